This design comes from an exercise in tuning for small area on the open sky130 flow, not from production work. The RTL was checked by simulation tests, not by an equivalence proof against the original design. Order is by start time. A run may have started before the one above it ended, and the first run may already hold edits. Some runs may be left out. An edit can pass the tests and still lose a function that they never use. The clock port is modelled as an ideal driver; clocking choices that lean on that would not hold on a real chip. No activity file was given, so power comes from the tool's default toggle rates.

--- flow/run.sh ---
#!/bin/bash
# synth_recipe.tcl (not shown) runs the flow's synth.tcl, then flattens the netlist and writes it again
# the make line also repeats each setting of config.mk as NAME=value (left out here)
make -C /OpenROAD-flow-scripts/flow DESIGN_CONFIG=/design/flow/config.mk WORK_HOME=/design/flow/orfs CLKGATE_MAP_FILE= SYNTH_SCRIPT=/design/flow/synth_recipe.tcl finish
--- flow/constraint.sdc ---
create_clock -name core_clock -period 7.0 [get_ports {Clk_Snake}]
set_input_delay 1.4000 -clock core_clock [delete_from_list [all_inputs] [get_ports {Clk_Snake}]]
set_output_delay 1.4000 -clock core_clock [all_outputs]
set_load 0.01 [all_outputs]
--- flow/design.v ---
package snake_pkg;
    typedef logic [9:0] coord_t;       
    typedef struct packed {
        coord_t x;
        coord_t y;
    } cell_pos_t;
    localparam coord_t CELL     = 10'd32;
    localparam coord_t SCREEN_W = 10'd640;
    localparam coord_t SCREEN_H = 10'd480;
    typedef enum logic [2:0] {
        DIR_IDLE  = 3'd0,
        DIR_UP    = 3'd1,
        DIR_DOWN  = 3'd2,
        DIR_LEFT  = 3'd3,
        DIR_RIGHT = 3'd4,
        DIR_OVER  = 3'd5
    } dir_t;
    typedef logic [7:0] food_count_t;    
    localparam int MAX_LEN_DEFAULT = 15;
    typedef logic [$clog2(MAX_LEN_DEFAULT + 1)-1:0] len_t;
    localparam cell_pos_t HEAD_START  = {10'd288, 10'd224};
    localparam cell_pos_t BODY0_START = {10'd256, 10'd224};
    localparam cell_pos_t BODY1_START = {10'd224, 10'd224};
    localparam cell_pos_t FOOD_START  = {10'd416, 10'd160};
    localparam cell_pos_t COUNT_START = {10'd0, 10'd448};
    localparam len_t START_LEN       = 4'd3;
    localparam len_t COLLIDE_MIN_LEN = 4'd5;    
endpackage
`timescale 1ns/1ps
module snake_head_step (
    input  logic                 Clk_Snake,
    input  logic                 reset,
    input  snake_pkg::dir_t      dir,
    output snake_pkg::cell_pos_t head
);
    localparam snake_pkg::coord_t LAST_X = snake_pkg::SCREEN_W - snake_pkg::CELL;    
    localparam snake_pkg::coord_t LAST_Y = snake_pkg::SCREEN_H - snake_pkg::CELL;    
    always_ff @(posedge Clk_Snake or posedge reset) begin
        if (reset) begin
            head <= snake_pkg::HEAD_START;
        end else begin
            case (dir)
                snake_pkg::DIR_UP: begin
                    if (head.y == '0)
                        head.y <= LAST_Y;    
                    else
                        head.y <= head.y - snake_pkg::CELL;
                end
                snake_pkg::DIR_DOWN: begin
                    if (head.y == LAST_Y)
                        head.y <= '0;
                    else
                        head.y <= head.y + snake_pkg::CELL;
                end
                snake_pkg::DIR_LEFT: begin
                    if (head.x == '0)
                        head.x <= LAST_X;    
                    else
                        head.x <= head.x - snake_pkg::CELL;
                end
                snake_pkg::DIR_RIGHT: begin
                    if (head.x == LAST_X)
                        head.x <= '0;
                    else
                        head.x <= head.x + snake_pkg::CELL;
                end
                default: begin
                    head <= head;
                end
            endcase
        end
    end
endmodule
`timescale 1ns/1ps
module snake_body_shift #(
    parameter int MAX_LEN = snake_pkg::MAX_LEN_DEFAULT
) (
    input  logic                              Clk_Snake,
    input  logic                              reset,
    input  snake_pkg::dir_t                   dir,
    input  snake_pkg::cell_pos_t              head,
    output logic [MAX_LEN-2:0][19:0] body
);
    logic frozen;
    assign frozen = (dir == snake_pkg::DIR_IDLE) || (dir == snake_pkg::DIR_OVER);
    always_ff @(posedge Clk_Snake or posedge reset) begin
        if (reset) begin
            body    <= '0;             
            body[0] <= snake_pkg::BODY0_START;
            body[1] <= snake_pkg::BODY1_START;
        end else if (!frozen) begin
            body <= {body[MAX_LEN-3:0], head};
        end
    end
endmodule
`timescale 1ns/1ps
module snake_food_keeper #(
    parameter int MAX_LEN = snake_pkg::MAX_LEN_DEFAULT
) (
    input  logic                   Clk_Snake,
    input  logic                   reset,
    input  snake_pkg::cell_pos_t   head,
    output snake_pkg::cell_pos_t   food,
    output snake_pkg::food_count_t food_count,
    output snake_pkg::len_t        len
);
    localparam snake_pkg::coord_t LAST_X   = snake_pkg::SCREEN_W - snake_pkg::CELL;
    localparam snake_pkg::coord_t LAST_Y   = snake_pkg::SCREEN_H - snake_pkg::CELL;
    localparam snake_pkg::len_t   LEN_FULL = snake_pkg::len_t'(MAX_LEN);
    snake_pkg::cell_pos_t cnt;    
    logic      eat;
    assign eat = (head == food);
    always_ff @(posedge Clk_Snake or posedge reset) begin
        if (reset) begin
            cnt <= snake_pkg::COUNT_START;
        end else begin
            cnt.x <= (cnt.x == LAST_X) ? '0 : cnt.x + snake_pkg::CELL;
            cnt.y <= (cnt.y == '0) ? LAST_Y : cnt.y - snake_pkg::CELL;
        end
    end
    always_ff @(posedge Clk_Snake or posedge reset) begin
        if (reset) begin
            food       <= snake_pkg::FOOD_START;
            food_count <= '0;
            len        <= snake_pkg::START_LEN;
        end else if (eat) begin
            food       <= cnt;
            food_count <= food_count + 1'b1;
            if (len != LEN_FULL)
                len <= len + 1'b1;    
        end
    end
endmodule
`timescale 1ns/1ps
module snake_pixel_hit #(
    parameter int MAX_LEN = snake_pkg::MAX_LEN_DEFAULT
) (
    input  snake_pkg::cell_pos_t               pix,
    input  snake_pkg::cell_pos_t               head,
    input  logic [MAX_LEN-2:0][19:0]          body,
    input  snake_pkg::cell_pos_t               food,
    input  snake_pkg::len_t                    len,
    output logic                               head_draw,
    output logic                               snake_draw,
    output logic                               collide,
    output logic                               food_draw
);
    logic [MAX_LEN-2:0] seg_live;    
    logic [MAX_LEN-2:0] seg_hit;
    logic [MAX_LEN-2:0] seg_bite;
    function automatic logic cell_hit(input snake_pkg::cell_pos_t p, input snake_pkg::cell_pos_t c);
        logic in_x;
        logic in_y;
        in_x = (p.x > c.x) && (p.x < c.x + snake_pkg::CELL);
        in_y = (p.y > c.y) && (p.y < c.y + snake_pkg::CELL);
        cell_hit = in_x && in_y;
    endfunction
    always_comb begin
        for (int i = 0; i < MAX_LEN - 1; i++) begin
            seg_live[i] = (i + 1) < int'(len);
            seg_hit[i]  = seg_live[i] && cell_hit(pix, body[i]);
            seg_bite[i] = seg_live[i] && (head == body[i]);
        end
    end
    assign head_draw  = cell_hit(pix, head);
    assign food_draw  = cell_hit(pix, food);
    assign snake_draw = |seg_hit;
    assign collide = (len >= snake_pkg::COLLIDE_MIN_LEN) && (|seg_bite);
endmodule
`timescale 1ns/1ps
module snake_game_top #(
    parameter int MAX_LEN = snake_pkg::MAX_LEN_DEFAULT
) (
    input  logic                   Clk_Snake,
    input  logic                   reset,
    input  snake_pkg::coord_t      sx,
    input  snake_pkg::coord_t      sy,
    input  snake_pkg::dir_t        dir,
    output logic                   head_draw,
    output logic                   snake_draw,
    output logic                   collide,
    output logic                   food_draw,
    output snake_pkg::food_count_t food_count
);
    snake_pkg::cell_pos_t                head;
    logic [MAX_LEN-2:0][19:0]            body;
    snake_pkg::cell_pos_t                food;
    snake_pkg::cell_pos_t                pix;     
    snake_pkg::len_t                     len;
    assign pix = {sx, sy};
    snake_head_step u_head_step (
        .Clk_Snake (Clk_Snake),
        .reset     (reset),
        .dir       (dir),
        .head      (head)
    );
    snake_food_keeper #(
        .MAX_LEN (MAX_LEN)
    ) u_food_keeper (
        .Clk_Snake  (Clk_Snake),
        .reset      (reset),
        .head       (head),
        .food       (food),
        .food_count (food_count),
        .len        (len)
    );
    snake_body_shift #(
        .MAX_LEN (MAX_LEN)
    ) u_body_shift (
        .Clk_Snake (Clk_Snake),
        .reset     (reset),
        .dir       (dir),
        .head      (head),
        .body      (body)
    );
    snake_pixel_hit #(
        .MAX_LEN (MAX_LEN)
    ) u_pixel_hit (
        .pix        (pix),
        .head       (head),
        .body       (body),
        .food       (food),
        .len        (len),
        .head_draw  (head_draw),
        .snake_draw (snake_draw),
        .collide    (collide),
        .food_draw  (food_draw)
    );
endmodule
--- flow/config.mk ---
export PLATFORM = sky130hd
export DESIGN_NAME = snake_game_top
export DESIGN_NICKNAME = snake_game_top
export VERILOG_FILES = /design/flow/design.v
export SDC_FILE = /design/flow/constraint.sdc
export NUM_CORES = 4
export LEC_CHECK = 0
export CAP_MARGIN = 20
export CORE_MARGIN = 2
export CORE_UTILIZATION = 40
export SLEW_MARGIN = 20
==> results.sh, run 1 <==
export IMPL_synth_nets=2518
export IMPL_grt_max_degree=281
export IMPL_crit_path_end_kind="output pin"
export IMPL_synth_area_um2=18100
export IMPL_min_period_over_period_pct=86.8
export IMPL_antenna_left=0
export IMPL_rsz0062_at_grt="no"
export IMPL_cts_hold_buffers=0
export IMPL_status="no timing/DRC/antenna violations"
export IMPL_overflow=0
export IMPL_critPathSlowestCell="or4_4"
export IMPL_slew_viol_final=0
export IMPL_fin_nets=2502
export IMPL_dpl_cell_count=2691
export IMPL_worstPathRequired_ns=5.60
export IMPL_yosysWarnings=4
export IMPL_gp_congestion=0.896
export IMPL_drive_above_1_share_pct=5.21
export IMPL_placed_area_um2=18900
export IMPL_post_cts_repair_setup_buffers=0
export IMPL_antenna_found_initial=0
export IMPL_path_max_fanout=11
export IMPL_clk_path_buf_depth=2
export IMPL_drcViolationCount=0
export IMPL_synth_common_cells="ha_1 (359), inv_1 (220), nand2_1 (213)"
export IMPL_initial_core_util_pct=40.7
export IMPL_crit_chain="clkdlybuf4s50_1 -> or4_4 -> nor2_4 -> a311oi_1 -> o211ai_1 -> o22ai_1 -> nor4_1 -> nand3_1 -> clkdlybuf4s50_1"
export IMPL_finClkSkew_ns=0.0144
export IMPL_cpPeakStageDelay_ns=0.66
export IMPL_vdd_drop_max_v=0.000169
export IMPL_ys_types=64
export IMPL_clkLatencyLatePin_ns=0.48
export IMPL_dp_hpwl_um=37300
export IMPL_grt_pass1_wl_um=85200
export IMPL_clockRootBuffer="clkbuf_16"
export IMPL_tightest_slew_ns=1.06
export IMPL_max_cap_violations=0
export IMPL_postSynthAreaPerCell_um2=8.47
export IMPL_die_area_um2=46900
export IMPL_portBuffers=36
export IMPL_hp_class="register to register"
export IMPL_max_freq_mhz=165
export IMPL_yosys_area_top_type_share_pct=24.8
export IMPL_die_h_um=217
export IMPL_grt_pass1_vias=15010
export IMPL_path_clk_slew_ns=0.08
export IMPL_die_w_um=217
export IMPL_io_pins=37
export IMPL_worstPathArrival_ns=4.68
export IMPL_syn_inst=2134
export IMPL_ys_top_cells_by_area="ha_1 (25%), dfrtp_1 (22%), xnor2_1 (8.4%)"
export IMPL_async_flop_share_pct=100
export IMPL_design_area_um2=19500
export IMPL_layoutNonFillerInstCount=2723
export IMPL_p_per_area_nw_per_um2=359
export IMPL_startpoint_type="input pin"
export IMPL_final_hold_viol_count=0
export IMPL_grt_util_all_layers_pct=23.2
export IMPL_synth_edf_count=0
export IMPL_yosysSeqAreaShare_pct=25.4
export IMPL_wl_um=52600
export IMPL_synth_ff_type="dfrtp_1"
export IMPL_fin_tns_setup_ns=0
export IMPL_post_drt_via_cell_ratio=5.54
export IMPL_maxSlewHeadroom_pct=29.7
export IMPL_antenna_cells=0
export IMPL_post_synth_top_count_cell="ha_1"
export IMPL_cts_tree="done"
export IMPL_first_iter_violations=1099
export IMPL_cts_num_sinks=182
export IMPL_core_area_um2=44400
export IMPL_finalCriticalPeriod_ns=6.08
export IMPL_leakage_nw=8.68
export IMPL_row_count=77
export IMPL_setup_viol=0
export IMPL_vias=15074
export IMPL_crit_top_cell="clkdlybuf4s50_1"
export IMPL_synth_top_area_cell="ha_1"
export IMPL_area_growth_syn_to_layout_pct=7.99
export IMPL_drt_first_pass_iters=5
export IMPL_cts_buffers=17
export IMPL_wl_per_cell_um=19.3
export IMPL_post_cts_resized=0
export IMPL_ys_ff_latch=182
export IMPL_cts_max_level=4
export IMPL_critPathKind="input pin to output pin"
[worst max-delay path: cells and delay by family]
family | cells | cell delay, ns
buffers and inverters | 2 | 0.95
AOI/OAI and AO/OA | 3 | 0.48
and+or+nand+nor | 4 | 1.84
[layout by cell type, fill, tap and decap left out, drive strengths merged, types with 25 or more instances in the layout]
| cell type | n |
|---|---|
| ha | 359 |
| o21ai | 228 |
| inv | 226 |
| nand2 | 213 |
| xnor2 | 174 |
| dfrtp | 157 |
| nand3 | 97 |
| xor2 | 84 |
| nor2 | 81 |
| a21oi | 71 |
| nand4 | 46 |
| nor4 | 45 |
| buf | 36 |
| nand2b | 27 |
| a21o | 27 |
| clkdlybuf4s50 | 26 |
| dfstp | 25 |
[flip-flops by register name (all words and copies together) (netlist names)]
signal	cells
u_body_shift.body	140
u_food_keeper.cnt	10
u_food_keeper.food	10
u_head_step.head	10
u_food_keeper.food_count	8
u_food_keeper.len	4
[per-layer routing]
layer | track usage (%) | routed length (um) | up-vias
met5 | 0 | 0 | -
met4 | 7.92 | 1330 | 0
met3 | 2.41 | 2570 | 84
met2 | 36.7 | 23600 | 382
met1 | 32.9 | 25200 | 7234
li1 | - | - | 7374
[stage by stage]
step	worst slack, ns	power, mW	util, %	hold slack [ns]
global route	0.772	7.70	44.0	0.517
finish	0.922	7.01	44.0	0.494
global placement	0.808	5.81	42.6	0.468
detailed placement	0.879	5.96	42.6	0.484
floorplan	0.698	4.84	-	0.462
CTS	0.870	7.01	44.0	0.495
[logic make-up (layout without fill, tap and decap cells)]
| family | after synthesis | after routing | synth area share, % |
|---|---|---|---|
| AND/OR/NAND/NOR | 569 | 569 | 15.3 |
| AO/OA/AOI/OAI | 446 | 446 | 14.8 |
| adder cells (fa/ha/maj) | 359 | 359 | 24.8 |
| buffers and inverters | 317 | 314 | 7.00 |
| XOR/XNOR | 258 | 258 | 12.5 |
| flip-flops | 182 | 182 | 25.4 |
| multiplexers | 3 | 3 | 0.180 |
[final timing paths]
kind / from / end / slack (ns) / cells after the start
min: u_food_keeper.food_count[7] / u_food_keeper.food_count[7] / 0.49 / 1
max: sy[3] / snake_draw / 0.92 / 9
max in group asynchronous: reset / u_body_shift.body[216] / 4.39 / 3
max reg2reg: u_head_step.head[7] / u_food_keeper.food_count[7] / 4.23 / 8
min in group asynchronous: reset / u_head_step.head[17] / 1.32 / 2
min reg2reg: u_food_keeper.food_count[7] / u_food_keeper.food_count[7] / 0.49 / 1
[final cells by class]
cell class	instances	area, um^2
Multi-Input combinational cell	1635	12200
Sequential cell	182	4590
Inverter	220	833
Fill cell	4325	24900
Clock buffer	19	453
Clock inverter	13	138
Tap cell	592	741
Timing Repair Buffer	62	531
[power breakdown]
| group | switching [mW] | leakage, nW | internal [mW] |
|---|---|---|---|
| clock network | 0.497 | 0.285 | 0.521 |
| logic | 2.16 | 6.10 | 1.68 |
| registers | 0.696 | 2.29 | 1.45 |
| total | 3.36 | 8.68 | 3.66 |
==> inputs of run 2 (changes only) <==
==> flow/design.v (replaced) <==
package snake_pkg;
    typedef logic [4:0] cx_t;
    typedef logic [3:0] cy_t;
    localparam cx_t LAST_X = 5'd19;
    localparam cy_t LAST_Y = 4'd14;
    localparam cx_t HEAD_X  = 5'd9;    
    localparam cy_t HEAD_Y  = 4'd7;
    localparam cx_t BODY0_X = 5'd8;    
    localparam cy_t BODY0_Y = 4'd7;
    localparam cx_t BODY1_X = 5'd7;    
    localparam cy_t BODY1_Y = 4'd7;
    localparam cx_t FOOD_X  = 5'd13;   
    localparam cy_t FOOD_Y  = 4'd5;
    localparam cx_t CNT_X   = 5'd0;    
    localparam cy_t CNT_Y   = 4'd14;
    localparam int NSEG = 14;          
endpackage
`timescale 1ns/1ps
module snake_head_step (
    input  logic              Clk_Snake,
    input  logic              reset,
    input  logic [2:0]        dir,
    output snake_pkg::cx_t    hx,
    output snake_pkg::cy_t    hy
);
    always_ff @(posedge Clk_Snake or posedge reset) begin
        if (reset) begin
            hx <= snake_pkg::HEAD_X;
            hy <= snake_pkg::HEAD_Y;
        end else begin
            case (dir)
                3'd1: hy <= (hy == 4'd0) ? snake_pkg::LAST_Y : hy - 4'd1;
                3'd2: hy <= (hy == snake_pkg::LAST_Y) ? 4'd0 : hy + 4'd1;
                3'd3: hx <= (hx == 5'd0) ? snake_pkg::LAST_X : hx - 5'd1;
                3'd4: hx <= (hx == snake_pkg::LAST_X) ? 5'd0 : hx + 5'd1;
                default: ;
            endcase
        end
    end
endmodule
`timescale 1ns/1ps
module snake_body_shift (
    input  logic                              Clk_Snake,
    input  logic                              reset,
    input  logic [2:0]                        dir,
    input  snake_pkg::cx_t                    hx,
    input  snake_pkg::cy_t                    hy,
    output logic [snake_pkg::NSEG-1:0][4:0] bx,
    output logic [snake_pkg::NSEG-1:0][3:0] by,
    output logic [3:0]                        fill
);
    logic shift;
    assign shift = (dir != 3'd0) && (dir != 3'd5);
    always_ff @(posedge Clk_Snake or posedge reset) begin
        if (reset) begin
            bx[0] <= snake_pkg::BODY0_X;
            by[0] <= snake_pkg::BODY0_Y;
            bx[1] <= snake_pkg::BODY1_X;
            by[1] <= snake_pkg::BODY1_Y;
            fill  <= 4'd0;
        end else if (shift) begin
            bx[0] <= hx;
            by[0] <= hy;
            bx[1] <= bx[0];
            by[1] <= by[0];
            if (fill != 4'd12)
                fill <= fill + 4'd1;
        end
    end
    always_ff @(posedge Clk_Snake) begin
        if (shift) begin
            bx[snake_pkg::NSEG-1:2] <= bx[snake_pkg::NSEG-2:1];
            by[snake_pkg::NSEG-1:2] <= by[snake_pkg::NSEG-2:1];
        end
    end
endmodule
`timescale 1ns/1ps
module snake_food_keeper (
    input  logic              Clk_Snake,
    input  logic              reset,
    input  snake_pkg::cx_t    hx,
    input  snake_pkg::cy_t    hy,
    output snake_pkg::cx_t    fx,
    output snake_pkg::cy_t    fy,
    output logic [7:0]        food_count,
    output logic [3:0]        len
);
    snake_pkg::cx_t cx;    
    snake_pkg::cy_t cy;
    logic           eat;
    assign eat = (hx == fx) && (hy == fy);
    always_ff @(posedge Clk_Snake or posedge reset) begin
        if (reset) begin
            cx <= snake_pkg::CNT_X;
            cy <= snake_pkg::CNT_Y;
        end else begin
            cx <= (cx == snake_pkg::LAST_X) ? 5'd0 : cx + 5'd1;
            cy <= (cy == 4'd0) ? snake_pkg::LAST_Y : cy - 4'd1;
        end
    end
    always_ff @(posedge Clk_Snake or posedge reset) begin
        if (reset) begin
            fx         <= snake_pkg::FOOD_X;
            fy         <= snake_pkg::FOOD_Y;
            food_count <= 8'd0;
            len        <= 4'd3;
        end else if (eat) begin
            fx         <= cx;
            fy         <= cy;
            food_count <= food_count + 8'd1;
            if (len != 4'd15)
                len <= len + 4'd1;
        end
    end
endmodule
`timescale 1ns/1ps
module snake_pixel_hit (
    input  logic [9:0]                        sx,
    input  logic [9:0]                        sy,
    input  snake_pkg::cx_t                    hx,
    input  snake_pkg::cy_t                    hy,
    input  logic [snake_pkg::NSEG-1:0][4:0] bx,
    input  logic [snake_pkg::NSEG-1:0][3:0] by,
    input  logic [3:0]                        fill,
    input  snake_pkg::cx_t                    fx,
    input  snake_pkg::cy_t                    fy,
    input  logic [3:0]                        len,
    output logic                              head_draw,
    output logic                              snake_draw,
    output logic                              collide,
    output logic                              food_draw
);
    logic            in_cell;
    snake_pkg::cx_t  px;
    snake_pkg::cy_t  py;
    logic [snake_pkg::NSEG-1:0] live;    
    logic [snake_pkg::NSEG-1:0] hit;
    logic [snake_pkg::NSEG-1:0] bite;
    logic            stale;              
    assign px     = sx[9:5];
    assign py     = sy[8:5];
    assign in_cell = (sx[4:0] != 5'd0) && (sy[4:0] != 5'd0) && !sy[9];
    always_comb begin
        for (int i = 0; i < snake_pkg::NSEG; i++) begin
            live[i] = (i + 2 <= int'(len)) && (i < 2 || i - 1 <= int'(fill));
            hit[i]  = live[i] && (bx[i] == px) && (by[i] == py);
            bite[i] = live[i] && (bx[i] == hx) && (by[i] == hy);
        end
    end
    assign stale = (len >= 4'd4) && ({1'b0, len} >= {1'b0, fill} + 5'd4);
    assign head_draw  = in_cell && (hx == px) && (hy == py);
    assign food_draw  = in_cell && (fx == px) && (fy == py);
    assign snake_draw = in_cell && ((|hit) || (stale && px == 5'd0 && py == 4'd0));
    assign collide    = (len >= 4'd5) && ((|bite) || (stale && hx == 5'd0 && hy == 4'd0));
endmodule
`timescale 1ns/1ps
module snake_game_top (
    input  logic       Clk_Snake,
    input  logic       reset,
    input  logic [9:0] sx,
    input  logic [9:0] sy,
    input  logic [2:0] dir,
    output logic       head_draw,
    output logic       snake_draw,
    output logic       collide,
    output logic       food_draw,
    output logic [7:0] food_count
);
    snake_pkg::cx_t                       hx, fx;
    snake_pkg::cy_t                       hy, fy;
    logic [snake_pkg::NSEG-1:0][4:0] bx;
    logic [snake_pkg::NSEG-1:0][3:0] by;
    logic [3:0]                           fill;
    logic [3:0]                           len;
    snake_head_step u_head_step (
        .Clk_Snake (Clk_Snake),
        .reset     (reset),
        .dir       (dir),
        .hx        (hx),
        .hy        (hy)
    );
    snake_food_keeper u_food_keeper (
        .Clk_Snake  (Clk_Snake),
        .reset      (reset),
        .hx         (hx),
        .hy         (hy),
        .fx         (fx),
        .fy         (fy),
        .food_count (food_count),
        .len        (len)
    );
    snake_body_shift u_body_shift (
        .Clk_Snake (Clk_Snake),
        .reset     (reset),
        .dir       (dir),
        .hx        (hx),
        .hy        (hy),
        .bx        (bx),
        .by        (by),
        .fill      (fill)
    );
    snake_pixel_hit u_pixel_hit (
        .sx         (sx),
        .sy         (sy),
        .hx         (hx),
        .hy         (hy),
        .bx         (bx),
        .by         (by),
        .fill       (fill),
        .fx         (fx),
        .fy         (fy),
        .len        (len),
        .head_draw  (head_draw),
        .snake_draw (snake_draw),
        .collide    (collide),
        .food_draw  (food_draw)
    );
endmodule
==> results.sh, run 2 <==
export IMPL_regMostFlops="u_body_shift.bx"
export IMPL_overflow=0
export IMPL_die_area_um2=26500
export IMPL_cpPeakStageDelay_ns=1.02
export IMPL_tightest_slew_ns=1.06
export IMPL_crit_buf_inv=3
export IMPL_utilization_pct=45.4
export IMPL_core_area_um2=25000
export IMPL_status="no timing/DRC/antenna violations"
export IMPL_first_iter_violations=609
export IMPL_vdd_drop_max_v=0.000228
export IMPL_die_h_um=163
export IMPL_synth_comb_area_leader="XOR/XNOR gates"
export IMPL_post_cts_repair_setup_buffers=0
export IMPL_grt_pass1_vias=6843
export IMPL_path_clk_slew_ns=0.06
export IMPL_synthXorXnorAreaFrac_pct=25.5
export IMPL_synth_ff_type="edfxtp_1"
export IMPL_yosysWarnings=4
export IMPL_synth_simple_gate_area_share_pct=11.1
export IMPL_clkLatencyLatePin_ns=0.43
export IMPL_finalCriticalPeriod_ns=5.94
export IMPL_post_cts_resized=0
export IMPL_maxSlewHeadroom_pct=28.4
export IMPL_finClkSkew_ns=0.00949
export IMPL_cts_hold_buffers=0
export IMPL_path_max_fanout=11
export IMPL_crit_chain="clkdlybuf4s50_1 -> buf_4 -> xnor2_1 -> nand4_1 -> or4_1 -> o21ai_0 -> nor4_1 -> a31oi_1 -> clkdlybuf4s50_1"
export IMPL_initial_core_util_pct=40.4
export IMPL_ys_types=52
export IMPL_max_cap_violations=0
export IMPL_layout_area_seq_um2=4800
export IMPL_syn_inst=888
export IMPL_largest_reg_flops=70
export IMPL_post_drt_via_cell_ratio=5.48
export IMPL_final_hold_viol_count=0
export IMPL_ys_top_cells_by_area="edfxtp_1 (32%), xor2_1 (15%), xnor2_1 (11%)"
export IMPL_io_pins=37
export IMPL_yosys_area_top_type_share_pct=32.2
export IMPL_cpLargestDelayFamily="buffers and inverters"
export IMPL_postSynthAreaPerCell_um2=11.4
export IMPL_fin_tns_setup_ns=0
export IMPL_clockRootBuffer="clkbuf_16"
export IMPL_worstPathArrival_ns=4.54
export IMPL_portBuffers=36
export IMPL_area_growth_syn_to_layout_pct=12.5
export IMPL_synth_edf_count=108
export IMPL_synth_area_um2=10100
export IMPL_synth_nets=940
export IMPL_ys_ff_latch=169
export IMPL_antenna_found_initial=0
export IMPL_crit_top_cell="clkdlybuf4s50_1"
export IMPL_post_synth_top_count_cell="xor2_1"
export IMPL_min_period_over_period_pct=84.8
export IMPL_final_common_cell="xor2_1"
export IMPL_yosysSeqAreaShare_pct=47.6
export IMPL_cts_max_level=4
export IMPL_leakage_nw=4.21
export IMPL_synth_fa_ha_area_share_pct=3.35
export IMPL_fin_nets=961
export IMPL_drt_first_pass_iters=4
export IMPL_p_per_area_nw_per_um2=389
export IMPL_cts_buffers=17
export IMPL_drive_above_1_share_pct=11.1
export IMPL_antenna_left=0
export IMPL_synth_common_cells="xor2_1 (172), xnor2_1 (121), edfxtp_1 (108)"
export IMPL_slew_viol_final=0
export IMPL_startpoint_type="input pin"
export IMPL_die_w_um=163
export IMPL_multi_input_area_um2=4930
export IMPL_critPathSlowestCell="clkdlybuf4s50_1"
export IMPL_crit_path_end_kind="output pin"
export IMPL_grt_pass1_wl_um=41300
export IMPL_fill_cells=2313
export IMPL_vias=6861
export IMPL_row_count=58
export IMPL_grt_util_all_layers_pct=20.8
export IMPL_synth_top_area_cell="edfxtp_1"
export IMPL_grt_max_degree=69
export IMPL_cts_num_sinks=169
export IMPL_hold_slack_ns=0.467
export IMPL_hp_class="register to register"
export IMPL_synth_compound_area_share_pct=5.97
export IMPL_rsz0062_at_grt="no"
export IMPL_muxShareOfSynthArea_pct=2.97
export IMPL_gp_congestion=0.853
export IMPL_worstPathRequired_ns=5.60
export IMPL_clk_path_buf_depth=2
export IMPL_cts_tree="done"
export IMPL_dp_hpwl_um=18400
export IMPL_setup_viol=0
export IMPL_async_flop_share_pct=36.1
export IMPL_wl_per_cell_um=21.2
export IMPL_critPathKind="input pin to output pin"
export IMPL_max_freq_mhz=168
export IMPL_wl_um=26500
export IMPL_largestRegisters="u_body_shift.bx: 70 flops, u_body_shift.by: 56 flops, u_food_keeper.food_count: 8 flops"
export IMPL_drcViolationCount=0
export IMPL_p_total_mw=4.42
export IMPL_antenna_cells=0
export IMPL_mostFrequentLayoutCells="xor2_1 (172), xnor2_1 (121), edfxtp_1 (108)"
run 2: changes by cell type after synthesis, sizes merged, moves of 62 or more:
cell,change
o21ai,-199
ha,-332
dfrtp,-121
nand2,-188
nand3,-62
inv,-194
xor2,+88
edfxtp,+108
run 2: final cells by class:
cell class,instances,area share [%]
clock buffer,23,4.51
sequential,169,42.3
tap,330,3.64
inverter,26,0.883
multi-input combinational,640,43.4
clock inverter,9,0.750
timing repair buffer,55,4.44
run 2: where the power goes:
| part | internal [mW] | switching (mW) | leakage (nW) | total (mW) |
|---|---|---|---|---|
| Sequential | 1.45 | 0.582 | 1.82 | 2.03 |
| Combinational | 0.712 | 0.706 | 2.10 | 1.42 |
| Clock | 0.554 | 0.409 | 0.288 | 0.964 |
| Total | 2.72 | 1.70 | 4.21 | 4.42 |
run 2: layer usage:
| metal | share of wire, % | up-vias | global-route usage [%] |
|---|---|---|---|
| li1 | - | 3196 | - |
| met1 | 45 | 3426 | 28.8 |
| met2 | 48 | 202 | 33.2 |
| met3 | 4.9 | 37 | 3.59 |
| met4 | 2.4 | 0 | 7.00 |
| met5 | 0 | - | 0 |
run 2: final timing paths:
check	start	endpoint	slack (ns)	cells after the start
worst max-delay path	sy[8]	snake_draw	1.06	9
worst min-delay path	u_food_keeper.food_count[7]	u_food_keeper.food_count[7]	0.47	1
worst max register to register	u_head_step.hx[0]	u_head_step.hx[3]	4.24	8
worst min register to register	u_food_keeper.food_count[7]	u_food_keeper.food_count[7]	0.47	1
max in group asynchronous	reset	u_body_shift.fill[3]	4.99	3
min in group asynchronous	reset	u_head_step.hx[4]	1.51	3
run 2: logic make-up after synthesis:
| kind of cell | after synthesis |
|---|---|
| adders and majority gates | 27 |
| xor gates and xnor gates | 293 |
| muxes | 27 |
| buffers and inverters | 79 |
| DFF | 169 |
| AOI/OAI and AO/OA | 95 |
| and+or+nand+nor | 198 |
run 2: stage by stage:
stage                     setup slack [ns]  instances  area (um^2)
after global routing                 0.876       1252        11300
final                                 1.06       1252        11300
after global placement                1.10       1220        10700
after CTS                             1.08       1252        11300
after detailed placement              1.09       1220        10700
after floorplan                       2.35        888        10100
==> inputs of run 3 (changes only) <==
--- a/flow/config.mk
+++ b/flow/config.mk
@@ -10,2 +10,3 @@
 export CORE_UTILIZATION = 40
+export CTS_BUF_LIST = sky130_fd_sc_hd__clkbuf_8
 export SLEW_MARGIN = 20
==> results.sh, run 3 <==
export IMPL_cpPeakStageDelay_ns=1.05
export IMPL_finClkSkew_ns=0.0163
export IMPL_vdd_drop_max_v=0.000231
export IMPL_core_area_um2=25000
export IMPL_cpLargestDelayFamily="buffers and inverters"
export IMPL_post_drt_via_cell_ratio=5.45
export IMPL_gp_congestion=0.853
export IMPL_io_pins=37
export IMPL_ys_top_cells_by_area="edfxtp_1 (32%), xor2_1 (15%), xnor2_1 (11%)"
export IMPL_route_top_layer_used="met4"
export IMPL_post_cts_repair_setup_buffers=0
export IMPL_setup_ws_ns=1.02
export IMPL_ys_types=52
export IMPL_crit_chain="clkdlybuf4s50_1 -> buf_4 -> xnor2_1 -> nand4_1 -> or4_1 -> o21ai_0 -> nor4_1 -> a31oi_1 -> clkdlybuf4s50_1"
export IMPL_grt_max_degree=69
export IMPL_antenna_cells=0
export IMPL_max_cap_violations=0
export IMPL_regMostFlops="u_body_shift.bx"
export IMPL_antenna_found_initial=0
export IMPL_wl_per_cell_um=21.2
export IMPL_vias=6827
export IMPL_syn_inst=888
export IMPL_design_area_um2=11200
export IMPL_rsz0062_at_grt="no"
export IMPL_area_growth_syn_to_layout_pct=10.8
export IMPL_row_count=58
export IMPL_portBuffers=36
export IMPL_die_w_um=163
export IMPL_yosys_area_top_type_share_pct=32.2
export IMPL_synth_nets=940
export IMPL_status="no timing/DRC/antenna violations"
export IMPL_leakage_nw=4.14
export IMPL_wl_um=26500
export IMPL_p_per_area_nw_per_um2=377
export IMPL_maxSlewHeadroom_pct=33.8
export IMPL_finalCriticalPeriod_ns=5.98
export IMPL_synth_top_area_cell="edfxtp_1"
export IMPL_path_clk_slew_ns=0.09
export IMPL_setup_viol=0
export IMPL_slew_viol_final=0
export IMPL_cts_num_sinks=169
export IMPL_worstPathArrival_ns=4.58
export IMPL_post_synth_top_count_cell="xor2_1"
export IMPL_critPathSlowestCell="clkdlybuf4s50_1"
export IMPL_dr_wl_met2_um=12700
export IMPL_grt_pass1_wl_um=41200
export IMPL_grt_util_all_layers_pct=20.7
export IMPL_synth_ff_type="edfxtp_1"
export IMPL_largestRegisters="u_body_shift.bx: 70 flops, u_body_shift.by: 56 flops, u_food_keeper.food_count: 8 flops"
export IMPL_drt_first_pass_iters=7
export IMPL_die_h_um=163
export IMPL_crit_path_end_kind="output pin"
export IMPL_worstPathRequired_ns=5.60
export IMPL_yosysWarnings=4
export IMPL_clockRootBuffer="clkbuf_8"
export IMPL_dp_hpwl_um=18400
export IMPL_drcViolationCount=0
export IMPL_first_iter_violations=652
export IMPL_mostFrequentLayoutCells="xor2_1 (172), xnor2_1 (121), edfxtp_1 (108)"
export IMPL_cts_tree="done"
export IMPL_cts_max_level=4
export IMPL_final_common_cell="xor2_1"
export IMPL_critPathKind="input pin to output pin"
export IMPL_drive_above_1_share_pct=11.1
export IMPL_ys_ff_latch=169
export IMPL_startpoint_type="input pin"
export IMPL_clk_path_buf_depth=2
export IMPL_path_max_fanout=11
export IMPL_initial_core_util_pct=40.4
export IMPL_grt_pass1_vias=6911
export IMPL_largest_reg_flops=70
export IMPL_yosysSeqAreaShare_pct=47.6
export IMPL_fin_nets=961
export IMPL_min_period_over_period_pct=85.4
export IMPL_hp_class="register to register"
export IMPL_synth_common_cells="xor2_1 (172), xnor2_1 (121), edfxtp_1 (108)"
export IMPL_crit_buf_inv=3
export IMPL_final_hold_viol_count=0
export IMPL_tightest_slew_ns=0.981
export IMPL_overflow=0
export IMPL_synth_area_um2=10100
export IMPL_async_flop_share_pct=36.1
export IMPL_postSynthAreaPerCell_um2=11.4
export IMPL_cts_hold_buffers=0
export IMPL_wl_met3_um=1590
export IMPL_cts_buffers=17
export IMPL_crit_top_cell="clkdlybuf4s50_1"
export IMPL_die_area_um2=26500
export IMPL_max_freq_mhz=167
export IMPL_synth_edf_count=108
export IMPL_fin_tns_setup_ns=0
export IMPL_clkLatencyLatePin_ns=0.47
export IMPL_antenna_left=0
export IMPL_placed_area_um2=10700
export IMPL_drt_met1_wl_um=11600
export IMPL_place_ws_ns=1.09
export IMPL_post_cts_resized=0
[run 3: cell counts after synthesis]
Identical to the previous run, type by type.
[run 3: metrics by stage]
step                      power (mW)  hold slack (ns)  util [%]  cells
after floorplan                 2.99            0.437         -    888
after global placement          3.43            0.461      43.0   1220
final                           4.21            0.471      44.7   1252
after global routing            4.45            0.500      44.7   1252
after CTS                       4.22            0.482      44.7   1252
after detailed placement        3.45            0.458      43.0   1220
[run 3: area by class of cell]
type                       instances  area [um^2]
clock buffer                      17          234
clock inverter                    15          186
fill                            2330        13800
inverter                          26          100
multi-input combinational        640         4930
sequential                       169         4800
tap                              330          413
timing repair buffer              55          503
[run 3: path summary, 6_finish.rpt]
check / to / slack [ns] / depth (start not counted) / from
setup / recovery: snake_draw / 1.02 / 9 / sy[8]
hold / removal: u_food_keeper.food_count[7] / 0.47 / 1 / u_food_keeper.food_count[7]
setup reg to reg: u_head_step.hx[3] / 4.24 / 8 / u_head_step.hx[0]
hold reg to reg: u_food_keeper.food_count[7] / 0.47 / 1 / u_food_keeper.food_count[7]
max in group asynchronous: u_body_shift.bx[4] / 5.03 / 3 / reset
min in group asynchronous: u_head_step.hx[4] / 1.47 / 3 / reset
[run 3: where the power goes]
group | switching, mW | internal (mW) | leakage (nW)
clock network | 0.375 | 0.384 | 0.219
registers | 0.584 | 1.45 | 1.82
logic | 0.707 | 0.712 | 2.10
total | 1.67 | 2.55 | 4.14
[run 3: kinds of logic after synthesis]
family	share of synthesized area, %
buf+inv	3.51
compound gates	5.97
mux	2.97
fa+ha+maj	3.35
xor+xnor	25.5
simple gates	11.1
flops	47.6
[run 3: metal layers]
| metal | vias to the layer above | track usage, % |
|---|---|---|
| met5 | - | 0 |
| met4 | 0 | 6.84 |
| met3 | 36 | 3.85 |
| met2 | 214 | 33.2 |
| met1 | 3393 | 28.4 |
| li1 | 3184 | - |
==> inputs of run 4 (changes only) <==
--- a/flow/design.v
+++ b/flow/design.v
@@ -49,3 +49,4 @@
     output logic [snake_pkg::NSEG-1:0][3:0] by,
-    output logic [3:0]                        fill
+    output logic [3:0]                        fill,
+    output logic                              same0
 );
@@ -60,3 +61,5 @@
             fill  <= 4'd0;
+            same0 <= 1'b0;
         end else if (shift) begin
+            same0 <= dir[2] && dir[1];    
             bx[0] <= hx;
@@ -124,2 +127,3 @@
     input  logic [3:0]                        fill,
+    input  logic                              same0,
     input  snake_pkg::cx_t                    fx,
@@ -144,5 +148,8 @@
         for (int i = 0; i < snake_pkg::NSEG; i++) begin
-            live[i] = (i + 2 <= int'(len)) && (i < 2 || i - 1 <= int'(fill));
+            live[i] = (i < 2) || ((i + 2 <= int'(len)) && (i - 1 <= int'(fill)));
             hit[i]  = live[i] && (bx[i] == px) && (by[i] == py);
-            bite[i] = live[i] && (bx[i] == hx) && (by[i] == hy);
+            if (i == 0)
+                bite[i] = same0;
+            else
+                bite[i] = live[i] && (bx[i] == hx) && (by[i] == hy);
         end
@@ -174,2 +181,3 @@
     logic [3:0]                           len;
+    logic                                 same0;
     snake_head_step u_head_step (
@@ -199,3 +207,4 @@
         .by        (by),
-        .fill      (fill)
+        .fill      (fill),
+        .same0     (same0)
     );
@@ -209,2 +218,3 @@
         .fill       (fill),
+        .same0      (same0),
         .fx         (fx),
--- a/flow/config.mk
+++ b/flow/config.mk
@@ -7,3 +7,3 @@
 export LEC_CHECK = 0
-export CAP_MARGIN = 20
+export CAP_MARGIN = 0
 export CORE_MARGIN = 2
@@ -11,2 +11,2 @@
 export CTS_BUF_LIST = sky130_fd_sc_hd__clkbuf_8
-export SLEW_MARGIN = 20
+export SLEW_MARGIN = 0
==> results.sh, run 4 <==
export IMPL_status="no timing/DRC/antenna violations"
export IMPL_setup_viol=0
export IMPL_tightest_slew_ns=1.18
export IMPL_placed_area_um2=10600
export IMPL_design_area_um2=11000
export IMPL_async_flop_share_pct=36.5
export IMPL_cp_startpoint="sy[8]"
export IMPL_io_pins=37
export IMPL_grt_pass1_vias=6678
export IMPL_fill_cells=2292
export IMPL_r2r_end="u_food_keeper.food_count[5]"
export IMPL_core_area_um2=24400
export IMPL_die_area_um2=26200
export IMPL_dp_hpwl_um=17800
export IMPL_yosys_area_top_type_share_pct=32.5
export IMPL_critPathKind="input pin to output pin"
export IMPL_cts_hold_buffers=0
export IMPL_cts_max_level=4
export IMPL_post_cts_resized=0
export IMPL_regMostFlops="u_body_shift.bx"
export IMPL_antenna_found_initial=0
export IMPL_path_max_fanout=10
export IMPL_leakage_nw=4.12
export IMPL_yosysSeqAreaShare_pct=48.4
export IMPL_startpoint_type="input pin"
export IMPL_path_clk_slew_ns=0.10
export IMPL_yosysWarnings=4
export IMPL_synth_top_area_cell="edfxtp_1"
export IMPL_ys_types=59
export IMPL_crit_path_end_kind="output pin"
export IMPL_wl_um=25700
export IMPL_max_freq_mhz=168
export IMPL_finClkSkew_ns=0.0128
export IMPL_antenna_cells=0
export IMPL_postSynthAreaPerCell_um2=11.5
export IMPL_cts_tree="done"
export IMPL_gp_congestion=0.874
export IMPL_drt_first_pass_iters=5
export IMPL_die_h_um=162
export IMPL_slew_viol_final=0
export IMPL_worstPathArrival_ns=4.55
export IMPL_hp_class="register to register"
export IMPL_die_w_um=162
export IMPL_final_hold_viol_count=0
export IMPL_clk_path_buf_depth=2
export IMPL_endpoint="snake_draw"
export IMPL_synth_nets=918
export IMPL_drive_above_1_share_pct=10.4
export IMPL_ys_ff_latch=170
export IMPL_drcViolationCount=0
export IMPL_grt_pass1_wl_um=39600
export IMPL_initial_core_util_pct=40.9
export IMPL_rsz0062_at_grt="no"
export IMPL_final_common_cell="xor2_1"
export IMPL_cts_buffers=17
export IMPL_maxSlewHeadroom_pct=21.3
export IMPL_vdd_drop_max_v=0.000387
export IMPL_worstHoldStart="u_food_keeper.food_count[7]"
export IMPL_largest_reg_flops=70
export IMPL_worstReg2RegStart="u_head_step.hx[3]"
export IMPL_portBuffers=36
export IMPL_min_period_over_period_pct=85.0
export IMPL_syn_inst=866
export IMPL_largestRegisters="u_body_shift.bx: 70 flops, u_body_shift.by: 56 flops, u_food_keeper.food_count: 8 flops"
export IMPL_clockRootBuffer="clkbuf_8"
export IMPL_ys_top_cells_by_area="edfxtp_1 (33%), xor2_1 (17%), dfrtp_1 (9.3%)"
export IMPL_first_iter_violations=497
export IMPL_finalCriticalPeriod_ns=5.95
export IMPL_fin_tns_setup_ns=0
export IMPL_post_synth_top_count_cell="xor2_1"
export IMPL_fin_nets=942
export IMPL_r2r_cells=7
export IMPL_p_per_area_nw_per_um2=353
export IMPL_worstPathRequired_ns=5.60
export IMPL_synth_ff_type="edfxtp_1"
export IMPL_post_drt_via_cell_ratio=5.44
export IMPL_synth_edf_count=108
export IMPL_synth_common_cells="xor2_1 (190), edfxtp_1 (108), xnor2_1 (95)"
export IMPL_overflow=0
export IMPL_cts_num_sinks=170
export IMPL_grt_max_degree=66
export IMPL_clkLatencyLatePin_ns=0.50
export IMPL_post_cts_repair_setup_buffers=0
export IMPL_row_count=57
export IMPL_synth_area_um2=9960
export IMPL_antenna_left=0
export IMPL_area_growth_syn_to_layout_pct=10.3
export IMPL_vias=6672
export IMPL_grt_util_all_layers_pct=20.1
export IMPL_mostFrequentLayoutCells="xor2_1 (190), edfxtp_1 (108), xnor2_1 (95)"
export IMPL_wl_per_cell_um=20.9
export IMPL_r2r_slack_ns=4.50
export IMPL_max_cap_violations=0
==> run 4: changes by cell type in the layout (fill, tap and decap cells not counted), sizes merged, moves of 4 or more <==
cell,change
nand3,-11
a41oi,-4
xor2,+18
o31ai,-5
inv,+4
nor3,+6
nor2,+5
xnor2,-26
clkinv,-4
==> run 4: logic make-up (layout without fill, tap and decap cells) <==
| kind of cell | count (synthesis) | count (layout) | share of synthesized area (%) |
|---|---|---|---|
| xor+xnor | 285 | 285 | 25.1 |
| mux | 27 | 27 | 3.01 |
| simple gates | 194 | 194 | 10.8 |
| flops | 170 | 170 | 48.4 |
| compound gates | 91 | 91 | 5.86 |
| fa+ha+maj | 27 | 27 | 3.39 |
| buf+inv | 72 | 109 | 3.45 |
==> run 4: worst min path at each step <==
stage	end	slack [ns]	cells past startpoint
final	u_food_keeper.food_count[7]	0.49	1
after global routing	u_food_keeper.food_count[3]	0.51	1
after CTS	u_food_keeper.food_count[3]	0.50	1
after detailed placement	u_food_keeper.food_count[7]	0.47	1
after global placement	u_food_keeper.food_count[7]	0.47	1
after floorplan	u_food_keeper.cy[0]	0.44	1
==> run 4: where the power goes <==
group / internal, mW / leakage, nW / switching [mW]
combinational: 0.595 / 2.11 / 0.652
sequential: 1.43 / 1.82 / 0.486
clock: 0.295 / 0.193 / 0.415
==> run 4: area by class of cell <==
| cell class | count | area [um^2] | share of cell area, % |
|---|---|---|---|
| tap | 324 | 405 | 3.69 |
| sequential | 170 | 4830 | 43.9 |
| inverter | 24 | 92.6 | 0.842 |
| clock buffer | 17 | 234 | 2.13 |
| clock inverter | 15 | 153 | 1.39 |
| multi-input combinational | 624 | 4800 | 43.6 |
| timing repair buffer | 53 | 488 | 4.44 |
==> run 4: routing by layer <==
layer  wire, um  track usage, %
met2      12600            33.5
met3       1340            3.60
met4        502            5.99
met1      11300            26.9
met5          0               0
==> run 4: critical path: stages <==
cell             delay (ns)
clkdlybuf4s50_1        0.89
buf_4                  0.36
xor2_1                 0.11
nor4_1                 0.37
nand4_1                0.16
o2111ai_1              0.23
nor4_1                 0.08
a21oi_1                0.32
clkdlybuf4s50_1        0.61
==> run 4: through the flow <==
step / hold WS, ns / total power, mW / instances / worst slack (ns) / util [%]
5_1_grt: 0.512 / 4.11 / 1227 / 0.915 / 45.1
3_5_place_dp: 0.474 / 3.18 / 1195 / 1.12 / 43.5
2_1_floorplan: 0.438 / 2.78 / 866 / 2.26 / -
4_1_cts: 0.496 / 3.89 / 1227 / 1.10 / 45.1
3_3_place_gp: 0.467 / 3.17 / 1195 / 1.09 / 43.5
6_report: 0.493 / 3.88 / 1227 / 1.05 / 45.1
==> inputs of run 5 (changes only) <==
==> flow/flow/run.sh (new file) <==
#!/bin/bash
# Layout with the standard flow, changed in three places:
#  - port buffers are sky130_fd_sc_hd__buf_1 (the default picks a larger cell),
#  - clock tree synthesis inserts no dummy loads,
#  - synthesis leaves adders to abc (no extract_fa / adder techmap).
# Each make run writes its full output to a log file in the work folder.
set -euo pipefail
bash standard.sh \
    "BUFFER_PORTS_ARGS=-buffer_cell sky130_fd_sc_hd__buf_1" \
    "CTS_ARGS=-sink_clustering_enable -repair_clock_nets -dont_use_dummy_load -buf_list sky130_fd_sc_hd__clkbuf_8" \
    "ADDER_MAP_FILE=" \
    finish > make_finish.log 2>&1
==> flow/standard.sh (new file) <==
#!/bin/bash
# synth_recipe.tcl (not shown) runs the flow's synth.tcl, then flattens the netlist and writes it again
# the make line also repeats each setting of config.mk as NAME=value (left out here)
make -C /OpenROAD-flow-scripts/flow DESIGN_CONFIG=/design/flow/config.mk WORK_HOME=/design/flow/orfs CLKGATE_MAP_FILE= SYNTH_SCRIPT=/design/flow/synth_recipe.tcl "${@:-finish}"
removed: flow/run.sh
==> results.sh, run 5 <==
export IMPL_synth_top_area_cell="edfxtp_1"
export IMPL_grt_pass1_vias=6108
export IMPL_critPathKind="input pin to output pin"
export IMPL_worstPathArrival_ns=3.72
export IMPL_grt_max_degree=63
export IMPL_setup_viol=0
export IMPL_p_total_mw=3.46
export IMPL_synth_area_um2=9560
export IMPL_crit_path_end_kind="output pin"
export IMPL_grt_pass1_wl_um=37300
export IMPL_rsz0062_at_grt="no"
export IMPL_final_hold_viol_count=0
export IMPL_slew_viol_final=0
export IMPL_yosys_area_top_type_share_pct=33.9
export IMPL_die_w_um=159
export IMPL_clk_path_buf_depth=2
export IMPL_placed_area_um2=9940
export IMPL_startpoint_type="input pin"
export IMPL_maxSlewHeadroom_pct=38.0
export IMPL_max_freq_mhz=195
export IMPL_vias=6213
export IMPL_portBuffers=36
export IMPL_leakage_nw=3.64
export IMPL_drt_first_pass_iters=5
export IMPL_p_per_area_nw_per_um2=340
export IMPL_synth_edf_count=108
export IMPL_fin_tns_setup_ns=0
export IMPL_synth_ff_type="edfxtp_1"
export IMPL_cts_buffers=17
export IMPL_clkLatencyLatePin_ns=0.47
export IMPL_ys_types=51
export IMPL_first_iter_violations=497
export IMPL_max_cap_violations=0
export IMPL_status="no timing/DRC/antenna violations"
export IMPL_design_area_um2=10200
export IMPL_cts_tree="done"
export IMPL_antenna_left=0
export IMPL_dp_hpwl_um=16800
export IMPL_ys_top_cells_by_area="edfxtp_1 (34%), xor2_1 (17%), dfrtp_1 (9.7%)"
export IMPL_gp_congestion=0.929
export IMPL_final_common_cell="xor2_1"
export IMPL_row_count=56
export IMPL_fin_nets=856
export IMPL_tightest_slew_ns=0.931
export IMPL_fill_cells=2219
export IMPL_synth_nets=842
export IMPL_cts_num_sinks=170
export IMPL_hold_slack_ns=0.473
export IMPL_post_cts_resized=0
export IMPL_synth_common_cells="xor2_1 (188), edfxtp_1 (108), xnor2_1 (101)"
export IMPL_io_pins=37
export IMPL_post_synth_top_count_cell="xor2_1"
export IMPL_core_area_um2=23500
export IMPL_area_growth_syn_to_layout_pct=6.47
export IMPL_wl_um=24300
export IMPL_largest_reg_flops=70
export IMPL_antenna_cells=0
export IMPL_path_clk_slew_ns=0.08
export IMPL_mostFrequentLayoutCells="xor2_1 (188), edfxtp_1 (108), xnor2_1 (101)"
export IMPL_drcViolationCount=0
export IMPL_antenna_found_initial=0
export IMPL_syn_inst=817
export IMPL_finalCriticalPeriod_ns=5.12
export IMPL_die_h_um=159
export IMPL_vdd_drop_max_v=0.000238
export IMPL_regMostFlops="u_body_shift.bx"
export IMPL_finClkSkew_ns=0.0274
export IMPL_grt_util_all_layers_pct=20.3
export IMPL_yosysWarnings=4
export IMPL_worstPathRequired_ns=5.60
export IMPL_die_area_um2=25100
export IMPL_initial_core_util_pct=40.7
export IMPL_wl_per_cell_um=21.1
export IMPL_largestRegisters="u_body_shift.bx: 70 flops, u_body_shift.by: 56 flops, u_food_keeper.food_count: 8 flops"
export IMPL_overflow=0
export IMPL_path_max_fanout=9
export IMPL_async_flop_share_pct=36.5
export IMPL_min_period_over_period_pct=73.2
export IMPL_hp_class="register to register"
export IMPL_cts_hold_buffers=0
export IMPL_postSynthAreaPerCell_um2=11.7
export IMPL_post_drt_via_cell_ratio=5.41
export IMPL_cts_max_level=4
export IMPL_drive_above_1_share_pct=11.2
export IMPL_clockRootBuffer="clkbuf_8"
export IMPL_post_cts_repair_setup_buffers=0
export IMPL_ys_ff_latch=170
export IMPL_yosysSeqAreaShare_pct=50.5
run 5: area by class of cell:
class	instances	area [um^2]	area share [%]
well taps	319	399	3.92
multi-input cells	581	4410	43.4
inverters	6	25.0	0.246
flip-flops and latches	170	4830	47.4
clock buffers	17	234	2.30
repair buffers	55	278	2.73
run 5: logic make-up after synthesis:
kind of cell               count (synthesis)  share of synthesized area (%)
buffers and inverters                     66                           3.35
adders and majority gates                  2                          0.209
and+or+nand+nor                          196                           11.4
muxes                                     30                           3.51
AOI/OAI and AO/OA                         62                           4.22
DFF                                      170                           50.5
xor gates and xnor gates                 291                           26.8
run 5: where the power goes:
part | switching [mW] | internal, mW | total, mW
combinational | 0.516 | 0.524 | 1.04
sequential | 0.471 | 1.42 | 1.89
clock | 0.319 | 0.215 | 0.534
total | 1.31 | 2.15 | 3.46
run 5: per-stage QoR:
step / setup slack, ns / cells / utilization, %
3_5_place_dp: 1.96 / 1131 / 42.4
6_report: 1.88 / 1148 / 43.4
5_1_grt: 1.86 / 1148 / 43.4
3_3_place_gp: 1.93 / 1131 / 42.4
4_1_cts: 1.94 / 1148 / 43.4
2_1_floorplan: 2.45 / 817 / -
run 5: worst paths after layout:
| check | startpoint | to | slack, ns | cells past startpoint |
|---|---|---|---|---|
| worst max-delay path | sx[8] | snake_draw | 1.88 | 9 |
| worst min-delay path | u_food_keeper.food_count[7] | u_food_keeper.food_count[7] | 0.47 | 1 |
| worst max register to register | u_head_step.hy[1] | u_food_keeper.food_count[7] | 4.03 | 8 |
| worst min register to register | u_food_keeper.food_count[7] | u_food_keeper.food_count[7] | 0.47 | 1 |
| max in group asynchronous | reset | u_food_keeper.cx[0] | 5.35 | 3 |
| min in group asynchronous | reset | u_food_keeper.food_count[5] | 1.12 | 3 |
run 5: layer usage:
layer  GRT usage [%]  wire length (um)  vias up
met5               0                 0        -
met2            32.3             11600      201
li1                -                 -     2887
met1            28.0             10800     3090
met4            6.39               465        0
met3            3.86              1450       35
run 5: critical path, stage by stage:
cell and delay (ns):
buf_1 0.59, buf_4 0.36, xor2_1 0.16, nor4_1 0.07, nand4_1 0.14, o32ai_1 0.11, a2111oi_0 0.50, a21oi_1 0.21
buf_1 0.18
==> inputs of run 6 (changes only) <==
==> flow/flow/run.sh (replaced) <==
#!/bin/bash
# Layout with the standard flow, changed in a few places:
#  - port buffers are sky130_fd_sc_hd__buf_1 (the default picks a larger cell),
#  - clock tree synthesis arguments are set here (no dummy loads),
#  - synthesis leaves adders to abc (no extract_fa / adder techmap).
# The make run writes its full output to make_finish.log in the work folder.
set -euo pipefail
bash standard.sh \
    "BUFFER_PORTS_ARGS=-buffer_cell sky130_fd_sc_hd__buf_1" \
    "CTS_ARGS=-sink_clustering_enable -repair_clock_nets -dont_use_dummy_load -buf_list sky130_fd_sc_hd__clkbuf_8 -sink_clustering_size 25 -sink_clustering_max_diameter 100" \
    "ADDER_MAP_FILE=" \
    finish > make_finish.log 2>&1
--- a/flow/config.mk
+++ b/flow/config.mk
@@ -10,3 +10,2 @@
 export CORE_UTILIZATION = 40
-export CTS_BUF_LIST = sky130_fd_sc_hd__clkbuf_8
 export SLEW_MARGIN = 0
==> results.sh, run 6 <==
export IMPL_ys_top_cells_by_area="edfxtp_1 (34%), xor2_1 (17%), dfrtp_1 (9.7%)"
export IMPL_hp_class="register to register"
export IMPL_drive_above_1_share_pct=11.2
export IMPL_status="no timing/DRC/antenna violations"
export IMPL_antenna_left=0
export IMPL_tightest_slew_ns=0.931
export IMPL_worstReg2RegStart="u_head_step.hy[1]"
export IMPL_largestRegisters="u_body_shift.bx: 70 flops, u_body_shift.by: 56 flops, u_food_keeper.food_count: 8 flops"
export IMPL_overflow=0
export IMPL_ys_types=51
export IMPL_cts_max_level=4
export IMPL_hold_path_cell_count=1
export IMPL_crit_chain="buf_1 -> buf_4 -> xor2_1 -> nor4_1 -> nand4_1 -> o32ai_1 -> a2111oi_0 -> a21oi_1 -> buf_1"
export IMPL_yosys_area_top_type_share_pct=33.9
export IMPL_rsz0062_at_grt="no"
export IMPL_drt_first_pass_iters=5
export IMPL_leakage_nw=3.64
export IMPL_critPathKind="input pin to output pin"
export IMPL_synth_area_um2=9560
export IMPL_final_common_cell="xor2_1"
export IMPL_first_iter_violations=497
export IMPL_cts_num_sinks=170
export IMPL_worstPathRequired_ns=5.60
export IMPL_post_cts_repair_setup_buffers=0
export IMPL_place_ws_ns=1.96
export IMPL_dpl_cell_count=1131
export IMPL_clockRootBuffer="clkbuf_8"
export IMPL_critPathSlowestCell="buf_1"
export IMPL_regMostFlops="u_body_shift.bx"
export IMPL_r2r_slack_ns=4.03
export IMPL_path_max_fanout=9
export IMPL_io_pins=37
export IMPL_maxSlewHeadroom_pct=38.0
export IMPL_max_cap_violations=0
export IMPL_ys_ff_latch=170
export IMPL_fin_nets=856
export IMPL_clkLatencyLatePin_ns=0.47
export IMPL_synth_comb_area_leader="XOR/XNOR gates"
export IMPL_vias=6213
export IMPL_largest_reg_flops=70
export IMPL_crit_path_end_kind="output pin"
export IMPL_crit_buf_inv=3
export IMPL_cts_hold_buffers=0
export IMPL_cts_tree="done"
export IMPL_layoutNonFillerInstCount=1148
export IMPL_dp_hpwl_um=16800
export IMPL_row_count=56
export IMPL_synth_top_area_cell="edfxtp_1"
export IMPL_antenna_cells=0
export IMPL_r2r_cells=8
export IMPL_worstHoldStart="u_food_keeper.food_count[7]"
export IMPL_finClkSkew_ns=0.0274
export IMPL_synth_simple_gate_area_share_pct=11.4
export IMPL_yosysSeqAreaShare_pct=50.5
export IMPL_worstPathArrival_ns=3.72
export IMPL_r2r_end="u_food_keeper.food_count[7]"
export IMPL_final_hold_viol_count=0
export IMPL_hold_slack_ns=0.473
export IMPL_hold_end="u_food_keeper.food_count[7]"
export IMPL_path_clk_slew_ns=0.08
export IMPL_muxShareOfSynthArea_pct=3.51
export IMPL_vdd_drop_max_v=0.000238
export IMPL_cpPeakStageDelay_ns=0.59
export IMPL_async_flop_share_pct=36.5
export IMPL_drcViolationCount=0
export IMPL_synth_common_cells="xor2_1 (188), edfxtp_1 (108), xnor2_1 (101)"
export IMPL_synth_nets=842
export IMPL_post_synth_top_count_cell="xor2_1"
export IMPL_antenna_found_initial=0
export IMPL_initial_core_util_pct=40.7
export IMPL_synth_compound_area_share_pct=4.22
export IMPL_syn_inst=817
export IMPL_yosysWarnings=4
export IMPL_grt_max_degree=63
export IMPL_clk_path_buf_depth=2
export IMPL_crit_top_cell="buf_1"
export IMPL_max_freq_mhz=195
export IMPL_grt_pass1_wl_um=37300
export IMPL_fill_cells=2219
export IMPL_die_area_um2=25100
export IMPL_p_per_area_nw_per_um2=340
export IMPL_postSynthAreaPerCell_um2=11.7
export IMPL_wl_um=24300
export IMPL_cpLargestDelayFamily="buffers and inverters"
export IMPL_synth_edf_count=108
export IMPL_post_cts_resized=0
export IMPL_cts_buffers=17
export IMPL_gp_congestion=0.929
export IMPL_startpoint_type="input pin"
export IMPL_portBuffers=36
export IMPL_setup_viol=0
export IMPL_area_growth_syn_to_layout_pct=6.47
export IMPL_finalCriticalPeriod_ns=5.12
export IMPL_slew_viol_final=0
export IMPL_grt_util_all_layers_pct=20.3
export IMPL_wl_per_cell_um=21.1
export IMPL_grt_pass1_vias=6108
export IMPL_die_w_um=159
export IMPL_synthXorXnorAreaFrac_pct=26.8
export IMPL_synth_fa_ha_area_share_pct=0.209
export IMPL_fin_tns_setup_ns=0
export IMPL_mostFrequentLayoutCells="xor2_1 (188), edfxtp_1 (108), xnor2_1 (101)"
export IMPL_core_area_um2=23500
export IMPL_synth_ff_type="edfxtp_1"
export IMPL_die_h_um=159
export IMPL_min_period_over_period_pct=73.2
export IMPL_post_drt_via_cell_ratio=5.41
export IMPL_setup_ws_ns=1.88
[run 6: cell counts after synthesis]
No cell type changed its count.
[run 6: how the worst max path moves through the flow]
stage	start	endpoint	slack [ns]	depth (start not counted)
2_1_floorplan	dir[0]	u_body_shift.fill[1]	2.45	6
3_3_place_gp	sx[8]	snake_draw	1.93	9
3_5_place_dp	sx[8]	snake_draw	1.96	9
4_1_cts	sx[8]	snake_draw	1.94	9
5_1_grt	sx[8]	snake_draw	1.86	9
6_report	sx[8]	snake_draw	1.88	9
[run 6: report_power, final]
part	switching [mW]	internal, mW
combinational	0.516	0.524
clock	0.319	0.215
sequential	0.471	1.42
[run 6: logic make-up after synthesis]
kind of cell             count (synthesis)
adder cells (fa/ha/maj)                  2
multiplexers                            30
XOR/XNOR                               291
AND/OR/NAND/NOR                        196
AO/OA/AOI/OAI                           62
flip-flops                             170
buffers and inverters                   66
[run 6: final cells by class]
cell class / count / area [um^2] / area share (%)
Timing Repair Buffer: 55 / 278 / 2.73
Multi-Input combinational cell: 581 / 4410 / 43.4
Clock buffer: 17 / 234 / 2.30
Inverter: 6 / 25.0 / 0.246
Sequential cell: 170 / 4830 / 47.4
Tap cell: 319 / 399 / 3.92
[run 6: metrics by stage]
step	utilization [%]	cell area (um^2)	total power, mW
global route	43.4	10200	3.67
finish	43.4	10200	3.46
floorplan	-	9560	2.63
CTS	43.4	10200	3.47
global placement	42.4	9940	2.93
detailed placement	42.4	9940	2.94
[run 6: worst register-to-register path: stages, from the launching register on]
cell	delay, ns
dfstp_2	0.80
buf_4	0.38
xnor2_1	0.16
nand4_1	0.17
nor4_4	0.44
buf_4	0.29
and4_1	0.35
nand3_1	0.13
xnor2_1	0.13
[run 6: metal layers]
layer | GRT usage, % | routed length, um
met1 | 28.0 | 10800
met4 | 6.39 | 465
met5 | 0 | 0
met3 | 3.86 | 1450
met2 | 32.3 | 11600
==> inputs of run 7 (changes only) <==
--- a/flow/design.v
+++ b/flow/design.v
@@ -49,3 +49,2 @@
     output logic [snake_pkg::NSEG-1:0][3:0] by,
-    output logic [3:0]                        fill,
     output logic                              same0
@@ -60,3 +59,2 @@
             by[1] <= snake_pkg::BODY1_Y;
-            fill  <= 4'd0;
             same0 <= 1'b0;
@@ -68,4 +66,2 @@
             by[1] <= by[0];
-            if (fill != 4'd12)
-                fill <= fill + 4'd1;
         end
@@ -126,3 +122,2 @@
     input  logic [snake_pkg::NSEG-1:0][3:0] by,
-    input  logic [3:0]                        fill,
     input  logic                              same0,
@@ -142,3 +137,2 @@
     logic [snake_pkg::NSEG-1:0] bite;
-    logic            stale;              
     assign px     = sx[9:5];
@@ -148,3 +142,3 @@
         for (int i = 0; i < snake_pkg::NSEG; i++) begin
-            live[i] = (i < 2) || ((i + 2 <= int'(len)) && (i - 1 <= int'(fill)));
+            live[i] = (i < 2) || (i + 2 <= int'(len));
             hit[i]  = live[i] && (bx[i] == px) && (by[i] == py);
@@ -156,7 +150,6 @@
     end
-    assign stale = (len >= 4'd4) && ({1'b0, len} >= {1'b0, fill} + 5'd4);
     assign head_draw  = in_cell && (hx == px) && (hy == py);
     assign food_draw  = in_cell && (fx == px) && (fy == py);
-    assign snake_draw = in_cell && ((|hit) || (stale && px == 5'd0 && py == 4'd0));
-    assign collide    = (len >= 4'd5) && ((|bite) || (stale && hx == 5'd0 && hy == 4'd0));
+    assign snake_draw = in_cell && (|hit);
+    assign collide    = (len >= 4'd5) && (|bite);
 endmodule
@@ -179,3 +172,2 @@
     logic [snake_pkg::NSEG-1:0][3:0] by;
-    logic [3:0]                           fill;
     logic [3:0]                           len;
@@ -207,3 +199,2 @@
         .by        (by),
-        .fill      (fill),
         .same0     (same0)
@@ -217,3 +208,2 @@
         .by         (by),
-        .fill       (fill),
         .same0      (same0),
==> flow/flow/run.sh (replaced) <==
#!/bin/bash
# Layout with the standard flow, changed in a few places:
#  - port buffers are sky130_fd_sc_hd__buf_1 (the default picks a larger cell),
#  - clock tree synthesis arguments are set here (no dummy loads),
#  - synthesis leaves adders to abc (no extract_fa / adder techmap), and its
#    abc mapping runs the area script flow/abc_area.abc (see flow/synth_area.tcl).
# The make run writes its full output to make_finish.log in the work folder.
set -euo pipefail
bash standard.sh \
    "BUFFER_PORTS_ARGS=-buffer_cell sky130_fd_sc_hd__buf_1" \
    "CTS_ARGS=-sink_clustering_enable -repair_clock_nets -dont_use_dummy_load -buf_list sky130_fd_sc_hd__clkbuf_8" \
    "ADDER_MAP_FILE=" \
    "SYNTH_SCRIPT=$PWD/flow/synth_area.tcl" \
    finish > make_finish.log 2>&1
==> flow/flow/abc_area.abc (new file) <==
&get -n
&st
&dch -f
&nf -a -R 1000
&put
==> flow/flow/synth_area.tcl (new file) <==
# The standard flow's synthesis script (synth_recipe.tcl), with one change: the abc
# technology mapping runs the area-oriented script abc_area.abc, which sits
# beside this file, instead of ORFS's abc_speed.script.
proc synth {args} { yosys synth -nofsm -noshare {*}$args }
proc abc {args} {
    set i [lsearch -exact $args -script]
    if { $i >= 0 } {
        lset args [expr { $i + 1 }] [file join [file dirname $::env(SYNTH_SCRIPT)] abc_area.abc]
    }
    yosys abc {*}$args
}
source $::env(SCRIPTS_DIR)/synth.tcl
# left out here: clear keep_hierarchy, flatten, clean up, hide names made inside functions, write 1_2_yosys.v
==> results.sh, run 7 <==
export IMPL_cts_max_level=4
export IMPL_startpoint_type="input pin"
export IMPL_crit_chain="buf_1 -> xor2_1 -> nor4_1 -> nand3_1 -> o31ai_1 -> nor4_1 -> a21oi_1 -> buf_1"
export IMPL_drt_first_pass_iters=5
export IMPL_largestRegisters="u_body_shift.bx: 70 flops, u_body_shift.by: 56 flops, u_food_keeper.food_count: 8 flops"
export IMPL_synth_edf_count=108
export IMPL_postSynthAreaPerCell_um2=12.3
export IMPL_maxSlewHeadroom_pct=15.6
export IMPL_die_area_um2=23100
export IMPL_path_clk_slew_ns=0.08
export IMPL_fill_cells=2061
export IMPL_synth_ff_type="edfxtp_1"
export IMPL_grt_max_degree=59
export IMPL_io_pins=37
export IMPL_synth_area_um2=8770
export IMPL_first_iter_violations=388
export IMPL_post_synth_top_count_cell="xnor2_1"
export IMPL_yosysWarnings=4
export IMPL_crit_path_end_kind="output pin"
export IMPL_gp_congestion=0.817
export IMPL_post_drt_via_cell_ratio=5.15
export IMPL_worstHoldStart="u_food_keeper.cy[2]"
export IMPL_wl_per_cell_um=17.5
export IMPL_antenna_cells=0
export IMPL_hp_class="register to register"
export IMPL_r2r_slack_ns=3.75
export IMPL_antenna_left=0
export IMPL_fin_tns_setup_ns=0
export IMPL_crit_buf_inv=2
export IMPL_ys_types=31
export IMPL_ys_ff_latch=166
export IMPL_die_w_um=152
export IMPL_worstPathRequired_ns=5.60
export IMPL_tightest_slew_ns=1.27
export IMPL_leakage_nw=3.24
export IMPL_grt_pass1_vias=5481
export IMPL_hold_end="u_food_keeper.fy[2]"
export IMPL_vdd_drop_max_v=0.000214
export IMPL_initial_core_util_pct=40.4
export IMPL_cts_num_sinks=166
export IMPL_min_period_over_period_pct=73.4
export IMPL_post_cts_repair_setup_buffers=0
export IMPL_status="no timing/DRC/antenna violations"
export IMPL_cts_tree="done"
export IMPL_critPathKind="input pin to output pin"
export IMPL_ys_top_cells_by_area="edfxtp_1 (37%), xnor2_1 (18%), xor2_1 (11%)"
export IMPL_synth_nets=736
export IMPL_async_flop_share_pct=34.9
export IMPL_max_freq_mhz=195
export IMPL_p_total_mw=3.20
export IMPL_vias=5464
export IMPL_multi_input_area_um2=4020
export IMPL_wl_um=18600
export IMPL_max_cap_violations=0
export IMPL_antenna_found_initial=0
export IMPL_yosys_area_top_type_share_pct=37.0
export IMPL_drcViolationCount=0
export IMPL_r2r_end="u_food_keeper.food_count[7]"
export IMPL_final_common_cell="xnor2_1"
export IMPL_r2r_cells=7
export IMPL_dp_hpwl_um=13200
export IMPL_clockRootBuffer="clkbuf_8"
export IMPL_path_max_fanout=16
export IMPL_final_hold_viol_count=0
export IMPL_setup_viol=0
export IMPL_area_growth_syn_to_layout_pct=9.65
export IMPL_synth_common_cells="xnor2_1 (181), xor2_1 (109), edfxtp_1 (108)"
export IMPL_worstPathArrival_ns=3.74
export IMPL_grt_pass1_wl_um=30300
export IMPL_hold_path_cell_count=2
export IMPL_critPathSlowestCell="buf_1"
export IMPL_largest_reg_flops=70
export IMPL_overflow=0
export IMPL_finalCriticalPeriod_ns=5.14
export IMPL_p_per_area_nw_per_um2=333
export IMPL_cpPeakStageDelay_ns=0.90
export IMPL_cts_buffers=17
export IMPL_mostFrequentLayoutCells="xnor2_1 (181), xor2_1 (109), edfxtp_1 (108)"
export IMPL_rsz0062_at_grt="no"
export IMPL_grt_util_all_layers_pct=16.7
export IMPL_cts_hold_buffers=0
export IMPL_fin_nets=807
export IMPL_post_cts_resized=0
export IMPL_yosysSeqAreaShare_pct=53.9
export IMPL_cpLargestDelayFamily="buffers and inverters"
export IMPL_drive_above_1_share_pct=7.82
export IMPL_synth_top_area_cell="edfxtp_1"
export IMPL_slew_viol_final=0
export IMPL_regMostFlops="u_body_shift.bx"
export IMPL_die_h_um=152
export IMPL_portBuffers=36
export IMPL_worstReg2RegStart="u_head_step.hy[3]"
export IMPL_core_area_um2=21700
export IMPL_syn_inst=711
export IMPL_clkLatencyLatePin_ns=0.44
export IMPL_finClkSkew_ns=0.0186
export IMPL_row_count=54
export IMPL_clk_path_buf_depth=2
export IMPL_layout_area_seq_um2=4730
run 7: cell count changes in the layout (fill, tap and decap cells not counted), moves of 14 or more:
| cell | delta |
|---|---|
| mux2_1 | +14 |
| mux2_2 | -24 |
| nand2_1 | +26 |
| nand3_1 | -19 |
| nand4_1 | +21 |
| nor3_1 | -14 |
| xnor2_1 | +80 |
| xor2_1 | -79 |
run 7: stage by stage:
stage / instances / worst slack (ns) / area (um^2) / hold slack, ns / util (%)
floorplan: 711 / 0.839 / 8770 / 0.444 / -
global placement: 1043 / 1.94 / 9380 / 0.454 / 43.3
detailed placement: 1043 / 1.92 / 9380 / 0.456 / 43.3
CTS: 1060 / 1.89 / 9610 / 0.468 / 44.3
global route: 1060 / 1.75 / 9610 / 0.497 / 44.3
finish: 1060 / 1.86 / 9610 / 0.470 / 44.3
run 7: worst reg2reg max path, delay by kind of cell, from the launching register on:
kind / cells / cell delay (ns)
DFF: 1 / 0.74
and+or+nand+nor: 4 / 1.81
buffers and inverters: 1 / 0.34
xor gates and xnor gates: 2 / 0.24
run 7: power by group:
part | switching [mW] | internal (mW) | total (mW)
Combinational | 0.448 | 0.524 | 0.972
Clock | 0.299 | 0.215 | 0.513
Sequential | 0.378 | 1.34 | 1.71
run 7: cell type report:
| type | count | area share [%] |
|---|---|---|
| Clock buffer | 17 | 2.43 |
| Inverter | 7 | 0.299 |
| Multi-Input combinational cell | 538 | 41.8 |
| Sequential cell | 166 | 49.2 |
| Tap cell | 280 | 3.64 |
| Timing Repair Buffer | 52 | 2.65 |
run 7: how the worst max path moves through the flow:
stage | start | to | slack (ns) | cells past startpoint
floorplan | dir[0] | u_body_shift.bx[10] | 0.84 | 4
global placement | sx[8] | snake_draw | 1.94 | 8
detailed placement | sx[8] | snake_draw | 1.92 | 8
CTS | sx[8] | snake_draw | 1.89 | 8
global route | sx[8] | snake_draw | 1.75 | 8
finish | sx[8] | snake_draw | 1.86 | 8
run 7: layer usage:
layer	share of wire, %	routed length [um]	global-route usage (%)	up-vias
met5	0	0	0	-
met4	0.97	180	3.78	0
met3	4.2	773	3.91	12
met2	51	9490	28.6	95
met1	44	8120	21.5	2672
li1	-	-	-	2685
run 7: logic make-up after synthesis:
family                 share of synthesized area, %
multiplexers                                   2.31
XOR/XNOR                                       29.0
AND/OR/NAND/NOR                                10.3
buffers and inverters                         0.300
AO/OA/AOI/OAI                                  4.22
flip-flops                                     53.9
==> inputs of run 8 (changes only) <==
==> flow/flow/abc_area.abc (replaced) <==
&get -n
&st
&syn2
&dch -f
&nf -R 1000
&st
&syn2
&dch -f
&nf -a -R 1000
&put
==> results.sh, run 8 <==
export IMPL_status="no timing/DRC/antenna violations"
export IMPL_antenna_left=0
export IMPL_grt_pass1_wl_um=37100
export IMPL_postSynthAreaPerCell_um2=11.9
export IMPL_crit_chain="buf_1 -> clkinv_1 -> a22o_1 -> nor4_1 -> o2111ai_1 -> nand2_1 -> nor4_1 -> a21oi_1 -> buf_1"
export IMPL_ys_types=43
export IMPL_synth_ff_type="edfxtp_1"
export IMPL_grt_max_degree=80
export IMPL_leakage_nw=3.25
export IMPL_syn_inst=738
export IMPL_tightest_slew_ns=1.03
export IMPL_critPathKind="input pin to output pin"
export IMPL_maxSlewHeadroom_pct=31.0
export IMPL_muxShareOfSynthArea_pct=1.40
export IMPL_r2r_cells=8
export IMPL_hold_path_cell_count=1
export IMPL_gp_congestion=0.935
export IMPL_grt_pass1_vias=5982
export IMPL_hp_class="register to register"
export IMPL_first_iter_violations=590
export IMPL_wl_um=24000
export IMPL_rsz0062_at_grt="no"
export IMPL_vias=6169
export IMPL_path_max_fanout=9
export IMPL_synth_comb_area_leader="XOR/XNOR gates"
export IMPL_yosysSeqAreaShare_pct=54.0
export IMPL_cts_max_level=4
export IMPL_overflow=0
export IMPL_mostFrequentLayoutCells="xnor2_1 (134), xor2_1 (112), edfxtp_1 (108)"
export IMPL_drt_met1_wl_um=10900
export IMPL_die_w_um=152
export IMPL_largestRegisters="u_body_shift.bx: 70 flops, u_body_shift.by: 56 flops, u_food_keeper.food_count: 8 flops"
export IMPL_final_common_cell="xnor2_1"
export IMPL_post_cts_repair_setup_buffers=0
export IMPL_synth_common_cells="xnor2_1 (134), xor2_1 (112), edfxtp_1 (108)"
export IMPL_drive_above_1_share_pct=7.80
export IMPL_synth_simple_gate_area_share_pct=10.6
export IMPL_critPathSlowestCell="buf_1"
export IMPL_ys_top_cells_by_area="edfxtp_1 (37%), xnor2_1 (13%), xor2_1 (11%)"
export IMPL_post_drt_via_cell_ratio=5.67
export IMPL_post_cts_resized=0
export IMPL_initial_core_util_pct=40.5
export IMPL_slew_viol_final=0
export IMPL_die_area_um2=23100
export IMPL_final_hold_viol_count=0
export IMPL_ys_ff_latch=166
export IMPL_core_area_um2=21600
export IMPL_drcViolationCount=0
export IMPL_route_top_layer_used="met5"
export IMPL_clkLatencyLatePin_ns=0.47
export IMPL_synth_compound_area_share_pct=7.85
export IMPL_min_period_over_period_pct=75.0
export IMPL_cts_hold_buffers=0
export IMPL_row_count=54
export IMPL_max_cap_violations=0
export IMPL_yosys_area_top_type_share_pct=37.0
export IMPL_crit_path_end_kind="output pin"
export IMPL_post_synth_top_count_cell="xnor2_1"
export IMPL_finalCriticalPeriod_ns=5.25
export IMPL_dr_wl_met2_um=11300
export IMPL_fin_tns_setup_ns=0
export IMPL_wl_met3_um=1090
export IMPL_dpl_cell_count=1071
export IMPL_area_growth_syn_to_layout_pct=9.79
export IMPL_synth_nets=763
export IMPL_clockRootBuffer="clkbuf_8"
export IMPL_synth_top_area_cell="edfxtp_1"
export IMPL_clk_path_buf_depth=2
export IMPL_cpPeakStageDelay_ns=0.70
export IMPL_yosysWarnings=4
export IMPL_dp_hpwl_um=16000
export IMPL_layoutNonFillerInstCount=1088
export IMPL_worstPathArrival_ns=3.85
export IMPL_max_freq_mhz=190
export IMPL_vdd_drop_max_v=0.000156
export IMPL_async_flop_share_pct=34.9
export IMPL_drt_first_pass_iters=5
export IMPL_antenna_cells=0
export IMPL_p_per_area_nw_per_um2=341
export IMPL_synthXorXnorAreaFrac_pct=24.6
export IMPL_die_h_um=152
export IMPL_antenna_found_initial=1
export IMPL_io_pins=37
export IMPL_synth_area_um2=8750
export IMPL_synth_edf_count=108
export IMPL_cts_buffers=17
export IMPL_largest_reg_flops=70
export IMPL_portBuffers=36
export IMPL_worstPathRequired_ns=5.60
export IMPL_regMostFlops="u_body_shift.bx"
export IMPL_path_clk_slew_ns=0.07
export IMPL_fin_nets=835
export IMPL_cts_num_sinks=166
export IMPL_finClkSkew_ns=0.0277
export IMPL_cts_tree="done"
export IMPL_startpoint_type="input pin"
export IMPL_wl_per_cell_um=22.0
export IMPL_utilization_pct=44.5
export IMPL_synth_fa_ha_area_share_pct=0
export IMPL_grt_util_all_layers_pct=21.0
export IMPL_setup_viol=0
-- run 8: power by group --
group / internal [mW] / switching [mW]
combinational: 0.464 / 0.520
sequential: 1.36 / 0.422
clock: 0.214 / 0.304
-- run 8: kinds of logic (layout without fill, tap and decap cells) --
logic type / after synthesis / in the layout
XOR/XNOR: 246 / 246
AND/OR/NAND/NOR: 173 / 173
flip-flops: 166 / 166
AO/OA/AOI/OAI: 106 / 106
buffers and inverters: 36 / 106
multiplexers: 11 / 11
-- run 8: layout make-up --
class | count | area, um^2
multi-input combinational | 536 | 3900
tap | 280 | 350
inverter | 36 | 138
timing repair buffer | 53 | 263
fill | 2010 | 12000
sequential | 166 | 4730
clock buffer | 17 | 234
-- run 8: final timing paths --
kind / start / slack (ns) / endpoint
min reg2reg: u_food_keeper.food_count[7] / 0.47 / u_food_keeper.food_count[7]
min in group asynchronous: reset / 1.14 / u_body_shift.bx[2]
max: sx[6] / 1.75 / snake_draw
min: u_food_keeper.food_count[7] / 0.47 / u_food_keeper.food_count[7]
max in group asynchronous: reset / 5.37 / u_food_keeper.len[2]
max reg2reg: u_head_step.hx[3] / 4.37 / u_food_keeper.food_count[7]
-- run 8: critical path, delay by kind of cell --
kind,cells,cell delay (ns)
AOI/OAI and AO/OA,3,0.73
buffers and inverters,3,1.24
and+or+nand+nor,3,0.47
-- run 8: layer usage --
layer	track usage [%]	vias up
met3	3.39	55
li1	-	2837
met2	33.0	188
met1	29.7	3087
met4	7.12	2
met5	0	-
-- run 8: per-stage QoR --
step	setup slack [ns]	hold slack (ns)	area, um^2	total power, mW
after floorplan	0.717	0.454	8750	2.37
after global placement	1.92	0.458	9380	2.75
after detailed placement	1.84	0.463	9380	2.76
after CTS	1.81	0.476	9610	3.28
after global routing	1.61	0.516	9610	3.46
final	1.75	0.469	9610	3.28
==> inputs of run 9 (changes only) <==
--- a/flow/config.mk
+++ b/flow/config.mk
@@ -9,3 +9,3 @@
 export CORE_MARGIN = 2
-export CORE_UTILIZATION = 40
+export CORE_UTILIZATION = 65
 export SLEW_MARGIN = 0
==> results.sh, run 9 <==
export IMPL_status="no timing/DRC/antenna violations"
export IMPL_synth_common_cells="xnor2_1 (134), xor2_1 (112), edfxtp_1 (108)"
export IMPL_drive_above_1_share_pct=8.02
export IMPL_critPathKind="input pin to output pin"
export IMPL_maxSlewHeadroom_pct=29.1
export IMPL_yosysSeqAreaShare_pct=54.0
export IMPL_worstPathArrival_ns=3.78
export IMPL_finalCriticalPeriod_ns=5.18
export IMPL_cpPeakStageDelay_ns=0.59
export IMPL_leakage_nw=3.26
export IMPL_die_h_um=120
export IMPL_final_hold_viol_count=0
export IMPL_die_w_um=120
export IMPL_postSynthAreaPerCell_um2=11.9
export IMPL_min_period_over_period_pct=74.0
export IMPL_worstPathRequired_ns=5.60
export IMPL_wl_um=23900
export IMPL_critPathSlowestCell="a2111oi_0"
export IMPL_fill_cells=936
export IMPL_synth_edf_count=108
export IMPL_grt_max_degree=81
export IMPL_ys_top_cells_by_area="edfxtp_1 (37%), xnor2_1 (13%), xor2_1 (11%)"
export IMPL_row_count=42
export IMPL_overflow=0
export IMPL_synth_ff_type="edfxtp_1"
export IMPL_first_iter_violations=902
export IMPL_synth_nets=763
export IMPL_area_growth_syn_to_layout_pct=8.48
export IMPL_max_cap_violations=0
export IMPL_die_area_um2=14400
export IMPL_core_area_um2=13200
export IMPL_slew_viol_final=0
export IMPL_vias=6424
export IMPL_mostFrequentLayoutCells="xnor2_1 (134), xor2_1 (112), edfxtp_1 (108)"
export IMPL_drcViolationCount=0
export IMPL_cts_tree="done"
export IMPL_p_seq_share_pct=53.5
export IMPL_post_cts_repair_setup_buffers=0
export IMPL_dp_hpwl_um=16300
export IMPL_p_switching_mw=1.28
export IMPL_syn_inst=738
export IMPL_cts_num_sinks=166
export IMPL_hp_class="register to register"
export IMPL_r2r_cells=9
export IMPL_gp_congestion=0.949
export IMPL_ys_ff_latch=166
export IMPL_synth_top_area_cell="edfxtp_1"
export IMPL_final_common_cell="xnor2_1"
export IMPL_finClkSkew_ns=0.0302
export IMPL_p_int_mw=2.04
export IMPL_wl_per_cell_um=24.3
export IMPL_cts_buffers=17
export IMPL_post_synth_top_count_cell="xnor2_1"
export IMPL_clk_path_buf_depth=2
export IMPL_setup_viol=0
export IMPL_cts_hold_buffers=0
export IMPL_fin_nets=837
export IMPL_crit_cells=8
export IMPL_r2r_end="u_food_keeper.food_count[7]"
export IMPL_grt_util_all_layers_pct=34.6
export IMPL_largestRegisters="u_body_shift.bx: 70 flops, u_body_shift.by: 56 flops, u_food_keeper.food_count: 8 flops"
export IMPL_rsz0062_at_grt="no"
export IMPL_portBuffers=36
export IMPL_cts_max_level=4
export IMPL_antenna_cells=0
export IMPL_power_frac_comb_pct=30.9
export IMPL_yosysWarnings=4
export IMPL_io_pins=37
export IMPL_worstReg2RegStart="u_head_step.hx[3]"
export IMPL_crit_top_cell="buf_1"
export IMPL_tightest_slew_ns=1.06
export IMPL_fin_tns_setup_ns=0
export IMPL_p_per_area_nw_per_um2=349
export IMPL_startpoint_type="input pin"
export IMPL_vdd_drop_max_v=0.000260
export IMPL_antenna_found_initial=0
export IMPL_cpLargestDelayFamily="buffers and inverters"
export IMPL_grt_pass1_wl_um=36800
export IMPL_post_drt_via_cell_ratio=6.52
export IMPL_endpoint="snake_draw"
export IMPL_grt_pass1_vias=6349
export IMPL_drt_first_pass_iters=7
export IMPL_antenna_left=0
export IMPL_path_max_fanout=10
export IMPL_synth_area_um2=8750
export IMPL_max_freq_mhz=193
export IMPL_clockRootBuffer="clkbuf_8"
export IMPL_yosys_area_top_type_share_pct=37.0
export IMPL_hold_slack_ns=0.492
export IMPL_regMostFlops="u_body_shift.bx"
export IMPL_crit_chain="buf_1 -> buf_4 -> xnor2_1 -> nand4_1 -> a2111oi_0 -> nor4_1 -> a21oi_1 -> buf_1"
export IMPL_path_clk_slew_ns=0.09
export IMPL_r2r_slack_ns=4.10
export IMPL_async_flop_share_pct=34.9
export IMPL_cp_startpoint="sy[5]"
export IMPL_clkLatencyLatePin_ns=0.47
export IMPL_swShare_pct=38.6
export IMPL_crit_buf_inv=3
export IMPL_clockPowerShare_pct=15.6
export IMPL_post_cts_resized=0
export IMPL_ys_types=43
export IMPL_crit_path_end_kind="output pin"
export IMPL_largest_reg_flops=70
export IMPL_initial_core_util_pct=66.4
## run 9: changes by cell type in the layout (fill, tap and decap cells not counted), sizes merged
cell	previous run	this run
buf	53	55
## run 9: how the worst min path moves through the flow
stage / start / end / depth (start not counted)
after floorplan: u_body_shift.by[0] / u_body_shift.by[0] / 2
after global routing: u_food_keeper.food_count[7] / u_food_keeper.food_count[7] / 1
after global placement: u_food_keeper.food_count[7] / u_food_keeper.food_count[7] / 1
after CTS: u_food_keeper.food_count[7] / u_food_keeper.food_count[7] / 1
final: u_food_keeper.food_count[7] / u_food_keeper.food_count[7] / 1
after detailed placement: u_food_keeper.food_count[7] / u_food_keeper.food_count[7] / 1
## run 9: logic make-up after synthesis
logic type | share of synthesized area [%]
multiplexers | 1.40
XOR/XNOR | 24.6
AO/OA/AOI/OAI | 7.85
buffers and inverters | 1.54
flip-flops | 54.0
AND/OR/NAND/NOR | 10.6
## run 9: final cells by class
cell class / instances / area (um^2) / area share (%)
multi-input cells: 536 / 3900 / 41.1
inverters: 36 / 138 / 1.45
well taps: 176 / 220 / 2.32
flip-flops and latches: 166 / 4730 / 49.8
clock buffers: 17 / 234 / 2.46
repair buffers: 55 / 278 / 2.93
## run 9: stage by stage
stage | cell area (um^2) | utilization (%) | power (mW) | setup WS [ns] | cells
after floorplan | 8750 | - | 2.37 | 0.717 | 738
after global placement | 9260 | 70.2 | 2.73 | 1.92 | 969
after detailed placement | 9260 | 70.2 | 2.78 | 1.88 | 969
after CTS | 9500 | 72.0 | 3.28 | 1.87 | 986
after global routing | 9500 | 72.0 | 3.45 | 1.71 | 986
final | 9500 | 72.0 | 3.32 | 1.82 | 986
## run 9: power groups by stage
| stage | sequential (mW) | clock, mW | combinational (mW) |
|---|---|---|---|
| 2_1_floorplan | 1.68 | 0 | 0.690 |
| 3_3_place_gp | 1.78 | 0 | 0.957 |
| 3_5_place_dp | 1.78 | 0 | 0.997 |
| 4_1_cts | 1.76 | 0.517 | 1.01 |
| 5_1_grt | 1.79 | 0.550 | 1.10 |
| 6_report | 1.77 | 0.518 | 1.02 |
## run 9: worst register-to-register path, cell delays in order (launching register included)
cell and delay [ns]:
dfstp_2 1.08, xnor2_1 0.20, o221ai_1 0.14, nor3_2 0.14, buf_4 0.29, and3_1 0.33, nand3_1 0.15, nor2_1 0.22
nand3_1 0.12, xnor2_1 0.14
## run 9: layer usage
layer	up-vias	wire length (um)	part of all wire (%)	track usage [%]
met5	-	0	0	0
met4	0	777	3.2	13.6
met3	73	2280	9.5	7.18
met2	400	11300	47	53.4
met1	3118	9550	40	48.3
li1	2833	-	-	-
==> inputs of run 10 (changes only) <==
--- a/flow/flow/run.sh
+++ b/flow/flow/run.sh
@@ -2,3 +2,3 @@
 # Layout with the standard flow, changed in a few places:
-#  - port buffers are sky130_fd_sc_hd__buf_1 (the default picks a larger cell),
+#  - port buffers are sky130_fd_sc_hd__buf_2 (the default picks a larger cell),
 #  - clock tree synthesis arguments are set here (no dummy loads),
@@ -9,3 +9,3 @@
 bash standard.sh \
-    "BUFFER_PORTS_ARGS=-buffer_cell sky130_fd_sc_hd__buf_1" \
+    "BUFFER_PORTS_ARGS=-buffer_cell sky130_fd_sc_hd__buf_2" \
     "CTS_ARGS=-sink_clustering_enable -repair_clock_nets -dont_use_dummy_load -buf_list sky130_fd_sc_hd__clkbuf_8" \
==> flow/flow/abc_area.abc (replaced) <==
strash
dc2
dch -f
map -a
strash
dc2
dch -f
map -a
&get -n
&st
&dch -f
&nf -a -R 1000
&put
--- a/flow/config.mk
+++ b/flow/config.mk
@@ -9,3 +9,3 @@
 export CORE_MARGIN = 2
-export CORE_UTILIZATION = 65
+export CORE_UTILIZATION = 40
 export SLEW_MARGIN = 0
==> results.sh, run 10 <==
export IMPL_status="no timing/DRC/antenna violations"
export IMPL_antenna_found_initial=1
export IMPL_min_period_over_period_pct=78.2
export IMPL_drcViolationCount=0
export IMPL_portBuffers=36
export IMPL_finClkSkew_ns=0.0330
export IMPL_setup_viol=0
export IMPL_setup_ws_ns=1.52
export IMPL_grt_max_degree=61
export IMPL_p_total_mw=3.26
export IMPL_rsz0062_at_grt="no"
export IMPL_dp_hpwl_um=18600
export IMPL_maxSlewHeadroom_pct=39.0
export IMPL_yosysWarnings=4
export IMPL_worstHoldStart="u_body_shift.bx[13]"
export IMPL_clkLatencyLatePin_ns=0.49
export IMPL_fin_nets=844
export IMPL_synth_nets=775
export IMPL_utilization_pct=45.2
export IMPL_vdd_drop_max_v=0.000118
export IMPL_cts_buffers=17
export IMPL_synth_top_area_cell="edfxtp_1"
export IMPL_cts_num_sinks=166
export IMPL_finalCriticalPeriod_ns=5.48
export IMPL_post_drt_via_cell_ratio=6.33
export IMPL_leakage_nw=3.26
export IMPL_hp_class="register to register"
export IMPL_final_common_cell="edfxtp_1"
export IMPL_post_synth_top_count_cell="edfxtp_1"
export IMPL_overflow=0
export IMPL_fin_tns_setup_ns=0
export IMPL_gp_congestion=0.945
export IMPL_post_cts_resized=0
export IMPL_grt_pass1_vias=6544
export IMPL_tightest_slew_ns=0.907
export IMPL_io_pins=37
export IMPL_synth_common_cells="edfxtp_1 (108), xnor2_1 (80), xor2_1 (74)"
export IMPL_grt_pass1_wl_um=41000
export IMPL_ys_ff_latch=166
export IMPL_die_h_um=151
export IMPL_route_top_layer_used="met5"
export IMPL_design_area_um2=9570
export IMPL_area_growth_syn_to_layout_pct=10.1
export IMPL_synth_ff_type="edfxtp_1"
export IMPL_max_cap_violations=0
export IMPL_drive_above_1_share_pct=11.8
export IMPL_cp_startpoint="sx[8]"
export IMPL_grt_util_all_layers_pct=24.6
export IMPL_max_freq_mhz=183
export IMPL_drt_first_pass_iters=6
export IMPL_worstPathRequired_ns=5.60
export IMPL_antenna_left=0
export IMPL_first_iter_violations=835
export IMPL_syn_inst=750
export IMPL_cts_tree="done"
export IMPL_vias=6908
export IMPL_regMostFlops="u_body_shift.bx"
export IMPL_yosysSeqAreaShare_pct=54.3
export IMPL_clk_path_buf_depth=2
export IMPL_largest_reg_flops=70
export IMPL_critPathKind="input pin to output pin"
export IMPL_async_flop_share_pct=34.9
export IMPL_place_ws_ns=1.59
export IMPL_mostFrequentLayoutCells="edfxtp_1 (108), xnor2_1 (80), xor2_1 (74)"
export IMPL_row_count=53
export IMPL_yosys_area_top_type_share_pct=37.3
export IMPL_die_w_um=151
export IMPL_postSynthAreaPerCell_um2=11.6
export IMPL_synth_edf_count=108
export IMPL_cts_max_level=4
export IMPL_worstPathArrival_ns=4.08
export IMPL_wl_per_cell_um=24.9
export IMPL_startpoint_type="input pin"
export IMPL_slew_viol_final=0
export IMPL_path_max_fanout=14
export IMPL_die_area_um2=22900
export IMPL_antenna_cells=0
export IMPL_ys_top_cells_by_area="edfxtp_1 (37%), dfrtp_1 (9.5%), xnor2_1 (8.1%)"
export IMPL_largestRegisters="u_body_shift.bx: 70 flops, u_body_shift.by: 56 flops, u_food_keeper.food_count: 8 flops"
export IMPL_p_per_area_nw_per_um2=341
export IMPL_post_cts_repair_setup_buffers=0
export IMPL_drt_met1_wl_um=11200
export IMPL_placed_area_um2=9340
export IMPL_final_hold_viol_count=0
export IMPL_path_clk_slew_ns=0.07
export IMPL_worstReg2RegStart="u_head_step.hx[3]"
export IMPL_synth_area_um2=8700
export IMPL_wl_um=27200
export IMPL_core_area_um2=21200
export IMPL_fill_cells=1923
export IMPL_cts_hold_buffers=0
export IMPL_ys_types=48
export IMPL_wl_met3_um=2350
export IMPL_crit_path_end_kind="output pin"
export IMPL_clockRootBuffer="clkbuf_8"
export IMPL_initial_core_util_pct=41.1
export IMPL_dr_wl_met2_um=12400
==> run 10: changes by cell type after synthesis, moves of 15 or more <==
cell	delta
xor2_1	-38
clkinv_1	+26
xnor2_1	-54
nor4_1	-15
o22ai_1	+24
nand4_1	-19
==> run 10: layer usage <==
metal	GRT usage [%]	vias to the layer above
met5	0	-
met4	12.1	2
met3	4.94	87
met2	38.1	385
met1	33.1	3389
li1	-	3045
==> run 10: cells by family after synthesis <==
| kind of cell | share of synthesized area [%] |
|---|---|
| AOI/OAI and AO/OA | 17.6 |
| xor gates and xnor gates | 15.5 |
| buffers and inverters | 2.68 |
| DFF | 54.3 |
| muxes | 1.55 |
| and+or+nand+nor | 8.32 |
==> run 10: worst paths after layout <==
kind / endpoint / slack (ns) / depth (start not counted)
min in group asynchronous: u_food_keeper.cy[0] / 1.10 / 3
hold / removal: u_body_shift.bx[18] / 0.47 / 0
setup / recovery: snake_draw / 1.52 / 10
max in group asynchronous: u_head_step.hx[2] / 5.39 / 3
hold reg to reg: u_body_shift.bx[18] / 0.47 / 0
setup reg to reg: u_head_step.hx[2] / 4.36 / 5
==> run 10: metrics by stage <==
stage          instances  hold slack, ns
6_report            1092           0.471
2_1_floorplan        750           0.435
5_1_grt             1092           0.491
4_1_cts             1092           0.468
3_5_place_dp        1075           0.451
3_3_place_gp        1075           0.443
==> run 10: critical path: stages <==
cell and delay [ns]:
buf_2 0.34, clkinv_1 0.53, a221oi_1 0.39, nand3_1 0.09
a2111oi_0 0.36, o2111ai_1 0.20, o311ai_0 0.16, nor4_1 0.12
a21oi_1 0.28, buf_2 0.19
==> run 10: power breakdown <==
group,switching (mW),internal [mW],total [mW]
clock,0.311,0.214,0.525
sequential,0.352,1.32,1.67
combinational,0.622,0.445,1.07
==> run 10: cell type report <==
cell class	instances	area [um^2]	area share, %
Inverter	62	235	2.46
Sequential cell	166	4730	49.4
Tap cell	275	344	3.60
Multi-Input combinational cell	522	3750	39.1
Clock buffer	17	234	2.44
Timing Repair Buffer	50	285	2.98
==> inputs of run 11 (changes only) <==
--- a/flow/flow/run.sh
+++ b/flow/flow/run.sh
@@ -2,3 +2,3 @@
 # Layout with the standard flow, changed in a few places:
-#  - port buffers are sky130_fd_sc_hd__buf_2 (the default picks a larger cell),
+#  - port buffers are sky130_fd_sc_hd__buf_1 (the default picks a larger cell),
 #  - clock tree synthesis arguments are set here (no dummy loads),
@@ -9,3 +9,3 @@
 bash standard.sh \
-    "BUFFER_PORTS_ARGS=-buffer_cell sky130_fd_sc_hd__buf_2" \
+    "BUFFER_PORTS_ARGS=-buffer_cell sky130_fd_sc_hd__buf_1" \
     "CTS_ARGS=-sink_clustering_enable -repair_clock_nets -dont_use_dummy_load -buf_list sky130_fd_sc_hd__clkbuf_8" \
==> results.sh, run 11 <==
export IMPL_synth_common_cells="edfxtp_1 (108), xnor2_1 (80), xor2_1 (74)"
export IMPL_fin_nets=852
export IMPL_clockRootBuffer="clkbuf_8"
export IMPL_max_freq_mhz=181
export IMPL_antenna_cells=0
export IMPL_final_common_cell="edfxtp_1"
export IMPL_min_period_over_period_pct=78.9
export IMPL_rsz0062_at_grt="no"
export IMPL_hp_class="register to register"
export IMPL_place_ws_ns=1.72
export IMPL_synth_ff_type="edfxtp_1"
export IMPL_regMostFlops="u_body_shift.bx"
export IMPL_muxShareOfSynthArea_pct=1.55
export IMPL_initial_core_util_pct=41.1
export IMPL_crit_top_cell="a31oi_1"
export IMPL_post_drt_via_cell_ratio=6.35
export IMPL_syn_inst=750
export IMPL_synth_simple_gate_area_share_pct=8.32
export IMPL_grt_pass1_wl_um=40400
export IMPL_yosysSeqAreaShare_pct=54.3
export IMPL_worstPathRequired_ns=5.60
export IMPL_cpLargestDelayFamily="compound AO/OA/AOI/OAI gates"
export IMPL_maxSlewHeadroom_pct=35.0
export IMPL_path_max_fanout=16
export IMPL_post_cts_resized=0
export IMPL_max_cap_violations=0
export IMPL_area_growth_syn_to_layout_pct=10.2
export IMPL_post_synth_top_count_cell="edfxtp_1"
export IMPL_vdd_drop_max_v=0.000160
export IMPL_die_area_um2=22900
export IMPL_synth_top_area_cell="edfxtp_1"
export IMPL_grt_util_all_layers_pct=24.2
export IMPL_p_per_area_nw_per_um2=338
export IMPL_grt_max_degree=59
export IMPL_io_pins=37
export IMPL_finalCriticalPeriod_ns=5.52
export IMPL_ys_ff_latch=166
export IMPL_core_area_um2=21200
export IMPL_synth_nets=775
export IMPL_critPathKind="register to output pin"
export IMPL_post_cts_repair_setup_buffers=0
export IMPL_dp_hpwl_um=17900
export IMPL_die_w_um=151
export IMPL_clk_path_buf_depth=2
export IMPL_synth_comb_area_leader="compound AO/OA/AOI/OAI gates"
export IMPL_first_iter_violations=1122
export IMPL_mostFrequentLayoutCells="edfxtp_1 (108), xnor2_1 (80), xor2_1 (74)"
export IMPL_worstPathArrival_ns=4.12
export IMPL_row_count=53
export IMPL_largest_reg_flops=70
export IMPL_synth_fa_ha_area_share_pct=0
export IMPL_wl_um=26800
export IMPL_ys_types=48
export IMPL_leakage_nw=3.18
export IMPL_fin_tns_setup_ns=0
export IMPL_synth_compound_area_share_pct=17.6
export IMPL_path_clk_slew_ns=0.08
export IMPL_startpoint_type="register"
export IMPL_finClkSkew_ns=0.0225
export IMPL_critPathSlowestCell="dfstp_2"
export IMPL_vias=6983
export IMPL_slew_viol_final=0
export IMPL_yosys_area_top_type_share_pct=37.3
export IMPL_crit_chain="clkinv_1 -> o22ai_1 -> nor2_1 -> nand4_1 -> nor3_1 -> a31oi_1 -> o41ai_1 -> nor4_1 -> a31oi_1 -> buf_1"
export IMPL_largestRegisters="u_body_shift.bx: 70 flops, u_body_shift.by: 56 flops, u_food_keeper.food_count: 8 flops"
export IMPL_overflow=0
export IMPL_antenna_found_initial=0
export IMPL_crit_buf_inv=2
export IMPL_crit_path_end_kind="output pin"
export IMPL_cts_buffers=17
export IMPL_yosysWarnings=4
export IMPL_grt_pass1_vias=6640
export IMPL_tightest_slew_ns=0.976
export IMPL_cts_hold_buffers=0
export IMPL_synth_area_um2=8700
export IMPL_drt_first_pass_iters=7
export IMPL_die_h_um=151
export IMPL_ys_top_cells_by_area="edfxtp_1 (37%), dfrtp_1 (9.5%), xnor2_1 (8.1%)"
export IMPL_final_hold_viol_count=0
export IMPL_setup_viol=0
export IMPL_postSynthAreaPerCell_um2=11.6
export IMPL_wl_per_cell_um=24.4
export IMPL_cts_tree="done"
export IMPL_setup_ws_ns=1.48
export IMPL_synth_edf_count=108
export IMPL_fill_cells=1945
export IMPL_synthXorXnorAreaFrac_pct=15.5
export IMPL_gp_congestion=0.913
export IMPL_antenna_left=0
export IMPL_drcViolationCount=0
export IMPL_drive_above_1_share_pct=8.24
export IMPL_async_flop_share_pct=34.9
export IMPL_cts_num_sinks=166
export IMPL_cpPeakStageDelay_ns=0.93
export IMPL_status="no timing/DRC/antenna violations"
export IMPL_cts_max_level=4
export IMPL_portBuffers=36
export IMPL_clkLatencyLatePin_ns=0.47
[run 11: changes by cell type in the layout (fill, tap and decap cells not counted)]
cell   delta
buf_2    -36
buf_4     +8
buf_1    +36
[run 11: cells by family after synthesis]
kind of cell / count (synthesis)
AND/OR/NAND/NOR: 146
XOR/XNOR: 154
flip-flops: 166
AO/OA/AOI/OAI: 210
buffers and inverters: 62
multiplexers: 12
[run 11: path summary, 6_finish.rpt]
kind | to | start | slack, ns | cells after the start
setup / recovery | collide | u_head_step.hx[0] | 1.48 | 10
setup reg to reg | u_head_step.hx[3] | u_head_step.hx[0] | 4.16 | 5
max in group asynchronous | u_head_step.hx[4] | reset | 5.40 | 3
hold / removal | u_body_shift.bx[18] | u_body_shift.bx[13] | 0.47 | 0
hold reg to reg | u_body_shift.bx[18] | u_body_shift.bx[13] | 0.47 | 0
min in group asynchronous | u_food_keeper.food_count[5] | reset | 1.11 | 3
[run 11: metrics by stage]
stage / area [um^2] / hold WS, ns / instances / utilization, % / power (mW)
5_1_grt: 9590 / 0.464 / 1100 / 45.3 / 3.39
3_5_place_dp: 9350 / 0.450 / 1083 / 44.2 / 2.70
3_3_place_gp: 9350 / 0.441 / 1083 / 44.2 / 2.69
4_1_cts: 9590 / 0.463 / 1100 / 45.3 / 3.22
2_1_floorplan: 8700 / 0.435 / 750 / - / 2.26
6_report: 9590 / 0.466 / 1100 / 45.3 / 3.24
[run 11: worst reg2reg max path, cell delays in order (launching register included)]
cell,delay (ns)
dfstp_2,0.93
clkinv_1,0.73
nor3_1,0.51
a21oi_1,0.20
a211oi_1,0.28
o22ai_1,0.11
[run 11: report_power, final]
part	total (mW)	internal (mW)	switching, mW	leakage, nW
clock network	0.524	0.214	0.309	0.122
logic	1.04	0.433	0.612	1.30
registers	1.67	1.32	0.354	1.76
total	3.24	1.97	1.27	3.18
[run 11: layout make-up]
type                       instances  area [um^2]  area share (%)
sequential                       166         4730            49.3
multi-input combinational        522         3750            39.1
tap                              275          344            3.59
timing repair buffer              58          300            3.13
clock buffer                      17          234            2.44
inverter                          62          235            2.45
[run 11: layer usage]
layer / vias up / global-route usage, % / routed length [um]
li1: 3071 / - / -
met1: 3380 / 32.6 / 10700
met2: 443 / 37.6 / 12400
met3: 89 / 3.98 / 2410
met4: 0 / 13.0 / 1270
met5: - / 0 / 0
==> inputs of run 12 (changes only) <==
--- a/flow/design.v
+++ b/flow/design.v
@@ -84,3 +84,3 @@
     output logic [7:0]        food_count,
-    output logic [3:0]        len
+    output logic              len_full
 );
@@ -104,3 +104,3 @@
             food_count <= 8'd0;
-            len        <= 4'd3;
+            len_full   <= 1'b0;
         end else if (eat) begin
@@ -109,4 +109,4 @@
             food_count <= food_count + 8'd1;
-            if (len != 4'd15)
-                len <= len + 4'd1;
+            if (food_count == 8'd11)
+                len_full <= 1'b1;
         end
@@ -125,3 +125,4 @@
     input  snake_pkg::cy_t                    fy,
-    input  logic [3:0]                        len,
+    input  logic [3:0]                        eaten,       
+    input  logic                              len_full,
     output logic                              head_draw,
@@ -142,3 +143,3 @@
         for (int i = 0; i < snake_pkg::NSEG; i++) begin
-            live[i] = (i < 2) || (i + 2 <= int'(len));
+            live[i] = (i < 2) || len_full || (i - 1 <= int'(eaten));
             hit[i]  = live[i] && (bx[i] == px) && (by[i] == py);
@@ -153,3 +154,3 @@
     assign snake_draw = in_cell && (|hit);
-    assign collide    = (len >= 4'd5) && (|bite);
+    assign collide    = (len_full || eaten >= 4'd2) && (|bite);    
 endmodule
@@ -172,3 +173,3 @@
     logic [snake_pkg::NSEG-1:0][3:0] by;
-    logic [3:0]                           len;
+    logic                                 len_full;
     logic                                 same0;
@@ -189,3 +190,3 @@
         .food_count (food_count),
-        .len        (len)
+        .len_full   (len_full)
     );
@@ -211,3 +212,4 @@
         .fy         (fy),
-        .len        (len),
+        .eaten      (food_count[3:0]),
+        .len_full   (len_full),
         .head_draw  (head_draw),
==> results.sh, run 12 <==
export IMPL_vdd_drop_max_v=0.000224
export IMPL_fin_nets=865
export IMPL_tightest_slew_ns=0.867
export IMPL_power_frac_comb_pct=31.1
export IMPL_p_switching_mw=1.14
export IMPL_row_count=53
export IMPL_die_w_um=151
export IMPL_cpPeakStageDelay_ns=0.90
export IMPL_ys_types=45
export IMPL_p_int_mw=1.82
export IMPL_antenna_left=0
export IMPL_dp_hpwl_um=17600
export IMPL_ys_ff_latch=163
export IMPL_p_seq_share_pct=51.3
export IMPL_synth_top_area_cell="edfxtp_1"
export IMPL_status="no timing/DRC/antenna violations"
export IMPL_hp_class="register to register"
export IMPL_maxSlewHeadroom_pct=42.2
export IMPL_vias=6853
export IMPL_max_freq_mhz=185
export IMPL_wl_um=26600
export IMPL_cts_num_sinks=163
export IMPL_worstPathRequired_ns=5.60
export IMPL_setup_viol=0
export IMPL_post_cts_repair_setup_buffers=0
export IMPL_yosysWarnings=4
export IMPL_ys_top_cells_by_area="edfxtp_1 (38%), dfrtp_1 (9.3%), xnor2_1 (8.5%)"
export IMPL_area_growth_syn_to_layout_pct=10.4
export IMPL_synth_ff_type="edfxtp_1"
export IMPL_initial_core_util_pct=40.9
export IMPL_crit_path_end_kind="output pin"
export IMPL_final_hold_viol_count=0
export IMPL_rsz0062_at_grt="no"
export IMPL_regMostFlops="u_body_shift.bx"
export IMPL_io_pins=37
export IMPL_grt_max_degree=65
export IMPL_async_flop_share_pct=33.7
export IMPL_cts_tree="done"
export IMPL_syn_inst=762
export IMPL_drt_first_pass_iters=5
export IMPL_synth_common_cells="edfxtp_1 (108), xnor2_1 (84), xor2_1 (81)"
export IMPL_p_total_mw=2.96
export IMPL_min_period_over_period_pct=77.3
export IMPL_post_drt_via_cell_ratio=6.16
export IMPL_clockPowerShare_pct=17.6
export IMPL_antenna_cells=0
export IMPL_largestRegisters="u_body_shift.bx: 70 flops, u_body_shift.by: 56 flops, u_food_keeper.food_count: 8 flops"
export IMPL_die_area_um2=22700
export IMPL_overflow=0
export IMPL_mostFrequentLayoutCells="edfxtp_1 (108), xnor2_1 (84), xor2_1 (81)"
export IMPL_p_per_area_nw_per_um2=311
export IMPL_startpoint_type="register"
export IMPL_die_h_um=151
export IMPL_fill_cells=1960
export IMPL_critPathSlowestCell="dfstp_2"
export IMPL_grt_util_all_layers_pct=24.1
export IMPL_synth_nets=787
export IMPL_antenna_found_initial=0
export IMPL_path_clk_slew_ns=0.09
export IMPL_postSynthAreaPerCell_um2=11.3
export IMPL_critPathKind="register to output pin"
export IMPL_clockRootBuffer="clkbuf_8"
export IMPL_slew_viol_final=0
export IMPL_finClkSkew_ns=0.0255
export IMPL_cpLargestDelayFamily="compound AO/OA/AOI/OAI gates"
export IMPL_swShare_pct=38.6
export IMPL_core_area_um2=21100
export IMPL_portBuffers=36
export IMPL_clkLatencyLatePin_ns=0.47
export IMPL_yosysSeqAreaShare_pct=53.9
export IMPL_wl_per_cell_um=23.9
export IMPL_final_common_cell="edfxtp_1"
export IMPL_cts_hold_buffers=0
export IMPL_grt_pass1_vias=6503
export IMPL_post_cts_resized=0
export IMPL_crit_chain="clkinv_1 -> a222oi_1 -> o2111ai_1 -> nor4_1 -> o21ai_0 -> nand4_1 -> a311oi_1 -> a21oi_1 -> buf_1"
export IMPL_grt_pass1_wl_um=40100
export IMPL_clk_path_buf_depth=2
export IMPL_synth_area_um2=8620
export IMPL_leakage_nw=3.18
export IMPL_yosys_area_top_type_share_pct=37.6
export IMPL_crit_buf_inv=2
export IMPL_path_max_fanout=16
export IMPL_drcViolationCount=0
export IMPL_finalCriticalPeriod_ns=5.41
export IMPL_cts_max_level=4
export IMPL_largest_reg_flops=70
export IMPL_worstPathArrival_ns=4.01
export IMPL_cts_buffers=17
export IMPL_fin_tns_setup_ns=0
export IMPL_drive_above_1_share_pct=8.00
export IMPL_post_synth_top_count_cell="edfxtp_1"
export IMPL_synth_edf_count=108
export IMPL_first_iter_violations=1058
export IMPL_max_cap_violations=0
export IMPL_gp_congestion=0.953
run 12: cell count changes after synthesis, moves of 6 or more:
cell / previous run / this run
nand2_1: 32 / 44
nor4_1: 19 / 30
a21oi_1: 25 / 33
a2111oi_0: 13 / 6
a22oi_1: 12 / 5
xor2_1: 74 / 81
o2111ai_1: 13 / 7
run 12: worst register-to-register path, stage by stage, from the launching register on:
cell and delay (ns):
dfstp_2 0.97, clkinv_1 0.65, a221o_1 0.52, nor4_2 0.13, buf_4 0.29, nand3_1 0.15
nor2_1 0.24, nand3_1 0.13, xnor2_1 0.13
run 12: worst paths after layout:
kind | end | slack, ns | from | depth (start not counted)
max | collide | 1.59 | u_head_step.hy[1] | 9
min | u_body_shift.by[23] | 0.45 | u_body_shift.by[19] | 0
max reg2reg | u_food_keeper.food_count[7] | 3.67 | u_head_step.hx[0] | 8
min reg2reg | u_body_shift.by[23] | 0.45 | u_body_shift.by[19] | 0
max in group asynchronous | u_food_keeper.fy[3] | 5.42 | reset | 3
min in group asynchronous | u_food_keeper.cy[0] | 1.09 | reset | 3
run 12: routing by layer:
metal	GRT usage (%)	routed length, um
met1	32.5	10800
met2	36.7	12000
met4	9.86	992
met3	6.87	2750
met5	0	0
run 12: final cells by class:
class                           instances  area (um^2)  area share (%)
Clock buffer                           17          234            2.46
Inverter                               59          224            2.35
Multi-Input combinational cell        540         3760            39.5
Sequential cell                       163         4650            48.8
Tap cell                              275          344            3.61
Timing Repair Buffer                   59          308            3.23
run 12: through the flow:
step	hold slack, ns	std cells	worst slack (ns)	area, um^2	utilization, %
floorplan	0.435	762	0.491	8620	-
global placement	0.446	1096	1.95	9290	44.0
detailed placement	0.449	1096	1.86	9290	44.0
CTS	0.450	1113	1.66	9520	45.1
global route	0.468	1113	1.55	9520	45.1
finish	0.450	1113	1.59	9520	45.1
run 12: logic make-up after synthesis:
family / Yosys count / synth area share [%]
multiplexers: 8 / 1.04
AO/OA/AOI/OAI: 195 / 15.9
flip-flops: 163 / 53.9
buffers and inverters: 59 / 2.57
XOR/XNOR: 165 / 16.8
AND/OR/NAND/NOR: 172 / 9.82
run 12: power groups by stage:
stage                     Sequential, mW  Clock, mW  Combinational, mW
after detailed placement            1.53          0              0.889
after global routing                1.53      0.572              0.989
after CTS                           1.51      0.530              0.894
final                               1.52      0.522              0.919
after floorplan                     1.46          0              0.568
after global placement              1.53          0              0.887
==> inputs of run 13 (changes only) <==
--- a/flow/flow/run.sh
+++ b/flow/flow/run.sh
@@ -10,3 +10,3 @@
     "BUFFER_PORTS_ARGS=-buffer_cell sky130_fd_sc_hd__buf_1" \
-    "CTS_ARGS=-sink_clustering_enable -repair_clock_nets -dont_use_dummy_load -buf_list sky130_fd_sc_hd__clkbuf_8" \
+    "CTS_ARGS=-sink_clustering_enable -repair_clock_nets -dont_use_dummy_load -buf_list sky130_fd_sc_hd__clkbuf_8 -sink_clustering_size 30 -sink_clustering_max_diameter 60" \
     "ADDER_MAP_FILE=" \
==> results.sh, run 13 <==
export IMPL_status="no timing/DRC/antenna violations"
export IMPL_critPathKind="register to output pin"
export IMPL_synth_common_cells="edfxtp_1 (108), xnor2_1 (84), xor2_1 (81)"
export IMPL_overflow=0
export IMPL_yosysSeqAreaShare_pct=53.9
export IMPL_final_common_cell="edfxtp_1"
export IMPL_synth_edf_count=108
export IMPL_drcViolationCount=0
export IMPL_hold_slack_ns=0.450
export IMPL_place_ws_ns=1.86
export IMPL_worstPathRequired_ns=5.60
export IMPL_cts_tree="done"
export IMPL_area_growth_syn_to_layout_pct=10.4
export IMPL_synth_area_um2=8620
export IMPL_rsz0062_at_grt="no"
export IMPL_synth_nets=787
export IMPL_vias=6853
export IMPL_cts_hold_buffers=0
export IMPL_clk_path_buf_depth=2
export IMPL_drt_first_pass_iters=5
export IMPL_crit_path_end_kind="output pin"
export IMPL_post_drt_via_cell_ratio=6.16
export IMPL_post_cts_repair_setup_buffers=0
export IMPL_critPathSlowestCell="dfstp_2"
export IMPL_finalCriticalPeriod_ns=5.41
export IMPL_first_iter_violations=1058
export IMPL_final_hold_viol_count=0
export IMPL_grt_pass1_vias=6503
export IMPL_row_count=53
export IMPL_cpPeakStageDelay_ns=0.90
export IMPL_post_synth_top_count_cell="edfxtp_1"
export IMPL_clkLatencyLatePin_ns=0.47
export IMPL_startpoint_type="register"
export IMPL_finClkSkew_ns=0.0255
export IMPL_largestRegisters="u_body_shift.bx: 70 flops, u_body_shift.by: 56 flops, u_food_keeper.food_count: 8 flops"
export IMPL_io_pins=37
export IMPL_synth_ff_type="edfxtp_1"
export IMPL_initial_core_util_pct=40.9
export IMPL_slew_viol_final=0
export IMPL_cts_max_level=4
export IMPL_grt_pass1_wl_um=40100
export IMPL_wl_um=26600
export IMPL_grt_max_degree=65
export IMPL_clockRootBuffer="clkbuf_8"
export IMPL_path_max_fanout=16
export IMPL_maxSlewHeadroom_pct=42.2
export IMPL_ys_ff_latch=163
export IMPL_fin_nets=865
export IMPL_async_flop_share_pct=33.7
export IMPL_path_clk_slew_ns=0.09
export IMPL_antenna_found_initial=0
export IMPL_yosysWarnings=4
export IMPL_hp_class="register to register"
export IMPL_mostFrequentLayoutCells="edfxtp_1 (108), xnor2_1 (84), xor2_1 (81)"
export IMPL_ys_types=45
export IMPL_fill_cells=1960
export IMPL_die_h_um=151
export IMPL_drive_above_1_share_pct=8.00
export IMPL_wl_per_cell_um=23.9
export IMPL_cts_buffers=17
export IMPL_antenna_cells=0
export IMPL_portBuffers=36
export IMPL_postSynthAreaPerCell_um2=11.3
export IMPL_yosys_area_top_type_share_pct=37.6
export IMPL_max_freq_mhz=185
export IMPL_largest_reg_flops=70
export IMPL_syn_inst=762
export IMPL_crit_chain="clkinv_1 -> a222oi_1 -> o2111ai_1 -> nor4_1 -> o21ai_0 -> nand4_1 -> a311oi_1 -> a21oi_1 -> buf_1"
export IMPL_max_cap_violations=0
export IMPL_die_area_um2=22700
export IMPL_core_area_um2=21100
export IMPL_gp_congestion=0.953
export IMPL_min_period_over_period_pct=77.3
export IMPL_grt_util_all_layers_pct=24.1
export IMPL_regMostFlops="u_body_shift.bx"
export IMPL_antenna_left=0
export IMPL_p_per_area_nw_per_um2=311
export IMPL_fin_tns_setup_ns=0
export IMPL_die_w_um=151
export IMPL_vdd_drop_max_v=0.000224
export IMPL_setup_viol=0
export IMPL_setup_ws_ns=1.59
export IMPL_leakage_nw=3.18
export IMPL_dp_hpwl_um=17600
export IMPL_cts_num_sinks=163
export IMPL_crit_buf_inv=2
export IMPL_synth_top_area_cell="edfxtp_1"
export IMPL_ys_top_cells_by_area="edfxtp_1 (38%), dfrtp_1 (9.3%), xnor2_1 (8.5%)"
export IMPL_worstPathArrival_ns=4.01
export IMPL_cpLargestDelayFamily="compound AO/OA/AOI/OAI gates"
export IMPL_post_cts_resized=0
export IMPL_tightest_slew_ns=0.867
-- run 13: cell counts after synthesis --
Identical to the previous run, type by type.
-- run 13: through the flow --
step	instance area (um^2)	utilization [%]	total power, mW	instances
after CTS	9520	45.1	2.93	1113
after global routing	9520	45.1	3.09	1113
final	9520	45.1	2.96	1113
after global placement	9290	44.0	2.42	1096
after detailed placement	9290	44.0	2.41	1096
after floorplan	8620	-	2.03	762
-- run 13: area by class of cell --
type | instances | area (um^2) | share of cell area (%)
Inverter | 59 | 224 | 2.35
Clock buffer | 17 | 234 | 2.46
Tap cell | 275 | 344 | 3.61
Sequential cell | 163 | 4650 | 48.8
Timing Repair Buffer | 59 | 308 | 3.23
Multi-Input combinational cell | 540 | 3760 | 39.5
-- run 13: path summary, 6_finish.rpt --
check / end / slack (ns) / from / cells after the start
worst max-delay path: collide / 1.59 / u_head_step.hy[1] / 9
worst min-delay path: u_body_shift.by[23] / 0.45 / u_body_shift.by[19] / 0
worst max register to register: u_food_keeper.food_count[7] / 3.67 / u_head_step.hx[0] / 8
worst min register to register: u_body_shift.by[23] / 0.45 / u_body_shift.by[19] / 0
max in group asynchronous: u_food_keeper.fy[3] / 5.42 / reset / 3
min in group asynchronous: u_food_keeper.cy[0] / 1.09 / reset / 3
-- run 13: per-layer routing --
| layer | vias up | part of all wire, % | track usage (%) |
|---|---|---|---|
| met2 | 434 | 45 | 36.7 |
| met4 | 0 | 3.7 | 9.86 |
| li1 | 3071 | - | - |
| met1 | 3271 | 41 | 32.5 |
| met3 | 77 | 10 | 6.87 |
| met5 | - | 0 | 0 |
-- run 13: report_power, final --
group	internal, mW	leakage (nW)	switching (mW)
logic	0.360	1.34	0.559
registers	1.24	1.71	0.275
clock network	0.214	0.122	0.308
total	1.82	3.18	1.14
-- run 13: cells by family after synthesis --
group,Yosys count,share of synthesized area (%)
muxes,8,1.04
DFF,163,53.9
AOI/OAI and AO/OA,195,15.9
buffers and inverters,59,2.57
xor gates and xnor gates,165,16.8
and+or+nand+nor,172,9.82
-- run 13: worst register-to-register path, delay by kind of cell (launching register included) --
| family | cells | cell delay, ns |
|---|---|---|
| flops | 1 | 0.97 |
| buf+inv | 2 | 0.94 |
| simple gates | 4 | 0.65 |
| compound gates | 1 | 0.52 |
| xor+xnor | 1 | 0.13 |
==> inputs of run 14 (changes only) <==
==> flow/flow/run.sh (replaced) <==
#!/bin/bash
# Layout with the standard flow, changed in a few places:
#  - port buffers are sky130_fd_sc_hd__buf_2 (the default picks a larger cell),
#  - clock tree synthesis arguments are set here (no dummy loads),
#  - synthesis leaves adders to abc (no extract_fa / adder techmap), and its
#    abc mapping runs the area script flow/abc_area.abc (see flow/synth_area.tcl).
# The make run writes its full output to make_finish.log in the work folder.
set -euo pipefail
bash standard.sh \
    "BUFFER_PORTS_ARGS=-buffer_cell sky130_fd_sc_hd__buf_2" \
    "CTS_ARGS=-sink_clustering_enable -repair_clock_nets -dont_use_dummy_load -buf_list sky130_fd_sc_hd__clkbuf_8" \
    "ADDER_MAP_FILE=" \
    "SYNTH_SCRIPT=$PWD/flow/synth_area.tcl" \
    finish > make_finish.log 2>&1
==> results.sh, run 14 <==
export IMPL_cpLargestDelayFamily="compound AO/OA/AOI/OAI gates"
export IMPL_post_cts_repair_setup_buffers=0
export IMPL_finalCriticalPeriod_ns=5.36
export IMPL_critPathKind="register to output pin"
export IMPL_die_h_um=151
export IMPL_grt_util_all_layers_pct=24.5
export IMPL_die_area_um2=22700
export IMPL_post_cts_resized=0
export IMPL_cpPeakStageDelay_ns=0.91
export IMPL_tightest_slew_ns=0.882
export IMPL_crit_buf_inv=2
export IMPL_cts_max_level=4
export IMPL_rsz0062_at_grt="no"
export IMPL_worstPathArrival_ns=3.96
export IMPL_async_flop_share_pct=33.7
export IMPL_maxSlewHeadroom_pct=40.6
export IMPL_setup_ws_ns=1.64
export IMPL_drive_above_1_share_pct=11.4
export IMPL_wl_um=27100
export IMPL_io_pins=37
export IMPL_setup_viol=0
export IMPL_first_iter_violations=1077
export IMPL_p_switching_mw=1.15
export IMPL_vdd_drop_max_v=0.000165
export IMPL_mostFrequentLayoutCells="edfxtp_1 (108), xnor2_1 (84), xor2_1 (81)"
export IMPL_worstPathRequired_ns=5.60
export IMPL_row_count=53
export IMPL_fill_cells=2028
export IMPL_drt_first_pass_iters=9
export IMPL_wl_per_cell_um=24.5
export IMPL_synth_area_um2=8620
export IMPL_antenna_left=0
export IMPL_p_int_mw=1.82
export IMPL_crit_path_end_kind="output pin"
export IMPL_synth_common_cells="edfxtp_1 (108), xnor2_1 (84), xor2_1 (81)"
export IMPL_cts_buffers=17
export IMPL_synth_compound_area_share_pct=15.9
export IMPL_ys_types=45
export IMPL_cts_hold_buffers=0
export IMPL_grt_max_degree=56
export IMPL_cts_num_sinks=163
export IMPL_p_seq_share_pct=50.2
export IMPL_cts_tree="done"
export IMPL_place_ws_ns=1.83
export IMPL_die_w_um=151
export IMPL_regMostFlops="u_body_shift.bx"
export IMPL_swShare_pct=38.7
export IMPL_post_synth_top_count_cell="edfxtp_1"
export IMPL_final_hold_viol_count=0
export IMPL_ys_top_cells_by_area="edfxtp_1 (38%), dfrtp_1 (9.3%), xnor2_1 (8.5%)"
export IMPL_gp_congestion=0.924
export IMPL_core_area_um2=21100
export IMPL_synth_fa_ha_area_share_pct=0
export IMPL_synth_top_area_cell="edfxtp_1"
export IMPL_largest_reg_flops=70
export IMPL_status="no timing/DRC/antenna violations"
export IMPL_synthXorXnorAreaFrac_pct=16.8
export IMPL_crit_chain="clkinv_1 -> a222oi_1 -> o2111ai_1 -> nor4_1 -> o21ai_0 -> nand4_1 -> a311oi_1 -> a21oi_1 -> buf_2"
export IMPL_yosysSeqAreaShare_pct=53.9
export IMPL_fin_nets=857
export IMPL_yosysWarnings=4
export IMPL_hp_class="register to register"
export IMPL_clk_path_buf_depth=2
export IMPL_synth_nets=787
export IMPL_leakage_nw=3.26
export IMPL_ys_ff_latch=163
export IMPL_initial_core_util_pct=40.9
export IMPL_yosys_area_top_type_share_pct=37.6
export IMPL_vias=6919
export IMPL_max_cap_violations=0
export IMPL_clockRootBuffer="clkbuf_8"
export IMPL_antenna_found_initial=0
export IMPL_overflow=0
export IMPL_path_max_fanout=16
export IMPL_path_clk_slew_ns=0.09
export IMPL_portBuffers=36
export IMPL_syn_inst=762
export IMPL_muxShareOfSynthArea_pct=1.04
export IMPL_slew_viol_final=0
export IMPL_max_freq_mhz=187
export IMPL_synth_simple_gate_area_share_pct=9.82
export IMPL_clkLatencyLatePin_ns=0.47
export IMPL_drcViolationCount=0
export IMPL_antenna_cells=0
export IMPL_finClkSkew_ns=0.0282
export IMPL_min_period_over_period_pct=76.6
export IMPL_clockPowerShare_pct=17.9
export IMPL_synth_comb_area_leader="XOR/XNOR gates"
export IMPL_area_growth_syn_to_layout_pct=10.2
export IMPL_grt_pass1_vias=6630
export IMPL_post_drt_via_cell_ratio=6.26
export IMPL_synth_edf_count=108
export IMPL_startpoint_type="register"
export IMPL_p_per_area_nw_per_um2=313
export IMPL_postSynthAreaPerCell_um2=11.3
export IMPL_synth_ff_type="edfxtp_1"
export IMPL_critPathSlowestCell="dfstp_2"
export IMPL_largestRegisters="u_body_shift.bx: 70 flops, u_body_shift.by: 56 flops, u_food_keeper.food_count: 8 flops"
export IMPL_power_frac_comb_pct=32.0
export IMPL_p_total_mw=2.97
export IMPL_fin_tns_setup_ns=0
export IMPL_grt_pass1_wl_um=40700
export IMPL_dp_hpwl_um=17800
export IMPL_final_common_cell="edfxtp_1"
run 14: changes by cell type in the layout (fill, tap and decap cells not counted), sizes merged:
cell,delta
buf,-8
run 14: worst paths after layout:
kind / startpoint / to / depth (start not counted) / slack [ns]
setup reg to reg: u_head_step.hx[0] / u_food_keeper.fx[1] / 5 / 3.92
min in group asynchronous: reset / u_food_keeper.cx[3] / 3 / 1.12
hold reg to reg: u_body_shift.by[19] / u_body_shift.by[23] / 0 / 0.49
setup / recovery: u_head_step.hy[1] / collide / 9 / 1.64
max in group asynchronous: reset / u_head_step.hx[4] / 3 / 5.38
hold / removal: u_body_shift.by[19] / u_body_shift.by[23] / 0 / 0.49
run 14: area by class of cell:
cell class | count | area, um^2 | share of cell area (%)
multi-input combinational | 540 | 3760 | 39.6
tap | 275 | 344 | 3.62
inverter | 59 | 224 | 2.36
timing repair buffer | 51 | 293 | 3.08
sequential | 163 | 4650 | 48.9
clock buffer | 17 | 234 | 2.46
run 14: power by group through the flow:
| stage | sequential [mW] | clock (mW) | combinational (mW) |
|---|---|---|---|
| finish | 1.49 | 0.531 | 0.950 |
| global route | 1.51 | 0.570 | 1.02 |
| CTS | 1.48 | 0.539 | 0.929 |
| detailed placement | 1.50 | 0 | 0.926 |
| global placement | 1.51 | 0 | 0.920 |
| floorplan | 1.46 | 0 | 0.568 |
run 14: routing by layer:
| metal | routed length [um] | share of wire, % | global-route usage [%] |
|---|---|---|---|
| met5 | 0 | 0 | 0 |
| met1 | 11300 | 42 | 33.0 |
| met3 | 2340 | 8.6 | 4.61 |
| met2 | 12500 | 46 | 38.9 |
| met4 | 987 | 3.6 | 10.3 |
run 14: through the flow:
stage          std cells  util [%]  cell area, um^2  hold WS [ns]
6_report            1105      45.1             9510         0.487
5_1_grt             1105      45.1             9510         0.493
4_1_cts             1105      45.1             9510         0.489
3_5_place_dp        1088      44.0             9270         0.451
3_3_place_gp        1088      44.0             9270         0.445
2_1_floorplan        762         -             8620         0.435
run 14: logic make-up (layout without fill, tap and decap cells):
group / after synthesis / after routing
AOI/OAI and AO/OA: 195 / 195
xor gates and xnor gates: 165 / 165
buffers and inverters: 59 / 127
DFF: 163 / 163
muxes: 8 / 8
and+or+nand+nor: 172 / 172
==> inputs of run 15 (changes only) <==
--- a/flow/flow/run.sh
+++ b/flow/flow/run.sh
@@ -10,3 +10,3 @@
     "BUFFER_PORTS_ARGS=-buffer_cell sky130_fd_sc_hd__buf_2" \
-    "CTS_ARGS=-sink_clustering_enable -repair_clock_nets -dont_use_dummy_load -buf_list sky130_fd_sc_hd__clkbuf_8" \
+    "CTS_ARGS=-repair_clock_nets -dont_use_dummy_load -buf_list sky130_fd_sc_hd__clkbuf_8" \
     "ADDER_MAP_FILE=" \
==> results.sh, run 15 <==
export IMPL_status="no timing/DRC/antenna violations"
export IMPL_yosysWarnings=4
export IMPL_synth_nets=787
export IMPL_fin_nets=857
export IMPL_worstReg2RegStart="u_head_step.hx[0]"
export IMPL_antenna_found_initial=0
export IMPL_gp_congestion=0.924
export IMPL_grt_util_all_layers_pct=24.5
export IMPL_async_flop_share_pct=33.7
export IMPL_die_w_um=151
export IMPL_clk_path_buf_depth=2
export IMPL_synth_edf_count=108
export IMPL_worstPathRequired_ns=5.60
export IMPL_hp_class="register to register"
export IMPL_grt_pass1_wl_um=40700
export IMPL_wl_um=27100
export IMPL_portBuffers=36
export IMPL_syn_inst=762
export IMPL_core_area_um2=21100
export IMPL_largest_reg_flops=70
export IMPL_crit_buf_inv=2
export IMPL_worstPathArrival_ns=3.96
export IMPL_endpoint="collide"
export IMPL_crit_path_end_kind="output pin"
export IMPL_fin_tns_setup_ns=0
export IMPL_cts_buffers=17
export IMPL_synth_area_um2=8620
export IMPL_swShare_pct=38.7
export IMPL_yosys_area_top_type_share_pct=37.6
export IMPL_dp_hpwl_um=17800
export IMPL_cpPeakStageDelay_ns=0.91
export IMPL_cts_num_sinks=163
export IMPL_crit_chain="clkinv_1 -> a222oi_1 -> o2111ai_1 -> nor4_1 -> o21ai_0 -> nand4_1 -> a311oi_1 -> a21oi_1 -> buf_2"
export IMPL_die_area_um2=22700
export IMPL_max_cap_violations=0
export IMPL_synth_common_cells="edfxtp_1 (108), xnor2_1 (84), xor2_1 (81)"
export IMPL_synth_top_area_cell="edfxtp_1"
export IMPL_drt_first_pass_iters=9
export IMPL_post_synth_top_count_cell="edfxtp_1"
export IMPL_wl_per_cell_um=24.5
export IMPL_hold_slack_ns=0.487
export IMPL_setup_viol=0
export IMPL_post_cts_repair_setup_buffers=0
export IMPL_cts_hold_buffers=0
export IMPL_finalCriticalPeriod_ns=5.36
export IMPL_mostFrequentLayoutCells="edfxtp_1 (108), xnor2_1 (84), xor2_1 (81)"
export IMPL_overflow=0
export IMPL_synth_ff_type="edfxtp_1"
export IMPL_rsz0062_at_grt="no"
export IMPL_cts_tree="done"
export IMPL_leakage_nw=3.26
export IMPL_clkLatencyLatePin_ns=0.47
export IMPL_cp_startpoint="u_head_step.hy[1]"
export IMPL_initial_core_util_pct=40.9
export IMPL_tightest_slew_ns=0.882
export IMPL_ys_types=45
export IMPL_r2r_cells=5
export IMPL_critPathSlowestCell="dfstp_2"
export IMPL_max_freq_mhz=187
export IMPL_slew_viol_final=0
export IMPL_crit_cells=9
export IMPL_largestRegisters="u_body_shift.bx: 70 flops, u_body_shift.by: 56 flops, u_food_keeper.food_count: 8 flops"
export IMPL_drive_above_1_share_pct=11.4
export IMPL_postSynthAreaPerCell_um2=11.3
export IMPL_cpLargestDelayFamily="compound AO/OA/AOI/OAI gates"
export IMPL_io_pins=37
export IMPL_antenna_cells=0
export IMPL_ys_top_cells_by_area="edfxtp_1 (38%), dfrtp_1 (9.3%), xnor2_1 (8.5%)"
export IMPL_area_growth_syn_to_layout_pct=10.2
export IMPL_r2r_end="u_food_keeper.fx[1]"
export IMPL_post_cts_resized=0
export IMPL_path_clk_slew_ns=0.09
export IMPL_final_hold_viol_count=0
export IMPL_p_seq_share_pct=50.2
export IMPL_drcViolationCount=0
export IMPL_final_common_cell="edfxtp_1"
export IMPL_p_per_area_nw_per_um2=313
export IMPL_vdd_drop_max_v=0.000165
export IMPL_min_period_over_period_pct=76.6
export IMPL_setup_ws_ns=1.64
export IMPL_startpoint_type="register"
export IMPL_row_count=53
export IMPL_maxSlewHeadroom_pct=40.6
export IMPL_r2r_slack_ns=3.92
export IMPL_ys_ff_latch=163
export IMPL_post_drt_via_cell_ratio=6.26
export IMPL_path_max_fanout=16
export IMPL_antenna_left=0
export IMPL_place_ws_ns=1.83
export IMPL_p_int_mw=1.82
export IMPL_clockRootBuffer="clkbuf_8"
export IMPL_p_switching_mw=1.15
export IMPL_power_frac_comb_pct=32.0
export IMPL_grt_max_degree=56
export IMPL_finClkSkew_ns=0.0282
export IMPL_regMostFlops="u_body_shift.bx"
export IMPL_yosysSeqAreaShare_pct=53.9
export IMPL_vias=6919
export IMPL_grt_pass1_vias=6630
export IMPL_clockPowerShare_pct=17.9
export IMPL_die_h_um=151
export IMPL_cts_max_level=4
export IMPL_critPathKind="register to output pin"
export IMPL_first_iter_violations=1077
run 15: cell type report:
| class | instances | area [um^2] |
|---|---|---|
| repair buffers | 51 | 293 |
| flip-flops and latches | 163 | 4650 |
| well taps | 275 | 344 |
| multi-input cells | 540 | 3760 |
| clock buffers | 17 | 234 |
| fillers | 2028 | 11600 |
| inverters | 59 | 224 |
run 15: worst register-to-register path, stage by stage (launching register included):
cell and delay, ns:
dfstp_2 0.97, clkinv_1 0.62, a221o_1 0.51, nor4_2 0.19, buf_4 0.31, mux2_1 0.35
run 15: how the worst min path moves through the flow:
stage / end / start / cells past startpoint / slack (ns)
2_1_floorplan: u_body_shift.bx[57] / u_body_shift.bx[52] / 0 / 0.43
3_3_place_gp: u_body_shift.by[23] / u_body_shift.by[19] / 0 / 0.44
3_5_place_dp: u_body_shift.by[23] / u_body_shift.by[19] / 0 / 0.45
4_1_cts: u_body_shift.by[23] / u_body_shift.by[19] / 0 / 0.49
5_1_grt: u_body_shift.by[23] / u_body_shift.by[19] / 0 / 0.49
6_report: u_body_shift.by[23] / u_body_shift.by[19] / 0 / 0.49
run 15: kinds of logic after synthesis:
family,synth area share [%]
xor+xnor,16.8
buf+inv,2.57
flops,53.9
compound gates,15.9
mux,1.04
simple gates,9.82
run 15: per-stage QoR:
stage,cell area [um^2],utilization (%),power [mW],instances
after floorplan,8620,-,2.03,762
after CTS,9510,45.1,2.95,1105
after global placement,9270,44.0,2.43,1088
after global routing,9510,45.1,3.10,1105
after detailed placement,9270,44.0,2.43,1088
final,9510,45.1,2.97,1105
run 15: metal layers:
metal	share of wire, %	GRT usage [%]
met1	42	33.0
met4	3.6	10.3
met3	8.6	4.61
met5	0	0
met2	46	38.9
run 15: power by group through the flow:
stage / Clock [mW] / Combinational (mW) / Sequential (mW)
2_1_floorplan: 0 / 0.568 / 1.46
3_3_place_gp: 0 / 0.920 / 1.51
3_5_place_dp: 0 / 0.926 / 1.50
4_1_cts: 0.539 / 0.929 / 1.48
5_1_grt: 0.570 / 1.02 / 1.51
6_report: 0.531 / 0.950 / 1.49
==> inputs of run 16 (changes only) <==
--- a/flow/design.v
+++ b/flow/design.v
@@ -103,4 +103,2 @@
             fy         <= snake_pkg::FOOD_Y;
-            food_count <= 8'd0;
-            len_full   <= 1'b0;
         end else if (eat) begin
@@ -108,5 +106,11 @@
             fy         <= cy;
-            food_count <= food_count + 8'd1;
-            if (food_count == 8'd11)
-                len_full <= 1'b1;
+        end
+    end
+    always_ff @(posedge Clk_Snake or posedge reset) begin
+        if (reset) begin
+            food_count <= 8'd0;
+            len_full   <= 1'b0;
+        end else begin
+            food_count <= food_count + {7'd0, eat};
+            len_full   <= len_full || (eat && food_count == 8'd11);
         end
@@ -141,2 +145,16 @@
     assign in_cell = (sx[4:0] != 5'd0) && (sy[4:0] != 5'd0) && !sy[9];
+    function automatic logic seg_on_head(input int i,
+                                         input logic [4:0] x, input logic [3:0] y,
+                                         input logic [4:0] h_x, input logic [3:0] h_y);
+        if (i == 0)
+            seg_on_head = same0;
+        else if (i == 1)
+            seg_on_head = (x[1:0] == h_x[1:0]) && (y[1:0] == h_y[1:0]);
+        else if (i == 2)
+            seg_on_head = (x[1:0] == h_x[1:0]) && (y[2:0] == h_y[2:0]);
+        else if (i <= 5)
+            seg_on_head = (x == h_x) && (y[2:0] == h_y[2:0]);
+        else
+            seg_on_head = (x == h_x) && (y == h_y);
+    endfunction
     always_comb begin
@@ -145,6 +163,3 @@
             hit[i]  = live[i] && (bx[i] == px) && (by[i] == py);
-            if (i == 0)
-                bite[i] = same0;
-            else
-                bite[i] = live[i] && (bx[i] == hx) && (by[i] == hy);
+            bite[i] = live[i] && seg_on_head(i, bx[i], by[i], hx, hy);
         end
--- a/flow/flow/run.sh
+++ b/flow/flow/run.sh
@@ -10,3 +10,3 @@
     "BUFFER_PORTS_ARGS=-buffer_cell sky130_fd_sc_hd__buf_2" \
-    "CTS_ARGS=-repair_clock_nets -dont_use_dummy_load -buf_list sky130_fd_sc_hd__clkbuf_8" \
+    "CTS_ARGS=-sink_clustering_enable -repair_clock_nets -dont_use_dummy_load -buf_list sky130_fd_sc_hd__clkbuf_8" \
     "ADDER_MAP_FILE=" \
==> results.sh, run 16 <==
export IMPL_vias=6603
export IMPL_r2r_slack_ns=4.00
export IMPL_clockRootBuffer="clkbuf_8"
export IMPL_antenna_left=0
export IMPL_use_met2_pct=37.3
export IMPL_rsz0062_at_grt="no"
export IMPL_status="no timing/DRC/antenna violations"
export IMPL_postSynthAreaPerCell_um2=11.7
export IMPL_synth_edf_count=108
export IMPL_post_cts_repair_setup_buffers=0
export IMPL_synth_area_um2=8470
export IMPL_worstPathRequired_ns=5.60
export IMPL_dpl_cell_count=1041
export IMPL_clk_path_buf_depth=2
export IMPL_first_iter_violations=746
export IMPL_hold_end="u_body_shift.by[19]"
export IMPL_layoutNonFillerInstCount=1059
export IMPL_globalRoute_busiestLayer="met2"
export IMPL_cts_max_level=4
export IMPL_clockPowerShare_pct=17.6
export IMPL_wl_per_cell_um=24.6
export IMPL_setup_ws_ns=1.62
export IMPL_path_clk_slew_ns=0.08
export IMPL_drt_first_pass_iters=8
export IMPL_ys_ff_latch=163
export IMPL_regMostFlops="u_body_shift.bx"
export IMPL_fill_cells=1931
export IMPL_maxSlewHeadroom_pct=26.5
export IMPL_p_per_area_nw_per_um2=314
export IMPL_row_count=53
export IMPL_synth_common_cells="edfxtp_1 (108), xor2_1 (79), xnor2_1 (75)"
export IMPL_ys_types=53
export IMPL_startpoint_type="register"
export IMPL_largestRegisters="u_body_shift.bx: 70 flops, u_body_shift.by: 56 flops, u_food_keeper.food_count: 8 flops"
export IMPL_hold_path_cell_count=0
export IMPL_yosysSeqAreaShare_pct=54.9
export IMPL_min_period_over_period_pct=76.8
export IMPL_gp_congestion=0.991
export IMPL_use_met1_pct=31.2
export IMPL_cts_num_sinks=163
export IMPL_yosysWarnings=4
export IMPL_mostFrequentLayoutCells="edfxtp_1 (108), xor2_1 (79), xnor2_1 (75)"
export IMPL_power_frac_comb_pct=27.3
export IMPL_setup_viol=0
export IMPL_fin_nets=810
export IMPL_p_switching_mw=1.10
export IMPL_cts_buffers=17
export IMPL_vdd_drop_max_v=0.000138
export IMPL_place_ws_ns=1.86
export IMPL_synth_nets=750
export IMPL_synth_ff_type="edfxtp_1"
export IMPL_initial_core_util_pct=40.5
export IMPL_grt_util_all_layers_pct=23.9
export IMPL_grt_pass1_vias=6271
export IMPL_path_max_fanout=17
export IMPL_critPathKind="register to output pin"
export IMPL_die_h_um=150
export IMPL_p_int_mw=1.81
export IMPL_io_pins=37
export IMPL_clkLatencyLatePin_ns=0.48
export IMPL_worstReg2RegStart="u_head_step.hx[1]"
export IMPL_grt_pass1_wl_um=39000
export IMPL_largest_reg_flops=70
export IMPL_drive_above_1_share_pct=10.9
export IMPL_post_drt_via_cell_ratio=6.24
export IMPL_cts_hold_buffers=0
export IMPL_fin_tns_setup_ns=0
export IMPL_swShare_pct=37.9
export IMPL_max_cap_violations=0
export IMPL_antenna_found_initial=2
export IMPL_final_common_cell="edfxtp_1"
export IMPL_grt_use_met3_pct=6.52
export IMPL_crit_path_end_kind="output pin"
export IMPL_die_w_um=150
export IMPL_area_growth_syn_to_layout_pct=9.56
export IMPL_p_seq_share_pct=55.0
export IMPL_worstPathArrival_ns=3.98
export IMPL_dp_hpwl_um=18000
export IMPL_final_hold_viol_count=0
export IMPL_post_synth_top_count_cell="edfxtp_1"
export IMPL_max_freq_mhz=186
export IMPL_async_flop_share_pct=33.7
export IMPL_synth_top_area_cell="edfxtp_1"
export IMPL_r2r_end="u_head_step.hx[3]"
export IMPL_ys_top_cells_by_area="edfxtp_1 (38%), dfrtp_1 (9.5%), xor2_1 (8.2%)"
export IMPL_r2r_cells=5
export IMPL_die_area_um2=22400
export IMPL_portBuffers=36
export IMPL_yosys_area_top_type_share_pct=38.3
export IMPL_cts_tree="done"
export IMPL_leakage_nw=3.22
export IMPL_post_cts_resized=0
export IMPL_p_total_mw=2.91
export IMPL_finClkSkew_ns=0.0368
export IMPL_wl_um=26100
export IMPL_worstHoldStart="u_body_shift.by[15]"
export IMPL_grt_max_degree=61
export IMPL_core_area_um2=20900
export IMPL_drcViolationCount=0
export IMPL_slew_viol_final=0
export IMPL_finalCriticalPeriod_ns=5.38
export IMPL_syn_inst=725
export IMPL_tightest_slew_ns=1.10
export IMPL_hp_class="register to register"
export IMPL_overflow=0
run 16: cell count changes after synthesis, moves of 4 or more:
cell,before,now
o2bb2ai_1,15,8
xnor2_1,84,75
clkinv_1,59,53
nor2_1,33,27
nand2_1,44,26
a222oi_1,15,8
a221oi_1,11,22
o22ai_1,39,43
nor4_1,30,22
run 16: kinds of logic (layout without fill, tap and decap cells):
group           count (synthesis)  count (layout)  synth area share (%)
compound gates                197             197                  16.3
xor+xnor                      154             154                  15.9
buf+inv                        53             111                  2.35
flops                         163             163                  54.9
mux                            11              11                  1.46
other cells                     0               1                     0
simple gates                  147             147                  9.13
run 16: worst max path at each step:
| stage | from | slack (ns) | endpoint | depth (start not counted) |
|---|---|---|---|---|
| 6_report | u_head_step.hx[1] | 1.62 | collide | 9 |
| 5_1_grt | u_head_step.hy[2] | 1.57 | collide | 9 |
| 4_1_cts | u_head_step.hy[2] | 1.82 | collide | 9 |
| 3_5_place_dp | sy[5] | 1.86 | snake_draw | 9 |
| 3_3_place_gp | sx[5] | 1.93 | snake_draw | 10 |
| 2_1_floorplan | dir[0] | 0.58 | u_body_shift.bx[10] | 4 |
run 16: cell type report:
| cell class | count | area [um^2] | share of cell area (%) |
|---|---|---|---|
| repair buffers | 41 | 218 | 2.35 |
| flip-flops and latches | 163 | 4650 | 50.1 |
| inverters | 53 | 201 | 2.17 |
| well taps | 275 | 344 | 3.71 |
| clock buffers | 17 | 234 | 2.52 |
| multi-input cells | 509 | 3630 | 39.1 |
| diodes | 1 | 2.50 | 0.0270 |
run 16: power groups by stage:
stage               Sequential, mW  Combinational [mW]  Clock, mW
global placement              1.61               0.768          0
floorplan                     1.48               0.548          0
detailed placement            1.61               0.772          0
CTS                           1.59               0.776      0.521
global route                  1.62               0.859      0.559
finish                        1.60               0.796      0.513
run 16: routing by layer:
layer | wire (um) | vias up | share of wire, %
li1 | - | 2927 | -
met1 | 10300 | 3179 | 40
met2 | 12200 | 423 | 47
met3 | 2710 | 74 | 10
met4 | 873 | 0 | 3.3
met5 | 0 | - | 0
run 16: worst max-delay path, cell delays in order, from the launching register on:
cell and delay, ns:
dfrtp_1 1.08, clkinv_1 0.77, o22ai_1 0.29, a211o_1 0.14, nor4_1 0.05, nand3_1 0.16, o311ai_0 0.25, a311oi_1 0.43
a21oi_1 0.17, buf_2 0.17
run 16: per-stage QoR:
step	util, %	hold slack, ns	instance area [um^2]
floorplan	-	0.435	8470
global placement	43.3	0.441	9040
detailed placement	43.3	0.443	9040
CTS	44.4	0.435	9280
global route	44.4	0.466	9280
finish	44.4	0.435	9280
==> inputs of run 17 (changes only) <==
--- a/flow/config.mk
+++ b/flow/config.mk
@@ -7,5 +7,5 @@
 export LEC_CHECK = 0
-export CAP_MARGIN = 0
+export CAP_MARGIN = 20
 export CORE_MARGIN = 2
 export CORE_UTILIZATION = 40
-export SLEW_MARGIN = 0
+export SLEW_MARGIN = 20
==> results.sh, run 17 <==
export IMPL_antenna_found_initial=2
export IMPL_die_area_um2=22400
export IMPL_status="no timing/DRC/antenna violations"
export IMPL_initial_core_util_pct=40.5
export IMPL_overflow=0
export IMPL_dpl_cell_count=1041
export IMPL_startpoint_type="register"
export IMPL_drt_first_pass_iters=9
export IMPL_maxSlewHeadroom_pct=27.0
export IMPL_synth_nets=750
export IMPL_cts_hold_buffers=0
export IMPL_final_common_cell="edfxtp_1"
export IMPL_cts_num_sinks=163
export IMPL_wl_um=26100
export IMPL_largestRegisters="u_body_shift.bx: 70 flops, u_body_shift.by: 56 flops, u_food_keeper.food_count: 8 flops"
export IMPL_ys_top_cells_by_area="edfxtp_1 (38%), dfrtp_1 (9.5%), xor2_1 (8.2%)"
export IMPL_synth_edf_count=108
export IMPL_path_clk_slew_ns=0.08
export IMPL_worstPathArrival_ns=3.90
export IMPL_setup_viol=0
export IMPL_crit_path_end_kind="output pin"
export IMPL_fin_nets=810
export IMPL_grt_util_all_layers_pct=23.9
export IMPL_path_max_fanout=15
export IMPL_hp_class="register to register"
export IMPL_clockRootBuffer="clkbuf_8"
export IMPL_rsz0062_at_grt="no"
export IMPL_max_freq_mhz=189
export IMPL_yosysSeqAreaShare_pct=54.9
export IMPL_antenna_left=0
export IMPL_cts_buffers=17
export IMPL_dp_hpwl_um=18000
export IMPL_cpPeakStageDelay_ns=0.88
export IMPL_synth_area_um2=8470
export IMPL_cts_tree="done"
export IMPL_finClkSkew_ns=0.0390
export IMPL_p_int_mw=1.81
export IMPL_mostFrequentLayoutCells="edfxtp_1 (108), xor2_1 (79), xnor2_1 (75)"
export IMPL_p_per_area_nw_per_um2=314
export IMPL_tightest_slew_ns=1.10
export IMPL_grt_pass1_vias=6271
export IMPL_ys_ff_latch=163
export IMPL_regMostFlops="u_body_shift.bx"
export IMPL_clk_path_buf_depth=2
export IMPL_largest_reg_flops=70
export IMPL_area_growth_syn_to_layout_pct=9.63
export IMPL_grt_pass1_wl_um=39000
export IMPL_ys_types=53
export IMPL_leakage_nw=3.23
export IMPL_vdd_drop_max_v=0.000138
export IMPL_fin_tns_setup_ns=0
export IMPL_yosysWarnings=4
export IMPL_core_area_um2=20900
export IMPL_clockPowerShare_pct=17.6
export IMPL_first_iter_violations=722
export IMPL_io_pins=37
export IMPL_utilization_pct=44.5
export IMPL_die_h_um=150
export IMPL_layoutNonFillerInstCount=1059
export IMPL_yosys_area_top_type_share_pct=38.3
export IMPL_cp_startpoint="u_head_step.hy[2]"
export IMPL_final_hold_viol_count=0
export IMPL_post_cts_resized=0
export IMPL_slew_viol_final=0
export IMPL_gp_congestion=0.991
export IMPL_vias=6608
export IMPL_post_synth_top_count_cell="edfxtp_1"
export IMPL_power_frac_comb_pct=27.4
export IMPL_finalCriticalPeriod_ns=5.30
export IMPL_grt_max_degree=61
export IMPL_postSynthAreaPerCell_um2=11.7
export IMPL_p_seq_share_pct=55.0
export IMPL_critPathSlowestCell="dfstp_2"
export IMPL_worstReg2RegStart="u_head_step.hx[1]"
export IMPL_synth_top_area_cell="edfxtp_1"
export IMPL_max_cap_violations=0
export IMPL_p_switching_mw=1.10
export IMPL_worstPathRequired_ns=5.60
export IMPL_row_count=53
export IMPL_synth_common_cells="edfxtp_1 (108), xor2_1 (79), xnor2_1 (75)"
export IMPL_clkLatencyLatePin_ns=0.48
export IMPL_drive_above_1_share_pct=10.9
export IMPL_die_w_um=150
export IMPL_drcViolationCount=0
export IMPL_wl_per_cell_um=24.7
export IMPL_swShare_pct=37.9
export IMPL_cts_max_level=4
export IMPL_min_period_over_period_pct=75.7
export IMPL_post_cts_repair_setup_buffers=0
export IMPL_portBuffers=36
export IMPL_post_drt_via_cell_ratio=6.24
export IMPL_critPathKind="register to output pin"
export IMPL_synth_ff_type="edfxtp_1"
export IMPL_async_flop_share_pct=33.7
export IMPL_worstHoldStart="u_body_shift.by[15]"
export IMPL_syn_inst=725
export IMPL_crit_chain="clkinv_1 -> a22oi_1 -> o211ai_1 -> nor4_1 -> nand3_1 -> o311ai_0 -> a311oi_1 -> a21oi_1 -> buf_2"
==> run 17: final timing paths <==
check,slack (ns),to,depth (start not counted)
worst min register to register,0.44,u_body_shift.by[19],0
worst max register to register,4.03,u_food_keeper.food_count[7],6
worst max-delay path,1.70,collide,9
worst min-delay path,0.44,u_body_shift.by[19],0
max in group asynchronous,5.40,u_body_shift.by[7],3
min in group asynchronous,1.09,u_food_keeper.cx[3],3
==> run 17: power groups by stage <==
stage / sequential [mW] / combinational [mW] / clock, mW
2_1_floorplan: 1.48 / 0.548 / 0
3_3_place_gp: 1.61 / 0.768 / 0
3_5_place_dp: 1.61 / 0.772 / 0
4_1_cts: 1.59 / 0.776 / 0.521
5_1_grt: 1.62 / 0.860 / 0.559
6_report: 1.60 / 0.798 / 0.514
==> run 17: per-stage QoR <==
stage / hold slack, ns / setup WS [ns] / area (um^2) / power [mW]
finish: 0.435 / 1.70 / 9290 / 2.91
floorplan: 0.435 / 0.584 / 8470 / 2.03
detailed placement: 0.443 / 1.86 / 9040 / 2.38
CTS: 0.435 / 1.82 / 9280 / 2.89
global route: 0.466 / 1.57 / 9280 / 3.04
global placement: 0.441 / 1.93 / 9040 / 2.38
==> run 17: area by class of cell <==
class / count / area, um^2
well taps: 275 / 344
fillers: 1930 / 11600
multi-input cells: 509 / 3640
repair buffers: 41 / 218
clock buffers: 17 / 234
diodes: 1 / 2.50
flip-flops and latches: 163 / 4650
inverters: 53 / 201
==> run 17: routing by layer <==
metal	vias up	part of all wire, %	global-route usage [%]
met5	-	0	0
met4	0	4.0	10.2
met3	92	9.6	6.52
met2	395	46	37.3
met1	3193	40	31.2
li1	2928	-	-
==> run 17: cell families after synthesis <==
| logic type | count (synthesis) | share of synthesized area, % |
|---|---|---|
| muxes | 11 | 1.46 |
| DFF | 163 | 54.9 |
| buffers and inverters | 53 | 2.35 |
| and+or+nand+nor | 147 | 9.13 |
| AOI/OAI and AO/OA | 197 | 16.3 |
| xor gates and xnor gates | 154 | 15.9 |
==> run 17: critical path, delay by kind of cell, from the launching register on <==
| family | cells | cell delay (ns) |
|---|---|---|
| AOI/OAI and AO/OA | 5 | 1.13 |
| DFF | 1 | 0.88 |
| buffers and inverters | 2 | 0.91 |
| and+or+nand+nor | 2 | 0.52 |
==> inputs of run 18 (changes only) <==
--- a/flow/flow/run.sh
+++ b/flow/flow/run.sh
@@ -3,3 +3,4 @@
 #  - port buffers are sky130_fd_sc_hd__buf_2 (the default picks a larger cell),
-#  - clock tree synthesis arguments are set here (no dummy loads),
+#  - clock tree synthesis arguments are set here (no dummy loads), and after
+#    it flow/post_cts.tcl makes clock buffers smaller where the slew allows,
 #  - synthesis leaves adders to abc (no extract_fa / adder techmap), and its
@@ -13,2 +14,3 @@
     "SYNTH_SCRIPT=$PWD/flow/synth_area.tcl" \
+    "POST_CTS_TCL=$PWD/flow/post_cts.tcl" \
     finish > make_finish.log 2>&1
==> flow/flow/post_cts.tcl (new file) <==
proc my_max_clk_pin_slew {} {
    set mx 0
    foreach pin [get_pins -hierarchical */CLK] {
        set s [get_property $pin slew_max]
        if { $s > $mx } { set mx $s }
    }
    return $mx
}
estimate_parasitics -placement
puts "post_cts: largest clock pin slew before [my_max_clk_pin_slew]"
set my_downsized 0
foreach inst [[ord::get_db_block] getInsts] {
    if { [[$inst getMaster] getName] ne "sky130_fd_sc_hd__clkbuf_8" } { continue }
    set name [$inst getName]
    replace_cell $name sky130_fd_sc_hd__clkbuf_4
    estimate_parasitics -placement
    if { [my_max_clk_pin_slew] > 0.110 } {
        replace_cell $name sky130_fd_sc_hd__clkbuf_8
        estimate_parasitics -placement
    } else {
        incr my_downsized
    }
}
detailed_placement
check_placement -verbose
estimate_parasitics -placement
puts "post_cts: $my_downsized clock buffers now clkbuf_4; largest clock pin slew [my_max_clk_pin_slew]"
--- a/flow/config.mk
+++ b/flow/config.mk
@@ -7,5 +7,5 @@
 export LEC_CHECK = 0
-export CAP_MARGIN = 20
+export CAP_MARGIN = 0
 export CORE_MARGIN = 2
 export CORE_UTILIZATION = 40
-export SLEW_MARGIN = 20
+export SLEW_MARGIN = 0
==> results.sh, run 18 <==
export IMPL_post_synth_top_count_cell="edfxtp_1"
export IMPL_power_frac_comb_pct=27.9
export IMPL_muxShareOfSynthArea_pct=1.46
export IMPL_postSynthAreaPerCell_um2=11.7
export IMPL_critPathKind="register to output pin"
export IMPL_vdd_drop_max_v=0.000138
export IMPL_grt_pass1_wl_um=38900
export IMPL_finalCriticalPeriod_ns=5.29
export IMPL_largestRegisters="u_body_shift.bx: 70 flops, u_body_shift.by: 56 flops, u_food_keeper.food_count: 8 flops"
export IMPL_fin_nets=810
export IMPL_wl_per_cell_um=24.6
export IMPL_p_per_area_nw_per_um2=308
export IMPL_synth_common_cells="edfxtp_1 (108), xor2_1 (79), xnor2_1 (75)"
export IMPL_initial_core_util_pct=40.5
export IMPL_final_common_cell="edfxtp_1"
export IMPL_yosysSeqAreaShare_pct=54.9
export IMPL_max_cap_violations=0
export IMPL_post_drt_via_cell_ratio=6.24
export IMPL_leakage_nw=3.20
export IMPL_drt_first_pass_iters=5
export IMPL_io_pins=37
export IMPL_mostFrequentLayoutCells="edfxtp_1 (108), xor2_1 (79), xnor2_1 (75)"
export IMPL_portBuffers=36
export IMPL_core_area_um2=20900
export IMPL_grt_util_all_layers_pct=23.8
export IMPL_setup_ws_ns=1.71
export IMPL_finClkSkew_ns=0.0316
export IMPL_swShare_pct=38.3
export IMPL_grt_max_degree=61
export IMPL_synthXorXnorAreaFrac_pct=15.9
export IMPL_p_switching_mw=1.09
export IMPL_path_clk_slew_ns=0.08
export IMPL_crit_path_end_kind="output pin"
export IMPL_placed_area_um2=9040
export IMPL_ys_top_cells_by_area="edfxtp_1 (38%), dfrtp_1 (9.5%), xor2_1 (8.2%)"
export IMPL_path_max_fanout=17
export IMPL_clkLatencyLatePin_ns=0.47
export IMPL_rsz0062_at_grt="no"
export IMPL_r2r_cells=6
export IMPL_design_area_um2=9220
export IMPL_gp_congestion=0.991
export IMPL_die_area_um2=22400
export IMPL_hp_class="register to register"
export IMPL_synth_area_um2=8470
export IMPL_slew_viol_final=0
export IMPL_maxSlewHeadroom_pct=25.8
export IMPL_cts_num_sinks=163
export IMPL_status="no timing/DRC/antenna violations"
export IMPL_drcViolationCount=0
export IMPL_first_iter_violations=762
export IMPL_synth_nets=750
export IMPL_r2r_slack_ns=4.06
export IMPL_antenna_found_initial=2
export IMPL_yosys_area_top_type_share_pct=38.3
export IMPL_worstReg2RegStart="u_head_step.hx[1]"
export IMPL_die_w_um=150
export IMPL_cpPeakStageDelay_ns=1.09
export IMPL_synth_simple_gate_area_share_pct=9.13
export IMPL_ys_ff_latch=163
export IMPL_critPathSlowestCell="dfrtp_1"
export IMPL_async_flop_share_pct=33.7
export IMPL_synth_compound_area_share_pct=16.3
export IMPL_synth_fa_ha_area_share_pct=0
export IMPL_drive_above_1_share_pct=10.9
export IMPL_min_period_over_period_pct=75.5
export IMPL_worstPathArrival_ns=3.89
export IMPL_yosysWarnings=4
export IMPL_hold_end="u_body_shift.by[15]"
export IMPL_clockPowerShare_pct=15.8
export IMPL_overflow=0
export IMPL_hold_path_cell_count=0
export IMPL_tightest_slew_ns=1.11
export IMPL_hold_slack_ns=0.464
export IMPL_row_count=53
export IMPL_crit_chain="clkinv_1 -> o22ai_1 -> a211o_1 -> nor4_1 -> nand3_1 -> o311ai_0 -> a311oi_1 -> a21oi_1 -> buf_2"
export IMPL_synth_top_area_cell="edfxtp_1"
export IMPL_vias=6613
export IMPL_largest_reg_flops=70
export IMPL_setup_viol=0
export IMPL_max_freq_mhz=189
export IMPL_synth_comb_area_leader="compound AO/OA/AOI/OAI gates"
export IMPL_synth_ff_type="edfxtp_1"
export IMPL_syn_inst=725
export IMPL_dp_hpwl_um=18000
export IMPL_worstPathRequired_ns=5.60
export IMPL_wl_um=26100
export IMPL_place_ws_ns=1.86
export IMPL_fin_tns_setup_ns=0
export IMPL_r2r_end="u_head_step.hx[2]"
export IMPL_ys_types=53
export IMPL_p_seq_share_pct=56.2
export IMPL_final_hold_viol_count=0
export IMPL_p_int_mw=1.75
export IMPL_antenna_left=0
export IMPL_worstHoldStart="u_body_shift.by[11]"
export IMPL_startpoint_type="register"
export IMPL_synth_edf_count=108
export IMPL_cts_tree="done"
export IMPL_area_growth_syn_to_layout_pct=8.89
export IMPL_grt_pass1_vias=6263
export IMPL_regMostFlops="u_body_shift.bx"
export IMPL_die_h_um=150
## run 18: changes by cell type in the layout (fill, tap and decap cells not counted)
cell | previous run | this run
clkbuf_4 | 0 | 9
clkbuf_8 | 17 | 8
nor3_4 | 1 | 0
nor3_2 | 0 | 1
## run 18: worst max path at each step
stage,from,end,slack [ns],cells past startpoint
after detailed placement,sy[5],snake_draw,1.86,9
after global placement,sx[5],snake_draw,1.93,10
after global routing,sy[7],snake_draw,1.57,8
after floorplan,dir[0],u_body_shift.bx[10],0.58,4
final,u_head_step.hx[1],collide,1.71,9
## run 18: logic make-up (layout without fill, tap and decap cells)
group	count (synthesis)	count (layout)
other	0	1
DFF	163	163
AOI/OAI and AO/OA	197	197
and+or+nand+nor	147	147
xor gates and xnor gates	154	154
buffers and inverters	53	111
muxes	11	11
## run 18: power groups by stage
stage	Combinational, mW	Sequential (mW)	Clock [mW]
5_1_grt	0.859	1.62	0.498
3_3_place_gp	0.768	1.61	0
3_5_place_dp	0.772	1.61	0
6_report	0.795	1.60	0.450
2_1_floorplan	0.548	1.48	0
## run 18: worst max-delay path: cells and delay by family (launching register included)
family	cells	cell delay, ns
AOI/OAI and AO/OA	5	1.26
buffers and inverters	2	0.91
DFF	1	1.09
and+or+nand+nor	2	0.20
## run 18: layout make-up
type | instances | area, um^2
clock buffer | 17 | 178
antenna | 1 | 2.50
timing repair buffer | 41 | 218
fill | 1937 | 11700
multi-input combinational | 509 | 3630
inverter | 53 | 201
tap | 275 | 344
sequential | 163 | 4650
## run 18: through the flow
step	total power, mW	util (%)	cells
6_report	2.84	44.2	1059
2_1_floorplan	2.03	-	725
3_5_place_dp	2.38	43.3	1041
3_3_place_gp	2.38	43.3	1041
5_1_grt	2.97	44.1	1058
## run 18: per-layer routing
| metal | wire (um) | up-vias | GRT usage [%] |
|---|---|---|---|
| met5 | 0 | - | 0 |
| met4 | 966 | 0 | 10.0 |
| met3 | 2560 | 81 | 6.52 |
| met2 | 12200 | 392 | 37.4 |
| met1 | 10300 | 3223 | 31.2 |
| li1 | - | 2917 | - |
==> inputs of run 19 (changes only) <==
--- a/flow/design.v
+++ b/flow/design.v
@@ -155,3 +155,5 @@
         else if (i <= 5)
-            seg_on_head = (x == h_x) && (y[2:0] == h_y[2:0]);
+            seg_on_head = (x[2:0] == h_x[2:0]) && (x[4] == h_x[4]) && (y[2:0] == h_y[2:0]);
+        else if (i == 6)
+            seg_on_head = (x[2:0] == h_x[2:0]) && (x[4] == h_x[4]) && (y == h_y);
         else
--- a/flow/config.mk
+++ b/flow/config.mk
@@ -7,5 +7,5 @@
 export LEC_CHECK = 0
-export CAP_MARGIN = 0
+export CAP_MARGIN = 20
 export CORE_MARGIN = 2
 export CORE_UTILIZATION = 40
-export SLEW_MARGIN = 0
+export SLEW_MARGIN = 20
==> results.sh, run 19 <==
export IMPL_antenna_found_initial=1
export IMPL_rsz0062_at_grt="no"
export IMPL_die_w_um=149
export IMPL_status="no timing/DRC/antenna violations"
export IMPL_synth_top_area_cell="edfxtp_1"
export IMPL_final_common_cell="edfxtp_1"
export IMPL_first_iter_violations=791
export IMPL_grt_max_degree=56
export IMPL_vias=6455
export IMPL_maxSlewHeadroom_pct=49.5
export IMPL_synth_simple_gate_area_share_pct=9.14
export IMPL_grt_pass1_vias=6140
export IMPL_post_synth_top_count_cell="edfxtp_1"
export IMPL_hp_class="register to register"
export IMPL_worstPathArrival_ns=4.08
export IMPL_grt_pass1_wl_um=38000
export IMPL_max_freq_mhz=183
export IMPL_p_per_area_nw_per_um2=329
export IMPL_wl_per_cell_um=23.7
export IMPL_area_growth_syn_to_layout_pct=9.37
export IMPL_path_max_fanout=16
export IMPL_slew_viol_final=0
export IMPL_synth_edf_count=108
export IMPL_synth_area_um2=8420
export IMPL_fin_tns_setup_ns=0
export IMPL_synth_comb_area_leader="XOR/XNOR gates"
export IMPL_postSynthAreaPerCell_um2=11.8
export IMPL_utilization_pct=44.2
export IMPL_die_area_um2=22200
export IMPL_vdd_drop_max_v=0.000128
export IMPL_cts_num_sinks=163
export IMPL_synthXorXnorAreaFrac_pct=17.2
export IMPL_gp_congestion=0.952
export IMPL_dp_hpwl_um=16600
export IMPL_drive_above_1_share_pct=11.3
export IMPL_largestRegisters="u_body_shift.bx: 70 flops, u_body_shift.by: 56 flops, u_food_keeper.food_count: 8 flops"
export IMPL_row_count=53
export IMPL_startpoint_type="input pin"
export IMPL_path_clk_slew_ns=0.08
export IMPL_tightest_slew_ns=0.757
export IMPL_post_drt_via_cell_ratio=6.16
export IMPL_synth_ff_type="edfxtp_1"
export IMPL_critPathKind="input pin to output pin"
export IMPL_worstPathRequired_ns=5.60
export IMPL_portBuffers=36
export IMPL_core_area_um2=20800
export IMPL_io_pins=37
export IMPL_clkLatencyLatePin_ns=0.62
export IMPL_crit_path_end_kind="output pin"
export IMPL_max_cap_violations=0
export IMPL_leakage_nw=3.20
export IMPL_regMostFlops="u_body_shift.bx"
export IMPL_syn_inst=712
export IMPL_yosysWarnings=4
export IMPL_synth_fa_ha_area_share_pct=0
export IMPL_ys_top_cells_by_area="edfxtp_1 (39%), dfrtp_1 (9.5%), xnor2_1 (9.3%)"
export IMPL_muxShareOfSynthArea_pct=1.34
export IMPL_setup_viol=0
export IMPL_synth_common_cells="edfxtp_1 (108), xnor2_1 (89), xor2_1 (76)"
export IMPL_fin_nets=799
export IMPL_drt_first_pass_iters=8
export IMPL_mostFrequentLayoutCells="edfxtp_1 (108), xnor2_1 (89), xor2_1 (76)"
export IMPL_hold_slack_ns=0.472
export IMPL_die_h_um=149
export IMPL_ys_ff_latch=163
export IMPL_cts_tree="done"
export IMPL_antenna_left=0
export IMPL_grt_util_all_layers_pct=23.1
export IMPL_overflow=0
export IMPL_largest_reg_flops=70
export IMPL_async_flop_share_pct=33.7
export IMPL_finalCriticalPeriod_ns=5.48
export IMPL_yosysSeqAreaShare_pct=55.2
export IMPL_min_period_over_period_pct=78.2
export IMPL_wl_um=24800
export IMPL_ys_types=47
export IMPL_yosys_area_top_type_share_pct=38.5
export IMPL_finClkSkew_ns=0.0298
export IMPL_final_hold_viol_count=0
export IMPL_synth_compound_area_share_pct=14.9
export IMPL_synth_nets=737
export IMPL_initial_core_util_pct=40.4
export IMPL_fill_cells=1956
export IMPL_drcViolationCount=0
## run 19: cell count changes in the layout (fill, tap and decap cells not counted), sizes merged, moves of 5 or more
cell and delta:
nand3 -7, o22ai -18, nand2 +10, nand4 +5, xnor2 +14, a21oi -12
## run 19: report_power, final
group / internal (mW) / switching (mW) / leakage, nW
clock network: 0.177 / 0.303 / 0.107
registers: 1.29 / 0.367 / 1.73
logic: 0.384 / 0.511 / 1.36
## run 19: cell type report
cell class / instances / area [um^2] / share of cell area, %
Timing Repair Buffer: 43 / 233 / 2.53
Multi-Input combinational cell: 499 / 3590 / 39.0
Tap cell: 275 / 344 / 3.74
Clock buffer: 17 / 196 / 2.13
Inverter: 50 / 190 / 2.07
Sequential cell: 163 / 4650 / 50.5
Antenna cell: 1 / 2.50 / 0.0272
## run 19: through the flow
stage	power (mW)	std cells	setup slack [ns]	cell area (um^2)
after global routing	3.19	1048	1.43	9210
after floorplan	2.16	712	0.596	8420
final	3.03	1048	1.52	9210
after detailed placement	2.54	1030	1.64	9010
after global placement	2.54	1030	1.75	9010
## run 19: worst paths after layout
check,start,end,slack (ns),cells after the start
min,u_body_shift.bx[25],u_body_shift.bx[30],0.47,0
max reg2reg,u_head_step.hy[2],u_head_step.hy[3],3.84,7
max in group asynchronous,reset,u_food_keeper.len_full,5.54,3
min reg2reg,u_body_shift.bx[25],u_body_shift.bx[30],0.47,0
max,sx[7],snake_draw,1.52,12
min in group asynchronous,reset,u_food_keeper.cx[1],0.98,3
## run 19: cells by family after synthesis
group                     count (synthesis)
AOI/OAI and AO/OA                       174
xor gates and xnor gates                165
buffers and inverters                    50
DFF                                     163
muxes                                    10
and+or+nand+nor                         150
## run 19: critical path: stages
cell,delay (ns)
buf_2,0.43
clkinv_1,0.41
a222oi_1,0.38
o21ai_0,0.12
nor4_1,0.20
o221ai_1,0.16
a221oi_1,0.27
a21oi_1,0.14
nand4_1,0.11
nor3_1,0.05
nor2_1,0.20
buf_2,0.18
## run 19: layer usage
metal / track usage [%] / part of all wire [%] / vias up
met5: 0 / 0 / -
met3: 4.43 / 7.6 / 71
met1: 33.1 / 44 / 3164
met4: 8.71 / 2.9 / 0
li1: - / - / 2861
met2: 34.9 / 46 / 359
==> inputs of run 20 (changes only) <==
--- a/flow/flow/run.sh
+++ b/flow/flow/run.sh
@@ -5,2 +5,4 @@
 #    it flow/post_cts.tcl makes clock buffers smaller where the slew allows,
+#  - buffers that timing-driven global placement adds are removed again
+#    (flow/post_gpl.tcl); the resize step still repairs slew and load,
 #  - synthesis leaves adders to abc (no extract_fa / adder techmap), and its
@@ -15,2 +17,3 @@
     "POST_CTS_TCL=$PWD/flow/post_cts.tcl" \
+    "POST_GLOBAL_PLACE_TCL=$PWD/flow/post_gpl.tcl" \
     finish > make_finish.log 2>&1
==> flow/flow/post_gpl.tcl (new file) <==
# Run by ORFS at the end of its global placement step (POST_GLOBAL_PLACE_TCL).
# Timing-driven global placement buffers some high-fanout nets for timing
# (instances named place*); the design has ample slack, so those buffers are
# removed again here. The resize step that follows still repairs any slew,
# capacitance or fanout violation.
set my_bufs {}
foreach inst [[ord::get_db_block] getInsts] {
    if { [string match "place*" [$inst getName]]
         && [string match "sky130_fd_sc_hd__buf_*" [[$inst getMaster] getName]] } {
        lappend my_bufs [$inst getName]
    }
}
puts "post_gpl: removing [llength $my_bufs] placement buffers"
if { [llength $my_bufs] > 0 } {
    remove_buffers [get_cells $my_bufs]
}
==> results.sh, run 20 <==
export IMPL_grt_pass1_wl_um=37600
export IMPL_postSynthAreaPerCell_um2=11.8
export IMPL_die_area_um2=22200
export IMPL_placed_area_um2=8810
export IMPL_tightest_slew_ns=1.15
export IMPL_row_count=53
export IMPL_path_clk_slew_ns=0.10
export IMPL_worstPathRequired_ns=5.60
export IMPL_antenna_left=0
export IMPL_startpoint_type="register"
export IMPL_min_period_over_period_pct=77.9
export IMPL_dr_wl_met2_um=11500
export IMPL_vias=6216
export IMPL_worstHoldStart="u_body_shift.bx[13]"
export IMPL_grt_util_all_layers_pct=22.9
export IMPL_wl_met3_um=2230
export IMPL_dp_hpwl_um=16500
export IMPL_max_freq_mhz=183
export IMPL_rsz0062_at_grt="no"
export IMPL_antenna_found_initial=1
export IMPL_setup_viol=0
export IMPL_p_total_mw=2.96
export IMPL_die_w_um=149
export IMPL_cpPeakStageDelay_ns=0.83
export IMPL_synth_nets=737
export IMPL_ys_ff_latch=163
export IMPL_yosysWarnings=4
export IMPL_layoutNonFillerInstCount=1005
export IMPL_final_common_cell="edfxtp_1"
export IMPL_synth_top_area_cell="edfxtp_1"
export IMPL_synth_edf_count=108
export IMPL_hp_class="register to register"
export IMPL_grt_max_degree=109
export IMPL_slew_viol_final=0
export IMPL_worstPathArrival_ns=4.05
export IMPL_max_cap_violations=0
export IMPL_leakage_nw=3.01
export IMPL_vdd_drop_max_v=0.000133
export IMPL_async_flop_share_pct=33.7
export IMPL_yosys_area_top_type_share_pct=38.5
export IMPL_r2r_slack_ns=3.36
export IMPL_initial_core_util_pct=40.4
export IMPL_syn_inst=712
export IMPL_hold_end="u_body_shift.bx[18]"
export IMPL_overflow=0
export IMPL_wl_per_cell_um=24.6
export IMPL_path_max_fanout=16
export IMPL_r2r_cells=8
export IMPL_ys_top_cells_by_area="edfxtp_1 (39%), dfrtp_1 (9.5%), xnor2_1 (9.3%)"
export IMPL_post_drt_via_cell_ratio=6.19
export IMPL_maxSlewHeadroom_pct=23.1
export IMPL_hold_path_cell_count=0
export IMPL_p_per_area_nw_per_um2=330
export IMPL_clkLatencyLatePin_ns=0.46
export IMPL_critPathSlowestCell="dfrtp_1"
export IMPL_largest_reg_flops=70
export IMPL_largestRegisters="u_body_shift.bx: 70 flops, u_body_shift.by: 56 flops, u_food_keeper.food_count: 8 flops"
export IMPL_design_area_um2=8980
export IMPL_finClkSkew_ns=0.0352
export IMPL_crit_path_end_kind="output pin"
export IMPL_ys_types=47
export IMPL_status="no timing/DRC/antenna violations"
export IMPL_fin_tns_setup_ns=0
export IMPL_drive_above_1_share_pct=6.16
export IMPL_worstReg2RegStart="u_head_step.hx[4]"
export IMPL_portBuffers=36
export IMPL_synth_area_um2=8420
export IMPL_drt_met1_wl_um=10300
export IMPL_grt_pass1_vias=6010
export IMPL_cts_tree="done"
export IMPL_fin_nets=757
export IMPL_antenna_cells=0
export IMPL_crit_chain="clkinv_1 -> a22oi_1 -> o21ai_0 -> a2111oi_0 -> nand4_1 -> a221oi_1 -> or4_1 -> a41oi_1 -> a21oi_1"
export IMPL_dpl_cell_count=988
export IMPL_drcViolationCount=0
export IMPL_yosysSeqAreaShare_pct=55.2
export IMPL_finalCriticalPeriod_ns=5.45
export IMPL_critPathKind="register to output pin"
export IMPL_synth_ff_type="edfxtp_1"
export IMPL_wl_um=24700
export IMPL_area_growth_syn_to_layout_pct=6.66
export IMPL_cts_num_sinks=163
export IMPL_die_h_um=149
export IMPL_final_hold_viol_count=0
export IMPL_r2r_end="u_food_keeper.food_count[7]"
export IMPL_io_pins=37
export IMPL_route_top_layer_used="met5"
export IMPL_drt_first_pass_iters=9
export IMPL_first_iter_violations=808
export IMPL_mostFrequentLayoutCells="edfxtp_1 (108), xnor2_1 (89), xor2_1 (76)"
export IMPL_synth_common_cells="edfxtp_1 (108), xnor2_1 (89), xor2_1 (76)"
export IMPL_post_synth_top_count_cell="edfxtp_1"
export IMPL_regMostFlops="u_body_shift.bx"
export IMPL_core_area_um2=20800
[run 20: logic make-up (layout without fill, tap and decap cells)]
kind of cell / Yosys count / count (layout) / synth area share [%]
AND/OR/NAND/NOR: 150 / 150 / 9.14
XOR/XNOR: 165 / 165 / 17.2
buffers and inverters: 50 / 68 / 2.23
AO/OA/AOI/OAI: 174 / 174 / 14.9
flip-flops: 163 / 163 / 55.2
multiplexers: 10 / 10 / 1.34
[run 20: metrics by stage]
| step | hold slack (ns) | setup slack (ns) | util (%) |
|---|---|---|---|
| 2_1_floorplan | 0.435 | 0.596 | - |
| 3_5_place_dp | 0.454 | 1.96 | 42.3 |
| 3_3_place_gp | 0.439 | 1.75 | 43.3 |
| 5_1_grt | 0.476 | 1.29 | 43.1 |
| 6_report | 0.467 | 1.55 | 43.1 |
[run 20: worst max path at each step]
stage	startpoint	endpoint	slack, ns	cells past startpoint
final	u_head_step.hx[4]	collide	1.55	9
after global routing	u_head_step.hx[4]	collide	1.29	9
after detailed placement	u_head_step.hx[2]	collide	1.96	9
after global placement	sx[7]	snake_draw	1.75	12
after floorplan	dir[0]	u_body_shift.bx[10]	0.60	4
[run 20: per-layer routing]
layer,vias to the layer above,track usage [%]
met3,68,5.32
met4,2,7.81
met1,3038,31.2
li1,2775,-
met5,-,0
met2,333,36.2
[run 20: power breakdown]
part | internal (mW) | switching (mW)
combinational | 0.367 | 0.428
clock | 0.155 | 0.296
sequential | 1.29 | 0.427
[run 20: cell type report]
cell class                      instances  area, um^2
Fill cell                            1978       11800
Clock buffer                           17         171
Sequential cell                       163        4650
Timing Repair Buffer                    1        11.3
Tap cell                              275         344
Multi-Input combinational cell        499        3610
Inverter                               50         195
[run 20: worst max-delay path: cells and delay by family, from the launching register on]
family / cells / cell delay [ns]
flops: 1 / 0.83
buf+inv: 1 / 0.81
simple gates: 2 / 0.34
compound gates: 6 / 1.62
==> inputs of run 21 (changes only) <==
==> flow/flow/post_gpl.tcl (replaced) <==
# Run by ORFS at the end of its global placement step (POST_GLOBAL_PLACE_TCL).
# Timing-driven global placement buffers some high-fanout nets for timing
# (instances named place*); the design has ample slack, so those buffers are
# taken out again here: each one's loads move back to the net that drives
# it. Port buffers and all other cells stay. The resize step that follows
# still repairs any slew, capacitance or fanout violation.
set my_removed 0
foreach inst [[ord::get_db_block] getInsts] {
    if { ![string match "place*" [$inst getName]] } { continue }
    if { ![string match "sky130_fd_sc_hd__buf_*" [[$inst getMaster] getName]] } { continue }
    set in_net [[$inst findITerm A] getNet]
    set out_net [[$inst findITerm X] getNet]
    if { $in_net eq "NULL" || $out_net eq "NULL" } { continue }
    if { [llength [$out_net getBTerms]] > 0 } { continue }
    foreach it [$out_net getITerms] {
        if { [$it getInst] eq $inst } { continue }
        $it disconnect
        $it connect $in_net
    }
    [$inst findITerm A] disconnect
    [$inst findITerm X] disconnect
    odb::dbInst_destroy $inst
    odb::dbNet_destroy $out_net
    incr my_removed
}
puts "post_gpl: removed $my_removed placement buffers"
==> results.sh, run 21 <==
export IMPL_status="no timing/DRC/antenna violations"
export IMPL_critPathKind="register to output pin"
export IMPL_post_synth_top_count_cell="edfxtp_1"
export IMPL_io_pins=37
export IMPL_worstPathArrival_ns=4.45
export IMPL_yosysWarnings=4
export IMPL_clockPowerShare_pct=15.5
export IMPL_clkLatencyLatePin_ns=0.62
export IMPL_vias=6381
export IMPL_grt_util_all_layers_pct=23.1
export IMPL_maxSlewHeadroom_pct=23.2
export IMPL_power_frac_comb_pct=27.6
export IMPL_area_growth_syn_to_layout_pct=8.98
export IMPL_swShare_pct=39.4
export IMPL_synth_edf_count=108
export IMPL_max_freq_mhz=171
export IMPL_synth_ff_type="edfxtp_1"
export IMPL_postSynthAreaPerCell_um2=11.8
export IMPL_async_flop_share_pct=33.7
export IMPL_cpPeakStageDelay_ns=1.12
export IMPL_p_total_mw=3.02
export IMPL_dp_hpwl_um=16500
export IMPL_layout_area_seq_um2=4650
export IMPL_post_drt_via_cell_ratio=6.12
export IMPL_ys_types=47
export IMPL_wl_um=24900
export IMPL_yosysSeqAreaShare_pct=55.2
export IMPL_path_clk_slew_ns=0.10
export IMPL_wl_per_cell_um=23.9
export IMPL_drcViolationCount=0
export IMPL_tightest_slew_ns=1.15
export IMPL_cts_tree="done"
export IMPL_fill_cells=1986
export IMPL_p_int_mw=1.83
export IMPL_finClkSkew_ns=0.0326
export IMPL_vdd_drop_max_v=0.000112
export IMPL_initial_core_util_pct=40.4
export IMPL_drive_above_1_share_pct=10.6
export IMPL_ys_top_cells_by_area="edfxtp_1 (39%), dfrtp_1 (9.5%), xnor2_1 (9.3%)"
export IMPL_grt_max_degree=109
export IMPL_max_cap_violations=0
export IMPL_slew_viol_final=0
export IMPL_hp_class="register to register"
export IMPL_synth_common_cells="edfxtp_1 (108), xnor2_1 (89), xor2_1 (76)"
export IMPL_largest_reg_flops=70
export IMPL_antenna_left=0
export IMPL_grt_pass1_vias=6169
export IMPL_crit_chain="clkinv_1 -> a22oi_1 -> o21ai_0 -> a2111oi_0 -> nand4_1 -> a221oi_1 -> or4_1 -> a41oi_1 -> a21oi_1 -> buf_2"
export IMPL_first_iter_violations=900
export IMPL_path_max_fanout=19
export IMPL_synth_area_um2=8420
export IMPL_regMostFlops="u_body_shift.bx"
export IMPL_startpoint_type="register"
export IMPL_core_area_um2=20800
export IMPL_synth_nets=737
export IMPL_crit_path_end_kind="output pin"
export IMPL_die_h_um=149
export IMPL_yosys_area_top_type_share_pct=38.5
export IMPL_grt_pass1_wl_um=38000
export IMPL_multi_input_area_um2=3610
export IMPL_leakage_nw=3.17
export IMPL_p_seq_share_pct=56.9
export IMPL_die_area_um2=22200
export IMPL_portBuffers=36
export IMPL_largestRegisters="u_body_shift.bx: 70 flops, u_body_shift.by: 56 flops, u_food_keeper.food_count: 8 flops"
export IMPL_mostFrequentLayoutCells="edfxtp_1 (108), xnor2_1 (89), xor2_1 (76)"
export IMPL_final_common_cell="edfxtp_1"
export IMPL_ys_ff_latch=163
export IMPL_dpl_cell_count=1024
export IMPL_overflow=0
export IMPL_worstPathRequired_ns=5.60
export IMPL_drt_first_pass_iters=6
export IMPL_cts_num_sinks=163
export IMPL_p_switching_mw=1.19
export IMPL_fin_nets=793
export IMPL_critPathSlowestCell="dfrtp_1"
export IMPL_setup_viol=0
export IMPL_syn_inst=712
export IMPL_row_count=53
export IMPL_antenna_found_initial=1
export IMPL_final_hold_viol_count=0
export IMPL_rsz0062_at_grt="no"
export IMPL_synth_top_area_cell="edfxtp_1"
export IMPL_layoutNonFillerInstCount=1042
export IMPL_p_per_area_nw_per_um2=329
export IMPL_finalCriticalPeriod_ns=5.85
export IMPL_min_period_over_period_pct=83.6
export IMPL_die_w_um=149
export IMPL_r2r_slack_ns=3.33
export IMPL_fin_tns_setup_ns=0
## run 21: cell count changes in the layout (fill, tap and decap cells not counted)
cell,delta
clkbuf_4,-2
buf_2,+36
diode_2,+1
clkbuf_8,+2
## run 21: layer usage
layer,vias to the layer above,part of all wire (%),GRT usage (%)
li1,2847,-,-
met1,3104,43,32.4
met2,349,45,34.4
met3,81,8.8,5.44
met4,0,3.7,10.1
met5,-,0,0
## run 21: cell type report
class | count | area share (%)
Timing Repair Buffer | 37 | 2.09
Inverter | 50 | 2.13
Antenna cell | 1 | 0.0273
Tap cell | 275 | 3.75
Clock buffer | 17 | 2.01
Multi-Input combinational cell | 499 | 39.3
Sequential cell | 163 | 50.7
## run 21: path summary, 6_finish.rpt
path                                           from                     endpoint  cells after the start
worst max-delay path              u_head_step.hx[2]                      collide                     10
worst min register to register  u_body_shift.by[19]          u_body_shift.by[23]                      0
max in group asynchronous                     reset           u_body_shift.bx[2]                      2
worst max register to register    u_head_step.hx[4]  u_food_keeper.food_count[7]                      8
min in group asynchronous                     reset  u_food_keeper.food_count[7]                      2
worst min-delay path            u_body_shift.by[19]          u_body_shift.by[23]                      0
## run 21: through the flow
step	utilization, %	setup slack [ns]	instance area [um^2]	hold slack (ns)
global route	44.1	1.07	9170	0.496
finish	44.1	1.15	9170	0.480
global placement	43.3	1.75	9010	0.439
detailed placement	43.2	1.71	8990	0.459
floorplan	-	0.596	8420	0.435
## run 21: logic make-up after synthesis
kind of cell	synth area share, %
buf+inv	2.23
compound gates	14.9
mux	1.34
simple gates	9.14
flops	55.2
xor+xnor	17.2
## run 21: power by group through the flow
stage,Combinational [mW],Clock [mW],Sequential (mW)
detailed placement,0.815,0,1.72
global route,0.909,0.514,1.74
finish,0.832,0.469,1.72
floorplan,0.610,0,1.55
global placement,0.871,0,1.67
## run 21: critical path, delay by kind of cell, from the launching register on
kind | cells | cell delay [ns]
AO/OA/AOI/OAI | 6 | 1.53
buffers and inverters | 2 | 0.84
flip-flops | 1 | 1.12
AND/OR/NAND/NOR | 2 | 0.34
==> inputs of run 22 (changes only) <==
--- a/flow/design.v
+++ b/flow/design.v
@@ -139,3 +139,3 @@
     snake_pkg::cy_t  py;
-    logic [snake_pkg::NSEG-1:0] live;    
+    logic [snake_pkg::NSEG-1:0] live;
     logic [snake_pkg::NSEG-1:0] hit;
==> results.sh, run 22 <==
export IMPL_cp_startpoint="u_head_step.hx[2]"
export IMPL_vdd_drop_max_v=0.000112
export IMPL_placed_area_um2=8990
export IMPL_design_area_um2=9170
export IMPL_layoutNonFillerInstCount=1042
export IMPL_regMostFlops="u_body_shift.bx"
export IMPL_initial_core_util_pct=40.4
export IMPL_r2r_cells=8
export IMPL_fin_tns_setup_ns=0
export IMPL_portBuffers=36
export IMPL_status="no timing/DRC/antenna violations"
export IMPL_syn_inst=712
export IMPL_drcViolationCount=0
export IMPL_grt_util_all_layers_pct=23.1
export IMPL_ys_top_cells_by_area="edfxtp_1 (39%), dfrtp_1 (9.5%), xnor2_1 (9.3%)"
export IMPL_rsz0062_at_grt="no"
export IMPL_mostFrequentLayoutCells="edfxtp_1 (108), xnor2_1 (89), xor2_1 (76)"
export IMPL_crit_path_end_kind="output pin"
export IMPL_leakage_nw=3.17
export IMPL_setup_ws_ns=1.15
export IMPL_synth_ff_type="edfxtp_1"
export IMPL_startpoint_type="register"
export IMPL_post_synth_top_count_cell="edfxtp_1"
export IMPL_drive_above_1_share_pct=10.6
export IMPL_synth_common_cells="edfxtp_1 (108), xnor2_1 (89), xor2_1 (76)"
export IMPL_core_area_um2=20800
export IMPL_worstReg2RegStart="u_head_step.hx[4]"
export IMPL_post_drt_via_cell_ratio=6.12
export IMPL_hp_class="register to register"
export IMPL_wl_per_cell_um=23.9
export IMPL_io_pins=37
export IMPL_critPathSlowestCell="dfrtp_1"
export IMPL_worstPathRequired_ns=5.60
export IMPL_fill_cells=1986
export IMPL_die_area_um2=22200
export IMPL_tightest_slew_ns=1.15
export IMPL_ys_ff_latch=163
export IMPL_path_max_fanout=19
export IMPL_synth_top_area_cell="edfxtp_1"
export IMPL_cpPeakStageDelay_ns=1.12
export IMPL_finClkSkew_ns=0.0326
export IMPL_largest_reg_flops=70
export IMPL_endpoint="collide"
export IMPL_yosys_area_top_type_share_pct=38.5
export IMPL_postSynthAreaPerCell_um2=11.8
export IMPL_antenna_left=0
export IMPL_cts_tree="done"
export IMPL_async_flop_share_pct=33.7
export IMPL_p_per_area_nw_per_um2=329
export IMPL_wl_um=24900
export IMPL_setup_viol=0
export IMPL_largestRegisters="u_body_shift.bx: 70 flops, u_body_shift.by: 56 flops, u_food_keeper.food_count: 8 flops"
export IMPL_die_w_um=149
export IMPL_die_h_um=149
export IMPL_min_period_over_period_pct=83.6
export IMPL_path_clk_slew_ns=0.10
export IMPL_cts_num_sinks=163
export IMPL_synth_area_um2=8420
export IMPL_final_common_cell="edfxtp_1"
export IMPL_worstPathArrival_ns=4.45
export IMPL_max_freq_mhz=171
export IMPL_place_ws_ns=1.71
export IMPL_fin_nets=793
export IMPL_p_total_mw=3.02
export IMPL_area_growth_syn_to_layout_pct=8.98
export IMPL_critPathKind="register to output pin"
export IMPL_dp_hpwl_um=16500
export IMPL_synth_nets=737
export IMPL_final_hold_viol_count=0
export IMPL_ys_types=47
export IMPL_max_cap_violations=0
export IMPL_yosysSeqAreaShare_pct=55.2
export IMPL_overflow=0
export IMPL_antenna_found_initial=1
export IMPL_vias=6381
export IMPL_maxSlewHeadroom_pct=23.2
export IMPL_r2r_end="u_food_keeper.food_count[7]"
export IMPL_first_iter_violations=900
export IMPL_drt_first_pass_iters=6
export IMPL_grt_pass1_vias=6169
export IMPL_grt_max_degree=109
export IMPL_grt_pass1_wl_um=38000
export IMPL_r2r_slack_ns=3.33
export IMPL_finalCriticalPeriod_ns=5.85
export IMPL_crit_chain="clkinv_1 -> a22oi_1 -> o21ai_0 -> a2111oi_0 -> nand4_1 -> a221oi_1 -> or4_1 -> a41oi_1 -> a21oi_1 -> buf_2"
export IMPL_synth_edf_count=108
export IMPL_slew_viol_final=0
export IMPL_yosysWarnings=4
export IMPL_clkLatencyLatePin_ns=0.62
export IMPL_row_count=53
export IMPL_dpl_cell_count=1024
[run 22: cell counts in the layout (fill, tap and decap cells not counted)]
Identical to the previous run, type by type.
[run 22: kinds of logic (layout without fill, tap and decap cells)]
logic type / after synthesis / count (layout) / synth area share (%)
AND/OR/NAND/NOR: 150 / 150 / 9.14
other: 0 / 1 / 0
buffers and inverters: 50 / 104 / 2.23
AO/OA/AOI/OAI: 174 / 174 / 14.9
multiplexers: 10 / 10 / 1.34
flip-flops: 163 / 163 / 55.2
XOR/XNOR: 165 / 165 / 17.2
[run 22: critical path, delay by kind of cell, from the launching register on]
kind | cells | cell delay (ns)
AND/OR/NAND/NOR | 2 | 0.34
buffers and inverters | 2 | 0.84
flip-flops | 1 | 1.12
AO/OA/AOI/OAI | 6 | 1.53
[run 22: metrics by stage]
| step | utilization [%] | hold slack [ns] |
|---|---|---|
| 3_5_place_dp | 43.2 | 0.459 |
| 6_report | 44.1 | 0.480 |
| 2_1_floorplan | - | 0.435 |
| 3_3_place_gp | 43.3 | 0.439 |
| 5_1_grt | 44.1 | 0.496 |
[run 22: how the worst min path moves through the flow]
stage / startpoint / to / cells past startpoint / slack, ns
2_1_floorplan: u_body_shift.bx[25] / u_body_shift.bx[30] / 0 / 0.43
3_3_place_gp: u_body_shift.bx[25] / u_body_shift.bx[30] / 0 / 0.44
3_5_place_dp: u_body_shift.bx[25] / u_body_shift.bx[30] / 0 / 0.46
5_1_grt: u_body_shift.by[23] / u_body_shift.by[27] / 0 / 0.50
6_report: u_body_shift.by[19] / u_body_shift.by[23] / 0 / 0.48
[run 22: layout make-up]
cell class                 instances  area [um^2]  share of cell area (%)
antenna                            1         2.50                  0.0273
clock buffer                      17          184                    2.01
inverter                          50          195                    2.13
multi-input combinational        499         3610                    39.3
sequential                       163         4650                    50.7
tap                              275          344                    3.75
timing repair buffer              37          191                    2.09
[run 22: where the power goes]
part	internal [mW]	switching, mW
Sequential	1.29	0.428
Combinational	0.374	0.458
Clock	0.165	0.304
[run 22: metal layers]
layer | GRT usage (%) | wire [um] | vias to the layer above
met5 | 0 | 0 | -
met4 | 10.1 | 911 | 0
met3 | 5.44 | 2190 | 81
met2 | 34.4 | 11200 | 349
met1 | 32.4 | 10700 | 3104
li1 | - | - | 2847

port drivers added, routing unchanged:
The results above use ideal ports. As a check the final layouts listed here were re-extracted and re-timed, cells and wires unchanged.
Step 1 assumes that a clkbuf_16 drives the clock port and a buf_2 every other input.
Step 2 also shifts input and output timing later by t, the mid clock arrival at the registers, as if the neighbouring blocks saw the same clock.
Slacks: ideal ports / drivers / drivers and shift; pairs: ideal ports / drivers.
run	shift t [ns]	slack for setup (ns)	worst setup path at the end
run 1	0.525	0.922 / 0.898 / 0.898	input to output
run 2	0.480	1.061 / 1.031 / 1.031	input to output
run 3	0.506	1.023 / 0.993 / 0.993	input to output
run 4	0.534	1.052 / 1.029 / 1.029	input to output
run 5	0.496	1.876 / 1.852 / 1.852	input to output
run 6	0.496	1.876 / 1.852 / 1.852	input to output
run 7	0.471	1.864 / 1.834 / 1.834	input to output
run 8	0.491	1.749 / 1.712 / 1.712	input to output
run 9	0.490	1.820 / 1.792 / 1.792	input to output
run 10	0.504	1.523 / 1.490 / 1.490	input to output
run 11	0.495	1.479 / 1.437 / 1.576	input to output
run 12	0.496	1.590 / 1.549 / 1.824	input to output
run 13	0.496	1.590 / 1.549 / 1.824	input to output
run 14	0.494	1.638 / 1.598 / 1.696	input to output
run 15	0.494	1.638 / 1.598 / 1.696	input to output
run 16	0.502	1.625 / 1.583 / 1.719	input to output
run 17	0.506	1.704 / 1.662 / 1.705	input to output
run 18	0.491	1.715 / 1.673 / 1.716	input to output
run 19	0.638	1.524 / 1.503 / 1.503	input to output
run 20	0.480	1.548 / 1.509 / 1.744	input to output
run 21	0.637	1.150 / 1.111 / 1.584	input to output
run 22	0.637	1.150 / 1.111 / 1.584	input to output
After both steps setup and hold are still met in every run listed. For run 8, which loses most, drivers alone change the setup slack by -0.037 ns; drivers and shift together by -0.037 ns.
